This is an optimization exercise on Yosys and OpenROAD, whose aim is small area, not a production implementation.
Function was checked by simulation only, so behaviour that the tests miss may differ from the original.
Runs are listed by start time; runs that overlapped did not see each other's results, and the first one shown may already differ from the original design.
The series may have gaps, and a smaller design here may also do less where the tests do not look. The flow treats the clock pin as an ideal source, which a real chip does not have.

### flow/run.sh
#!/bin/bash
# synth_recipe.tcl (not shown) runs the flow's synth.tcl, then flattens the netlist and writes it again
# the make line also repeats each setting of config.mk as NAME=value (left out here)
make -C /OpenROAD-flow-scripts/flow DESIGN_CONFIG=/design/flow/config.mk WORK_HOME=/design/flow/orfs CLKGATE_MAP_FILE= SYNTH_SCRIPT=/design/flow/synth_recipe.tcl finish
### flow/config.mk
export PLATFORM = sky130hd
export DESIGN_NAME = adc_capture_top
export DESIGN_NICKNAME = adc_capture_top
export VERILOG_FILES = /design/flow/design.v
export SDC_FILE = /design/flow/constraint.sdc
export NUM_CORES = 4
export LEC_CHECK = 0
export CAP_MARGIN = 20
export CORE_MARGIN = 2
export CORE_UTILIZATION = 40
export SLEW_MARGIN = 20
### flow/constraint.sdc
create_clock -name core_clock -period 5.0 [get_ports {adc_clk}]
set_input_delay 1.0000 -clock core_clock [delete_from_list [all_inputs] [get_ports {adc_clk}]]
set_output_delay 1.0000 -clock core_clock [all_outputs]
set_load 0.01 [all_outputs]
### flow/design.v
`timescale 1ns/1ns
module frame_deser #(
  parameter int EXTRA_REG = 1   
) (
  input  logic         adc_clk,
  input  logic         dcm_reset,
  input  logic [31:0]  adc_in,
  input  logic         adc_sync,
  input  logic         adc_overrange,
  output logic [133:0] frame,
  output logic         frame_valid
);
  localparam int SLOTS   = 4;
  localparam int FRAME_W = 134;
  logic [1:0] slot;
  logic       last_slot;
  assign last_slot = (slot == 2'(SLOTS - 1));
  always_ff @(posedge adc_clk) begin
    if (dcm_reset) begin
      slot <= '0;   
    end else begin
      slot <= slot + 1'b1;   
    end
  end
  logic [FRAME_W-1:0] frame_build;   
  logic [FRAME_W-1:0] frame_next;    
  always_comb begin
    frame_next = frame_build;
    frame_next[102 + 8*slot +: 8] = adc_in[31:24];   
    frame_next[70  + 8*slot +: 8] = adc_in[23:16];   
    frame_next[38  + 8*slot +: 8] = adc_in[15:8];    
    frame_next[6   + 8*slot +: 8] = adc_in[7:0];     
    frame_next[2 + slot]          = adc_sync;        
    if (slot[0]) begin
      frame_next[slot[1]] = frame_build[slot[1]] | adc_overrange;
    end else begin
      frame_next[slot[1]] = adc_overrange;   
    end
  end
  always_ff @(posedge adc_clk) begin
    frame_build <= frame_next;
  end
  logic [FRAME_W-1:0] frame_s1;
  logic               valid_s1;
  always_ff @(posedge adc_clk) begin
    if (last_slot) begin
      frame_s1 <= frame_next;   
    end
  end
  always_ff @(posedge adc_clk) begin
    if (dcm_reset) begin
      valid_s1 <= 1'b0;
    end else begin
      valid_s1 <= last_slot;   
    end
  end
  generate
    if (EXTRA_REG != 0) begin : g_extra_reg
      logic [FRAME_W-1:0] frame_s2;
      logic               valid_s2;
      always_ff @(posedge adc_clk) begin
        frame_s2 <= frame_s1;
      end
      always_ff @(posedge adc_clk) begin
        if (dcm_reset) begin
          valid_s2 <= 1'b0;
        end else begin
          valid_s2 <= valid_s1;
        end
      end
      assign frame       = frame_s2;
      assign frame_valid = valid_s2;   
    end else begin : g_no_extra_reg
      assign frame       = frame_s1;
      assign frame_valid = valid_s1;   
    end
  endgenerate
endmodule
`timescale 1ns/1ns
module frame_fifo (
  input  logic         adc_clk,
  input  logic         dcm_reset,
  input  logic [133:0] frame,
  input  logic         frame_valid,
  output logic [133:0] out_frame,
  output logic         out_valid,
  input  logic         out_ready,
  output logic         overflow
);
  localparam int FRAME_W    = 134;
  localparam int FIFO_DEPTH = 8;   
  logic [FRAME_W-1:0]              mem [FIFO_DEPTH];
  logic [$clog2(FIFO_DEPTH)-1:0]   wr_ptr;
  logic [$clog2(FIFO_DEPTH)-1:0]   rd_ptr;
  logic [$clog2(FIFO_DEPTH+1)-1:0] count;   
  logic full;
  logic wr_en;
  logic rd_en;
  assign full = (count == FIFO_DEPTH[$clog2(FIFO_DEPTH+1)-1:0]);
  assign out_valid = (count != '0);
  assign rd_en     = out_valid & out_ready;   
  assign wr_en = frame_valid & (~full | rd_en);
  assign out_frame = mem[rd_ptr];
  always_ff @(posedge adc_clk) begin
    if (wr_en) begin
      mem[wr_ptr] <= frame;
    end
  end
  always_ff @(posedge adc_clk) begin
    if (dcm_reset) begin
      wr_ptr <= '0;
      rd_ptr <= '0;
      count  <= '0;
    end else begin
      if (wr_en) begin
        wr_ptr <= wr_ptr + 1'b1;   
      end
      if (rd_en) begin
        rd_ptr <= rd_ptr + 1'b1;
      end
      case ({wr_en, rd_en})
        2'b10:   count <= count + 1'b1;
        2'b01:   count <= count - 1'b1;
        default: count <= count;   
      endcase
    end
  end
  always_ff @(posedge adc_clk) begin
    if (dcm_reset) begin
      overflow <= 1'b0;
    end else if (frame_valid & ~wr_en) begin
      overflow <= 1'b1;
    end
  end
endmodule
`timescale 1ns/1ns
module adc_capture_top #(
  parameter int EXTRA_REG = 1   
) (
  input  logic         adc_clk,
  input  logic         dcm_reset,
  input  logic [31:0]  adc_in,
  input  logic         adc_sync,
  input  logic         adc_overrange,
  output logic [133:0] out_frame,
  output logic         out_valid,
  input  logic         out_ready,
  output logic         overflow   
);
  logic [133:0] deser_frame;
  logic         deser_valid;   
  frame_deser #(
    .EXTRA_REG     (EXTRA_REG)
  ) u_frame_deser (
    .adc_clk       (adc_clk),
    .dcm_reset     (dcm_reset),
    .adc_in        (adc_in),
    .adc_sync      (adc_sync),
    .adc_overrange (adc_overrange),
    .frame         (deser_frame),
    .frame_valid   (deser_valid)
  );
  frame_fifo u_frame_fifo (
    .adc_clk     (adc_clk),
    .dcm_reset   (dcm_reset),
    .frame       (deser_frame),
    .frame_valid (deser_valid),
    .out_frame   (out_frame),
    .out_valid   (out_valid),
    .out_ready   (out_ready),
    .overflow    (overflow)
  );
endmodule
==> results of run 1 <==
[sequential cells by signal (all words and copies together) (netlist names), named ones only]
signal / count
u_frame_fifo.mem: 1072
u_frame_deser.frame_build: 134
u_frame_deser.frame_s1: 134
u_frame_deser.g_extra_reg.frame_s2: 134
u_frame_fifo.count: 4
u_frame_fifo.rd_ptr: 3
u_frame_fifo.wr_ptr: 3
u_frame_deser.slot: 2
u_frame_deser.g_extra_reg.valid_s2: 1
u_frame_deser.valid_s1: 1
u_frame_fifo.overflow: 1
[stage by stage]
| step | cells | instance area [um2] | hold slack (ps) |
|---|---|---|---|
| 5_1_grt | 4630 | 61620 | 331.0 |
| 3_3_place_gp | 4355 | 56730 | 324.4 |
| 4_1_cts | 4627 | 61620 | 325.0 |
| 3_5_place_dp | 4355 | 56740 | 326.9 |
| 6_report | 4630 | 61620 | 323.6 |
| 2_1_floorplan | 2493 | 52780 | 323.3 |
[worst min-delay path by stage]
| stage | from | to | depth (start not counted) |
|---|---|---|---|
| 3_5_place_dp | u_frame_deser.frame_s1[102]$_DFFE_PP_ | u_frame_deser.g_extra_reg.frame_s2[102]$_DFF_P_ | 0 |
| 4_1_cts | u_frame_deser.frame_s1[1]$_DFFE_PP_ | u_frame_deser.g_extra_reg.frame_s2[1]$_DFF_P_ | 0 |
| 6_report | u_frame_deser.frame_s1[1]$_DFFE_PP_ | u_frame_deser.g_extra_reg.frame_s2[1]$_DFF_P_ | 0 |
| 3_3_place_gp | u_frame_deser.frame_s1[59]$_DFFE_PP_ | u_frame_deser.g_extra_reg.frame_s2[59]$_DFF_P_ | 0 |
| 5_1_grt | u_frame_deser.frame_s1[1]$_DFFE_PP_ | u_frame_deser.g_extra_reg.frame_s2[1]$_DFF_P_ | 0 |
| 2_1_floorplan | u_frame_deser.frame_s1[0]$_DFFE_PP_ | u_frame_deser.g_extra_reg.frame_s2[0]$_DFF_P_ | 0 |
[cells by family (layout without fill, tap and decap cells)]
group | count (synthesis) | after routing | share of synthesized area [%]
xor gates and xnor gates | 6 | 6 | 0.09972
other | 0 | 3 | 0
muxes | 406 | 406 | 14.83
and+or+nand+nor | 182 | 182 | 1.436
AOI/OAI and AO/OA | 154 | 154 | 1.567
adders and majority gates | 12 | 12 | 0.2991
buffers and inverters | 241 | 620 | 2.193
DFF | 1492 | 1492 | 79.57
[layout by cell type (no fill, tap or decap), drive strengths merged, types with 4 or more instances in the layout]
cell / instances
edfxtp: 1206
dfxtp: 286
mux4: 268
clkbuf: 214
clkdlybuf4s50: 172
inv: 141
mux2: 135
nand2: 130
o21ai: 127
buf: 40
clkinv: 34
nor2: 23
ha: 11
bufinv: 10
clkinvlp: 9
a21oi: 8
nand2b: 7
nand3: 5
nor2b: 5
o22ai: 4
o211ai: 4
[final cells by class]
cell class,instances,share of cell area (%)
sequential,1492,68.08
multi-input combinational,760,15.84
clock buffer,214,6.859
timing repair buffer,212,3.768
tap,1755,3.563
clock inverter,58,1.052
inverter,136,0.8284
antenna,3,0.01218
[critical path, stage by stage (launching register included)]
cell and delay [ps]:
dfxtp_4 770, buf_4 520, mux4_1 630, mux2_2 310, clkdlybuf4s50_1 490
[per-layer routing]
layer  track usage (%)  up-vias  wire, um
met5                 0        -        75
met4             4.910       12      2344
met3             3.554      166      5724
met2             27.87      572     56220
met1             22.48    12638     48530
li1                  -    10395         -
==> results.txt, run 1 <==
Syn Nets=2542; Starting Density=40.20%; fillers=10886; critical path endpoint=out_frame[103]; first drt pass iteration count=5; period utilization=90.42%; final core area utilization=46.99%; Critical Path End Type=output port; die footprint=134700 um2; H-Tree Depth=4; IO Count=173; largest cells by area after synthesis=edfxtp_1 69%, dfxtp_1 11%, mux4_2 8.8%, mux4_1 3.1%, mux2_2 2.9%; HPWL Detailed=58750 um; register area=41950 um2; R2R Path End=u_frame_fifo.count[3]$_SDFFE_PP0P_; max-cap viol count=0; area share of the largest cell type after synthesis=68.71%; Synth top cells by count=1206 x edfxtp_1, 286 x dfxtp_1, 206 x mux4_2; synthesized cell area=52710 um2; Worst Path Arrival=3520 ps; CTS tree=done; #FFs+latches synth=1492; worst slack, placed=1222 ps; Post-DRT Antenna Nets=0; Yosys cell types=45; GRT Util Overall=16.84%; Iter 0 DRT Violations=2056; core outline area=131100 um2; CTS Buffer Depth=3; TNS Setup=0 ps; count leader, synth=edfxtp_1; Fmax achieved=0.2212 GHz; Slew HR=30.04%; worst skew pair latency=770 ps; RSZ-0062 raised after global routing=no; FF-to-FF setup slack=2300 ps; row cnt=133; worst min path class=reg -> reg; r2r startpoint=u_frame_fifo.count[0]$_SDFFE_PP0P_; Reg clk slew, reported paths=60 ps; register area share after synthesis=79.57%; detailed-route vias per instance=5.137; synthesized instance count=2493; largest net degree at the start of global routing=131; post-CTS setup repair buffer count=0; Root Driver=clkbuf_16; asr flop ratio synth=0%; Final nets=2797; Slew Viols, Final=0; first-pass GRT wire length=165900 um; hold buffers post-CTS=0; final wirelength=112900 um; crit path max fanout=23; # setup viols final=0; I/O Buffers=172; outcome=finished clean; Layout area overhead=16.91%; share of layout cells above drive strength 1=21.76%; routability cong.=0.6962; EDFF count, synth=1206; via count=23783; leading area contributor after synthesis=edfxtp_1; CTS Buf Count=146; Die Wd=367 um; drt wl/cell=24.38 um; initial antenna violation count=14; clock sinks=1492; Critical Path RT=4000 ps; Fin Clk Skew=27.43 ps; R2R depth=9; DR DRC count=0; Final Hold Fails=0; worst-margin pin slew=1049 ps; most used flip-flop cell after synthesis=edfxtp_1; CP startpoint kind=flop; GRT overflow=0; vias in the first global route=24837; minimum clock period=4521 ps; Final WS setup=479.2 ps; post_cts resized=0; synth warn=2; critical path type=reg -> out; area of the multi-input gates=9761 um2; syn_area_per_cell=21.14 um2; Die Ht=367 um
Power of run 1 is not shown: the default activity estimate is doubtful for this run.
==> run 2: changes to the inputs <==
==> flow/design.v (replaced) <==
`timescale 1ns/1ns
module frame_deser (
  input  logic         adc_clk,
  input  logic         dcm_reset,
  input  logic [31:0]  adc_in,
  input  logic         adc_sync,
  input  logic         adc_overrange,
  output logic [133:0] frame,
  output logic         frame_valid
);
  localparam int STAGES = 5;
  logic [1:0] slot;
  logic       valid_s1;
  logic       valid_s2;
  always_ff @(posedge adc_clk) begin
    if (dcm_reset) begin
      slot     <= '0;   
      valid_s1 <= 1'b0;
      valid_s2 <= 1'b0;
    end else begin
      slot     <= slot + 1'b1;   
      valid_s1 <= (slot == 2'd3);
      valid_s2 <= valid_s1;
    end
  end
  assign frame_valid = valid_s2;
  logic [31:0] data [STAGES];
  logic        sync [STAGES];
  logic        ovr  [STAGES];
  always_ff @(posedge adc_clk) begin
    data[0] <= adc_in;
    sync[0] <= adc_sync;
    ovr[0]  <= adc_overrange;
    for (int i = 1; i < STAGES; i++) begin
      data[i] <= data[i-1];
      sync[i] <= sync[i-1];
      ovr[i]  <= ovr[i-1];
    end
  end
  always_comb begin
    for (int n = 0; n < 4; n++) begin
      frame[102 + 8*n +: 8] = data[4-n][31:24];
      frame[70  + 8*n +: 8] = data[4-n][23:16];
      frame[38  + 8*n +: 8] = data[4-n][15:8];
      frame[6   + 8*n +: 8] = data[4-n][7:0];
      frame[2 + n]          = sync[4-n];
    end
    frame[0] = ovr[4] | ovr[3];
    frame[1] = ovr[2] | ovr[1];
  end
endmodule
`timescale 1ns/1ns
module frame_fifo (
  input  logic         adc_clk,
  input  logic         dcm_reset,
  input  logic [133:0] frame,
  input  logic         frame_valid,
  output logic [133:0] out_frame,
  output logic         out_valid,
  input  logic         out_ready,
  output logic         overflow
);
  localparam int FRAME_W    = 134;
  localparam int FIFO_DEPTH = 8;   
  logic [FRAME_W-1:0] mem [FIFO_DEPTH];
  logic [2:0]         wr_ptr;
  logic [2:0]         rd_ptr;
  logic [3:0]         count;   
  logic full;
  logic wr_en;
  logic rd_en;
  assign full      = count[3];
  assign out_valid = (count != '0);
  assign rd_en     = out_valid & out_ready;
  assign wr_en     = frame_valid & (~full | rd_en);
  always_comb begin
    out_frame = '0;
    for (int k = 0; k < FIFO_DEPTH; k++) begin
      out_frame = out_frame | (mem[k] & {FRAME_W{rd_ptr == 3'(k)}});
    end
  end
  always_ff @(posedge adc_clk) begin
    for (int k = 0; k < FIFO_DEPTH; k++) begin
      if (wr_en && wr_ptr == 3'(k)) begin
        mem[k] <= frame;
      end
    end
  end
  always_ff @(posedge adc_clk) begin
    if (dcm_reset) begin
      wr_ptr <= '0;
      rd_ptr <= '0;
      count  <= '0;
    end else begin
      if (wr_en) wr_ptr <= wr_ptr + 1'b1;
      if (rd_en) rd_ptr <= rd_ptr + 1'b1;
      case ({wr_en, rd_en})
        2'b10:   count <= count + 1'b1;
        2'b01:   count <= count - 1'b1;
        default: count <= count;
      endcase
    end
  end
  always_ff @(posedge adc_clk) begin
    if (dcm_reset) begin
      overflow <= 1'b0;
    end else if (frame_valid & ~wr_en) begin
      overflow <= 1'b1;
    end
  end
endmodule
`timescale 1ns/1ns
module adc_capture_top #(
  parameter int EXTRA_REG = 1   
) (
  input  logic         adc_clk,
  input  logic         dcm_reset,
  input  logic [31:0]  adc_in,
  input  logic         adc_sync,
  input  logic         adc_overrange,
  output logic [133:0] out_frame,
  output logic         out_valid,
  input  logic         out_ready,
  output logic         overflow   
);
  logic [133:0] deser_frame;
  logic         deser_valid;   
  frame_deser u_frame_deser (
    .adc_clk       (adc_clk),
    .dcm_reset     (dcm_reset),
    .adc_in        (adc_in),
    .adc_sync      (adc_sync),
    .adc_overrange (adc_overrange),
    .frame         (deser_frame),
    .frame_valid   (deser_valid)
  );
  frame_fifo u_frame_fifo (
    .adc_clk     (adc_clk),
    .dcm_reset   (dcm_reset),
    .frame       (deser_frame),
    .frame_valid (deser_valid),
    .out_frame   (out_frame),
    .out_valid   (out_valid),
    .out_ready   (out_ready),
    .overflow    (overflow)
  );
endmodule
==> run 2 against run 1 <==
Net effect: via count fell by 5.2%; largest cell class unchanged; sequential share of layout area rose by 2.8 points; flip-flop and latch count is 235 lower.
==> results.txt, run 2 <==
outcome=finished clean; Synth top cells by count=1072 x edfxtp_1, 185 x dfxtp_1, 178 x a221oi_1; antenna cells=0 (-3); synthesized instance count=2179 (-13%); Die Wd=330.4 um (-10%); HPWL Detailed=56460 um (-3.9%); CTS Buffer Depth=3 (unchanged); initial antenna violation count=2 (-12); critical path's top delay family=buffers and inverters; count leader, synth=edfxtp_1; syn_area_per_cell=19.55 um2 (-7.5%); GRT Util Overall=18.97% (+2.1 points); row cnt=119 (-11%); max-cap viol count=0 (unchanged); share of layout cells above drive strength 1=11.97% (-9.8 points); Yosys cell types=39 (-13%); Fmax achieved=0.2098 GHz (-5.2%); most used cell, CP=buf_4; cells along the critical path=inv_1 > ha_4 > buf_12 > buf_4 > buf_4 > a221oi_1 > o21ai_0 > clkdlybuf4s50_1; worst min path class=reg -> reg; first drt pass iteration count=19 (+14); slowest stage cell, crit path=clkdlybuf4s50_1; GRT overflow=0 (unchanged); Worst Path Arrival=3770 ps (+250 ps); commonest cells after routing, fill and taps aside=1072 x edfxtp_1, 184 x dfxtp_1, 178 x a221oi_1; synth warn=6 (+4); Critical Path End Type=output port; leading area contributor after synthesis=edfxtp_1; CP max stage delay=600 ps (-170 ps); largest cells by area after synthesis=edfxtp_1 76%, dfxtp_1 8.7%, a221oi_1 3.7%, a222oi_1 2.8%, a22o_1 1.4%; Reg clk slew, reported paths=60 ps (about the same); Die Ht=330.4 um (-10%); CP bufs+invs=5 (+3); asr flop ratio synth=0% (unchanged); CP startpoint kind=flop; Iter 0 DRT Violations=2523 (+23%); Starting Density=40.41% (+0.22 points); Post-DRT Antenna Nets=0 (unchanged); Slew HR=33.16% (+3.1 points); Syn Nets=2233 (-12%); vias in the first global route=22795 (-8.2%); Non-Filler Instances=3888 (-16%); CTS Buf Count=121 (-17%); register area share after synthesis=84.26% (+4.7 points); period utilization=95.34% (+4.9 points); RSZ-0062 raised after global routing=no; synthesized cell area=42600 um2 (-19%); Final nets=2445 (-13%); detailed-route vias per instance=5.796 (+13%); Slew Viols, Final=0 (unchanged); Inst Count DP=3659 (-16%); die footprint=109100 um2 (-19%); top flop regs=u_frame_fifo.mem (1072), u_frame_deser.data (160); worst-margin pin slew=992.1 ps (-57.37 ps); I/O Buffers=172 (unchanged); Critical Path RT=4000 ps (about the same); final wirelength=105200 um (-6.8%); Reg with most FFs=u_frame_fifo.mem; TNS Setup=0 ps (unchanged); EDFF count, synth=1072 (-11%); first-pass GRT wire length=152800 um (-7.9%); critical path type=reg -> out; commonest non-fill, non-tap cell in the layout=edfxtp_1; drt wl/cell=27.06 um (+11%); via count=22535 (-5.2%); DR DRC count=0 (unchanged); minimum clock period=4767 ps (+246.3 ps); clock sinks=1257 (-16%); largest net degree at the start of global routing=103 (-21%); # setup viols final=0 (unchanged); routability cong.=0.7470 (+7.3%); IO Count=173 (unchanged); #FFs+latches synth=1257 (-16%); H-Tree Depth=3 (-1); area share of the largest cell type after synthesis=75.56% (+6.9 points); post-CTS setup repair buffer count=0 (unchanged); core outline area=105400 um2 (-20%); crit path max fanout=59 (+160%); most used flip-flop cell after synthesis=edfxtp_1; worst skew pair latency=700 ps (-70 ps); Layout area overhead=18.86%; Final Hold Fails=0 (unchanged); number of flip-flops in the largest register=1072 (unchanged); CTS tree=done; Root Driver=clkbuf_16; Fin Clk Skew=22.86 ps (-4.570 ps)
-- run 2: worst reg2reg max path: stages, from the launching register on --
cell and delay [ps]:
dfxtp_1 340, or4_4 590, and2_4 220, ha_1 250, ha_1 340, a21oi_1 210, a21oi_1 120, or4_1 470
a21oi_1 150
-- run 2: area by class of cell --
| type | instances | area [um2] |
|---|---|---|
| inverters | 11 | 46.29 |
| clock inverters | 73 | 940.9 |
| multi-input cells | 763 | 6181 |
| repair buffers | 237 | 2570 |
| fillers | 8584 | 54780 |
| well taps | 1391 | 1740 |
| flip-flops and latches | 1257 | 35900 |
| clock buffers | 156 | 3261 |
-- run 2: path summary, 6_finish.rpt --
path,from,endpoint,slack [ps],cells after the start
max,u_frame_fifo.rd_ptr[0]$_SDFFE_PP0P_,out_frame[106],230,8
min,u_frame_deser.data[0][19]$_DFF_P_,u_frame_deser.data[1][19]$_DFF_P_,330,0
max reg2reg,u_frame_fifo.count[3]$_SDFFE_PP0P_,u_frame_fifo.count[3]$_SDFFE_PP0P_,2240,8
min reg2reg,u_frame_deser.data[0][19]$_DFF_P_,u_frame_deser.data[1][19]$_DFF_P_,330,0
-- run 2: repair_timing --
| item | 4_1_cts | 5_1_grt |
|---|---|---|
| hold buffers | 0 | 0 |
| resized for setup | 0 | 0 |
| endpoints found under the setup margin | 0 | 1 |
-- run 2: kinds of logic (layout without fill, tap and decap cells) --
| group | count (synthesis) | in the layout | share of synthesized area, % |
|---|---|---|---|
| flops | 1257 | 1257 | 84.26 |
| compound gates | 565 | 565 | 11.03 |
| buf+inv | 159 | 477 | 1.539 |
| simple gates | 125 | 125 | 1.316 |
| mux | 52 | 52 | 1.266 |
| fa+ha+maj | 17 | 17 | 0.5169 |
| xor+xnor | 4 | 4 | 0.08225 |
-- run 2: layer usage --
metal | wire length [um] | track usage (%) | up-vias
met5 | 0 | 0 | -
met4 | 1933 | 5.056 | 0
met3 | 7255 | 2.923 | 125
met2 | 51610 | 31.60 | 921
met1 | 44410 | 26.08 | 11840
li1 | - | - | 9649
-- run 2: through the flow --
step                setup WS (ps)  instance area [um2]  hold slack (ps)  util (%)
floorplan                   267.0                42610            309.6         -
global placement            969.2                46440            310.6     44.05
detailed placement          910.0                46440            312.1     44.05
CTS                         171.8                50640            328.8     48.04
global route                11.75                50640            331.1     48.04
finish                      232.9                50640            326.1     48.04
Power of run 2 is not shown: the default activity estimate is doubtful for this run.
==> run 3: changes to the inputs <==
--- a/flow/config.mk
+++ b/flow/config.mk
@@ -6,6 +6,7 @@
 export NUM_CORES = 4
 export LEC_CHECK = 0
-export CAP_MARGIN = 20
+export CAP_MARGIN = 0
 export CORE_MARGIN = 2
-export CORE_UTILIZATION = 40
-export SLEW_MARGIN = 20
+export CORE_UTILIZATION = 55
+export CTS_BUF_LIST = sky130_fd_sc_hd__clkbuf_2 sky130_fd_sc_hd__clkbuf_4 sky130_fd_sc_hd__clkbuf_8
+export SLEW_MARGIN = 0
==> run 3 against run 2 <==
Net effect: still clean on timing, DRC and antenna; via count up 1.5%; worst setup slack worse by 93 ps; hold slack worse by 6.8 ps; non-clock buffer count down 5; utilization up 17 points; critical path type unchanged.
==> results.txt, run 3 <==
EDFF count, synth=1072 (unchanged); period utilization=97.21% (+1.9 points); IO Count=173 (unchanged); leading area contributor after synthesis=edfxtp_1; cells along the critical path=inv_1 > ha_4 > buf_12 > a221oi_1 > o21ai_0 > clkdlybuf4s50_1; Final nets=2511 (+2.7%); max-cap viol count=0 (unchanged); core outline area=77080 um2 (-27%); fillers=5348 (-38%); critical path type=reg -> out; Critical Path End Type=output port; synth warn=6 (unchanged); Die Ht=282.3 um (-15%); register area share after synthesis=84.26% (unchanged); detailed-route vias per instance=6.238 (+7.6%); Fmax achieved=0.2057 GHz (-1.9%); Starting Density=55.27% (+15 points); Die Wd=282.3 um (-15%); CP startpoint kind=flop; CP max stage delay=670 ps (+70 ps); GRT overflow=0 (unchanged); #FFs+latches synth=1257 (unchanged); worst min path class=reg -> reg; share of layout cells above drive strength 1=16.97% (+5.0 points); worst-margin pin slew=1147 ps (+154.7 ps); worst skew pair latency=840 ps (+140 ps); clock sinks=1257 (unchanged); Highest Signal Layer=met4; WL met1=42940 um (-3.3%); via count=22868 (+1.5%); Final Cell Area=50060 um2 (-1.1%); Fin Clk Skew=43.72 ps (+20.86 ps); syn_area_per_cell=19.55 um2 (unchanged); row cnt=102 (-14%); Reg clk slew, reported paths=70 ps (about the same); top flop regs=u_frame_fifo.mem (1072), u_frame_deser.data (160); H-Tree Depth=4 (+1); die footprint=79700 um2 (-27%); commonest non-fill, non-tap cell in the layout=edfxtp_1; routability cong.=0.7378 (-1.2%); Root Driver=clkbuf_8; TNS Setup=0 ps (unchanged); minimum clock period=4860 ps (+93.30 ps); drt wl/cell=28.02 um (+3.6%); Layout area overhead=17.51%; Slew Viols, Final=0 (unchanged); asr flop ratio synth=0% (unchanged); HPWL Detailed=51490 um (-8.8%); # setup viols final=0 (unchanged); final hold slack=319.2 ps (-6.845 ps); most used flip-flop cell after synthesis=edfxtp_1; synthesized cell area=42600 um2 (unchanged); Final Hold Fails=0 (unchanged); vias in the first global route=22951 (+0.68%); first drt pass iteration count=7 (-12); first-pass GRT wire length=148400 um (-2.9%); GRT Util Overall=25.64% (+6.7 points); crit path max fanout=112 (+90%); Yosys cell types=39 (unchanged); initial antenna violation count=2 (unchanged); CTS Buf Count=191 (+58%); CP bufs+invs=3 (-2); area share of the largest cell type after synthesis=75.56% (unchanged); final wirelength=102700 um (-2.4%); outcome=finished clean; Reg with most FFs=u_frame_fifo.mem; Placement Cell Area=45860 um2 (-1.2%); CTS tree=done; Met3 Wirelength=7883 um (+8.7%); CTS Buffer Depth=3 (unchanged); Iter 0 DRT Violations=2566 (+1.7%); Critical Path RT=4000 ps (about the same); Worst Path Arrival=3860 ps (+90 ps); slowest stage cell, crit path=clkdlybuf4s50_1; number of flip-flops in the largest register=1072 (unchanged); largest cells by area after synthesis=edfxtp_1 76%, dfxtp_1 8.7%, a221oi_1 3.7%, a222oi_1 2.8%, a22o_1 1.4%; commonest cells after routing, fill and taps aside=1072 x edfxtp_1, 222 x clkbuf_8, 184 x dfxtp_1; Synth top cells by count=1072 x edfxtp_1, 185 x dfxtp_1, 178 x a221oi_1; count leader, synth=edfxtp_1; RSZ-0062 raised after global routing=no; synthesized instance count=2179 (unchanged); Met2 Wirelength=49410 um (-4.3%); largest net degree at the start of global routing=113 (+9.7%); critical path's top delay family=buffers and inverters; DR DRC count=0 (unchanged); Post-DRT Antenna Nets=0 (unchanged); Slew HR=23.39% (-9.8 points); Syn Nets=2233 (unchanged); I/O Buffers=172 (unchanged)
[run 3: cell count changes in the layout (fill, tap and decap cells not counted), sizes merged]
cell      change
bufinv       -16
and2          +1
clkinvlp      -3
clkbuf      +157
buf           -5
diode         +4
clkinv        -9
[run 3: through the flow]
| step | util, % | worst slack (ps) | cells |
|---|---|---|---|
| floorplan | - | 267.0 | 2179 |
| global placement | 59.50 | 923.6 | 3301 |
| detailed placement | 59.50 | 869.6 | 3301 |
| CTS | 64.87 | 28.63 | 3660 |
| global route | 64.93 | 10.48 | 3663 |
| finish | 64.94 | 139.6 | 3666 |
[run 3: worst paths after layout]
path,start,endpoint,slack [ps],cells after the start
setup reg to reg,u_frame_fifo.count[3]$_SDFFE_PP0P_,u_frame_fifo.count[3]$_SDFFE_PP0P_,2230,8
hold reg to reg,u_frame_deser.data[0][12]$_DFF_P_,u_frame_deser.data[1][12]$_DFF_P_,320,0
hold / removal,u_frame_deser.data[0][12]$_DFF_P_,u_frame_deser.data[1][12]$_DFF_P_,320,0
setup / recovery,u_frame_fifo.rd_ptr[0]$_SDFFE_PP0P_,out_frame[39],140,6
[run 3: worst reg2reg max path, stage by stage (launching register included)]
cell	delay, ps
dfxtp_1	350
or4_4	600
and2_4	230
ha_1	250
ha_1	330
a21oi_1	200
a21oi_1	110
or4_1	460
a21oi_1	170
[run 3: repair_timing]
action / 4_1_cts / 5_1_grt
pin swaps: 0 / 2
gates cloned: 1 / 0
hold buffers: 0 / 0
setup endpoints to repair: 2 / 22
setup buffers: 0 / 2
resized for setup: 0 / 4
[run 3: area by class of cell]
class | count | area (um2) | share of cell area [%]
inverters | 11 | 46.29 | 0.09248
clock buffers | 313 | 3739 | 7.468
multi-input cells | 764 | 6185 | 12.35
diodes | 4 | 10.01 | 0.02000
repair buffers | 232 | 2490 | 4.974
well taps | 1040 | 1301 | 2.599
flip-flops and latches | 1257 | 35900 | 71.71
clock inverters | 45 | 391.6 | 0.7823
[run 3: metal layers]
layer  vias up  GRT usage (%)
met4         0          8.818
met3       153          5.071
met1     11820          35.78
li1       9810              -
met5         -              0
met2      1085          40.84
[run 3: cell families (layout without fill, tap and decap cells)]
| logic type | Yosys count | after routing | synth area share, % |
|---|---|---|---|
| DFF | 1257 | 1257 | 84.26 |
| AOI/OAI and AO/OA | 565 | 565 | 11.03 |
| buffers and inverters | 159 | 601 | 1.539 |
| and+or+nand+nor | 125 | 126 | 1.316 |
| muxes | 52 | 52 | 1.266 |
| adders and majority gates | 17 | 17 | 0.5169 |
| xor gates and xnor gates | 4 | 4 | 0.08225 |
| other | 0 | 4 | 0 |
Power of run 3 is not shown: the default activity estimate is doubtful for this run.
==> run 4: changes to the inputs <==
==> flow/config.mk (replaced) <==
export PLATFORM = sky130hd
export DESIGN_NAME = adc_capture_top
export DESIGN_NICKNAME = adc_capture_top
export VERILOG_FILES = /design/flow/design.v
export SDC_FILE = /design/flow/constraint.sdc
export NUM_CORES = 4
export LEC_CHECK = 0
export CAP_MARGIN = 20
export CORE_MARGIN = 2
export CORE_UTILIZATION = 40
export CTS_BUF_LIST = sky130_fd_sc_hd__clkbuf_4
export SLEW_MARGIN = 20
==> run 4 against run 3 <==
Net effect: final cell count is 17% higher; routed wire length up 5.4%; synthesized cell count did not move; critical path depth unchanged.
==> results.txt, run 4 <==
CTS tree=done; Final WS setup=171.1 ps (+31.43 ps); FF-to-FF setup slack=2240 ps (about the same); largest cells by area after synthesis=edfxtp_1 76%, dfxtp_1 8.7%, a221oi_1 3.7%, a222oi_1 2.8%, a22o_1 1.4%; Starting Density=40.41% (-15 points); minimum clock period=4829 ps (-31.43 ps); Synth top cells by count=1072 x edfxtp_1, 185 x dfxtp_1, 178 x a221oi_1; routability cong.=0.7470 (+1.2%); HPWL Detailed=56460 um (+9.7%); Critical Path Source=u_frame_fifo.rd_ptr[1]$_SDFFE_PP0P_; Inst Count DP=3659 (+11%); share of layout cells above drive strength 1=23.26% (+6.3 points); top flop regs=u_frame_fifo.mem (1072), u_frame_deser.data (160); count leader, synth=edfxtp_1; EDFF count, synth=1072 (unchanged); r2r startpoint=u_frame_fifo.count[3]$_SDFFE_PP0P_; Root Driver=clkbuf_4; Die Wd=330.4 um (+17%); die footprint=109100 um2 (+37%); period utilization=96.58% (-0.63 points); GRT overflow=0 (unchanged); I/O Buffers=172 (unchanged); commonest non-fill, non-tap cell in the layout=edfxtp_1; Hold Path End=u_frame_deser.data[0][30]$_DFF_P_; area share of the largest cell type after synthesis=75.56% (unchanged); Yosys cell types=39 (unchanged); final hold slack=293.5 ps (-25.79 ps); Post-DRT Antenna Nets=0 (unchanged); leading area contributor after synthesis=edfxtp_1; DR DRC count=0 (unchanged); Hold Startpoint=adc_in[30]; Hold Path Depth=1 (+1); Die Ht=330.4 um (+17%); Reg with most FFs=u_frame_fifo.mem; cells along the critical path=inv_1 > ha_4 > buf_12 > a221oi_1 > o21ai_0 > clkdlybuf4s50_1; Slew Viols, Final=0 (unchanged); worst skew pair latency=1160 ps (+320 ps); IO Count=173 (unchanged); row cnt=119 (+17%); #FFs+latches synth=1257 (unchanged); slowest stage cell, crit path=clkdlybuf4s50_1; H-Tree Depth=5 (+1); drt wl/cell=25.34 um (-9.6%); core outline area=105400 um2 (+37%); worst-margin pin slew=840.0 ps (-306.7 ps); outcome=finished clean; hold buffers post-CTS=0 (unchanged); Slew HR=44.00% (+21 points); Final Hold Fails=0 (unchanged); via count=23880 (+4.4%); Critical Path End Type=output port; Worst Path Arrival=3830 ps (-30 ps); R2R depth=8 (unchanged); # setup viols final=0 (unchanged); syn_area_per_cell=19.55 um2 (unchanged); Layout area overhead=19.89%; first drt pass iteration count=18 (+11); Iter 0 DRT Violations=2488 (-3.0%); CP bufs+invs=3 (unchanged); Final nets=2679 (+6.7%); synthesized cell area=42600 um2 (unchanged); TNS Setup=0 ps (unchanged); synthesized instance count=2179 (unchanged); Fin Clk Skew=107.9 ps (+64.23 ps); largest net degree at the start of global routing=103 (-8.8%); synth warn=6 (unchanged); CP max stage delay=670 ps (about the same); crit path max fanout=49 (-56%); final wirelength=108200 um (+5.4%); Non-Filler Instances=4272 (+17%); RSZ-0062 raised after global routing=no; Syn Nets=2233 (unchanged); worst min path class=in -> reg; CP startpoint kind=flop; critical path type=reg -> out; initial antenna violation count=4 (+2); first-pass GRT wire length=156700 um (+5.6%); register area share after synthesis=84.26% (unchanged); number of flip-flops in the largest register=1072 (unchanged); R2R Path End=u_frame_fifo.count[3]$_SDFFE_PP0P_; vias in the first global route=24687 (+7.6%); CTS Buf Count=332 (+74%); clock sinks=1257 (unchanged); asr flop ratio synth=0% (unchanged); Critical Path RT=4000 ps (about the same); detailed-route vias per instance=5.590 (-10%); commonest cells after routing, fill and taps aside=1072 x edfxtp_1, 522 x clkbuf_4, 184 x dfxtp_1; Fmax achieved=0.2071 GHz (+0.65%); critical path's top delay family=buffers and inverters; worst slack, placed=910.0 ps (+40.40 ps); most used flip-flop cell after synthesis=edfxtp_1; CTS Buffer Depth=4 (+1); Reg clk slew, reported paths=70 ps (about the same); GRT Util Overall=19.60% (-6.0 points); max-cap viol count=0 (unchanged)
-- run 4: worst max-delay path by stage --
stage	depth (start not counted)	slack, ps	to
detailed placement	8	910	out_frame[117]
finish	6	170	out_frame[83]
CTS	6	10	out_frame[113]
global placement	8	970	out_frame[117]
floorplan	2	270	u_frame_fifo.mem[3][0]$_DFFE_PP_
global route	6	20	out_frame[79]
-- run 4: timing repair --
action	in CTS	in global routing
setup endpoints to repair	77	13
cloned	1	0
endpoints found under the hold margin	0	0
resized for setup	16	6
setup buffers	10	12
pin swaps	3	0
-- run 4: layout make-up --
class	instances	area, um2
fill	8726	54340
clock inverter	67	380.4
clock buffer	522	3919
timing repair buffer	259	2894
sequential	1257	35900
antenna	1	2.502
tap	1391	1740
inverter	11	46.29
multi-input combinational	764	6193
-- run 4: worst reg2reg max path, stage by stage, from the launching register on --
cell and delay (ps):
dfxtp_1 340, or4_4 600, and2_4 220, ha_1 250, ha_1 340, a21oi_1 210, a21oi_1 120, or4_1 470
a21oi_1 140
-- run 4: kinds of logic after synthesis --
family                     after synthesis  synth area share (%)
AOI/OAI and AO/OA                      565                 11.03
buffers and inverters                  159                 1.539
DFF                                   1257                 84.26
adders and majority gates               17                0.5169
muxes                                   52                 1.266
and+or+nand+nor                        125                 1.316
xor gates and xnor gates                 4               0.08225
-- run 4: per-layer routing --
layer  up-vias  GRT usage (%)  part of all wire, %
li1      10362              -                    -
met4         2          7.801                  2.6
met5         -              0               0.0065
met3       171          5.456                  8.3
met2      1111          31.77                   48
met1     12234          25.03                   41
-- run 4: through the flow --
stage               instance area, um2  util [%]
floorplan                        42610         -
global placement                 46440     44.05
detailed placement               46440     44.05
CTS                              50920     48.30
global route                     51070     48.45
finish                           51070     48.45
Power of run 4 is not shown: the default activity estimate is doubtful for this run.
==> run 5: changes to the inputs <==
==> flow/flow/run.sh (new file) <==
#!/bin/bash
set -o pipefail
cp standard.sh flow/standard.sh.copy 2>/dev/null
export BUFFER_PORTS_ARGS="-buffer_cell sky130_fd_sc_hd__buf_1"
export CTS_ARGS="-sink_clustering_enable -repair_clock_nets -dont_use_dummy_load"
bash standard.sh synth > synth.log 2>&1 || exit 1
bash standard.sh finish > finish.log 2>&1 || exit 1
==> flow/flow/standard.sh.copy (new file) <==
#!/bin/bash
# The standard flow's own layout of this design, on the ORFS make targets given (by default finish). After
# finish it leaves the final layout's DEF at /design/flow/out/final.def.
set -euo pipefail
make -C /OpenROAD-flow-scripts/flow DESIGN_CONFIG=/design/flow/config.mk WORK_HOME=/design/flow/orfs CLKGATE_MAP_FILE= SYNTH_SCRIPT=/design/flow/synth_recipe.tcl CAP_MARGIN=20 CORE_MARGIN=2 CORE_UTILIZATION=40 SLEW_MARGIN=20 "${@:-finish}"
if [[ -f /design/flow/orfs/results/sky130hd/adc_capture_top/base/6_final.odb ]]; then
  : # left out here: write the final layout as DEF
fi
==> flow/standard.sh (new file) <==
#!/bin/bash
# synth_recipe.tcl (not shown) runs the flow's synth.tcl, then flattens the netlist and writes it again
# the make line also repeats each setting of config.mk as NAME=value (left out here)
make -C /OpenROAD-flow-scripts/flow DESIGN_CONFIG=/design/flow/config.mk WORK_HOME=/design/flow/orfs CLKGATE_MAP_FILE= SYNTH_SCRIPT=/design/flow/synth_recipe.tcl "${@:-finish}"
--- a/flow/config.mk
+++ b/flow/config.mk
@@ -9,4 +9,3 @@
 export CORE_MARGIN = 2
 export CORE_UTILIZATION = 40
-export CTS_BUF_LIST = sky130_fd_sc_hd__clkbuf_4
 export SLEW_MARGIN = 20
removed: flow/run.sh
==> run 5 against run 4 <==
Net effect: still clean on timing, DRC and antenna; worst setup slack gained 390 ps; via count is 7.3% lower; non-clock buffer count down 35; global-route usage fell by 0.72 points; final cell count down 12%.
==> results.txt, run 5 <==
outcome=finished clean; Post-DRT Antenna Nets=0 (unchanged); crit path max fanout=63 (+29%); post-CTS setup repair buffer count=0 (-10); asr flop ratio synth=0% (unchanged); max-cap viol count=0 (unchanged); Final Hold Fails=0 (unchanged); largest cells by area after synthesis=edfxtp_1 76%, dfxtp_1 8.7%, a221oi_1 3.7%, a222oi_1 2.8%, a22o_1 1.4%; Yosys cell types=39 (unchanged); leading area contributor after synthesis=edfxtp_1; Critical Path End Type=output port; Iter 0 DRT Violations=2570 (+3.3%); drt wl/cell=27.72 um (+9.4%); period utilization=88.81% (-7.8 points); WL met1=43510 um (-0.94%); Root Driver=clkbuf_16; Die Wd=330.4 um (unchanged); Slew Viols, Final=0 (unchanged); worst-margin pin slew=986.4 ps (+146.3 ps); Layout area overhead=13.04%; vias in the first global route=22785 (-7.7%); minimum clock period=4440 ps (-388.6 ps); core outline area=105400 um2 (unchanged); Fmax achieved=0.2252 GHz (+8.8%); DR DRC count=0 (unchanged); CTS tree=done; most used flip-flop cell after synthesis=edfxtp_1; largest net degree at the start of global routing=144 (+40%); row cnt=119 (unchanged); final wirelength=104400 um (-3.5%); Die Ht=330.4 um (unchanged); #FFs+latches synth=1257 (unchanged); Simple-Gate Fraction of Synth Area=1.316% (unchanged); post_cts resized=0 (-16); count leader, synth=edfxtp_1; Slew HR=34.24% (-9.8 points); Highest Signal Layer=met5; CTS Buf Count=119 (-64%); clock sinks=1257 (unchanged); share of layout cells above drive strength 1=8.930% (-14 points); Starting Density=40.41% (unchanged); first drt pass iteration count=17 (-1); routability cong.=0.7411 (-0.79%); number of flip-flops in the largest register=1072 (unchanged); EDFF count, synth=1072 (unchanged); Worst Path Arrival=3440 ps (-390 ps); # setup viols final=0 (unchanged); Fin Clk Skew=51.92 ps (-56.03 ps); compound-cell area share of the yosys netlist=11.03% (unchanged); final core area utilization=45.68% (-2.8 points); fillers=8853 (+1.5%); synthesized cell area=42600 um2 (unchanged); Synth top cells by count=1072 x edfxtp_1, 185 x dfxtp_1, 178 x a221oi_1; CP startpoint kind=flop; RSZ-0062 raised after global routing=no; Met3 Wirelength=7648 um (-15%); syn_area_per_cell=19.55 um2 (unchanged); worst min path class=reg -> reg; first-pass GRT wire length=151400 um (-3.4%); register area share after synthesis=84.26% (unchanged); GRT overflow=0 (unchanged); HPWL Detailed=55030 um (-2.5%); hold buffers post-CTS=0 (unchanged); synth warn=6 (unchanged); via count=22141 (-7.3%); detailed-route vias per instance=5.878 (+5.1%); area share of the largest cell type after synthesis=75.56% (unchanged); post-synthesis mux area share=1.266% (unchanged); largest family of logic cells by synthesized area=compound AO/OA/AOI/OAI gates; commonest cells after routing, fill and taps aside=1072 x edfxtp_1, 184 x dfxtp_1, 178 x a221oi_1; I/O Buffers=172 (unchanged); H-Tree Depth=3 (-2); CTS Buffer Depth=3 (-1); GRT Util Overall=18.88% (-0.72 points); synthesized instance count=2179 (unchanged); Reg with most FFs=u_frame_fifo.mem; worst skew pair latency=690 ps (-470 ps); Final nets=2430 (-9.3%); Reg clk slew, reported paths=60 ps (about the same); die footprint=109100 um2 (unchanged); TNS Setup=0 ps (unchanged); top flop regs=u_frame_fifo.mem (1072), u_frame_deser.data (160); XOR/XNOR Fraction of Synth Area=0.08223% (unchanged); commonest non-fill, non-tap cell in the layout=edfxtp_1; initial antenna violation count=9 (+5); critical path type=reg -> out; IO Count=173 (unchanged); Critical Path RT=4000 ps (about the same); Syn Nets=2233 (unchanged); adder-cell share of the synthesized area=0.5169% (unchanged); Met2 Wirelength=50620 um (-3.5%)
-- run 5: worst max-delay path, stage by stage, from the launching register on --
cell      delay (ps)
dfxtp_4          750
buf_4            860
nand2_1          110
a221oi_1         390
o21ai_0          380
buf_1            230
-- run 5: layer usage --
| metal | track usage [%] | vias up |
|---|---|---|
| met5 | 0 | - |
| met4 | 5.951 | 2 |
| met3 | 3.491 | 156 |
| met2 | 31.16 | 913 |
| met1 | 25.46 | 11578 |
| li1 | - | 9492 |
-- run 5: final timing paths --
check | from | to | slack (ps) | depth (start not counted)
max reg2reg | u_frame_fifo.count[3]$_SDFFE_PP0P_ | u_frame_fifo.count[3]$_SDFFE_PP0P_ | 2150 | 8
max | u_frame_fifo.rd_ptr[2]$_SDFFE_PP0P_ | out_frame[20] | 560 | 5
min reg2reg | u_frame_deser.data[0][21]$_DFF_P_ | u_frame_deser.data[1][21]$_DFF_P_ | 320 | 0
min | u_frame_deser.data[0][21]$_DFF_P_ | u_frame_deser.data[1][21]$_DFF_P_ | 320 | 0
-- run 5: kinds of logic after synthesis --
kind of cell / Yosys count
compound gates: 565
flops: 1257
fa+ha+maj: 17
simple gates: 125
buf+inv: 159
mux: 52
xor+xnor: 4
-- run 5: metrics by stage --
step | setup WS (ps) | instance area [um2] | std cells | hold slack [ps]
after floorplan | 267.0 | 42610 | 2179 | 309.6
after global placement | 1293 | 45180 | 3646 | 309.9
after detailed placement | 1262 | 45180 | 3646 | 312.1
after CTS | 514.5 | 48150 | 3765 | 321.4
after global routing | 331.2 | 48150 | 3765 | 328.6
final | 559.7 | 48160 | 3767 | 321.9
-- run 5: layout make-up --
cell class	instances	area (um2)	area share [%]
repair buffers	224	1315	2.731
clock buffers	119	2978	6.183
well taps	1391	1740	3.614
diodes	2	5.005	0.01039
multi-input cells	763	6176	12.82
inverters	11	46.29	0.09613
flip-flops and latches	1257	35900	74.54
Power of run 5 is not shown: the default activity estimate is doubtful for this run.
==> run 6: changes to the inputs <==
--- a/flow/design.v
+++ b/flow/design.v
@@ -65,5 +65,5 @@
   logic [FRAME_W-1:0] mem [FIFO_DEPTH];
   logic [2:0]         wr_ptr;
-  logic [2:0]         rd_ptr;
+  logic [FIFO_DEPTH-1:0] rd_sel;   
   logic [3:0]         count;   
   logic full;
@@ -77,5 +77,5 @@
     out_frame = '0;
     for (int k = 0; k < FIFO_DEPTH; k++) begin
-      out_frame = out_frame | (mem[k] & {FRAME_W{rd_ptr == 3'(k)}});
+      out_frame = out_frame | (mem[k] & {FRAME_W{rd_sel[k]}});
     end
   end
@@ -90,9 +90,9 @@
     if (dcm_reset) begin
       wr_ptr <= '0;
-      rd_ptr <= '0;
+      rd_sel <= FIFO_DEPTH'(1);
       count  <= '0;
     end else begin
       if (wr_en) wr_ptr <= wr_ptr + 1'b1;
-      if (rd_en) rd_ptr <= rd_ptr + 1'b1;
+      if (rd_en) rd_sel <= {rd_sel[FIFO_DEPTH-2:0], rd_sel[FIFO_DEPTH-1]};
       case ({wr_en, rd_en})
         2'b10:   count <= count + 1'b1;
==> flow/flow/run.sh (replaced) <==
#!/bin/bash
# own flow: the standard layout (standard.sh) with small port buffers
# and a clock tree built from larger sink clusters without dummy loads.
# Each step writes its full output to its own log in the work folder.
set -o pipefail
export BUFFER_PORTS_ARGS="-buffer_cell sky130_fd_sc_hd__buf_1"
export CTS_ARGS="-sink_clustering_enable -repair_clock_nets -dont_use_dummy_load -sink_clustering_size 25 -sink_clustering_max_diameter 80"
bash standard.sh synth > synth.log 2>&1 || exit 1
bash standard.sh floorplan > floorplan.log 2>&1 || exit 1
bash standard.sh place > place.log 2>&1 || exit 1
bash standard.sh cts > cts.log 2>&1 || exit 1
bash standard.sh route > route.log 2>&1 || exit 1
bash standard.sh finish > finish.log 2>&1 || exit 1
removed: flow/flow/standard.sh.copy
==> run 6 against run 5 <==
Net effect: final area decreased by 4.7%; highest routed layer unchanged; first-iteration DRC count decreased by 27%; critical path type unchanged; global-route usage fell by 1.2 points; clock skew is 21 ps higher; sequential share of layout area increased by 3.9 points; hold slack got worse by 28 ps.
==> results.txt, run 6 <==
hold buffers post-CTS=0 (unchanged); IO Count=173 (unchanged); Fin Clk Skew=73.07 ps (+21.15 ps); EDFF count, synth=1072 (unchanged); via count=20921 (-5.5%); minimum clock period=3837 ps (-603.2 ps); R2R depth=9 (+1); Root Driver=clkbuf_16; cells along the critical path=buf_4 > a22oi_1 > nand4_1 > buf_1; worst-margin pin slew=1097 ps (+110.4 ps); Worst Path Arrival=2840 ps (-600 ps); row cnt=118 (-0.84%); Slew Viols, Final=0 (unchanged); slowest stage cell, crit path=dfxtp_4; # setup viols final=0 (unchanged); Die Ht=327.8 um (-0.77%); CTS Buffer Depth=3 (unchanged); Starting Density=40.41% (about the same); Final Hold Fails=0 (unchanged); number of flip-flops in the largest register=1072 (unchanged); register area share after synthesis=85.82% (+1.6 points); crit path max fanout=45 (-29%); share of layout cells above drive strength 1=5.669% (-3.3 points); clock sinks=1262 (+0.40%); Non-Filler Instances=3674 (-2.5%); number of stages on the worst setup path=4 (-1); critical path type=reg -> out; Iter 0 DRT Violations=1880 (-27%); outcome=finished clean; first drt pass iteration count=5 (-12); drt wl/cell=26.44 um (-4.6%); Layout area overhead=9.471%; post_cts resized=0 (unchanged); worst min path class=reg -> reg; worst skew pair latency=680 ps (about the same); initial antenna violation count=1 (-8); synthesized instance count=2143 (-1.7%); Reg clk slew, reported paths=100 ps (+40 ps); Final nets=2343 (-3.6%); Slew HR=26.88% (-7.4 points); routability cong.=0.7491 (+1.1%); Post-DRT Antenna Nets=0 (unchanged); top flop regs=u_frame_fifo.mem (1072), u_frame_deser.data (160), u_frame_fifo.rd_sel (8); GRT overflow=0 (unchanged); count leader, synth=edfxtp_1; Critical Path End Type=output port; first-pass GRT wire length=141900 um (-6.3%); final wirelength=97160 um (-6.9%); syn_area_per_cell=19.57 um2 (+0.11%); leading area contributor after synthesis=edfxtp_1; Yosys cell types=32 (-18%); HPWL Detailed=51050 um (-7.2%); CTS tree=done; commonest cells after routing, fill and taps aside=1072 x edfxtp_1, 536 x a22oi_1, 182 x dfxtp_1; Fmax achieved=0.2606 GHz (+16%); Synth top cells by count=1072 x edfxtp_1, 536 x a22oi_1, 190 x dfxtp_1; period utilization=76.74% (-12 points); post-CTS setup repair buffer count=0 (unchanged); DR DRC count=0 (unchanged); GRT Util Overall=17.68% (-1.2 points); TNS Setup=0 ps (unchanged); max-cap viol count=0 (unchanged); critical path's top delay family=flip-flops; CP bufs+invs=2 (unchanged); largest cells by area after synthesis=edfxtp_1 77%, a22oi_1 9.6%, dfxtp_1 9.1%, nand4_1 2.0%, clkbuf_1 0.55%; final core area utilization=44.24% (-1.4 points); synth warn=6 (unchanged); commonest non-fill, non-tap cell in the layout=edfxtp_1; Syn Nets=2191 (-1.9%); Critical Path RT=4000 ps (about the same); most used flip-flop cell after synthesis=edfxtp_1; Hold Path Depth=0 (unchanged); I/O Buffers=172 (unchanged); Inst Count DP=3614 (-0.88%); die footprint=107500 um2 (-1.5%); core outline area=103800 um2 (-1.5%); Die Wd=327.8 um (-0.77%); detailed-route vias per instance=5.694 (-3.1%); H-Tree Depth=2 (-1); CTS Buf Count=59 (-50%); RSZ-0062 raised after global routing=no; area share of the largest cell type after synthesis=76.75% (+1.2 points); CP max stage delay=890 ps (+30 ps); vias in the first global route=21463 (-5.8%); Reg with most FFs=u_frame_fifo.mem; synthesized cell area=41940 um2 (-1.5%); largest net degree at the start of global routing=79 (-45%); asr flop ratio synth=0% (unchanged); #FFs+latches synth=1262 (+0.40%); CP startpoint kind=flop
run 6: per-layer routing:
metal | global-route usage (%) | wire length, um | share of wire, %
met2 | 30.35 | 48620 | 50
met3 | 2.717 | 6087 | 6.3
met1 | 23.65 | 40350 | 42
met4 | 4.398 | 2093 | 2.2
met5 | 0 | 8 | 0.0082
run 6: final cells by class:
type,instances,area (um2)
Fill cell,8776,57880
Inverter,9,36.28
Clock buffer,59,1476
Tap cell,1380,1727
Timing Repair Buffer,215,1219
Antenna cell,1,2.502
Sequential cell,1262,36020
Multi-Input combinational cell,748,5430
run 6: kinds of logic after synthesis:
family / count (synthesis) / synth area share, %
adder cells (fa/ha/maj): 11 / 0.3460
AO/OA/AOI/OAI: 552 / 9.862
AND/OR/NAND/NOR: 182 / 2.580
buffers and inverters: 133 / 1.331
XOR/XNOR: 3 / 0.06266
flip-flops: 1262 / 85.82
run 6: final timing paths:
kind         slack [ps]                                  to                                 from
min reg2reg         290    u_frame_deser.data[1][6]$_DFF_P_     u_frame_deser.data[0][6]$_DFF_P_
max                1160                       out_frame[77]  u_frame_fifo.rd_sel[7]$_SDFFE_PP0P_
min                 290    u_frame_deser.data[1][6]$_DFF_P_     u_frame_deser.data[0][6]$_DFF_P_
max reg2reg        2210  u_frame_fifo.count[3]$_SDFFE_PP0P_   u_frame_fifo.count[3]$_SDFFE_PP0P_
run 6: through the flow:
stage | instance area, um2 | hold WS, ps | setup slack, ps
detailed placement | 44440 | 312.1 | 1447
global placement | 44440 | 309.5 | 1457
CTS | 45910 | 288.1 | 1090
floorplan | 41950 | 309.6 | 253.2
global route | 45910 | 303.2 | 1055
finish | 45920 | 294.0 | 1163
Power of run 6 is not shown: the default activity estimate is doubtful for this run.
==> run 7: changes to the inputs <==
--- a/flow/flow/run.sh
+++ b/flow/flow/run.sh
@@ -5,5 +5,5 @@
 set -o pipefail
 export BUFFER_PORTS_ARGS="-buffer_cell sky130_fd_sc_hd__buf_1"
-export CTS_ARGS="-sink_clustering_enable -repair_clock_nets -dont_use_dummy_load -sink_clustering_size 25 -sink_clustering_max_diameter 80"
+export CTS_ARGS="-sink_clustering_enable -repair_clock_nets -dont_use_dummy_load -sink_clustering_size 30 -sink_clustering_max_diameter 100"
 bash standard.sh synth > synth.log 2>&1 || exit 1
 bash standard.sh floorplan > floorplan.log 2>&1 || exit 1
==> run 7 against run 6 <==
Net effect: final cell count is 0.27% lower; hold slack improved by 40 ps; sequential share of layout area up 0.43 points; flip-flop and latch count unchanged; worst setup slack improved by 28 ps; largest cell class unchanged.
==> results.txt, run 7 <==
largest cells by area after synthesis=edfxtp_1 77%, a22oi_1 9.6%, dfxtp_1 9.1%, nand4_1 2.0%, clkbuf_1 0.55%; Syn Nets=2191 (unchanged); crit path max fanout=54 (+20%); synthesized cell area=41940 um2 (unchanged); Critical Path End Type=output port; I/O Buffers=172 (unchanged); register area=36020 um2 (unchanged); clock sinks=1262 (unchanged); die footprint=107500 um2 (unchanged); CTS Buffer Depth=3 (unchanged); TNS Setup=0 ps (unchanged); top flop regs=u_frame_fifo.mem (1072), u_frame_deser.data (160), u_frame_fifo.rd_sel (8); DR DRC count=0 (unchanged); first drt pass iteration count=5 (unchanged); H-Tree Depth=2 (unchanged); Final nets=2333 (-0.43%); EDFF count, synth=1072 (unchanged); Iter 0 DRT Violations=1947 (+3.6%); Yosys cell types=32 (unchanged); critical path type=reg -> out; Post-DRT Antenna Nets=0 (unchanged); CTS Buf Count=49 (-17%); post_cts resized=0 (unchanged); Reg clk slew, reported paths=120 ps (+20 ps); Synth top cells by count=1072 x edfxtp_1, 536 x a22oi_1, 190 x dfxtp_1; row cnt=118 (unchanged); detailed-route vias per instance=5.700 (+0.10%); HPWL Detailed=51050 um (unchanged); CP startpoint kind=flop; share of layout cells above drive strength 1=5.256% (-0.41 points); period utilization=76.19% (-0.55 points); post-CTS setup repair buffer count=0 (unchanged); vias in the first global route=21276 (-0.87%); number of flip-flops in the largest register=1072 (unchanged); via count=20885 (-0.17%); Slew HR=27.00% (+0.12 points); #FFs+latches synth=1262 (unchanged); area of the multi-input gates=5430 um2 (unchanged); syn_area_per_cell=19.57 um2 (unchanged); commonest cells after routing, fill and taps aside=1072 x edfxtp_1, 536 x a22oi_1, 182 x dfxtp_1; drt wl/cell=26.48 um (+0.12%); Slew Viols, Final=0 (unchanged); CTS tree=done; largest net degree at the start of global routing=79 (unchanged); worst-margin pin slew=1095 ps (-1.833 ps); GRT overflow=0 (unchanged); leading area contributor after synthesis=edfxtp_1; Critical Path RT=4000 ps (about the same); Die Ht=327.8 um (unchanged); most used flip-flop cell after synthesis=edfxtp_1; minimum clock period=3809 ps (-27.71 ps); core outline area=103800 um2 (unchanged); Final Hold Fails=0 (unchanged); Root Driver=clkbuf_16; Die Wd=327.8 um (unchanged); worst min path class=reg -> reg; Fin Clk Skew=86.10 ps (+13.03 ps); Starting Density=40.41% (unchanged); synth warn=6 (unchanged); IO Count=173 (unchanged); Layout area overhead=8.875%; commonest non-fill, non-tap cell in the layout=edfxtp_1; asr flop ratio synth=0% (unchanged); worst skew pair latency=650 ps (-30 ps); fillers=8806 (+0.34%); final wirelength=97010 um (-0.15%); # setup viols final=0 (unchanged); register area share after synthesis=85.82% (unchanged); routability cong.=0.7491 (unchanged); area share of the largest cell type after synthesis=76.75% (unchanged); Fmax achieved=0.2625 GHz (+0.73%); initial antenna violation count=1 (unchanged); Worst Path Arrival=2810 ps (-30 ps); hold buffers post-CTS=0 (unchanged); count leader, synth=edfxtp_1; first-pass GRT wire length=141500 um (-0.26%); max-cap viol count=0 (unchanged); synthesized instance count=2143 (unchanged); Reg with most FFs=u_frame_fifo.mem; outcome=finished clean; RSZ-0062 raised after global routing=no; GRT Util Overall=17.60% (-0.083 points)
run 7: critical path: stages (launching register included):
cell	delay, ps
dfxtp_4	1010
buf_12	350
a22oi_1	140
nand4_1	170
buf_1	430
run 7: layer usage:
layer / GRT usage [%] / vias to the layer above / part of all wire, %
li1: - / 9074 / -
met1: 23.67 / 11092 / 42
met2: 30.44 / 634 / 50
met3: 2.591 / 85 / 5.7
met4: 3.740 / 0 / 1.9
met5: 0 / - / 0
run 7: layout make-up:
type	count	share of cell area, %
well taps	1380	3.781
inverters	9	0.07946
clock buffers	49	2.685
diodes	1	0.005480
flip-flops and latches	1262	78.89
multi-input cells	748	11.89
repair buffers	215	2.669
run 7: path summary, 6_finish.rpt:
path	start	to	slack (ps)	cells after the start
max reg2reg	u_frame_fifo.count[3]$_SDFFE_PP0P_	u_frame_fifo.count[3]$_SDFFE_PP0P_	2210	9
min reg2reg	u_frame_deser.data[0][9]$_DFF_P_	u_frame_deser.data[1][9]$_DFF_P_	330	0
max	u_frame_fifo.rd_sel[0]$_SDFFE_PP1P_	out_frame[84]	1190	4
min	u_frame_deser.data[0][9]$_DFF_P_	u_frame_deser.data[1][9]$_DFF_P_	330	0
run 7: logic make-up (layout without fill, tap and decap cells):
group           count (synthesis)  after routing  share of synthesized area (%)
simple gates                  182            182                          2.580
fa+ha+maj                      11             11                         0.3460
xor+xnor                        3              3                        0.06266
compound gates                552            552                          9.862
flops                        1262           1262                          85.82
buf+inv                       133            273                          1.331
other cells                     0              1                              0
run 7: metrics by stage:
step	instances	util (%)	worst slack (ps)	hold WS [ps]	instance area (um2)
after floorplan	2143	-	253.2	309.6	41950
after global placement	3614	42.81	1457	309.5	44440
after detailed placement	3614	42.81	1447	312.1	44440
after CTS	3663	43.99	1115	335.9	45660
after global routing	3663	43.99	1082	341.9	45660
final	3664	44.00	1191	334.3	45670
Power of run 7 is not shown: the default activity estimate is doubtful for this run.
==> run 8: changes to the inputs <==
--- a/flow/config.mk
+++ b/flow/config.mk
@@ -8,4 +8,4 @@
 export CAP_MARGIN = 20
 export CORE_MARGIN = 2
-export CORE_UTILIZATION = 40
+export CORE_UTILIZATION = 65
 export SLEW_MARGIN = 20
==> run 8 against run 7 <==
Net effect: via count barely moved; synthesized area did not move; die area fell by 38%; clock-buffer cell count fell by 1; clock skew fell by 15 ps; flip-flop and latch count did not move; final cell count fell by 14%; synthesized cell count did not move; hold slack got worse by 2.8 ps; critical path depth did not move.
==> results.txt, run 8 <==
die footprint=66570 um2 (-38%); largest cells by area after synthesis=edfxtp_1 77%, a22oi_1 9.6%, dfxtp_1 9.1%, nand4_1 2.0%, clkbuf_1 0.55%; worst-margin pin slew=1097 ps (+1.959 ps); drt wl/cell=28.63 um (+8.1%); IO Count=173 (unchanged); Die Wd=258.0 um (-21%); routability cong.=0.7348 (-1.9%); Yosys cell types=32 (unchanged); Final Hold Fails=0 (unchanged); synthesized cell area=41940 um2 (unchanged); GRT Util Overall=27.10% (+9.5 points); first drt pass iteration count=7 (+2); #FFs+latches synth=1262 (unchanged); commonest cells after routing, fill and taps aside=1072 x edfxtp_1, 536 x a22oi_1, 182 x dfxtp_1; max-cap viol count=0 (unchanged); vias in the first global route=21162 (-0.54%); CP startpoint kind=flop; CTS Buf Count=48 (-2.0%); core outline area=64120 um2 (-38%); R2R depth=9 (unchanged); CTS Buffer Depth=3 (unchanged); synthesized instance count=2143 (unchanged); detailed-route vias per instance=6.644 (+17%); Iter 0 DRT Violations=1980 (+1.7%); Slew HR=26.87% (-0.13 points); Non-Filler Instances=3144 (-14%); # setup viols final=0 (unchanged); final wirelength=90000 um (-7.2%); clock sinks=1262 (unchanged); Root Driver=clkbuf_16; fillers=4032 (-54%); first-pass GRT wire length=133900 um (-5.4%); via count=20889 (+0.019%); worst skew pair latency=630 ps (-20 ps); Worst Path Arrival=2750 ps (-60 ps); Critical Path Source=u_frame_fifo.rd_sel[1]$_SDFFE_PP0P_; critical path type=reg -> out; Layout area overhead=7.356%; top flop regs=u_frame_fifo.mem (1072), u_frame_deser.data (160), u_frame_fifo.rd_sel (8); syn_area_per_cell=19.57 um2 (unchanged); I/O Buffers=172 (unchanged); TNS Setup=0 ps (unchanged); GRT overflow=0 (unchanged); asr flop ratio synth=0% (unchanged); worst min path class=reg -> reg; R2R Path End=u_frame_fifo.count[3]$_SDFFE_PP0P_; outcome=finished clean; CTS tree=done; period utilization=75.06% (-1.1 points); share of layout cells above drive strength 1=5.463% (+0.21 points); r2r startpoint=u_frame_fifo.count[3]$_SDFFE_PP0P_; Reg with most FFs=u_frame_fifo.mem; Slew Viols, Final=0 (unchanged); Syn Nets=2191 (unchanged); Starting Density=65.42% (+25 points); synth warn=6 (unchanged); Inst Count DP=3095 (-14%); Critical Path End Type=output port; critical path endpoint=out_frame[119]; Reg clk slew, reported paths=100 ps (-20 ps); initial antenna violation count=2 (+1); Final nets=2338 (+0.21%); row cnt=93 (-21%); Fin Clk Skew=71.53 ps (-14.57 ps); crit path max fanout=54 (unchanged); Critical Path RT=4000 ps (about the same); EDFF count, synth=1072 (unchanged); minimum clock period=3753 ps (-56.55 ps); FF-to-FF setup slack=2290 ps (+80 ps); post_cts resized=0 (unchanged); number of flip-flops in the largest register=1072 (unchanged); Die Ht=258.0 um (-21%); Synth top cells by count=1072 x edfxtp_1, 536 x a22oi_1, 190 x dfxtp_1; post-CTS setup repair buffer count=0 (unchanged); area share of the largest cell type after synthesis=76.75% (unchanged); Fmax achieved=0.2665 GHz (+1.5%); leading area contributor after synthesis=edfxtp_1; HPWL Detailed=46450 um (-9.0%); Post-DRT Antenna Nets=0 (unchanged); RSZ-0062 raised after global routing=no; commonest non-fill, non-tap cell in the layout=edfxtp_1; register area share after synthesis=85.82% (unchanged); hold buffers post-CTS=0 (unchanged); count leader, synth=edfxtp_1; DR DRC count=0 (unchanged); H-Tree Depth=2 (unchanged); most used flip-flop cell after synthesis=edfxtp_1; largest net degree at the start of global routing=79 (unchanged)
==> run 8: how the worst min path moves through the flow <==
| stage | slack, ps | depth (start not counted) | from | endpoint |
|---|---|---|---|---|
| floorplan | 310 | 0 | u_frame_deser.data[0][0]$_DFF_P_ | u_frame_deser.data[1][0]$_DFF_P_ |
| global placement | 310 | 0 | u_frame_deser.data[0][12]$_DFF_P_ | u_frame_deser.data[1][12]$_DFF_P_ |
| detailed placement | 310 | 0 | u_frame_deser.data[0][20]$_DFF_P_ | u_frame_deser.data[1][20]$_DFF_P_ |
| CTS | 330 | 0 | u_frame_deser.sync[0]$_DFF_P_ | u_frame_deser.sync[1]$_DFF_P_ |
| global route | 340 | 0 | u_frame_deser.data[0][20]$_DFF_P_ | u_frame_deser.data[1][20]$_DFF_P_ |
| finish | 330 | 0 | u_frame_deser.data[0][5]$_DFF_P_ | u_frame_deser.data[1][5]$_DFF_P_ |
==> run 8: cell families after synthesis <==
| group | share of synthesized area, % |
|---|---|
| flip-flops | 85.82 |
| buffers and inverters | 1.331 |
| AND/OR/NAND/NOR | 2.580 |
| XOR/XNOR | 0.06266 |
| AO/OA/AOI/OAI | 9.862 |
| adder cells (fa/ha/maj) | 0.3460 |
==> run 8: stage by stage <==
step                      hold slack (ps)  utilization (%)  instance area, um2  worst slack [ps]
after floorplan                     309.6                -               41950             253.2
after global placement              309.9            68.35               43820              1615
after detailed placement            312.1            68.35               43820              1560
after CTS                           333.7            70.23               45030              1231
after global routing                339.1            70.23               45030              1168
final                               331.4            70.23               45030              1247
==> run 8: layout make-up <==
cell class | count | area, um2 | share of cell area [%]
antenna | 1 | 2.502 | 0.005557
clock buffer | 48 | 1201 | 2.668
inverter | 9 | 36.28 | 0.08058
multi-input combinational | 748 | 5430 | 12.06
sequential | 1262 | 36020 | 80.00
tap | 855 | 1070 | 2.376
timing repair buffer | 221 | 1264 | 2.806
==> run 8: metal layers <==
layer | global-route usage (%) | routed length [um] | vias up | share of wire, %
li1 | - | - | 9098 | -
met1 | 39.54 | 38280 | 10957 | 43
met2 | 44.80 | 44220 | 731 | 49
met3 | 3.219 | 5533 | 101 | 6.1
met4 | 6.583 | 1958 | 2 | 2.2
met5 | 0 | 13 | - | 0.014
==> run 8: critical path, cell delays in order, from the launching register on <==
cell	delay (ps)
dfxtp_4	1010
buf_4	530
a22oi_1	180
nand4_1	200
buf_1	190
Power of run 8 is not shown: the default activity estimate is doubtful for this run.
==> run 9: changes to the inputs <==
--- a/flow/config.mk
+++ b/flow/config.mk
@@ -6,6 +6,7 @@
 export NUM_CORES = 4
 export LEC_CHECK = 0
-export CAP_MARGIN = 20
+export CAP_MARGIN = 0
 export CORE_MARGIN = 2
 export CORE_UTILIZATION = 65
-export SLEW_MARGIN = 20
+export GPL_TIMING_DRIVEN = 0
+export SLEW_MARGIN = 0
==> run 9 against run 8 <==
Net effect: final area increased by 0.90%; register-to-register slack got worse by 130 ps; sequential share of layout area shrank 0.78 points; via count rose by 3.9%; critical path depth rose by 2; synthesized cell count unchanged; non-clock buffer count up 94; final cell count grew 3.0%; global-route usage rose by 3.4 points; critical path type unchanged; largest cell class unchanged.
==> results.txt, run 9 <==
area of the multi-input gates=5430 um2 (unchanged); max-cap viol count=0 (unchanged); asr flop ratio synth=0% (unchanged); row cnt=93 (unchanged); worst skew pair latency=630 ps (about the same); syn_area_per_cell=19.57 um2 (unchanged); first drt pass iteration count=5 (-2); fillers=4030 (-0.050%); commonest non-fill, non-tap cell in the layout=edfxtp_1; post_cts resized=0 (unchanged); CP startpoint kind=flop; top flop regs=u_frame_fifo.mem (1072), u_frame_deser.data (160), u_frame_fifo.rd_sel (8); share of layout cells above drive strength 1=4.996% (-0.47 points); detailed-route vias per instance=6.704 (+0.91%); Critical Path RT=4000 ps (about the same); commonest cells after routing, fill and taps aside=1072 x edfxtp_1, 536 x a22oi_1, 203 x buf_1; largest net degree at the start of global routing=51 (-35%); first-pass GRT wire length=144300 um (+7.8%); via count=21709 (+3.9%); #FFs+latches synth=1262 (unchanged); clock sinks=1262 (unchanged); period utilization=84.39% (+9.3 points); Root Driver=clkbuf_16; count leader, synth=edfxtp_1; GRT Util Overall=30.55% (+3.4 points); Worst Path Arrival=3220 ps (+470 ps); EDFF count, synth=1072 (unchanged); post-CTS setup repair buffer count=0 (unchanged); crit path max fanout=10 (-81%); worst-margin pin slew=1421 ps (+323.7 ps); minimum clock period=4219 ps (+466.6 ps); leading area contributor after synthesis=edfxtp_1; Fin Clk Skew=64.44 ps (-7.094 ps); Layout area overhead=8.323%; outcome=finished clean; final wirelength=101500 um (+13%); worst min path class=reg -> reg; Final Hold Fails=0 (unchanged); area share of the largest cell type after synthesis=76.75% (unchanged); Critical Path End Type=output port; Iter 0 DRT Violations=2832 (+43%); drt wl/cell=31.35 um (+9.5%); Final WS setup=780.5 ps (-466.6 ps); number of flip-flops in the largest register=1072 (unchanged); Yosys cell types=32 (unchanged); largest cells by area after synthesis=edfxtp_1 77%, a22oi_1 9.6%, dfxtp_1 9.1%, nand4_1 2.0%, clkbuf_1 0.55%; Slew HR=5.293% (-22 points); Post-DRT Antenna Nets=0 (unchanged); synthesized instance count=2143 (unchanged); critical path type=reg -> out; HPWL Detailed=58920 um (+27%); worst slack, placed=1381 ps (-179.5 ps); I/O Buffers=171 (-0.58%); vias in the first global route=20910 (-1.2%); synth warn=6 (unchanged); CTS tree=done; Starting Density=65.42% (unchanged); initial antenna violation count=2 (unchanged); H-Tree Depth=2 (unchanged); register area=35990 um2 (about the same); Fmax achieved=0.2370 GHz (-11%); TNS Setup=0 ps (unchanged); Die Wd=258.0 um (unchanged); DR DRC count=0 (unchanged); CTS Buf Count=48 (unchanged); Die Ht=258.0 um (unchanged); synthesized cell area=41940 um2 (unchanged); hold buffers post-CTS=0 (unchanged); routability cong.=0.7550 (+2.7%); RSZ-0062 raised after global routing=no; Final nets=2432 (+4.0%); register area share after synthesis=85.82% (unchanged); Slew Viols, Final=0 (unchanged); Reg clk slew, reported paths=110 ps (about the same); CTS Buffer Depth=3 (unchanged); core outline area=64120 um2 (unchanged); die footprint=66570 um2 (unchanged); Syn Nets=2191 (unchanged); # setup viols final=0 (unchanged); Reg with most FFs=u_frame_fifo.mem; most used flip-flop cell after synthesis=edfxtp_1; IO Count=173 (unchanged); GRT overflow=0 (unchanged); Synth top cells by count=1072 x edfxtp_1, 536 x a22oi_1, 190 x dfxtp_1
## run 9: layout make-up
| type | count | area share, % |
|---|---|---|
| multi-input combinational | 748 | 11.95 |
| buffer | 124 | 1.148 |
| inverter | 9 | 0.07986 |
| timing repair buffer | 191 | 2.591 |
| antenna | 1 | 0.005508 |
| clock buffer | 48 | 2.644 |
| tap | 855 | 2.355 |
| sequential | 1262 | 79.22 |
## run 9: cell families after synthesis
| group | Yosys count | synth area share, % |
|---|---|---|
| compound gates | 552 | 9.862 |
| xor+xnor | 3 | 0.06266 |
| fa+ha+maj | 11 | 0.3460 |
| buf+inv | 133 | 1.331 |
| flops | 1262 | 85.82 |
| simple gates | 182 | 2.580 |
## run 9: final timing paths
path                                                     startpoint                                 end  depth (start not counted)  slack [ps]
worst max-delay path            u_frame_fifo.rd_sel[0]$_SDFFE_PP1P_                       out_frame[80]                          6         780
worst min-delay path              u_frame_deser.data[0][16]$_DFF_P_   u_frame_deser.data[1][16]$_DFF_P_                          0         340
worst max register to register   u_frame_fifo.count[3]$_SDFFE_PP0P_  u_frame_fifo.count[3]$_SDFFE_PP0P_                          9        2160
worst min register to register    u_frame_deser.data[0][16]$_DFF_P_   u_frame_deser.data[1][16]$_DFF_P_                          0         340
## run 9: per-stage QoR
| step | utilization [%] | instances | instance area [um2] | hold slack (ps) |
|---|---|---|---|---|
| 2_1_floorplan | - | 2143 | 41950 | 309.6 |
| 4_1_cts | 70.86 | 3237 | 45430 | 337.9 |
| 6_report | 70.86 | 3238 | 45430 | 335.7 |
| 3_3_place_gp | 68.10 | 3169 | 43660 | 309.5 |
| 5_1_grt | 70.86 | 3238 | 45430 | 341.4 |
| 3_5_place_dp | 68.99 | 3189 | 44230 | 312.1 |
## run 9: worst max-delay path, stage by stage (launching register included)
cell and delay, ps:
dfxtp_1 350, clkbuf_1 650, buf_2 460, buf_2 510, a22oi_1 170, nand4_1 250, buf_1 180
## run 9: metal layers
layer | track usage [%] | share of wire, % | routed length [um] | vias up
met5 | 0 | 0 | 0 | -
met4 | 8.478 | 2.7 | 2783 | 0
met3 | 5.006 | 8.4 | 8569 | 137
met2 | 49.81 | 49 | 49970 | 1066
met1 | 43.73 | 40 | 40200 | 11204
li1 | - | - | - | 9302
Power of run 9 is not shown: the default activity estimate is doubtful for this run.
==> run 10: changes to the inputs <==
--- a/flow/config.mk
+++ b/flow/config.mk
@@ -9,4 +9,3 @@
 export CORE_MARGIN = 2
 export CORE_UTILIZATION = 65
-export GPL_TIMING_DRIVEN = 0
 export SLEW_MARGIN = 0
==> run 10 against run 9 <==
Net effect: still clean on timing, DRC and antenna; first-iteration DRC count decreased by 30%; clock-buffer cell count unchanged; worst setup slack improved by 470 ps; non-clock buffer count decreased by 94; register-to-register slack improved by 130 ps; final area decreased by 0.89%; maximum frequency increased by 12%; flip-flop and latch count unchanged; die area unchanged; critical path type unchanged.
==> results.txt, run 10 <==
Critical Path End Type=output port; GRT overflow=0 (unchanged); Inst Count DP=3095 (-2.9%); worst min path class=reg -> reg; initial antenna violation count=2 (unchanged); row cnt=93 (unchanged); CTS Buffer Depth=3 (unchanged); final wirelength=90000 um (-11%); via count=20889 (-3.8%); drt wl/cell=28.63 um (-8.7%); share of layout cells above drive strength 1=5.463% (+0.47 points); CTS tree=done; post_cts resized=0 (unchanged); synthesized instance count=2143 (unchanged); area share of the largest cell type after synthesis=76.75% (unchanged); IO Count=173 (unchanged); #FFs+latches synth=1262 (unchanged); TNS Setup=0 ps (unchanged); Highest Signal Layer=met5; RSZ-0062 raised after global routing=no; Non-Filler Instances=3144 (-2.9%); most used flip-flop cell after synthesis=edfxtp_1; GRT Util Overall=27.10% (-3.4 points); Synth top cells by count=1072 x edfxtp_1, 536 x a22oi_1, 190 x dfxtp_1; Post-DRT Antenna Nets=0 (unchanged); minimum clock period=3753 ps (-466.6 ps); worst skew pair latency=630 ps (about the same); die footprint=66570 um2 (unchanged); hold buffers post-CTS=0 (unchanged); H-Tree Depth=2 (unchanged); core outline area=64120 um2 (unchanged); syn_area_per_cell=19.57 um2 (unchanged); leading area contributor after synthesis=edfxtp_1; Met2 Wirelength=44220 um (-12%); CP startpoint kind=flop; Root Driver=clkbuf_16; first drt pass iteration count=7 (+2); clock sinks=1262 (unchanged); Layout area overhead=7.356%; count leader, synth=edfxtp_1; DR DRC count=0 (unchanged); Final Hold Fails=0 (unchanged); CTS Buf Count=48 (unchanged); Fmax achieved=0.2665 GHz (+12%); Iter 0 DRT Violations=1980 (-30%); Met3 Wirelength=5533 um (-35%); outcome=finished clean; commonest non-fill, non-tap cell in the layout=edfxtp_1; first-pass GRT wire length=133900 um (-7.2%); largest cells by area after synthesis=edfxtp_1 77%, a22oi_1 9.6%, dfxtp_1 9.1%, nand4_1 2.0%, clkbuf_1 0.55%; synth warn=6 (unchanged); worst-margin pin slew=1097 ps (-323.7 ps); largest net degree at the start of global routing=79 (+55%); HPWL Detailed=46450 um (-21%); top flop regs=u_frame_fifo.mem (1072), u_frame_deser.data (160), u_frame_fifo.rd_sel (8); synthesized cell area=41940 um2 (unchanged); critical path type=reg -> out; Slew HR=26.87% (+22 points); detailed-route vias per instance=6.644 (-0.90%); Reg clk slew, reported paths=100 ps (about the same); Yosys cell types=32 (unchanged); number of flip-flops in the largest register=1072 (unchanged); post-CTS setup repair buffer count=0 (unchanged); WL met1=38280 um (-4.8%); Syn Nets=2191 (unchanged); Die Ht=258.0 um (unchanged); Final nets=2338 (-3.9%); Slew Viols, Final=0 (unchanged); Die Wd=258.0 um (unchanged); max-cap viol count=0 (unchanged); # setup viols final=0 (unchanged); Starting Density=65.42% (unchanged); register area share after synthesis=85.82% (unchanged); period utilization=75.06% (-9.3 points); Critical Path RT=4000 ps (about the same); commonest cells after routing, fill and taps aside=1072 x edfxtp_1, 536 x a22oi_1, 182 x dfxtp_1; Reg with most FFs=u_frame_fifo.mem; vias in the first global route=21162 (+1.2%); Worst Path Arrival=2750 ps (-470 ps); crit path max fanout=54 (+44); routability cong.=0.7348 (-2.7%); Fin Clk Skew=71.53 ps (+7.094 ps); EDFF count, synth=1072 (unchanged); asr flop ratio synth=0% (unchanged); I/O Buffers=172 (+0.58%)
## run 10: final cells by class
cell class / count / area, um2
Fill cell: 4032 / 19090
Sequential cell: 1262 / 36020
Antenna cell: 1 / 2.502
Timing Repair Buffer: 221 / 1264
Tap cell: 855 / 1070
Multi-Input combinational cell: 748 / 5430
Clock buffer: 48 / 1201
Inverter: 9 / 36.28
## run 10: worst paths after layout
path,endpoint,slack (ps),start,cells past startpoint
setup reg to reg,u_frame_fifo.count[3]$_SDFFE_PP0P_,2290,u_frame_fifo.count[3]$_SDFFE_PP0P_,9
hold / removal,u_frame_deser.data[1][5]$_DFF_P_,330,u_frame_deser.data[0][5]$_DFF_P_,0
hold reg to reg,u_frame_deser.data[1][5]$_DFF_P_,330,u_frame_deser.data[0][5]$_DFF_P_,0
setup / recovery,out_frame[119],1250,u_frame_fifo.rd_sel[1]$_SDFFE_PP0P_,4
## run 10: cell families after synthesis
logic type | after synthesis | share of synthesized area (%)
AOI/OAI and AO/OA | 552 | 9.862
xor gates and xnor gates | 3 | 0.06266
adders and majority gates | 11 | 0.3460
buffers and inverters | 133 | 1.331
DFF | 1262 | 85.82
and+or+nand+nor | 182 | 2.580
## run 10: metal layers
metal | global-route usage, % | vias up
met5 | 0 | -
met4 | 6.583 | 2
met3 | 3.219 | 101
met2 | 44.80 | 731
met1 | 39.54 | 10957
li1 | - | 9098
## run 10: worst max-delay path, cell delays in order, from the launching register on
cell and delay (ps):
dfxtp_4 1010, buf_4 530, a22oi_1 180, nand4_1 200, buf_1 190
## run 10: per-stage QoR
step	setup slack (ps)	hold slack, ps	util (%)	cell area [um2]
6_report	1247	331.4	70.23	45030
3_5_place_dp	1560	312.1	68.35	43820
4_1_cts	1231	333.7	70.23	45030
3_3_place_gp	1615	309.9	68.35	43820
2_1_floorplan	253.2	309.6	-	41950
5_1_grt	1168	339.1	70.23	45030
Power of run 10 is not shown: the default activity estimate is doubtful for this run.
==> run 11: changes to the inputs <==
--- a/flow/flow/run.sh
+++ b/flow/flow/run.sh
@@ -5,5 +5,5 @@
 set -o pipefail
 export BUFFER_PORTS_ARGS="-buffer_cell sky130_fd_sc_hd__buf_1"
-export CTS_ARGS="-sink_clustering_enable -repair_clock_nets -dont_use_dummy_load -sink_clustering_size 30 -sink_clustering_max_diameter 100"
+export CTS_ARGS="-sink_clustering_enable -repair_clock_nets -dont_use_dummy_load -sink_clustering_size 20 -sink_clustering_max_diameter 60 -buf_list sky130_fd_sc_hd__clkbuf_8"
 bash standard.sh synth > synth.log 2>&1 || exit 1
 bash standard.sh floorplan > floorplan.log 2>&1 || exit 1
--- a/flow/config.mk
+++ b/flow/config.mk
@@ -6,6 +6,6 @@
 export NUM_CORES = 4
 export LEC_CHECK = 0
-export CAP_MARGIN = 0
+export CAP_MARGIN = 20
 export CORE_MARGIN = 2
 export CORE_UTILIZATION = 65
-export SLEW_MARGIN = 0
+export SLEW_MARGIN = 20
==> run 11 against run 10 <==
Net effect: still clean on timing, DRC and antenna; non-clock buffer count did not move; clock-buffer cell count increased by 27; sequential share of layout area grew 0.30 points; clock skew fell by 9.4 ps; global-route usage rose by 0.30 points; final area decreased by 0.38%; critical path depth is the same; utilization shrank 0.26 points; synthesized cell count unchanged; critical endpoint unchanged; highest routed layer unchanged.
==> results.txt, run 11 <==
outcome=finished clean; Fin Clk Skew=62.11 ps (-9.422 ps); largest cells by area after synthesis=edfxtp_1 77%, a22oi_1 9.6%, dfxtp_1 9.1%, nand4_1 2.0%, clkbuf_1 0.55%; Post-DRT Antenna Nets=0 (unchanged); register area share after synthesis=85.82% (unchanged); adder-cell share of the synthesized area=0.3460% (unchanged); DR DRC count=0 (unchanged); largest net degree at the start of global routing=79 (unchanged); IO Count=173 (unchanged); area share of the largest cell type after synthesis=76.75% (unchanged); H-Tree Depth=3 (+1); Reg with most FFs=u_frame_fifo.mem; worst min path class=reg -> reg; Final nets=2365 (+1.2%); initial antenna violation count=3 (+1); via count=21024 (+0.65%); Reg clk slew, reported paths=110 ps (about the same); Die Ht=258.0 um (unchanged); worst slack, placed=1560 ps (unchanged); Starting Density=65.42% (unchanged); first-pass GRT wire length=135100 um (+0.92%); GRT Util Overall=27.40% (+0.30 points); period utilization=75.93% (+0.87 points); synth warn=6 (unchanged); Yosys cell types=32 (unchanged); synthesized instance count=2143 (unchanged); share of layout cells above drive strength 1=6.566% (+1.1 points); Syn Nets=2191 (unchanged); number of flip-flops in the largest register=1072 (unchanged); minimum clock period=3796 ps (+43.49 ps); Slew Viols, Final=0 (unchanged); register area=36020 um2 (unchanged); R2R depth=9 (unchanged); Synth top cells by count=1072 x edfxtp_1, 536 x a22oi_1, 190 x dfxtp_1; synthesized cell area=41940 um2 (unchanged); max-cap viol count=0 (unchanged); XOR/XNOR Fraction of Synth Area=0.06265% (unchanged); fillers=4050 (+0.45%); Slew HR=28.75% (+1.9 points); Critical Path End Type=output port; drt wl/cell=28.58 um (-0.16%); Final WS setup=1204 ps (-43.49 ps); post_cts resized=0 (unchanged); CTS Buf Count=75 (+56%); commonest non-fill, non-tap cell in the layout=edfxtp_1; worst skew pair latency=680 ps (+50 ps); leading area contributor after synthesis=edfxtp_1; first drt pass iteration count=5 (-2); # setup viols final=0 (unchanged); CTS Buffer Depth=3 (unchanged); clock sinks=1262 (unchanged); syn_area_per_cell=19.57 um2 (unchanged); area of the multi-input gates=5430 um2 (unchanged); post-synthesis mux area share=0% (unchanged); Simple-Gate Fraction of Synth Area=2.580% (unchanged); critical path endpoint=out_frame[119]; vias in the first global route=21482 (+1.5%); CP startpoint kind=flop; crit path max fanout=54 (unchanged); top flop regs=u_frame_fifo.mem (1072), u_frame_deser.data (160), u_frame_fifo.rd_sel (8); I/O Buffers=172 (unchanged); R2R Path End=u_frame_fifo.count[3]$_SDFFE_PP0P_; GRT overflow=0 (unchanged); most used flip-flop cell after synthesis=edfxtp_1; hold buffers post-CTS=0 (unchanged); Root Driver=clkbuf_8; count leader, synth=edfxtp_1; FF-to-FF setup slack=2300 ps (about the same); #FFs+latches synth=1262 (unchanged); routability cong.=0.7348 (unchanged); HPWL Detailed=46450 um (unchanged); post-CTS setup repair buffer count=0 (unchanged); compound-cell area share of the yosys netlist=9.862% (unchanged); commonest cells after routing, fill and taps aside=1072 x edfxtp_1, 536 x a22oi_1, 182 x dfxtp_1; CTS tree=done; Layout area overhead=6.954%; die footprint=66570 um2 (unchanged); detailed-route vias per instance=6.630 (-0.21%); largest family of logic cells by synthesized area=compound AO/OA/AOI/OAI gates; Worst Path Arrival=2800 ps (+50 ps); worst-margin pin slew=1069 ps (-28.11 ps); EDFF count, synth=1072 (unchanged); Fmax achieved=0.2634 GHz (-1.1%); row cnt=93 (unchanged); Die Wd=258.0 um (unchanged); Iter 0 DRT Violations=2059 (+4.0%); Critical Path RT=4000 ps (about the same); core outline area=64120 um2 (unchanged); RSZ-0062 raised after global routing=no; Critical Path Source=u_frame_fifo.rd_sel[1]$_SDFFE_PP0P_; asr flop ratio synth=0% (unchanged); Final Hold Fails=0 (unchanged); TNS Setup=0 ps (unchanged); r2r startpoint=u_frame_fifo.count[3]$_SDFFE_PP0P_; critical path type=reg -> out; final wirelength=90620 um (+0.70%)
==> run 11: cell families (layout without fill, tap and decap cells) <==
group,count (synthesis),after routing
buf+inv,133,305
flops,1262,1262
fa+ha+maj,11,11
simple gates,182,182
other cells,0,1
compound gates,552,552
xor+xnor,3,3
==> run 11: final cells by class <==
cell class | instances | share of cell area [%]
Timing Repair Buffer | 221 | 2.817
Inverter | 9 | 0.08089
Multi-Input combinational cell | 748 | 12.10
Clock buffer | 75 | 2.301
Sequential cell | 1262 | 80.31
Tap cell | 855 | 2.385
Antenna cell | 1 | 0.005578
==> run 11: through the flow <==
step / std cells / hold slack [ps] / utilization (%) / instance area (um2)
after CTS: 3170 / 262.7 / 69.96 / 44860
after detailed placement: 3095 / 312.1 / 68.35 / 43820
after floorplan: 2143 / 309.6 / - / 41950
after global placement: 3095 / 309.9 / 68.35 / 43820
final: 3171 / 258.8 / 69.97 / 44860
after global routing: 3171 / 245.8 / 69.97 / 44860
==> run 11: per-layer routing <==
layer  global-route usage, %  wire [um]  vias up
li1                        -          -     9134
met1                   39.41      37520    10963
met2                   45.15      44770      817
met3                   4.034       6612      108
met4                   6.920       1713        2
met5                       0         13        -
==> run 11: worst max-delay path, stage by stage, from the launching register on <==
cell and delay (ps):
dfxtp_4 1010, buf_4 540, a22oi_1 190, nand4_1 190, buf_1 190
==> run 11: worst min-delay path by stage <==
stage / to / startpoint / cells past startpoint
floorplan: u_frame_deser.data[1][0]$_DFF_P_ / u_frame_deser.data[0][0]$_DFF_P_ / 0
global placement: u_frame_deser.data[1][12]$_DFF_P_ / u_frame_deser.data[0][12]$_DFF_P_ / 0
detailed placement: u_frame_deser.data[1][20]$_DFF_P_ / u_frame_deser.data[0][20]$_DFF_P_ / 0
CTS: u_frame_deser.data[1][24]$_DFF_P_ / u_frame_deser.data[0][24]$_DFF_P_ / 0
global route: u_frame_deser.data[1][24]$_DFF_P_ / u_frame_deser.data[0][24]$_DFF_P_ / 0
finish: u_frame_deser.data[1][24]$_DFF_P_ / u_frame_deser.data[0][24]$_DFF_P_ / 0
Power of run 11 is not shown: the default activity estimate is doubtful for this run.
==> run 12: changes to the inputs <==
--- a/flow/flow/run.sh
+++ b/flow/flow/run.sh
@@ -5,5 +5,5 @@
 set -o pipefail
 export BUFFER_PORTS_ARGS="-buffer_cell sky130_fd_sc_hd__buf_1"
-export CTS_ARGS="-sink_clustering_enable -repair_clock_nets -dont_use_dummy_load -sink_clustering_size 20 -sink_clustering_max_diameter 60 -buf_list sky130_fd_sc_hd__clkbuf_8"
+export CTS_ARGS="-sink_clustering_enable -repair_clock_nets -dont_use_dummy_load -sink_clustering_size 30 -sink_clustering_max_diameter 100"
 bash standard.sh synth > synth.log 2>&1 || exit 1
 bash standard.sh floorplan > floorplan.log 2>&1 || exit 1
--- a/flow/config.mk
+++ b/flow/config.mk
@@ -8,4 +8,4 @@
 export CAP_MARGIN = 20
 export CORE_MARGIN = 2
-export CORE_UTILIZATION = 65
+export CORE_UTILIZATION = 70
 export SLEW_MARGIN = 20
==> run 12 against run 11 <==
Net effect: synthesized area stayed put; via count is essentially flat; register-to-register slack about the same; synthesized cell count is the same; hold slack better by 77 ps; routed wire length down 2.8%; clock skew rose by 11 ps; critical path depth unchanged; critical endpoint is now out_frame[115]; largest cell class unchanged; highest routed layer is now met4.
==> results.txt, run 12 <==
outcome=finished clean; minimum clock period=3753 ps (-43.49 ps); post_cts resized=0 (unchanged); Syn Nets=2191 (unchanged); number of flip-flops in the largest register=1072 (unchanged); Die Ht=248.8 um (-3.6%); worst-margin pin slew=1042 ps (-26.84 ps); clock sinks=1262 (unchanged); via count=21038 (+0.067%); count leader, synth=edfxtp_1; CTS Buf Count=48 (-36%); GRT overflow=0 (unchanged); detailed-route vias per instance=6.882 (+3.8%); first-pass GRT wire length=131700 um (-2.5%); DR DRC count=0 (unchanged); Critical Path End Type=output port; Critical Path RT=4000 ps (about the same); EDFF count, synth=1072 (unchanged); critical path endpoint=out_frame[115]; Slew HR=30.54% (+1.8 points); most used flip-flop cell after synthesis=edfxtp_1; share of layout cells above drive strength 1=5.298% (-1.3 points); R2R depth=9 (unchanged); I/O Buffers=172 (unchanged); post-CTS setup repair buffer count=0 (unchanged); initial antenna violation count=2 (-1); antenna cells=0 (-1); first drt pass iteration count=5 (unchanged); die footprint=61890 um2 (-7.0%); Die Wd=248.8 um (-3.6%); HPWL Detailed=44920 um (-3.3%); syn_area_per_cell=19.57 um2 (unchanged); core outline area=59130 um2 (-7.8%); CTS tree=done; CTS Buffer Depth=3 (unchanged); IO Count=173 (unchanged); synthesized instance count=2143 (unchanged); commonest cells after routing, fill and taps aside=1072 x edfxtp_1, 536 x a22oi_1, 182 x dfxtp_1; Synth top cells by count=1072 x edfxtp_1, 536 x a22oi_1, 190 x dfxtp_1; largest net degree at the start of global routing=135 (+71%); Iter 0 DRT Violations=2021 (-1.8%); Yosys cell types=32 (unchanged); # setup viols final=0 (unchanged); register area share after synthesis=85.82% (unchanged); worst skew pair latency=630 ps (-50 ps); CP startpoint kind=flop; synthesized cell area=41940 um2 (unchanged); top flop regs=u_frame_fifo.mem (1072), u_frame_deser.data (160), u_frame_fifo.rd_sel (8); GRT Util Overall=28.49% (+1.1 points); FF-to-FF setup slack=2290 ps (about the same); commonest non-fill, non-tap cell in the layout=edfxtp_1; worst min path class=reg -> reg; RSZ-0062 raised after global routing=no; crit path max fanout=47 (-13%); Slew Viols, Final=0 (unchanged); largest cells by area after synthesis=edfxtp_1 77%, a22oi_1 9.6%, dfxtp_1 9.1%, nand4_1 2.0%, clkbuf_1 0.55%; Final nets=2334 (-1.3%); vias in the first global route=21216 (-1.2%); Layout area overhead=7.034% (about the same); area share of the largest cell type after synthesis=76.75% (unchanged); Post-DRT Antenna Nets=0 (unchanged); drt wl/cell=28.82 um (+0.83%); Reg clk slew, reported paths=110 ps (about the same); #FFs+latches synth=1262 (unchanged); Fin Clk Skew=72.72 ps (+10.61 ps); synth warn=6 (unchanged); Worst Path Arrival=2750 ps (-50 ps); Final Hold Fails=0 (unchanged); leading area contributor after synthesis=edfxtp_1; r2r startpoint=u_frame_fifo.count[3]$_SDFFE_PP0P_; max-cap viol count=0 (unchanged); Fmax achieved=0.2665 GHz (+1.2%); TNS Setup=0 ps (unchanged); final core area utilization=75.92% (+6.0 points); H-Tree Depth=2 (-1); critical path type=reg -> out; Starting Density=70.93% (+5.5 points); row cnt=89 (-4.3%); period utilization=75.06% (-0.87 points); hold buffers post-CTS=0 (unchanged); Critical Path Source=u_frame_fifo.rd_sel[4]$_SDFFE_PP0P_; Reg with most FFs=u_frame_fifo.mem; asr flop ratio synth=0% (unchanged); Root Driver=clkbuf_16; routability cong.=0.7493 (+2.0%); final wirelength=88100 um (-2.8%); R2R Path End=u_frame_fifo.count[3]$_SDFFE_PP0P_
==> run 12: worst max-delay path: stages (launching register included) <==
cell,delay (ps)
dfxtp_4,910
buf_4,600
a22oi_1,190
nand4_1,210
buf_1,170
==> run 12: cells by family (layout without fill, tap and decap cells) <==
group	Yosys count	after routing	synth area share, %
buffers and inverters	133	274	1.331
flip-flops	1262	1262	85.82
XOR/XNOR	3	3	0.06266
AND/OR/NAND/NOR	182	182	2.580
adder cells (fa/ha/maj)	11	11	0.3460
AO/OA/AOI/OAI	552	552	9.862
==> run 12: worst min path at each step <==
stage	startpoint	end	slack, ps	cells after the start
6_report	u_frame_deser.data[0][24]$_DFF_P_	u_frame_deser.data[1][24]$_DFF_P_	340	0
2_1_floorplan	u_frame_deser.data[0][0]$_DFF_P_	u_frame_deser.data[1][0]$_DFF_P_	310	0
5_1_grt	u_frame_deser.data[0][15]$_DFF_P_	u_frame_deser.data[1][15]$_DFF_P_	340	0
4_1_cts	u_frame_deser.data[0][17]$_DFF_P_	u_frame_deser.data[1][17]$_DFF_P_	340	0
3_3_place_gp	u_frame_deser.data[0][12]$_DFF_P_	u_frame_deser.data[1][12]$_DFF_P_	310	0
3_5_place_dp	u_frame_deser.data[0][17]$_DFF_P_	u_frame_deser.data[1][17]$_DFF_P_	310	0
==> run 12: metrics by stage <==
stage | worst slack (ps) | hold WS (ps) | instances | area (um2)
detailed placement | 1613 | 312.1 | 3009 | 43690
global placement | 1600 | 309.8 | 3009 | 43690
CTS | 1245 | 336.4 | 3057 | 44890
floorplan | 253.2 | 309.6 | 2143 | 41950
global route | 1168 | 341.4 | 3057 | 44890
finish | 1247 | 336.3 | 3057 | 44890
==> run 12: layout make-up <==
type                    count  area, um2
repair buffers            217       1234
fillers                  3331      14240
multi-input cells         748       5430
well taps                 773      967.2
clock buffers              48       1201
inverters                   9      36.28
flip-flops and latches   1262      36020
==> run 12: per-layer routing <==
layer | vias up | track usage [%] | part of all wire [%]
met2 | 896 | 47.88 | 50
met5 | - | 0 | 0
li1 | 9087 | - | -
met4 | 0 | 6.390 | 1.8
met1 | 10968 | 41.22 | 40
met3 | 87 | 3.386 | 7.7
Power of run 12 is not shown: the default activity estimate is doubtful for this run.
==> run 13: changes to the inputs <==
--- a/flow/flow/run.sh
+++ b/flow/flow/run.sh
@@ -5,4 +5,5 @@
 set -o pipefail
 export BUFFER_PORTS_ARGS="-buffer_cell sky130_fd_sc_hd__buf_1"
+export RECOVER_POWER=100
 export CTS_ARGS="-sink_clustering_enable -repair_clock_nets -dont_use_dummy_load -sink_clustering_size 30 -sink_clustering_max_diameter 100"
 bash standard.sh synth > synth.log 2>&1 || exit 1
==> run 13 against run 12 <==
Net effect: now fails the layout checks on capacitance limit, slew limit; register-to-register slack lost 1300 ps; global-route usage is the same; synthesized area is the same; critical path depth is the same; critical path type unchanged; largest cell class unchanged; highest routed layer unchanged.
==> results.txt, run 13 <==
outcome=complete, but fails checks; Failed Checks=capacitance limit, slew limit; I/O Buffers=172 (unchanged); core outline area=59130 um2 (unchanged); asr flop ratio synth=0% (unchanged); count leader, synth=edfxtp_1; CTS tree=done; commonest non-fill, non-tap cell in the layout=edfxtp_1; final wirelength=88030 um (about the same); vias in the first global route=21216 (unchanged); largest net degree at the start of global routing=135 (unchanged); Fin Clk Skew=71.61 ps (-1.112 ps); Fmax achieved=0.2370 GHz (-11%); register area share after synthesis=85.82% (unchanged); antenna cells=0 (unchanged); Critical Path Source=u_frame_fifo.rd_sel[2]$_SDFFE_PP0P_; Starting Density=70.93% (unchanged); Hold Path End=u_frame_deser.data[1][17]$_DFF_P_; Most Crowded Layer GR=met2; #FFs+latches synth=1262 (unchanged); GRT Util Overall=28.49% (unchanged); Layout area overhead=6.581%; HPWL Detailed=44920 um (unchanged); met3 global-route usage=3.386% (unchanged); commonest cells after routing, fill and taps aside=1072 x edfxtp_1, 536 x a22oi_1, 182 x dfxtp_1; post-CTS setup repair buffer count=0 (unchanged); drt wl/cell=28.79 um (about the same); Reg clk slew, reported paths=100 ps (about the same); row cnt=89 (unchanged); detailed-route vias per instance=6.894 (+0.18%); top flop regs=u_frame_fifo.mem (1072), u_frame_deser.data (160), u_frame_fifo.rd_sel (8); Final WS setup=780.7 ps (-466.4 ps); Final Cell Area=44700 um2 (-0.42%); # setup viols final=0 (unchanged); Final nets=2334 (unchanged); CTS Buffer Depth=3 (unchanged); Critical Path RT=4000 ps (about the same); most used flip-flop cell after synthesis=edfxtp_1; Critical Path End Type=output port; R2R Path End=u_frame_fifo.mem[0][91]$_DFFE_PP_; routability cong.=0.7493 (unchanged); Slew HR=-89.24% (-120 points); Placement Cell Area=43690 um2 (unchanged); via count=21075 (+0.18%); DR DRC count=0 (unchanged); Hold Startpoint=u_frame_deser.data[0][17]$_DFF_P_; syn_area_per_cell=19.57 um2 (unchanged); worst min path class=reg -> reg; post_cts resized=0 (unchanged); final core area utilization=75.60% (-0.32 points); Reg with most FFs=u_frame_fifo.mem; critical path type=reg -> out; leading area contributor after synthesis=edfxtp_1; first drt pass iteration count=5 (unchanged); CP startpoint kind=flop; TNS Setup=0 ps (unchanged); Syn Nets=2191 (unchanged); hold buffers post-CTS=0 (unchanged); r2r startpoint=u_frame_fifo.count[3]$_SDFFE_PP0P_; M1 GR Usage=41.22% (unchanged); initial antenna violation count=2 (unchanged); Root Driver=clkbuf_16; CP max stage delay=1330 ps (+420 ps); largest cells by area after synthesis=edfxtp_1 77%, a22oi_1 9.6%, dfxtp_1 9.1%, nand4_1 2.0%, clkbuf_1 0.55%; die footprint=61890 um2 (unchanged); number of flip-flops in the largest register=1072 (unchanged); Final Hold Fails=0 (unchanged); EDFF count, synth=1072 (unchanged); Post-DRT Antenna Nets=0 (unchanged); synthesized instance count=2143 (unchanged); CTS Buf Count=48 (unchanged); Hold Path Depth=0 (unchanged); M2 GR Usage=47.88% (unchanged); R2R depth=4 (-5); worst skew pair latency=630 ps (about the same); RSZ-0062 raised after global routing=no; period utilization=84.39% (+9.3 points); worst-margin pin slew=2839 ps (+1797 ps); Synth top cells by count=1072 x edfxtp_1, 536 x a22oi_1, 190 x dfxtp_1; cells along the critical path=buf_4 > a22oi_1 > nand4_1 > buf_1; Die Ht=248.8 um (unchanged); Worst Path Arrival=3220 ps (+470 ps); Yosys cell types=32 (unchanged); IO Count=173 (unchanged); H-Tree Depth=2 (unchanged); crit path max fanout=50 (+6.4%); Iter 0 DRT Violations=2228 (+10%); share of layout cells above drive strength 1=4.466% (-0.83 points); synthesized cell area=41940 um2 (unchanged); worst slack, placed=1613 ps (unchanged); minimum clock period=4219 ps (+466.4 ps); Slew Viols, Final=643 (+643); first-pass GRT wire length=131700 um (unchanged); clock sinks=1262 (unchanged); area share of the largest cell type after synthesis=76.75% (unchanged); GRT overflow=0 (unchanged); Die Wd=248.8 um (unchanged); slowest stage cell, crit path=dfxtp_2; FF-to-FF setup slack=1020 ps (-1270 ps); max-cap viol count=11 (+11); synth warn=6 (unchanged)
[run 13: cell counts after synthesis]
No cell type changed its count.
[run 13: worst max-delay path by stage]
stage	depth (start not counted)	slack, ps	to
detailed placement	5	1610	u_frame_fifo.mem[2][9]$_DFFE_PP_
global route	5	640	u_frame_fifo.mem[0][117]$_DFFE_PP_
floorplan	2	250	u_frame_fifo.mem[3][0]$_DFFE_PP_
CTS	4	1250	out_frame[102]
global placement	10	1600	u_frame_fifo.count[3]$_SDFFE_PP0P_
finish	4	780	out_frame[104]
[run 13: logic make-up (layout without fill, tap and decap cells)]
logic type	Yosys count	after routing	share of synthesized area, %
fa+ha+maj	11	11	0.3460
xor+xnor	3	3	0.06266
flops	1262	1262	85.82
buf+inv	133	274	1.331
simple gates	182	182	2.580
compound gates	552	552	9.862
[run 13: routing by layer]
layer / wire length (um) / share of wire [%]
met1: 35800 / 41
met2: 44080 / 50
met3: 6507 / 7.4
met4: 1629 / 1.9
met5: 0 / 0
[run 13: critical path, delay by kind of cell, from the launching register on]
kind	cells	cell delay [ps]
and+or+nand+nor	1	280
buffers and inverters	2	740
DFF	1	1330
AOI/OAI and AO/OA	1	170
[run 13: area by class of cell]
class	instances	area, um2
clock buffers	48	1201
repair buffers	217	1106
well taps	773	967.2
fillers	3374	14430
inverters	9	35.03
flip-flops and latches	1262	36020
multi-input cells	748	5374
[run 13: metrics by stage]
stage / instances / hold WS [ps]
after floorplan: 2143 / 309.6
after global placement: 3009 / 309.8
after detailed placement: 3009 / 312.1
after CTS: 3057 / 336.4
after global routing: 3057 / 341.4
final: 3057 / 336.5
Power of run 13 is not shown: the default activity estimate is doubtful for this run.
==> run 14: changes to the inputs <==
--- a/flow/flow/run.sh
+++ b/flow/flow/run.sh
@@ -6,5 +6,5 @@
 export BUFFER_PORTS_ARGS="-buffer_cell sky130_fd_sc_hd__buf_1"
 export RECOVER_POWER=100
-export CTS_ARGS="-sink_clustering_enable -repair_clock_nets -dont_use_dummy_load -sink_clustering_size 30 -sink_clustering_max_diameter 100"
+export CTS_ARGS="-sink_clustering_enable -repair_clock_nets -dont_use_dummy_load -sink_clustering_size 20 -sink_clustering_max_diameter 60 -buf_list sky130_fd_sc_hd__clkbuf_8"
 bash standard.sh synth > synth.log 2>&1 || exit 1
 bash standard.sh floorplan > floorplan.log 2>&1 || exit 1
--- a/flow/config.mk
+++ b/flow/config.mk
@@ -8,4 +8,4 @@
 export CAP_MARGIN = 20
 export CORE_MARGIN = 2
-export CORE_UTILIZATION = 70
+export CORE_UTILIZATION = 65
 export SLEW_MARGIN = 20
==> run 14 against run 13 <==
Net effect: still fails the layout checks on capacitance limit, slew limit; sequential share of layout area hardly changed; register-to-register slack got worse by 160 ps; synthesized area stayed put; die area rose by 7.6%; critical path depth unchanged; routed wire length is 3.1% higher; worst setup slack got worse by 110 ps; flip-flop and latch count unchanged.
==> results.txt, run 14 <==
outcome=complete, but fails checks; Failed Checks=capacitance limit, slew limit; HPWL Detailed=46450 um (+3.4%); CP startpoint kind=flop; period utilization=86.66% (+2.3 points); CTS Buffer Depth=3 (unchanged); fillers=4080 (+21%); worst min path class=reg -> reg; critical path's top delay family=flip-flops; synthesized cell area=41940 um2 (unchanged); CP bufs+invs=2 (unchanged); hold buffers post-CTS=0 (unchanged); Starting Density=65.42% (-5.5 points); Final nets=2365 (+1.3%); Hold Path Depth=0 (unchanged); Critical Path RT=4000 ps (about the same); commonest cells after routing, fill and taps aside=1072 x edfxtp_1, 536 x a22oi_1, 182 x dfxtp_1; crit path max fanout=48 (-4.0%); Yosys cell types=32 (unchanged); H-Tree Depth=3 (+1); post-synthesis mux area share=0% (unchanged); R2R depth=4 (unchanged); top flop regs=u_frame_fifo.mem (1072), u_frame_deser.data (160), u_frame_fifo.rd_sel (8); number of stages on the worst setup path=4 (unchanged); Layout area overhead=6.536% (about the same); Syn Nets=2191 (unchanged); worst-margin pin slew=2894 ps (+55.34 ps); largest family of logic cells by synthesized area=compound AO/OA/AOI/OAI gates; Worst Path Arrival=3330 ps (+110 ps); Slew Viols, Final=520 (-19%); critical path type=reg -> out; asr flop ratio synth=0% (unchanged); Most Crowded Layer GR=met2; XOR/XNOR Fraction of Synth Area=0.06265% (unchanged); met3 global-route usage=4.034% (+0.65 points); vias in the first global route=21482 (+1.3%); compound-cell area share of the yosys netlist=9.862% (unchanged); Reg with most FFs=u_frame_fifo.mem; Reg clk slew, reported paths=110 ps (about the same); Fin Clk Skew=61.60 ps (-10.01 ps); register area share after synthesis=85.82% (unchanged); I/O Buffers=172 (unchanged); CTS Buf Count=75 (+56%); Simple-Gate Fraction of Synth Area=2.580% (unchanged); die footprint=66570 um2 (+7.6%); cells along the critical path=clkbuf_2 > a22oi_1 > nand4_1 > buf_1; most used flip-flop cell after synthesis=edfxtp_1; RSZ-0062 raised after global routing=no; largest net degree at the start of global routing=79 (-41%); Iter 0 DRT Violations=2118 (-4.9%); area share of the largest cell type after synthesis=76.75% (unchanged); leading area contributor after synthesis=edfxtp_1; Synth top cells by count=1072 x edfxtp_1, 536 x a22oi_1, 190 x dfxtp_1; GRT Util Overall=27.40% (-1.1 points); CP max stage delay=1270 ps (-60 ps); slowest stage cell, crit path=dfxtp_2; synth warn=6 (unchanged); # setup viols final=0 (unchanged); worst skew pair latency=680 ps (+50 ps); post-CTS setup repair buffer count=0 (unchanged); TNS Setup=0 ps (unchanged); commonest non-fill, non-tap cell in the layout=edfxtp_1; Fmax achieved=0.2308 GHz (-2.6%); largest cells by area after synthesis=edfxtp_1 77%, a22oi_1 9.6%, dfxtp_1 9.1%, nand4_1 2.0%, clkbuf_1 0.55%; IO Count=173 (unchanged); final wirelength=90750 um (+3.1%); minimum clock period=4333 ps (+113.5 ps); Final Hold Fails=0 (unchanged); row cnt=93 (+4.5%); adder-cell share of the synthesized area=0.3460% (unchanged); Slew HR=-92.93% (-3.7 points); M2 GR Usage=45.15% (-2.7 points); synthesized instance count=2143 (unchanged); Critical Path End Type=output port; share of layout cells above drive strength 1=5.918% (+1.5 points); EDFF count, synth=1072 (unchanged); Root Driver=clkbuf_8; GRT overflow=0 (unchanged); clock sinks=1262 (unchanged); DR DRC count=0 (unchanged); core outline area=64120 um2 (+8.4%); initial antenna violation count=4 (+2); via count=21123 (+0.23%); Post-DRT Antenna Nets=0 (unchanged); first-pass GRT wire length=135100 um (+2.6%); CTS tree=done; FF-to-FF setup slack=860 ps (-160 ps); first drt pass iteration count=5 (unchanged); syn_area_per_cell=19.57 um2 (unchanged); count leader, synth=edfxtp_1; routability cong.=0.7348 (-1.9%); Die Wd=258.0 um (+3.7%); number of flip-flops in the largest register=1072 (unchanged); #FFs+latches synth=1262 (unchanged); detailed-route vias per instance=6.661 (-3.4%); Die Ht=258.0 um (+3.7%); max-cap viol count=11 (unchanged); final hold slack=259.3 ps (-77.12 ps); drt wl/cell=28.62 um (-0.62%); post_cts resized=0 (unchanged); M1 GR Usage=39.41% (-1.8 points)
==> run 14: cell count changes in the layout (fill, tap and decap cells not counted), sizes merged <==
cell and delta:
clkbuf +27, buf +4, diode +1
==> run 14: through the flow <==
| step | cells | utilization, % | setup slack, ps | instance area [um2] |
|---|---|---|---|---|
| after global placement | 3095 | 68.35 | 1615 | 43820 |
| after global routing | 3171 | 69.69 | 560.1 | 44680 |
| after CTS | 3170 | 69.96 | 1153 | 44860 |
| after floorplan | 2143 | - | 253.2 | 41950 |
| after detailed placement | 3095 | 68.35 | 1560 | 43820 |
| final | 3171 | 69.69 | 667.2 | 44680 |
==> run 14: cell type report <==
| cell class | instances | area (um2) | share of cell area [%] |
|---|---|---|---|
| sequential | 1262 | 36020 | 80.60 |
| multi-input combinational | 748 | 5374 | 12.03 |
| timing repair buffer | 221 | 1154 | 2.582 |
| tap | 855 | 1070 | 2.394 |
| clock buffer | 75 | 1032 | 2.310 |
| inverter | 9 | 35.03 | 0.07840 |
| antenna | 1 | 2.502 | 0.005600 |
==> run 14: per-layer routing <==
metal,wire length [um],part of all wire [%],up-vias
met5,13,0.014,-
met4,1765,1.9,2
met3,6349,7.0,108
met2,44600,49,840
met1,38020,42,11040
li1,-,-,9133
==> run 14: logic make-up after synthesis <==
| kind of cell | Yosys count |
|---|---|
| flops | 1262 |
| compound gates | 552 |
| simple gates | 182 |
| buf+inv | 133 |
| fa+ha+maj | 11 |
| xor+xnor | 3 |
==> run 14: path summary, 6_finish.rpt <==
check | start | end
max reg2reg | u_frame_fifo.wr_ptr[0]$_SDFFE_PP0P_ | u_frame_fifo.mem[3][54]$_DFFE_PP_
min | u_frame_deser.data[0][24]$_DFF_P_ | u_frame_deser.data[1][24]$_DFF_P_
max | u_frame_fifo.rd_sel[6]$_SDFFE_PP0P_ | out_frame[41]
min reg2reg | u_frame_deser.data[0][24]$_DFF_P_ | u_frame_deser.data[1][24]$_DFF_P_
Power of run 14 is not shown: the default activity estimate is doubtful for this run.
==> run 15: changes to the inputs <==
==> flow/flow/run.sh (replaced) <==
#!/bin/bash
# Own flow: the standard layout (standard.sh) with three changes.
#  1. Synthesis runs synth_recipe.tcl unchanged but with an area-oriented
#     ABC mapping script (flow/abc_area_map.script) in place of ORFS's
#     abc_speed.script; registers, their names and cell types are as in the
#     standard synthesis, only the combinational mapping differs.
#  2. Ports are buffered with sky130_fd_sc_hd__buf_1.
#  3. The clock tree uses larger sink clusters and no dummy loads.
# Each step writes its full output to its own log in the work folder.
set -o pipefail
mkdir -p scripts_area
for f in "$FLOW_HOME"/scripts/*; do ln -sf "$f" scripts_area/; done
rm -f scripts_area/abc_speed.script
cp flow/abc_area_map.script scripts_area/abc_speed.script
bash standard.sh SCRIPTS_DIR=$PWD/scripts_area synth > synth.log 2>&1 || exit 1
export BUFFER_PORTS_ARGS="-buffer_cell sky130_fd_sc_hd__buf_1"
export CTS_ARGS="-sink_clustering_enable -repair_clock_nets -dont_use_dummy_load -sink_clustering_size 30 -sink_clustering_max_diameter 100"
bash standard.sh floorplan > floorplan.log 2>&1 || exit 1
bash standard.sh place > place.log 2>&1 || exit 1
bash standard.sh cts > cts.log 2>&1 || exit 1
bash standard.sh route > route.log 2>&1 || exit 1
bash standard.sh finish > finish.log 2>&1 || exit 1
==> flow/flow/abc_area_map.script (new file) <==
strash
&get -n
&fraig -x
&put
scorr
dc2
strash
&get -n
&dch -f
&nf
&put
==> run 15 against run 14 <==
Net effect: synthesized area is 2.5% lower; clock-buffer cell count is 27 lower; largest cell class unchanged; global-route usage is 0.68 points lower; clock skew is 13 ps higher; critical path type unchanged; maximum frequency is 15% higher; now clean on timing, DRC and antenna; flip-flop and latch count stayed put; highest routed layer is now met4; utilization is 2.2 points higher; die area is 2.5% lower; first-iteration DRC count is 44% higher; worst setup slack better by 580 ps; routed wire length is 4.6% lower.
==> results.txt, run 15 <==
top flop regs=u_frame_fifo.mem (1072), u_frame_deser.data (160), u_frame_fifo.rd_sel (8); CTS Buf Count=48 (-36%); Layout area overhead=8.847%; Fmax achieved=0.2664 GHz (+15%); critical path type=reg -> out; Reg with most FFs=u_frame_fifo.mem; Root Driver=clkbuf_16; Reg clk slew, reported paths=100 ps (about the same); HPWL Detailed=43080 um (-7.3%); post_cts resized=0 (unchanged); RSZ-0062 raised after global routing=no; Post-DRT Antenna Nets=0 (unchanged); Final Hold Fails=0 (unchanged); largest cells by area after synthesis=edfxtp_1 79%, dfxtp_1 9.3%, a222oi_1 6.3%, a22oi_1 2.6%, nand3_1 1.5%; worst-margin pin slew=1119 ps (-1775 ps); crit path max fanout=59 (+23%); CTS tree=done; most used flip-flop cell after synthesis=edfxtp_1; commonest non-fill, non-tap cell in the layout=edfxtp_1; GRT overflow=0 (unchanged); register area share after synthesis=88.03% (+2.2 points); final core area utilization=71.85% (+2.2 points); largest net degree at the start of global routing=135 (+71%); initial antenna violation count=0 (-4); Slew Viols, Final=0 (-100%); Die Wd=254.8 um (-1.2%); CTS Buffer Depth=3 (unchanged); post-CTS setup repair buffer count=0 (unchanged); asr flop ratio synth=0% (unchanged); Starting Density=66.01% (+0.60 points); Final nets=2208 (-6.6%); register area=36020 um2 (about the same); period utilization=75.09% (-12 points); CP startpoint kind=flop; syn_area_per_cell=21.59 um2 (+10%); routability cong.=0.7292 (-0.76%); Iter 0 DRT Violations=3040 (+44%); row cnt=91 (-2.2%); commonest cells after routing, fill and taps aside=1072 x edfxtp_1, 259 x a222oi_1, 182 x dfxtp_1; Worst Path Arrival=2750 ps (-580 ps); count leader, synth=edfxtp_1; Critical Path RT=4000 ps (about the same); GRT Util Overall=26.71% (-0.68 points); IO Count=173 (unchanged); worst slack, placed=1550 ps (-10.30 ps); worst skew pair latency=630 ps (-50 ps); first drt pass iteration count=7 (+2); number of flip-flops in the largest register=1072 (unchanged); TNS Setup=0 ps (unchanged); synthesized instance count=1894 (-12%); Die Ht=254.8 um (-1.2%); Critical Path End Type=output port; Fin Clk Skew=74.41 ps (+12.81 ps); DR DRC count=0 (unchanged); synth warn=6 (unchanged); share of layout cells above drive strength 1=5.005% (-0.91 points); Synth top cells by count=1072 x edfxtp_1, 259 x a222oi_1, 190 x dfxtp_1; leading area contributor after synthesis=edfxtp_1; fillers=3824 (-6.3%); final wirelength=86540 um (-4.6%); first-pass GRT wire length=127800 um (-5.5%); Final WS setup=1246 ps (+578.4 ps); worst min path class=reg -> reg; drt wl/cell=28.90 um (+0.97%); Yosys cell types=26 (-19%); max-cap viol count=0 (-11); I/O Buffers=172 (unchanged); Syn Nets=1942 (-11%); clock sinks=1262 (unchanged); outcome=finished clean; area share of the largest cell type after synthesis=78.73% (+2.0 points); H-Tree Depth=2 (-1); antenna cells=0 (-1); via count=20549 (-2.7%); core outline area=61940 um2 (-3.4%); Slew HR=25.21% (+120 points); area of the multi-input gates=4913 um2 (-8.6%); die footprint=64930 um2 (-2.5%); synthesized cell area=40890 um2 (-2.5%); minimum clock period=3754 ps (-578.4 ps); detailed-route vias per instance=6.861 (+3.0%); EDFF count, synth=1072 (unchanged); # setup viols final=0 (unchanged); hold buffers post-CTS=0 (unchanged); final hold slack=335.6 ps (+76.29 ps); #FFs+latches synth=1262 (unchanged); vias in the first global route=20364 (-5.2%)
[run 15: cell families after synthesis]
kind of cell	after synthesis	share of synthesized area, %
buffers and inverters	8	0.07344
xor gates and xnor gates	3	0.06427
AOI/OAI and AO/OA	419	9.202
adders and majority gates	11	0.3550
DFF	1262	88.03
and+or+nand+nor	190	2.249
muxes	1	0.02448
[run 15: per-layer routing]
metal / global-route usage [%] / wire, um / share of wire (%) / vias to the layer above
met1: 39.19 / 34630 / 40 / 10678
met2: 44.26 / 43250 / 50 / 949
li1: - / - / - / 8829
met5: 0 / 0 / 0 / -
met3: 3.021 / 7079 / 8.2 / 93
met4: 6.065 / 1579 / 1.8 / 0
[run 15: final cells by class]
class	instances	area share (%)
well taps	837	2.353
multi-input cells	624	11.04
repair buffers	216	2.896
flip-flops and latches	1262	80.94
clock buffers	48	2.699
inverters	8	0.06747
[run 15: through the flow]
step / cells / cell area (um2)
after global routing: 2995 / 44510
after CTS: 2995 / 44510
after global placement: 2947 / 43300
final: 2995 / 44510
after floorplan: 1894 / 40900
after detailed placement: 2947 / 43300
[run 15: path summary, 6_finish.rpt]
kind,endpoint,cells past startpoint,from,slack (ps)
setup reg to reg,u_frame_fifo.count[3]$_SDFFE_PP0P_,10,u_frame_fifo.count[3]$_SDFFE_PP0P_,1940
hold / removal,u_frame_deser.data[1][26]$_DFF_P_,0,u_frame_deser.data[0][26]$_DFF_P_,340
hold reg to reg,u_frame_deser.data[1][26]$_DFF_P_,0,u_frame_deser.data[0][26]$_DFF_P_,340
setup / recovery,out_frame[31],4,u_frame_fifo.rd_sel[7]$_SDFFE_PP0P_,1250
[run 15: worst max-delay path, cell delays in order (launching register included)]
cell      delay (ps)
dfxtp_4         1030
buf_4            580
a222oi_1         130
nand3_1          160
buf_1            200
Power of run 15 is not shown: the default activity estimate is doubtful for this run.
==> run 16: changes to the inputs <==
--- a/flow/flow/run.sh
+++ b/flow/flow/run.sh
@@ -15,5 +15,5 @@
 bash standard.sh SCRIPTS_DIR=$PWD/scripts_area synth > synth.log 2>&1 || exit 1
 export BUFFER_PORTS_ARGS="-buffer_cell sky130_fd_sc_hd__buf_1"
-export CTS_ARGS="-sink_clustering_enable -repair_clock_nets -dont_use_dummy_load -sink_clustering_size 30 -sink_clustering_max_diameter 100"
+export CTS_ARGS="-sink_clustering_enable -repair_clock_nets -dont_use_dummy_load -sink_clustering_size 20 -sink_clustering_max_diameter 60 -buf_list sky130_fd_sc_hd__clkbuf_8"
 bash standard.sh floorplan > floorplan.log 2>&1 || exit 1
 bash standard.sh place > place.log 2>&1 || exit 1
==> run 16 against run 15 <==
Net effect: die area unchanged; synthesized cell count unchanged; routed wire length rose by 0.44%; register-to-register slack better by 30 ps; first-iteration DRC count decreased by 1.7%; final cell count grew 0.90%; worst setup slack worse by 50 ps.
==> results.txt, run 16 <==
Final nets=2233 (+1.1%); Hold Path Depth=0 (unchanged); Worst Path Arrival=2800 ps (+50 ps); final core area utilization=71.54% (-0.31 points); clock sinks=1262 (unchanged); die footprint=64930 um2 (unchanged); CP max stage delay=1020 ps (about the same); Layout area overhead=8.379%; R2R Path End=u_frame_fifo.count[3]$_SDFFE_PP0P_; top flop regs=u_frame_fifo.mem (1072), u_frame_deser.data (160), u_frame_fifo.rd_sel (8); Final Hold Fails=0 (unchanged); worst skew pair latency=690 ps (+60 ps); Hold Path End=u_frame_deser.data[1][18]$_DFF_P_; Root Driver=clkbuf_8; HPWL Detailed=43080 um (unchanged); synthesized cell area=40890 um2 (unchanged); Final Cell Area=44310 um2 (-0.43%); core outline area=61940 um2 (unchanged); commonest non-fill, non-tap cell in the layout=edfxtp_1; drt wl/cell=28.76 um (-0.46%); Slew HR=25.72% (+0.52 points); most used flip-flop cell after synthesis=edfxtp_1; Post-DRT Antenna Nets=0 (unchanged); Reg with most FFs=u_frame_fifo.mem; worst slack, placed=1550 ps (unchanged); register area share after synthesis=88.03% (unchanged); post-CTS setup repair buffer count=0 (unchanged); r2r startpoint=u_frame_fifo.count[3]$_SDFFE_PP0P_; # setup viols final=0 (unchanged); synth warn=6 (unchanged); period utilization=76.08% (+0.99 points); count leader, synth=edfxtp_1; vias in the first global route=20565 (+0.99%); DR DRC count=0 (unchanged); area share of the largest cell type after synthesis=78.73% (unchanged); Critical Path RT=4000 ps (about the same); crit path max fanout=59 (unchanged); worst min path class=reg -> reg; final hold slack=323.8 ps (-11.79 ps); R2R depth=10 (unchanged); leading area contributor after synthesis=edfxtp_1; post_cts resized=0 (unchanged); critical path type=reg -> out; minimum clock period=3804 ps (+49.61 ps); I/O Buffers=172 (unchanged); CP bufs+invs=2 (unchanged); RSZ-0062 raised after global routing=no; EDFF count, synth=1072 (unchanged); final wirelength=86920 um (+0.44%); Fin Clk Skew=28.77 ps (-45.64 ps); CP startpoint kind=flop; Critical Path Source=u_frame_fifo.rd_sel[7]$_SDFFE_PP0P_; Slew Viols, Final=0 (unchanged); FF-to-FF setup slack=1970 ps (+30 ps); worst-margin pin slew=1112 ps (-7.749 ps); H-Tree Depth=3 (+1); first-pass GRT wire length=127700 um (about the same); largest cells by area after synthesis=edfxtp_1 79%, dfxtp_1 9.3%, a222oi_1 6.3%, a22oi_1 2.6%, nand3_1 1.5%; Iter 0 DRT Violations=2987 (-1.7%); GRT Util Overall=26.85% (+0.14 points); Fmax achieved=0.2629 GHz (-1.3%); Final WS setup=1196 ps (-49.61 ps); row cnt=91 (unchanged); IO Count=173 (unchanged); critical path's top delay family=flip-flops; syn_area_per_cell=21.59 um2 (unchanged); number of flip-flops in the largest register=1072 (unchanged); GRT overflow=0 (unchanged); commonest cells after routing, fill and taps aside=1072 x edfxtp_1, 259 x a222oi_1, 182 x dfxtp_1; hold buffers post-CTS=0 (unchanged); Reg clk slew, reported paths=110 ps (about the same); CTS Buffer Depth=3 (unchanged); Syn Nets=1942 (unchanged); asr flop ratio synth=0% (unchanged); via count=20580 (+0.15%); outcome=finished clean; detailed-route vias per instance=6.810 (-0.74%); Synth top cells by count=1072 x edfxtp_1, 259 x a222oi_1, 190 x dfxtp_1; synthesized instance count=1894 (unchanged); Starting Density=66.01% (unchanged); initial antenna violation count=1 (+1); largest net degree at the start of global routing=135 (unchanged); CTS tree=done; slowest stage cell, crit path=dfxtp_4; Yosys cell types=26 (unchanged); Die Ht=254.8 um (unchanged); fillers=3836 (+0.31%); routability cong.=0.7292 (unchanged); Placement Cell Area=43300 um2 (unchanged); max-cap viol count=0 (unchanged); share of layout cells above drive strength 1=6.093% (+1.1 points); cells along the critical path=buf_4 > a222oi_1 > nand3_1 > buf_1; Die Wd=254.8 um (unchanged); #FFs+latches synth=1262 (unchanged); Hold Startpoint=u_frame_deser.data[0][18]$_DFF_P_; CTS Buf Count=73 (+52%); Critical Path End Type=output port; first drt pass iteration count=8 (+1)
-- run 16: cell counts after synthesis --
No cell type changed its count.
-- run 16: worst reg2reg max path, delay by kind of cell, from the launching register on --
family	cells	cell delay [ps]
AOI/OAI and AO/OA	2	350
adders and majority gates	2	640
buffers and inverters	1	300
DFF	1	350
and+or+nand+nor	5	1320
-- run 16: layout make-up --
cell class	count	area (um2)	area share [%]
repair buffers	216	1289	2.908
multi-input cells	624	4913	11.09
well taps	837	1047	2.363
flip-flops and latches	1262	36020	81.29
inverters	8	30.03	0.06776
diodes	2	5.005	0.01129
clock buffers	73	1005	2.267
-- run 16: through the flow --
step,setup TNS (ps),std cells
finish,0,3022
global route,0,3021
CTS,0,3020
detailed placement,0,2947
global placement,0,2947
floorplan,-1020470,1894
-- run 16: per-layer routing --
layer  routed length (um)  up-vias  GRT usage, %
met5                    0        -             0
met4                 1628        0         6.850
met3                 7138      101         3.582
met2                43140      950         44.38
met1                35010    10664         38.76
li1                     -     8865             -
-- run 16: kinds of logic after synthesis --
| family | share of synthesized area, % |
|---|---|
| flops | 88.03 |
| xor+xnor | 0.06427 |
| fa+ha+maj | 0.3550 |
| mux | 0.02448 |
| buf+inv | 0.07344 |
| simple gates | 2.249 |
| compound gates | 9.202 |
-- run 16: how the worst max path moves through the flow --
stage                                                    to  depth (start not counted)
after floorplan            u_frame_fifo.mem[0][0]$_DFFE_PP_                          4
after global placement    u_frame_fifo.mem[2][65]$_DFFE_PP_                          7
after detailed placement  u_frame_fifo.mem[2][98]$_DFFE_PP_                          7
after CTS                                    out_frame[127]                          4
after global routing                         out_frame[107]                          4
final                                         out_frame[31]                          4
Power of run 16 is not shown: the default activity estimate is doubtful for this run.
==> run 17: changes to the inputs <==
--- a/flow/config.mk
+++ b/flow/config.mk
@@ -8,4 +8,4 @@
 export CAP_MARGIN = 20
 export CORE_MARGIN = 2
-export CORE_UTILIZATION = 65
+export CORE_UTILIZATION = 75
 export SLEW_MARGIN = 20
==> run 17 against run 16 <==
Net effect: global-route usage up 3.6 points; maximum frequency is 0.45% lower; clock-buffer cell count unchanged; hold slack lost 29 ps; utilization rose by 10 points; final cell count decreased by 4.7%; final area is 0.47% lower; critical endpoint is now out_frame[21]; sequential share of layout area up 0.39 points.
==> results.txt, run 17 <==
outcome=finished clean; share of layout cells above drive strength 1=6.136% (+0.043 points); EDFF count, synth=1072 (unchanged); Post-DRT Antenna Nets=0 (unchanged); commonest cells after routing, fill and taps aside=1072 x edfxtp_1, 259 x a222oi_1, 182 x dfxtp_1; row cnt=85 (-6.6%); GRT Util Overall=30.42% (+3.6 points); CTS tree=done; count leader, synth=edfxtp_1; initial antenna violation count=3 (+2); largest net degree at the start of global routing=116 (-14%); CTS Buf Count=73 (unchanged); DR DRC count=0 (unchanged); Final WS setup=1179 ps (-17.10 ps); Final Cell Area=44100 um2 (-0.47%); area of the multi-input gates=4913 um2 (unchanged); Slew Viols, Final=0 (unchanged); hold buffers post-CTS=0 (unchanged); asr flop ratio synth=0% (unchanged); period utilization=76.42% (+0.34 points); CP startpoint kind=flop; minimum clock period=3821 ps (+17.10 ps); CP bufs+invs=2 (unchanged); worst skew pair latency=700 ps (about the same); compound-cell area share of the yosys netlist=9.202% (unchanged); Syn Nets=1942 (unchanged); worst slack, placed=1714 ps (+164.0 ps); first drt pass iteration count=8 (unchanged); syn_area_per_cell=21.59 um2 (unchanged); critical path's top delay family=flip-flops; Final nets=2234 (+0.045%); Iter 0 DRT Violations=3311 (+11%); Placement Cell Area=43100 um2 (-0.48%); Synth top cells by count=1072 x edfxtp_1, 259 x a222oi_1, 190 x dfxtp_1; Hold Startpoint=u_frame_deser.data[0][10]$_DFF_P_; most used flip-flop cell after synthesis=edfxtp_1; #FFs+latches synth=1262 (unchanged); vias in the first global route=21066 (+2.4%); leading area contributor after synthesis=edfxtp_1; Simple-Gate Fraction of Synth Area=2.249% (unchanged); CTS Buffer Depth=3 (unchanged); final core area utilization=81.96% (+10 points); CP max stage delay=920 ps (-100 ps); largest cells by area after synthesis=edfxtp_1 79%, dfxtp_1 9.3%, a222oi_1 6.3%, a22oi_1 2.6%, nand3_1 1.5%; area share of the largest cell type after synthesis=78.73% (unchanged); Critical Path End Type=output port; Reg with most FFs=u_frame_fifo.mem; Root Driver=clkbuf_8; FF-to-FF setup slack=1890 ps (-80 ps); post-CTS setup repair buffer count=0 (unchanged); XOR/XNOR Fraction of Synth Area=0.06426% (unchanged); Die Wd=237.5 um (-6.8%); register area share after synthesis=88.03% (unchanged); fillers=2547 (-34%); drt wl/cell=29.22 um (+1.6%); number of stages on the worst setup path=4 (unchanged); Die Ht=237.5 um (-6.8%); Critical Path Source=u_frame_fifo.rd_sel[1]$_SDFFE_PP0P_; # setup viols final=0 (unchanged); synth warn=6 (unchanged); IO Count=173 (unchanged); Fmax achieved=0.2617 GHz (-0.45%); commonest non-fill, non-tap cell in the layout=edfxtp_1; clock sinks=1262 (unchanged); critical path type=reg -> out; HPWL Detailed=42940 um (-0.32%); slowest stage cell, crit path=dfxtp_4; max-cap viol count=0 (unchanged); final wirelength=84190 um (-3.1%); crit path max fanout=52 (-12%); first-pass GRT wire length=126500 um (-0.98%); largest family of logic cells by synthesized area=compound AO/OA/AOI/OAI gates; R2R depth=10 (unchanged); synthesized instance count=1894 (unchanged); RSZ-0062 raised after global routing=no; Starting Density=75.98% (+10 points); r2r startpoint=u_frame_fifo.count[3]$_SDFFE_PP0P_; top flop regs=u_frame_fifo.mem (1072), u_frame_deser.data (160), u_frame_fifo.rd_sel (8); routability cong.=0.7475 (+2.5%); post-synthesis mux area share=0.02448% (unchanged); detailed-route vias per instance=7.251 (+6.5%); cells along the critical path=buf_4 > a222oi_1 > nand3_1 > buf_1; I/O Buffers=172 (unchanged); post_cts resized=0 (unchanged); register area=36020 um2 (unchanged); H-Tree Depth=3 (unchanged); Critical Path RT=4000 ps (about the same); worst min path class=reg -> reg; Final Hold Fails=0 (unchanged); synthesized cell area=40890 um2 (unchanged); die footprint=56400 um2 (-13%); core outline area=53810 um2 (-13%); adder-cell share of the synthesized area=0.3550% (unchanged); worst-margin pin slew=915.4 ps (-196.1 ps); R2R Path End=u_frame_fifo.count[3]$_SDFFE_PP0P_; Reg clk slew, reported paths=110 ps (about the same); Worst Path Arrival=2820 ps (+20 ps); Layout area overhead=7.867%; Yosys cell types=26 (unchanged); GRT overflow=0 (unchanged); via count=20889 (+1.5%); Fin Clk Skew=53.80 ps (+25.03 ps); number of flip-flops in the largest register=1072 (unchanged); critical path endpoint=out_frame[21]; Slew HR=38.97% (+13 points)
[run 17: cell counts after synthesis]
No cell type changed its count.
[run 17: worst min path at each step]
stage / end / cells after the start
after floorplan: u_frame_deser.data[1][0]$_DFF_P_ / 0
after global placement: u_frame_deser.data[1][24]$_DFF_P_ / 0
after detailed placement: u_frame_deser.data[1][16]$_DFF_P_ / 0
after CTS: u_frame_deser.data[1][10]$_DFF_P_ / 0
after global routing: u_frame_deser.data[1][10]$_DFF_P_ / 0
final: u_frame_deser.data[1][10]$_DFF_P_ / 0
[run 17: layer usage]
layer | track usage [%] | routed length (um)
met3 | 4.587 | 8148
met1 | 43.94 | 31870
met4 | 8.043 | 1738
met5 | 0 | 20
met2 | 50.31 | 42420
[run 17: layout make-up]
type | instances | share of cell area [%]
Antenna cell | 1 | 0.005674
Sequential cell | 1262 | 81.68
Inverter | 8 | 0.06809
Tap cell | 696 | 1.974
Clock buffer | 73 | 2.278
Multi-Input combinational cell | 624 | 11.14
Timing Repair Buffer | 217 | 2.854
[run 17: cells by family after synthesis]
| family | Yosys count |
|---|---|
| AO/OA/AOI/OAI | 419 |
| XOR/XNOR | 3 |
| adder cells (fa/ha/maj) | 11 |
| buffers and inverters | 8 |
| flip-flops | 1262 |
| multiplexers | 1 |
| AND/OR/NAND/NOR | 190 |
[run 17: worst reg2reg max path: cells and delay by family (launching register included)]
family	cells	cell delay [ps]
fa+ha+maj	2	630
flops	1	380
compound gates	3	560
simple gates	4	1110
buf+inv	1	310
[run 17: through the flow]
stage,setup TNS [ps],std cells,hold slack [ps]
6_report,0,2881,294.9
2_1_floorplan,-1020470,1894,309.6
4_1_cts,0,2880,299.6
5_1_grt,0,2881,303.5
3_3_place_gp,0,2807,309.9
3_5_place_dp,0,2807,312.1
Power of run 17 is not shown: the default activity estimate is doubtful for this run.
==> run 18: changes to the inputs <==
--- a/flow/config.mk
+++ b/flow/config.mk
@@ -8,4 +8,5 @@
 export CAP_MARGIN = 20
 export CORE_MARGIN = 2
-export CORE_UTILIZATION = 75
+export CORE_UTILIZATION = 65
+export GPL_TIMING_DRIVEN = 0
 export SLEW_MARGIN = 20
==> run 18 against run 17 <==
Net effect: hold slack improved by 28 ps; still clean; largest cell class unchanged; critical path depth increased by 2; critical endpoint is now out_frame[28]; clock-buffer cell count unchanged.
==> results.txt, run 18 <==
post-synthesis mux area share=0.02448% (unchanged); minimum clock period=3785 ps (-36.58 ps); Slew HR=45.09% (+6.1 points); largest cells by area after synthesis=edfxtp_1 79%, dfxtp_1 9.3%, a222oi_1 6.3%, a22oi_1 2.6%, nand3_1 1.5%; #FFs+latches synth=1262 (unchanged); drt wl/cell=27.64 um (-5.4%); detailed-route vias per instance=6.688 (-7.8%); M2 GR Usage=44.97% (-5.3 points); Die Ht=254.8 um (+7.3%); worst skew pair latency=700 ps (about the same); core outline area=61940 um2 (+15%); M1 GR Usage=35.90% (-8.0 points); XOR/XNOR Fraction of Synth Area=0.06426% (unchanged); met3 global-route usage=4.766% (+0.18 points); R2R depth=10 (unchanged); r2r startpoint=u_frame_fifo.count[0]$_SDFFE_PP0P_; Iter 0 DRT Violations=2596 (-22%); Final nets=2267 (+1.5%); worst min path class=reg -> reg; largest family of logic cells by synthesized area=compound AO/OA/AOI/OAI gates; final wirelength=84450 um (+0.31%); register area share after synthesis=88.03% (unchanged); Critical Path RT=4000 ps (about the same); Syn Nets=1942 (unchanged); outcome=finished clean; Inst Count DP=2981 (+6.2%); crit path max fanout=49 (-5.8%); synth warn=6 (unchanged); die footprint=64930 um2 (+15%); GRT Util Overall=26.35% (-4.1 points); area share of the largest cell type after synthesis=78.73% (unchanged); CTS Buffer Depth=3 (unchanged); GRT overflow=0 (unchanged); synthesized instance count=1894 (unchanged); count leader, synth=edfxtp_1; H-Tree Depth=3 (unchanged); post-CTS setup repair buffer count=0 (unchanged); row cnt=91 (+7.1%); CP startpoint kind=flop; routability cong.=0.7001 (-6.3%); first-pass GRT wire length=125000 um (-1.2%); Slew Viols, Final=0 (unchanged); Hold Startpoint=u_frame_deser.ovr[1]$_DFF_P_; CTS Buf Count=73 (unchanged); Critical Path End Type=output port; Hold Path Depth=0 (unchanged); Worst Path Arrival=2780 ps (-40 ps); FF-to-FF setup slack=1490 ps (-400 ps); leading area contributor after synthesis=edfxtp_1; largest net degree at the start of global routing=51 (-56%); adder-cell share of the synthesized area=0.3550% (unchanged); Non-Filler Instances=3055 (+6.0%); via count=20431 (-2.2%); top flop regs=u_frame_fifo.mem (1072), u_frame_deser.data (160), u_frame_fifo.rd_sel (8); EDFF count, synth=1072 (unchanged); Post-DRT Antenna Nets=0 (unchanged); # setup viols final=0 (unchanged); Simple-Gate Fraction of Synth Area=2.249% (unchanged); asr flop ratio synth=0% (unchanged); Final Hold Fails=0 (unchanged); DR DRC count=0 (unchanged); synthesized cell area=40890 um2 (unchanged); Starting Density=66.01% (-10 points); Layout area overhead=11.39%; Fmax achieved=0.2642 GHz (+0.97%); Reg with most FFs=u_frame_fifo.mem; first drt pass iteration count=9 (+1); Hold Path End=u_frame_deser.ovr[2]$_DFF_P_; post_cts resized=0 (unchanged); commonest non-fill, non-tap cell in the layout=edfxtp_1; compound-cell area share of the yosys netlist=9.202% (unchanged); worst-margin pin slew=823.6 ps (-91.78 ps); Most Crowded Layer GR=met2; Reg clk slew, reported paths=110 ps (about the same); Fin Clk Skew=41.82 ps (-11.99 ps); Die Wd=254.8 um (+7.3%); Yosys cell types=26 (unchanged); HPWL Detailed=48630 um (+13%); period utilization=75.69% (-0.73 points); max-cap viol count=0 (unchanged); critical path type=reg -> out; most used flip-flop cell after synthesis=edfxtp_1; IO Count=173 (unchanged); R2R Path End=u_frame_fifo.mem[6][102]$_DFFE_PP_; share of layout cells above drive strength 1=7.533% (+1.4 points); initial antenna violation count=1 (-2); Synth top cells by count=1072 x edfxtp_1, 259 x a222oi_1, 190 x dfxtp_1; syn_area_per_cell=21.59 um2 (unchanged); clock sinks=1262 (unchanged); RSZ-0062 raised after global routing=no; vias in the first global route=20354 (-3.4%); final core area utilization=73.53% (-8.4 points); CTS tree=done; commonest cells after routing, fill and taps aside=1072 x edfxtp_1, 259 x a222oi_1, 182 x dfxtp_1; number of flip-flops in the largest register=1072 (unchanged); hold buffers post-CTS=0 (unchanged); I/O Buffers=172 (unchanged); Root Driver=clkbuf_8; final hold slack=323.4 ps (+28.50 ps)
==> run 18: cell counts after synthesis <==
No cell type changed its count.
==> run 18: cell families after synthesis <==
| kind of cell | Yosys count |
|---|---|
| DFF | 1262 |
| muxes | 1 |
| buffers and inverters | 8 |
| adders and majority gates | 11 |
| xor gates and xnor gates | 3 |
| and+or+nand+nor | 190 |
| AOI/OAI and AO/OA | 419 |
==> run 18: final cells by class <==
class,count,area [um2]
sequential,1262,36020
tap,837,1047
antenna,1,2.502
fill,3660,16390
timing repair buffer,250,2522
inverter,8,30.03
multi-input combinational,624,4913
clock buffer,73,1005
==> run 18: stage by stage <==
stage	setup TNS, ps	cell area (um2)	setup slack (ps)
2_1_floorplan	-1020470	40900	-1070
3_5_place_dp	0	44540	972.9
3_3_place_gp	-5537660	42600	-5165
6_report	0	45540	1215
4_1_cts	0	45540	1135
5_1_grt	0	45540	1052
==> run 18: critical path, stage by stage (launching register included) <==
cell,delay (ps)
dfxtp_4,640
buf_12,280
buf_12,250
buf_16,300
a222oi_1,180
nand3_1,120
buf_1,280
==> run 18: layer usage <==
layer	wire length (um)	vias to the layer above
li1	-	8931
met1	33300	10588
met2	42860	797
met3	6655	115
met4	1634	0
met5	0	-
==> run 18: worst max path at each step <==
stage	from	endpoint	cells past startpoint
floorplan	out_ready	u_frame_fifo.mem[0][0]$_DFFE_PP_	4
global placement	out_ready	u_frame_fifo.mem[1][126]$_DFFE_PP_	5
detailed placement	out_ready	u_frame_fifo.mem[6][110]$_DFFE_PP_	10
CTS	u_frame_fifo.rd_sel[2]$_SDFFE_PP0P_	out_frame[3]	6
global route	u_frame_fifo.rd_sel[2]$_SDFFE_PP0P_	out_frame[52]	6
finish	u_frame_fifo.rd_sel[2]$_SDFFE_PP0P_	out_frame[28]	6
Power of run 18 is not shown: the default activity estimate is doubtful for this run.
==> run 19: changes to the inputs <==
--- a/flow/design.v
+++ b/flow/design.v
@@ -64,12 +64,11 @@
   localparam int FIFO_DEPTH = 8;   
   logic [FRAME_W-1:0] mem [FIFO_DEPTH];
-  logic [2:0]         wr_ptr;
-  logic [FIFO_DEPTH-1:0] rd_sel;   
-  logic [3:0]         count;   
+  logic [3:0]         wr_ptr;
+  logic [3:0]         rd_ptr;
   logic full;
   logic wr_en;
   logic rd_en;
-  assign full      = count[3];
-  assign out_valid = (count != '0);
+  assign out_valid = (wr_ptr != rd_ptr);
+  assign full      = (wr_ptr == {~rd_ptr[3], rd_ptr[2:0]});
   assign rd_en     = out_valid & out_ready;
   assign wr_en     = frame_valid & (~full | rd_en);
@@ -77,10 +76,10 @@
     out_frame = '0;
     for (int k = 0; k < FIFO_DEPTH; k++) begin
-      out_frame = out_frame | (mem[k] & {FRAME_W{rd_sel[k]}});
+      out_frame = out_frame | (mem[k] & {FRAME_W{rd_ptr[2:0] == 3'(k)}});
     end
   end
   always_ff @(posedge adc_clk) begin
     for (int k = 0; k < FIFO_DEPTH; k++) begin
-      if (wr_en && wr_ptr == 3'(k)) begin
+      if (wr_en && wr_ptr[2:0] == 3'(k)) begin
         mem[k] <= frame;
       end
@@ -90,14 +89,8 @@
     if (dcm_reset) begin
       wr_ptr <= '0;
-      rd_sel <= FIFO_DEPTH'(1);
-      count  <= '0;
+      rd_ptr <= '0;
     end else begin
       if (wr_en) wr_ptr <= wr_ptr + 1'b1;
-      if (rd_en) rd_sel <= {rd_sel[FIFO_DEPTH-2:0], rd_sel[FIFO_DEPTH-1]};
-      case ({wr_en, rd_en})
-        2'b10:   count <= count + 1'b1;
-        2'b01:   count <= count - 1'b1;
-        default: count <= count;
-      endcase
+      if (rd_en) rd_ptr <= rd_ptr + 1'b1;
     end
   end
--- a/flow/config.mk
+++ b/flow/config.mk
@@ -9,4 +9,3 @@
 export CORE_MARGIN = 2
 export CORE_UTILIZATION = 65
-export GPL_TIMING_DRIVEN = 0
 export SLEW_MARGIN = 20
==> run 19 against run 18 <==
Net effect: critical path type unchanged; critical path depth fell by 1; sequential share of layout area rose by 1.9 points; largest cell class unchanged; global-route usage is 0.44 points higher; first-iteration DRC count up 17%; maximum frequency decreased by 15%; worst setup slack worse by 680 ps; final cell count fell by 1.9%.
==> results.txt, run 19 <==
DR DRC count=0 (unchanged); period utilization=89.29% (+14 points); synth warn=6 (unchanged); FF-to-FF setup slack=1750 ps (+260 ps); commonest non-fill, non-tap cell in the layout=edfxtp_1; initial antenna violation count=2 (+1); first drt pass iteration count=10 (+1); GRT Util Overall=26.79% (+0.44 points); Fmax achieved=0.2240 GHz (-15%); via count=20424 (-0.034%); largest cells by area after synthesis=edfxtp_1 79%, dfxtp_1 9.0%, a222oi_1 6.6%, a22oi_1 2.5%, nand3_1 1.7%; Root Driver=clkbuf_8; CTS Buffer Depth=3 (unchanged); top flop regs=u_frame_fifo.mem (1072), u_frame_deser.data (160); leading area contributor after synthesis=edfxtp_1; Slew Viols, Final=0 (unchanged); GRT overflow=0 (unchanged); synthesized instance count=1865 (-1.5%); number of flip-flops in the largest register=1072 (unchanged); register area share after synthesis=88.06% (about the same); synthesized cell area=40720 um2 (-0.42%); worst-margin pin slew=1324 ps (+500.7 ps); # setup viols final=0 (unchanged); Syn Nets=1915 (-1.4%); minimum clock period=4465 ps (+680.1 ps); post_cts resized=0 (unchanged); I/O Buffers=172 (unchanged); post-CTS setup repair buffer count=0 (unchanged); TNS Setup=0 ps (unchanged); max-cap viol count=0 (unchanged); critical path type=reg -> out; Reg with most FFs=u_frame_fifo.mem; row cnt=91 (unchanged); CP startpoint kind=flop; Synth top cells by count=1072 x edfxtp_1, 268 x a222oi_1, 183 x dfxtp_1; hold buffers post-CTS=0 (unchanged); HPWL Detailed=43170 um (-11%); die footprint=64660 um2 (-0.42%); Critical Path RT=4000 ps (about the same); Die Wd=254.3 um (-0.21%); largest net degree at the start of global routing=135 (+160%); RSZ-0062 raised after global routing=no; syn_area_per_cell=21.83 um2 (+1.1%); drt wl/cell=28.88 um (+4.5%); area share of the largest cell type after synthesis=79.06% (+0.33 points); outcome=finished clean; Post-DRT Antenna Nets=0 (unchanged); final hold slack=304.2 ps (-19.16 ps); CTS Buf Count=73 (unchanged); final wirelength=86580 um (+2.5%); Reg clk slew, reported paths=120 ps (about the same); worst skew pair latency=700 ps (about the same); most used flip-flop cell after synthesis=edfxtp_1; first-pass GRT wire length=126700 um (+1.4%); Worst Path Arrival=3460 ps (+680 ps); Critical Path End Type=output port; asr flop ratio synth=0% (unchanged); Fin Clk Skew=34.35 ps (-7.470 ps); share of layout cells above drive strength 1=6.435% (-1.1 points); Iter 0 DRT Violations=3038 (+17%); Slew HR=11.71% (-33 points); #FFs+latches synth=1255 (-0.55%); commonest cells after routing, fill and taps aside=1072 x edfxtp_1, 268 x a222oi_1, 183 x dfxtp_1; core outline area=61830 um2 (-0.18%); fillers=3764 (+2.8%); Yosys cell types=24 (-7.7%); detailed-route vias per instance=6.813 (+1.9%); vias in the first global route=20452 (+0.48%); CTS tree=done; routability cong.=0.7287 (+4.1%); IO Count=173 (unchanged); Starting Density=65.86% (-0.16 points); worst min path class=reg -> reg; clock sinks=1255 (-0.55%); Die Ht=254.3 um (-0.21%); Final nets=2212 (-2.4%); H-Tree Depth=3 (unchanged); Final Hold Fails=0 (unchanged); EDFF count, synth=1072 (unchanged); count leader, synth=edfxtp_1; crit path max fanout=61 (+24%); Layout area overhead=8.672%
run 19: final cells by class:
| type | instances | area (um2) | share of cell area [%] |
|---|---|---|---|
| antenna | 1 | 2.502 | 0.005656 |
| clock buffer | 73 | 1005 | 2.271 |
| inverter | 7 | 26.28 | 0.05938 |
| multi-input combinational | 603 | 4940 | 11.16 |
| sequential | 1255 | 35850 | 81.03 |
| tap | 837 | 1047 | 2.367 |
| timing repair buffer | 222 | 1371 | 3.099 |
run 19: metrics by stage:
step	util (%)	worst slack [ps]	instances	cell area, um2
2_1_floorplan	-	33.35	1865	40770
3_3_place_gp	69.94	1337	2924	43240
3_5_place_dp	69.94	1298	2924	43240
4_1_cts	71.56	511.2	2997	44240
5_1_grt	71.57	432.2	2998	44250
6_report	71.57	535.3	2998	44250
run 19: routing by layer:
layer | share of wire, % | vias to the layer above | global-route usage (%) | wire [um]
met2 | 50 | 931 | 44.38 | 43060
li1 | - | 8803 | - | -
met3 | 8.6 | 100 | 4.174 | 7438
met5 | 0.016 | - | 0 | 14
met1 | 40 | 10588 | 38.01 | 34520
met4 | 1.8 | 2 | 7.109 | 1544
run 19: path summary, 6_finish.rpt:
path,end,cells after the start,from
max,out_frame[112],5,u_frame_fifo.rd_ptr[2]$_SDFFE_PP0P_
min,u_frame_deser.data[1][21]$_DFF_P_,0,u_frame_deser.data[0][21]$_DFF_P_
max reg2reg,u_frame_fifo.mem[6][131]$_DFFE_PP_,6,u_frame_fifo.rd_ptr[2]$_SDFFE_PP0P_
min reg2reg,u_frame_deser.data[1][21]$_DFF_P_,0,u_frame_deser.data[0][21]$_DFF_P_
run 19: worst max-delay path, cell delays in order (launching register included):
cell	delay [ps]
dfxtp_1	730
and2_4	980
buf_4	420
a22oi_1	130
nand3_1	250
buf_1	190
run 19: cell families after synthesis:
logic type / Yosys count / synth area share [%]
DFF: 1255 / 88.06
AOI/OAI and AO/OA: 413 / 9.241
and+or+nand+nor: 171 / 2.102
adders and majority gates: 13 / 0.3995
buffers and inverters: 7 / 0.06455
xor gates and xnor gates: 5 / 0.1076
muxes: 1 / 0.02459
Power of run 19 is not shown: the default activity estimate is doubtful for this run.
==> run 20: changes to the inputs <==
--- a/flow/flow/run.sh
+++ b/flow/flow/run.sh
@@ -15,5 +15,5 @@
 bash standard.sh SCRIPTS_DIR=$PWD/scripts_area synth > synth.log 2>&1 || exit 1
 export BUFFER_PORTS_ARGS="-buffer_cell sky130_fd_sc_hd__buf_1"
-export CTS_ARGS="-sink_clustering_enable -repair_clock_nets -dont_use_dummy_load -sink_clustering_size 20 -sink_clustering_max_diameter 60 -buf_list sky130_fd_sc_hd__clkbuf_8"
+export CTS_ARGS="-sink_clustering_enable -repair_clock_nets -dont_use_dummy_load -sink_clustering_size 30 -sink_clustering_max_diameter 100"
 bash standard.sh floorplan > floorplan.log 2>&1 || exit 1
 bash standard.sh place > place.log 2>&1 || exit 1
==> run 20 against run 19 <==
Net effect: non-clock buffer count did not move; global-route usage fell by 0.23 points; final cell count fell by 0.90%; sequential share of layout area fell by 0.31 points; final area rose by 0.38%; first-iteration DRC count rose by 5.7%; critical path depth did not move; still clean; clock-buffer cell count fell by 26; critical path type unchanged; hold slack improved by 33 ps; clock skew fell by 1.1 ps.
==> results.txt, run 20 <==
Final WS setup=627.4 ps (+92.07 ps); Fmax achieved=0.2287 GHz (+2.1%); M1 GR Usage=37.98% (about the same); first drt pass iteration count=7 (-3); EDFF count, synth=1072 (unchanged); FF-to-FF setup slack=1780 ps (+30 ps); HPWL Detailed=43170 um (unchanged); Post-DRT Antenna Nets=0 (unchanged); R2R Path End=u_frame_fifo.mem[6][131]$_DFFE_PP_; r2r startpoint=u_frame_fifo.rd_ptr[2]$_SDFFE_PP0P_; Die Ht=254.3 um (unchanged); GRT overflow=0 (unchanged); detailed-route vias per instance=6.874 (+0.91%); Iter 0 DRT Violations=3210 (+5.7%); Hold Path End=u_frame_deser.data[1][25]$_DFF_P_; Most Crowded Layer GR=met2; CTS Buf Count=47 (-36%); # setup viols final=0 (unchanged); post-CTS setup repair buffer count=0 (unchanged); Final Hold Fails=0 (unchanged); RSZ-0062 raised after global routing=no; initial antenna violation count=0 (-2); met3 global-route usage=3.776% (-0.40 points); largest net degree at the start of global routing=135 (unchanged); Fin Clk Skew=33.25 ps (-1.095 ps); Slew HR=11.61% (-0.10 points); synthesized cell area=40720 um2 (unchanged); routability cong.=0.7287 (unchanged); crit path max fanout=61 (unchanged); Root Driver=clkbuf_16; Starting Density=65.86% (unchanged); Layout area overhead=9.087%; final core area utilization=71.84% (+0.27 points); period utilization=87.45% (-1.8 points); area share of the largest cell type after synthesis=79.06% (unchanged); largest cells by area after synthesis=edfxtp_1 79%, dfxtp_1 9.0%, a222oi_1 6.6%, a22oi_1 2.5%, nand3_1 1.7%; core outline area=61830 um2 (unchanged); DR DRC count=0 (unchanged); number of flip-flops in the largest register=1072 (unchanged); via count=20424 (unchanged); minimum clock period=4373 ps (-92.07 ps); Critical Path End Type=output port; Worst Path Arrival=3370 ps (-90 ps); CP startpoint kind=flop; Synth top cells by count=1072 x edfxtp_1, 268 x a222oi_1, 183 x dfxtp_1; worst slack, placed=1298 ps (unchanged); Die Wd=254.3 um (unchanged); worst-margin pin slew=1326 ps (+1.519 ps); top flop regs=u_frame_fifo.mem (1072), u_frame_deser.data (160); commonest non-fill, non-tap cell in the layout=edfxtp_1; register area share after synthesis=88.06% (unchanged); #FFs+latches synth=1255 (unchanged); Slew Viols, Final=0 (unchanged); commonest cells after routing, fill and taps aside=1072 x edfxtp_1, 268 x a222oi_1, 183 x dfxtp_1; post_cts resized=0 (unchanged); M2 GR Usage=44.37% (about the same); Reg with most FFs=u_frame_fifo.mem; final hold slack=337.5 ps (+33.29 ps); Final nets=2186 (-1.2%); Syn Nets=1915 (unchanged); I/O Buffers=172 (unchanged); hold buffers post-CTS=0 (unchanged); fillers=3730 (-0.90%); R2R depth=6 (unchanged); max-cap viol count=0 (unchanged); leading area contributor after synthesis=edfxtp_1; row cnt=91 (unchanged); syn_area_per_cell=21.83 um2 (unchanged); final wirelength=86090 um (-0.57%); GRT Util Overall=26.56% (-0.23 points); H-Tree Depth=2 (-1); drt wl/cell=28.98 um (+0.34%); Reg clk slew, reported paths=110 ps (about the same); first-pass GRT wire length=126300 um (-0.37%); synth warn=6 (unchanged); vias in the first global route=20275 (-0.87%); critical path type=reg -> out; CTS tree=done; IO Count=173 (unchanged); antenna cells=0 (-1); die footprint=64660 um2 (unchanged); outcome=finished clean; clock sinks=1255 (unchanged); Yosys cell types=24 (unchanged); Critical Path RT=4000 ps (about the same); TNS Setup=0 ps (unchanged); asr flop ratio synth=0% (unchanged); worst min path class=reg -> reg; most used flip-flop cell after synthesis=edfxtp_1; CTS Buffer Depth=3 (unchanged); Hold Path Depth=0 (unchanged); Hold Startpoint=u_frame_deser.data[0][25]$_DFF_P_; share of layout cells above drive strength 1=5.295% (-1.1 points); synthesized instance count=1865 (unchanged); count leader, synth=edfxtp_1; worst skew pair latency=630 ps (-70 ps)
## run 20: worst max path at each step
stage	slack, ps	cells past startpoint	start	to
5_1_grt	500	5	u_frame_fifo.rd_ptr[2]$_SDFFE_PP0P_	out_frame[112]
2_1_floorplan	30	2	out_ready	u_frame_fifo.mem[7][0]$_DFFE_PP_
3_3_place_gp	1340	5	u_frame_fifo.rd_ptr[2]$_SDFFE_PP0P_	out_frame[112]
4_1_cts	610	5	u_frame_fifo.rd_ptr[2]$_SDFFE_PP0P_	out_frame[112]
6_report	630	5	u_frame_fifo.rd_ptr[2]$_SDFFE_PP0P_	out_frame[112]
3_5_place_dp	1300	5	u_frame_fifo.rd_ptr[2]$_SDFFE_PP0P_	out_frame[112]
## run 20: metrics by stage
step | instances | cell area (um2)
after floorplan | 1865 | 40770
after global placement | 2924 | 43240
after detailed placement | 2924 | 43240
after CTS | 2971 | 44420
after global routing | 2971 | 44420
final | 2971 | 44420
## run 20: routing by layer
metal  wire, um  share of wire (%)  up-vias
li1           -                  -     8766
met2      42810                 50      908
met5          0                  0        -
met4       1665                1.9        0
met3       6905                8.0       92
met1      34710                 40    10658
## run 20: critical path: stages (launching register included)
cell and delay, ps:
dfxtp_1 730, and2_4 970, buf_4 420, a22oi_1 130, nand3_1 250, buf_1 190
## run 20: final cells by class
cell class                 count  area (um2)  share of cell area [%]
tap                          837        1047                   2.358
timing repair buffer         222        1371                   3.088
sequential                  1255       35850                   80.73
inverter                       7       26.28                 0.05916
multi-input combinational    603        4940                   11.12
clock buffer                  47        1176                   2.648
## run 20: cell families after synthesis
group | share of synthesized area (%)
mux | 0.02459
buf+inv | 0.06455
compound gates | 9.241
simple gates | 2.102
xor+xnor | 0.1076
fa+ha+maj | 0.3995
flops | 88.06
Power of run 20 is not shown: the default activity estimate is doubtful for this run.
==> run 21: changes to the inputs <==
--- a/flow/flow/run.sh
+++ b/flow/flow/run.sh
@@ -15,5 +15,5 @@
 bash standard.sh SCRIPTS_DIR=$PWD/scripts_area synth > synth.log 2>&1 || exit 1
 export BUFFER_PORTS_ARGS="-buffer_cell sky130_fd_sc_hd__buf_1"
-export CTS_ARGS="-sink_clustering_enable -repair_clock_nets -dont_use_dummy_load -sink_clustering_size 30 -sink_clustering_max_diameter 100"
+export CTS_ARGS="-sink_clustering_enable -repair_clock_nets -dont_use_dummy_load -sink_clustering_size 18 -sink_clustering_max_diameter 55 -buf_list sky130_fd_sc_hd__clkbuf_8"
 bash standard.sh floorplan > floorplan.log 2>&1 || exit 1
 bash standard.sh place > place.log 2>&1 || exit 1
==> run 21 against run 20 <==
Net effect: register-to-register slack improved by 40 ps; clock-buffer cell count rose by 38; non-clock buffer count did not move; final area barely moved; synthesized area did not move; maximum frequency rose by 0.34%; largest cell class unchanged; clock skew rose by 39 ps; via count rose by 0.85%; worst setup slack improved by 15 ps; first-iteration DRC count fell by 7.5%; highest routed layer unchanged.
==> results.txt, run 21 <==
outcome=finished clean; minimum clock period=4358 ps (-14.71 ps); detailed-route vias per instance=6.843 (-0.46%); # setup viols final=0 (unchanged); initial antenna violation count=1 (+1); most used flip-flop cell after synthesis=edfxtp_1; period utilization=87.16% (-0.29 points); CP startpoint kind=flop; HPWL Detailed=43170 um (unchanged); Root Driver=clkbuf_8; M2 GR Usage=44.48% (+0.12 points); register area share after synthesis=88.06% (unchanged); IO Count=173 (unchanged); worst min path class=reg -> reg; count leader, synth=edfxtp_1; Yosys cell types=24 (unchanged); met3 global-route usage=4.276% (+0.50 points); row cnt=91 (unchanged); asr flop ratio synth=0% (unchanged); via count=20597 (+0.85%); Worst Path Arrival=3360 ps (about the same); first-pass GRT wire length=127300 um (+0.81%); Layout area overhead=9.078% (about the same); Final nets=2224 (+1.7%); Fin Clk Skew=72.25 ps (+39.00 ps); max-cap viol count=0 (unchanged); area share of the largest cell type after synthesis=79.06% (unchanged); Critical Path Source=u_frame_fifo.rd_ptr[2]$_SDFFE_PP0P_; hold buffers post-CTS=0 (unchanged); DR DRC count=0 (unchanged); clock sinks=1255 (unchanged); number of flip-flops in the largest register=1072 (unchanged); vias in the first global route=20582 (+1.5%); EDFF count, synth=1072 (unchanged); post_cts resized=0 (unchanged); worst skew pair latency=710 ps (+80 ps); Final Hold Fails=0 (unchanged); final wirelength=86510 um (+0.49%); critical path endpoint=out_frame[112]; crit path max fanout=61 (unchanged); synthesized instance count=1865 (unchanged); #FFs+latches synth=1255 (unchanged); Reg clk slew, reported paths=100 ps (about the same); largest net degree at the start of global routing=135 (unchanged); GRT Util Overall=26.89% (+0.33 points); CTS Buf Count=85 (+81%); routability cong.=0.7287 (unchanged); Synth top cells by count=1072 x edfxtp_1, 268 x a222oi_1, 183 x dfxtp_1; CTS Buffer Depth=3 (unchanged); drt wl/cell=28.74 um (-0.81%); Slew HR=10.31% (-1.3 points); cells along the critical path=and2_4 > buf_4 > a22oi_1 > nand3_1 > buf_1; first drt pass iteration count=8 (+1); share of layout cells above drive strength 1=6.952% (+1.7 points); fillers=3716 (-0.38%); R2R Path End=u_frame_fifo.mem[6][48]$_DFFE_PP_; TNS Setup=0 ps (unchanged); CP max stage delay=960 ps (about the same); Most Crowded Layer GR=met2; largest cells by area after synthesis=edfxtp_1 79%, dfxtp_1 9.0%, a222oi_1 6.6%, a22oi_1 2.5%, nand3_1 1.7%; core outline area=61830 um2 (unchanged); M1 GR Usage=38.03% (+0.051 points); leading area contributor after synthesis=edfxtp_1; Inst Count DP=2924 (unchanged); slowest stage cell, crit path=and2_4; r2r startpoint=u_frame_fifo.rd_ptr[2]$_SDFFE_PP0P_; top flop regs=u_frame_fifo.mem (1072), u_frame_deser.data (160); commonest cells after routing, fill and taps aside=1072 x edfxtp_1, 268 x a222oi_1, 183 x dfxtp_1; die footprint=64660 um2 (unchanged); Fmax achieved=0.2295 GHz (+0.34%); Reg with most FFs=u_frame_fifo.mem; RSZ-0062 raised after global routing=no; Syn Nets=1915 (unchanged); commonest non-fill, non-tap cell in the layout=edfxtp_1; post-CTS setup repair buffer count=0 (unchanged); I/O Buffers=172 (unchanged); GRT overflow=0 (unchanged); H-Tree Depth=3 (+1); syn_area_per_cell=21.83 um2 (unchanged); Die Wd=254.3 um (unchanged); Non-Filler Instances=3010 (+1.3%); CTS tree=done; worst-margin pin slew=1345 ps (+19.55 ps); synthesized cell area=40720 um2 (unchanged); Critical Path End Type=output port; Starting Density=65.86% (unchanged); synth warn=6 (unchanged); critical path type=reg -> out; Iter 0 DRT Violations=2970 (-7.5%); Critical Path RT=4000 ps (about the same); R2R depth=6 (unchanged); Die Ht=254.3 um (unchanged); Slew Viols, Final=0 (unchanged); FF-to-FF setup slack=1820 ps (+40 ps); Post-DRT Antenna Nets=0 (unchanged)
run 21: cell counts after synthesis:
Identical to the previous run, type by type.
run 21: kinds of logic (layout without fill, tap and decap cells):
logic type | count (synthesis) | count (layout) | share of synthesized area [%]
and+or+nand+nor | 171 | 171 | 2.102
adders and majority gates | 13 | 13 | 0.3995
DFF | 1255 | 1255 | 88.06
xor gates and xnor gates | 5 | 5 | 0.1076
AOI/OAI and AO/OA | 413 | 413 | 9.241
muxes | 1 | 1 | 0.02459
other | 0 | 1 | 0
buffers and inverters | 7 | 314 | 0.06455
run 21: per-stage QoR:
stage               cell area, um2  worst slack [ps]  util [%]  hold slack, ps
floorplan                    40770             33.35         -           309.6
global placement             43240              1337     69.94           310.6
detailed placement           43240              1298     69.94           312.1
CTS                          44410             565.7     71.83           301.0
global route                 44410             478.9     71.83           312.3
finish                       44410             642.1     71.83           298.4
run 21: final cells by class:
type | instances | area (um2) | share of cell area (%)
flip-flops and latches | 1255 | 35850 | 80.73
multi-input cells | 603 | 4940 | 11.12
repair buffers | 222 | 1371 | 3.088
clock buffers | 85 | 1170 | 2.634
well taps | 837 | 1047 | 2.358
inverters | 7 | 26.28 | 0.05916
diodes | 1 | 2.502 | 0.005635
run 21: worst min path at each step:
stage                                                  from                           endpoint  slack (ps)  cells past startpoint
after floorplan            u_frame_deser.data[0][0]$_DFF_P_   u_frame_deser.data[1][0]$_DFF_P_         310                      0
after global placement    u_frame_deser.data[0][27]$_DFF_P_  u_frame_deser.data[1][27]$_DFF_P_         310                      0
after detailed placement  u_frame_deser.data[0][13]$_DFF_P_  u_frame_deser.data[1][13]$_DFF_P_         310                      0
after CTS                 u_frame_deser.data[0][22]$_DFF_P_  u_frame_deser.data[1][22]$_DFF_P_         300                      0
after global routing      u_frame_deser.data[0][22]$_DFF_P_  u_frame_deser.data[1][22]$_DFF_P_         310                      0
final                     u_frame_deser.data[0][22]$_DFF_P_  u_frame_deser.data[1][22]$_DFF_P_         300                      0
run 21: layer usage:
layer | up-vias | share of wire (%) | routed length [um]
met5 | - | 0 | 0
met4 | 0 | 2.0 | 1721
met3 | 119 | 8.1 | 7036
met2 | 933 | 50 | 43070
met1 | 10719 | 40 | 34680
li1 | 8826 | - | -
run 21: worst max-delay path, delay by kind of cell, from the launching register on:
family / cells / cell delay (ps)
and+or+nand+nor: 2 / 1210
DFF: 1 / 700
buffers and inverters: 2 / 610
AOI/OAI and AO/OA: 1 / 130
Power of run 21 is not shown: the default activity estimate is doubtful for this run.
==> run 22: changes to the inputs <==
--- a/flow/config.mk
+++ b/flow/config.mk
@@ -8,4 +8,4 @@
 export CAP_MARGIN = 20
 export CORE_MARGIN = 2
-export CORE_UTILIZATION = 65
+export CORE_UTILIZATION = 80
 export SLEW_MARGIN = 20
==> run 22 against run 21 <==
Net effect: non-clock buffer count decreased by 2; first-iteration DRC count increased by 39%; final cell count is 5.7% lower; utilization increased by 16 points; maximum frequency down 1.8%; routed wire length increased by 1.8%; final area is 0.83% lower; still clean on timing, DRC and antenna; synthesized cell count stayed put; flip-flop and latch count stayed put.
==> results.txt, run 22 <==
outcome=finished clean; r2r startpoint=u_frame_fifo.rd_ptr[2]$_SDFFE_PP0P_; row cnt=82 (-9.9%); Inst Count DP=2757 (-5.7%); #FFs+latches synth=1255 (unchanged); vias in the first global route=21684 (+5.4%); worst skew pair latency=690 ps (-20 ps); synthesized cell area=40720 um2 (unchanged); Iter 0 DRT Violations=4126 (+39%); Slew Viols, Final=0 (unchanged); Reg with most FFs=u_frame_fifo.mem; final wirelength=88080 um (+1.8%); CTS Buf Count=79 (-7.1%); initial antenna violation count=2 (+1); first-pass GRT wire length=130400 um (+2.4%); Layout area overhead=8.177%; drt wl/cell=31.05 um (+8.0%); slowest stage cell, crit path=dfxtp_1; Fmax achieved=0.2254 GHz (-1.8%); number of flip-flops in the largest register=1072 (unchanged); syn_area_per_cell=21.83 um2 (unchanged); worst-margin pin slew=1038 ps (-307.1 ps); Critical Path RT=4000 ps (about the same); Reg clk slew, reported paths=100 ps (about the same); Synth top cells by count=1072 x edfxtp_1, 268 x a222oi_1, 183 x dfxtp_1; Die Ht=229.6 um (-9.7%); Slew HR=30.78% (+20 points); CP max stage delay=740 ps (-220 ps); GRT overflow=0 (unchanged); critical path's top delay family=buffers and inverters; GRT Util Overall=33.76% (+6.9 points); clock sinks=1255 (unchanged); Critical Path End Type=output port; CP bufs+invs=3 (+1); area share of the largest cell type after synthesis=79.06% (unchanged); crit path max fanout=54 (-11%); most used flip-flop cell after synthesis=edfxtp_1; die footprint=52710 um2 (-18%); top flop regs=u_frame_fifo.mem (1072), u_frame_deser.data (160); CTS Buffer Depth=3 (unchanged); Hold Startpoint=u_frame_deser.ovr[0]$_DFF_P_; critical path type=reg -> out; RSZ-0062 raised after global routing=no; Starting Density=81.15% (+15 points); largest cells by area after synthesis=edfxtp_1 79%, dfxtp_1 9.0%, a222oi_1 6.6%, a22oi_1 2.5%, nand3_1 1.7%; register area share after synthesis=88.06% (unchanged); H-Tree Depth=3 (unchanged); # setup viols final=0 (unchanged); Final WS setup=564.3 ps (-77.85 ps); I/O Buffers=172 (unchanged); cells along the critical path=clkinv_1 > ha_4 > buf_4 > a222oi_1 > nand3_1 > buf_1; DR DRC count=0 (unchanged); worst min path class=reg -> reg; Final Hold Fails=0 (unchanged); routability cong.=0.7421 (+1.8%); Post-DRT Antenna Nets=0 (unchanged); commonest cells after routing, fill and taps aside=1072 x edfxtp_1, 268 x a222oi_1, 183 x dfxtp_1; asr flop ratio synth=0% (unchanged); Fin Clk Skew=34.94 ps (-37.32 ps); period utilization=88.71% (+1.6 points); synth warn=6 (unchanged); first drt pass iteration count=12 (+4); HPWL Detailed=44790 um (+3.8%); synthesized instance count=1865 (unchanged); EDFF count, synth=1072 (unchanged); post_cts resized=0 (unchanged); Worst Path Arrival=3440 ps (+80 ps); share of layout cells above drive strength 1=6.608% (-0.34 points); commonest non-fill, non-tap cell in the layout=edfxtp_1; hold buffers post-CTS=0 (unchanged); leading area contributor after synthesis=edfxtp_1; Non-Filler Instances=2837 (-5.7%); Die Wd=229.6 um (-9.7%); Syn Nets=1915 (unchanged); Root Driver=clkbuf_8; CTS tree=done; TNS Setup=0 ps (unchanged); CP startpoint kind=flop; post-CTS setup repair buffer count=0 (unchanged); max-cap viol count=0 (unchanged); core outline area=50170 um2 (-19%); Final nets=2216 (-0.36%); worst slack, placed=1413 ps (+114.6 ps); IO Count=173 (unchanged); Critical Path Source=u_frame_fifo.rd_ptr[2]$_SDFFE_PP0P_; detailed-route vias per instance=7.606 (+11%); count leader, synth=edfxtp_1; Yosys cell types=24 (unchanged); minimum clock period=4436 ps (+77.85 ps); via count=21577 (+4.8%); fillers=1962 (-47%); largest net degree at the start of global routing=135 (unchanged)
[run 22: area by class of cell]
class                           instances  area [um2]  share of cell area (%)
Clock buffer                           79        1087                   2.469
Antenna cell                            1       2.502                0.005682
Inverter                                7       26.28                 0.05966
Timing Repair Buffer                  220        1294                   2.937
Tap cell                              672       840.8                   1.909
Sequential cell                      1255       35850                   81.40
Multi-Input combinational cell        603        4940                   11.22
[run 22: layer usage]
layer  GRT usage [%]  part of all wire, %  vias up
li1                -                    -     8813
met2           54.46                   50     1715
met1           47.68                   35    10831
met4           13.11                  3.3        2
met3           5.914                   12      216
met5               0                0.015        -
[run 22: kinds of logic after synthesis]
| group | after synthesis | synth area share [%] |
|---|---|---|
| xor gates and xnor gates | 5 | 0.1076 |
| buffers and inverters | 7 | 0.06455 |
| and+or+nand+nor | 171 | 2.102 |
| AOI/OAI and AO/OA | 413 | 9.241 |
| adders and majority gates | 13 | 0.3995 |
| DFF | 1255 | 88.06 |
| muxes | 1 | 0.02459 |
[run 22: stage by stage]
| step | cell area (um2) | util [%] | hold WS, ps |
|---|---|---|---|
| floorplan | 40770 | - | 309.6 |
| global placement | 42950 | 85.62 | 309.5 |
| detailed placement | 42950 | 85.62 | 312.1 |
| CTS | 44040 | 87.78 | 310.8 |
| global route | 44040 | 87.79 | 322.2 |
| finish | 44040 | 87.79 | 312.8 |
[run 22: worst paths after layout]
| check | endpoint | slack (ps) | depth (start not counted) |
|---|---|---|---|
| worst min-delay path | u_frame_deser.ovr[1]$_DFF_P_ | 310 | 0 |
| worst max-delay path | out_frame[113] | 560 | 6 |
| worst max register to register | u_frame_fifo.mem[0][127]$_DFFE_PP_ | 1610 | 6 |
| worst min register to register | u_frame_deser.ovr[1]$_DFF_P_ | 310 | 0 |
[run 22: worst reg2reg max path: cells and delay by family (launching register included)]
| family | cells | cell delay (ps) |
|---|---|---|
| AO/OA/AOI/OAI | 1 | 410 |
| XOR/XNOR | 1 | 240 |
| flip-flops | 1 | 740 |
| buffers and inverters | 1 | 460 |
| AND/OR/NAND/NOR | 3 | 1130 |
Power of run 22 is not shown: the default activity estimate is doubtful for this run.
==> run 23: changes to the inputs <==
--- a/flow/flow/run.sh
+++ b/flow/flow/run.sh
@@ -15,5 +15,5 @@
 bash standard.sh SCRIPTS_DIR=$PWD/scripts_area synth > synth.log 2>&1 || exit 1
 export BUFFER_PORTS_ARGS="-buffer_cell sky130_fd_sc_hd__buf_1"
-export CTS_ARGS="-sink_clustering_enable -repair_clock_nets -dont_use_dummy_load -sink_clustering_size 18 -sink_clustering_max_diameter 55 -buf_list sky130_fd_sc_hd__clkbuf_8"
+export CTS_ARGS="-sink_clustering_enable -repair_clock_nets -dont_use_dummy_load -sink_clustering_size 20 -sink_clustering_max_diameter 60 -buf_list sky130_fd_sc_hd__clkbuf_8"
 bash standard.sh floorplan > floorplan.log 2>&1 || exit 1
 bash standard.sh place > place.log 2>&1 || exit 1
==> run 23 against run 22 <==
Net effect: still clean on timing, DRC and antenna; flip-flop and latch count did not move; non-clock buffer count unchanged; final cell count fell by 0.25%; routed wire length is 1.1% lower; first-iteration DRC count fell by 7.1%; utilization decreased by 0.19 points; register-to-register slack improved by 30 ps; hold slack improved by 6.2 ps; final area down 0.22%; clock-buffer cell count is 7 lower; critical path depth did not move; sequential share of layout area grew 0.18 points; critical path type unchanged.
==> results.txt, run 23 <==
first-pass GRT wire length=129600 um (-0.59%); IO Count=173 (unchanged); synthesized cell area=40720 um2 (unchanged); post_cts resized=0 (unchanged); hold buffers post-CTS=0 (unchanged); leading area contributor after synthesis=edfxtp_1; share of layout cells above drive strength 1=6.305% (-0.30 points); GRT overflow=0 (unchanged); Root Driver=clkbuf_8; outcome=finished clean; Die Wd=229.6 um (unchanged); slowest stage cell, crit path=dfxtp_1; worst skew pair latency=710 ps (+20 ps); Slew Viols, Final=0 (unchanged); largest family of logic cells by synthesized area=compound AO/OA/AOI/OAI gates; I/O Buffers=172 (unchanged); XOR/XNOR Fraction of Synth Area=0.1076% (unchanged); initial antenna violation count=1 (-1); TNS Setup=0 ps (unchanged); crit path max fanout=54 (unchanged); clock sinks=1255 (unchanged); post-CTS setup repair buffer count=0 (unchanged); first drt pass iteration count=11 (-1); Yosys cell types=24 (unchanged); DR DRC count=0 (unchanged); R2R Path End=u_frame_fifo.mem[0][55]$_DFFE_PP_; die footprint=52710 um2 (unchanged); FF-to-FF setup slack=1640 ps (+30 ps); routability cong.=0.7421 (unchanged); Critical Path RT=4000 ps (about the same); detailed-route vias per instance=7.583 (-0.29%); CP max stage delay=750 ps (about the same); count leader, synth=edfxtp_1; final hold slack=319.0 ps (+6.154 ps); GRT Util Overall=33.59% (-0.17 points); via count=21461 (-0.54%); Fin Clk Skew=30.91 ps (-4.028 ps); Reg clk slew, reported paths=110 ps (about the same); worst min path class=reg -> reg; critical path type=reg -> out; RSZ-0062 raised after global routing=no; Layout area overhead=7.941%; compound-cell area share of the yosys netlist=9.241% (unchanged); Worst Path Arrival=3450 ps (about the same); Final Hold Fails=0 (unchanged); critical path's top delay family=buffers and inverters; critical path endpoint=out_frame[113]; area share of the largest cell type after synthesis=79.06% (unchanged); top flop regs=u_frame_fifo.mem (1072), u_frame_deser.data (160); period utilization=89.04% (+0.32 points); HPWL Detailed=44790 um (unchanged); Die Ht=229.6 um (unchanged); core outline area=50170 um2 (unchanged); final wirelength=87110 um (-1.1%); Syn Nets=1915 (unchanged); H-Tree Depth=3 (unchanged); commonest non-fill, non-tap cell in the layout=edfxtp_1; worst-margin pin slew=1122 ps (+83.66 ps); synth warn=6 (unchanged); cells along the critical path=clkinv_1 > ha_4 > buf_4 > a222oi_1 > nand3_1 > buf_1; Fmax achieved=0.2246 GHz (-0.36%); # setup viols final=0 (unchanged); minimum clock period=4452 ps (+16.14 ps); number of flip-flops in the largest register=1072 (unchanged); CP startpoint kind=flop; EDFF count, synth=1072 (unchanged); CTS Buffer Depth=3 (unchanged); Iter 0 DRT Violations=3834 (-7.1%); largest net degree at the start of global routing=135 (unchanged); commonest cells after routing, fill and taps aside=1072 x edfxtp_1, 268 x a222oi_1, 183 x dfxtp_1; Simple-Gate Fraction of Synth Area=2.102% (unchanged); R2R depth=6 (unchanged); asr flop ratio synth=0% (unchanged); row cnt=82 (unchanged); final core area utilization=87.60% (-0.19 points); most used flip-flop cell after synthesis=edfxtp_1; Slew HR=25.20% (-5.6 points); max-cap viol count=0 (unchanged); CTS tree=done; drt wl/cell=30.78 um (-0.87%); Post-DRT Antenna Nets=0 (unchanged); #FFs+latches synth=1255 (unchanged); Reg with most FFs=u_frame_fifo.mem; r2r startpoint=u_frame_fifo.rd_ptr[2]$_SDFFE_PP0P_; Critical Path End Type=output port; Inst Count DP=2757 (unchanged); largest cells by area after synthesis=edfxtp_1 79%, dfxtp_1 9.0%, a222oi_1 6.6%, a22oi_1 2.5%, nand3_1 1.7%; Starting Density=81.15% (unchanged); synthesized instance count=1865 (unchanged); CP bufs+invs=3 (unchanged); vias in the first global route=21870 (+0.86%); syn_area_per_cell=21.83 um2 (unchanged); adder-cell share of the synthesized area=0.3995% (unchanged); register area share after synthesis=88.06% (unchanged); post-synthesis mux area share=0.02458% (unchanged); Critical Path Source=u_frame_fifo.rd_ptr[2]$_SDFFE_PP0P_; number of stages on the worst setup path=6 (unchanged); CTS Buf Count=72 (-8.9%); Synth top cells by count=1072 x edfxtp_1, 268 x a222oi_1, 183 x dfxtp_1; Final nets=2209 (-0.32%); Non-Filler Instances=2830 (-0.25%)
run 23: final cells by class:
cell class                      count  area [um2]
Multi-Input combinational cell    603        4940
Antenna cell                        1       2.502
Clock buffer                       72       991.0
Inverter                            7       26.28
Timing Repair Buffer              220        1294
Tap cell                          672       840.8
Fill cell                        1979        6222
Sequential cell                  1255       35850
run 23: cell families after synthesis:
family / Yosys count
simple gates: 171
buf+inv: 7
flops: 1255
xor+xnor: 5
fa+ha+maj: 13
mux: 1
compound gates: 413
run 23: layer usage:
| metal | global-route usage, % | routed length (um) | vias to the layer above |
|---|---|---|---|
| met1 | 47.03 | 30320 | 10792 |
| met2 | 54.56 | 43750 | 1671 |
| li1 | - | - | 8795 |
| met4 | 13.13 | 2601 | 0 |
| met3 | 5.852 | 10440 | 203 |
| met5 | 0 | 0 | - |
run 23: worst min-delay path by stage:
stage,from,end,slack (ps),cells after the start
floorplan,u_frame_deser.data[0][0]$_DFF_P_,u_frame_deser.data[1][0]$_DFF_P_,310,0
global placement,u_frame_deser.data[0][28]$_DFF_P_,u_frame_deser.data[1][28]$_DFF_P_,310,0
detailed placement,u_frame_deser.data[0][1]$_DFF_P_,u_frame_deser.data[1][1]$_DFF_P_,310,0
CTS,u_frame_deser.data[0][28]$_DFF_P_,u_frame_deser.data[1][28]$_DFF_P_,320,0
global route,u_frame_deser.ovr[0]$_DFF_P_,u_frame_deser.ovr[1]$_DFF_P_,330,0
finish,u_frame_deser.ovr[0]$_DFF_P_,u_frame_deser.ovr[1]$_DFF_P_,320,0
run 23: stage by stage:
stage / setup slack [ps] / cell area (um2)
2_1_floorplan: 33.35 / 40770
3_3_place_gp: 1520 / 42950
3_5_place_dp: 1413 / 42950
4_1_cts: 518.2 / 43950
5_1_grt: 467.4 / 43950
6_report: 548.1 / 43950
Power of run 23 is not shown: the default activity estimate is doubtful for this run.
==> run 24: changes to the inputs <==
--- a/flow/config.mk
+++ b/flow/config.mk
@@ -8,4 +8,4 @@
 export CAP_MARGIN = 20
 export CORE_MARGIN = 2
-export CORE_UTILIZATION = 80
+export CORE_UTILIZATION = 88
 export SLEW_MARGIN = 20
==> run 24 against run 23 <==
Net effect: synthesized area unchanged; the flow now stops in 3_5_place_dp; synthesized cell count unchanged.
==> results.txt, run 24 <==
outcome=did not finish; Fail Step=3_5_place_dp; Error=[ERROR DPL-0033] detailed placement checks failed during check placement.; Die Ht=219.1 um (-4.6%); synthesized instance count=1865 (unchanged); IO Count=173 (unchanged); #FFs+latches synth=1255 (unchanged); Starting Density=89.53% (+8.4 points); largest cells by area after synthesis=edfxtp_1 79%, dfxtp_1 9.0%, a222oi_1 6.6%, a22oi_1 2.5%, nand3_1 1.7%; synthesized cell area=40720 um2 (unchanged); count leader, synth=edfxtp_1; Synth top cells by count=1072 x edfxtp_1, 268 x a222oi_1, 183 x dfxtp_1; area share of the largest cell type after synthesis=79.06% (unchanged); synth warn=6 (unchanged); row cnt=78 (-4.9%); leading area contributor after synthesis=edfxtp_1; Syn Nets=1915 (unchanged); most used flip-flop cell after synthesis=edfxtp_1; HPWL Detailed=59700 um (+33%); I/O Buffers=172 (unchanged); Die Wd=219.1 um (-4.6%); syn_area_per_cell=21.83 um2 (unchanged); asr flop ratio synth=0% (unchanged); EDFF count, synth=1072 (unchanged); Yosys cell types=24 (unchanged); routability cong.=0.7672 (+3.4%); register area share after synthesis=88.06% (unchanged)
[run 24: cell counts after synthesis]
Identical to the previous run, type by type.
[run 24: cell families after synthesis]
group | share of synthesized area [%]
XOR/XNOR | 0.1076
flip-flops | 88.06
multiplexers | 0.02459
buffers and inverters | 0.06455
AO/OA/AOI/OAI | 9.241
AND/OR/NAND/NOR | 2.102
adder cells (fa/ha/maj) | 0.3995
[run 24: how the worst max path moves through the flow]
stage	from	end	slack, ps	cells after the start
after floorplan	out_ready	u_frame_fifo.mem[7][0]$_DFFE_PP_	30	2
after global placement	u_frame_fifo.rd_ptr[0]$_SDFFE_PP0P_	out_frame[115]	1400	6
[run 24: through the flow]
stage          setup WS (ps)  hold slack, ps
2_1_floorplan          33.35           309.6
3_3_place_gp            1396           309.5
==> run 25: changes to the inputs <==
--- a/flow/config.mk
+++ b/flow/config.mk
@@ -8,4 +8,5 @@
 export CAP_MARGIN = 20
 export CORE_MARGIN = 2
-export CORE_UTILIZATION = 88
+export CORE_UTILIZATION = 80
+export PLACE_DENSITY = 0.7
 export SLEW_MARGIN = 20
==> run 25 against run 24 <==
Net effect: the run now finishes clean; synthesized cell count is the same; synthesized area is the same.
==> results.txt, run 25 <==
cells along the critical path=clkinv_1 > ha_4 > buf_4 > a222oi_1 > nand3_1 > buf_1; worst skew pair latency=710 ps; R2R Path End=u_frame_fifo.mem[0][55]$_DFFE_PP_; synth warn=6 (unchanged); CTS Buf Count=72; minimum clock period=4452 ps; synthesized instance count=1865 (unchanged); outcome=finished clean; register area share after synthesis=88.06% (unchanged); Yosys cell types=24 (unchanged); detailed-route vias per instance=7.583; Hold Path Depth=0; max-cap viol count=0; Critical Path End Type=output port; CTS tree=done; first drt pass iteration count=11; #FFs+latches synth=1255 (unchanged); Syn Nets=1915 (unchanged); slowest stage cell, crit path=dfxtp_1; area share of the largest cell type after synthesis=79.06% (unchanged); row cnt=82 (+5.1%); syn_area_per_cell=21.83 um2 (unchanged); synthesized cell area=40720 um2 (unchanged); Hold Startpoint=u_frame_deser.ovr[0]$_DFF_P_; I/O Buffers=172 (unchanged); worst-margin pin slew=1122 ps; compound-cell area share of the yosys netlist=9.241% (unchanged); adder-cell share of the synthesized area=0.3995% (unchanged); IO Count=173 (unchanged); first-pass GRT wire length=129600 um; post-CTS setup repair buffer count=0; Post-DRT Antenna Nets=0; CP startpoint kind=flop; FF-to-FF setup slack=1640 ps; drt wl/cell=30.78 um; GRT Util Overall=33.59%; Slew Viols, Final=0; core outline area=50170 um2; R2R depth=6; Root Driver=clkbuf_8; largest family of logic cells by synthesized area=compound AO/OA/AOI/OAI gates; RSZ-0062 raised after global routing=no; Die Ht=229.6 um (+4.8%); commonest cells after routing, fill and taps aside=1072 x edfxtp_1, 268 x a222oi_1, 183 x dfxtp_1; Synth top cells by count=1072 x edfxtp_1, 268 x a222oi_1, 183 x dfxtp_1; most used flip-flop cell after synthesis=edfxtp_1; HPWL Detailed=44790 um (-25%); Final nets=2209; CP max stage delay=750 ps; initial antenna violation count=1; hold buffers post-CTS=0; post_cts resized=0; Critical Path RT=4000 ps; Final Hold Fails=0; die footprint=52710 um2; r2r startpoint=u_frame_fifo.rd_ptr[2]$_SDFFE_PP0P_; Layout area overhead=7.941%; Worst Path Arrival=3450 ps; share of layout cells above drive strength 1=6.305%; DR DRC count=0; count leader, synth=edfxtp_1; XOR/XNOR Fraction of Synth Area=0.1076% (unchanged); top flop regs=u_frame_fifo.mem (1072), u_frame_deser.data (160); routability cong.=0.7421 (-3.3%); final wirelength=87110 um; # setup viols final=0; TNS Setup=0 ps; post-synthesis mux area share=0.02458% (unchanged); GRT overflow=0; via count=21461; leading area contributor after synthesis=edfxtp_1; EDFF count, synth=1072 (unchanged); crit path max fanout=54; Die Wd=229.6 um (+4.8%); Fmax achieved=0.2246 GHz; Iter 0 DRT Violations=3834; Simple-Gate Fraction of Synth Area=2.102% (unchanged); Fin Clk Skew=30.91 ps; H-Tree Depth=3; clock sinks=1255; CTS Buffer Depth=3; critical path type=reg -> out; Reg clk slew, reported paths=110 ps; commonest non-fill, non-tap cell in the layout=edfxtp_1; asr flop ratio synth=0% (unchanged); worst min path class=reg -> reg; vias in the first global route=21870; number of flip-flops in the largest register=1072; Slew HR=25.20%; period utilization=89.04%; largest net degree at the start of global routing=135; Hold Path End=u_frame_deser.ovr[1]$_DFF_P_; largest cells by area after synthesis=edfxtp_1 79%, dfxtp_1 9.0%, a222oi_1 6.6%, a22oi_1 2.5%, nand3_1 1.7%; Starting Density=81.15% (-8.4 points); Reg with most FFs=u_frame_fifo.mem
==> run 25: cell counts after synthesis <==
Identical to the previous run, type by type.
==> run 25: metal layers <==
layer  share of wire (%)  global-route usage [%]  up-vias  routed length [um]
met1                  35                   47.03    10792               30320
met3                  12                   5.852      203               10440
li1                    -                       -     8795                   -
met5                   0                       0        -                   0
met2                  50                   54.56     1671               43750
met4                 3.0                   13.13        0                2601
==> run 25: area by class of cell <==
class	count	area, um2
clock buffers	72	991.0
inverters	7	26.28
repair buffers	220	1294
flip-flops and latches	1255	35850
multi-input cells	603	4940
diodes	1	2.502
well taps	672	840.8
fillers	1979	6222
==> run 25: worst max path at each step <==
stage	start	end	slack [ps]	cells past startpoint
after floorplan	out_ready	u_frame_fifo.mem[7][0]$_DFFE_PP_	30	2
after global placement	u_frame_fifo.rd_ptr[2]$_SDFFE_PP0P_	out_frame[22]	1520	5
after detailed placement	u_frame_fifo.rd_ptr[2]$_SDFFE_PP0P_	out_frame[113]	1410	6
after CTS	u_frame_fifo.rd_ptr[2]$_SDFFE_PP0P_	out_frame[113]	520	6
after global routing	u_frame_fifo.rd_ptr[2]$_SDFFE_PP0P_	out_frame[113]	470	6
final	u_frame_fifo.rd_ptr[2]$_SDFFE_PP0P_	out_frame[113]	550	6
==> run 25: logic make-up after synthesis <==
family,after synthesis
mux,1
flops,1255
fa+ha+maj,13
simple gates,171
xor+xnor,5
buf+inv,7
compound gates,413
==> run 25: worst max-delay path, delay by kind of cell (launching register included) <==
family	cells	cell delay, ps
buf+inv	3	800
fa+ha+maj	1	460
simple gates	1	160
flops	1	750
compound gates	1	550
==> run 25: through the flow <==
stage	cells	cell area (um2)	utilization (%)	hold WS, ps	setup slack [ps]
3_5_place_dp	2757	42950	85.62	312.1	1413
6_report	2830	43950	87.60	319.0	548.1
4_1_cts	2829	43950	87.59	321.0	518.2
5_1_grt	2830	43950	87.60	327.1	467.4
3_3_place_gp	2757	42950	85.62	309.5	1520
2_1_floorplan	1865	40770	-	309.6	33.35
Power of run 25 is not shown: the default activity estimate is doubtful for this run.

[re-timing with driven ports]
The flow's constraints put no driver on any port. The routed layouts listed below were extracted and timed again, unchanged, in two steps. Step 1 (the two cells are an assumption about what drives the block):
set clk [get_ports {adc_clk}]
set_driving_cell -lib_cell sky130_fd_sc_hd__clkbuf_16 $clk
set_driving_cell -lib_cell sky130_fd_sc_hd__buf_2 [delete_from_list [all_inputs] $clk]
Step 2 adds t to the input delays and takes it off the output delays; t is the mean of the earliest and latest rising clock arrival at the registers after step 1. Input paths then give back, and output paths get back, about the clock's delay inside the block. a / b / c = ideal / step 1 / step 2; a / b = the first two.
run | shift t [ns] | setup slack, ns | clock arrival spread, ns
run 1 | 0.835 | 0.479 / 0.408 / 1.243 | 0.031 / 0.032
run 2 | 0.758 | 0.233 / 0.166 / 0.924 | 0.026 / 0.026
run 3 | 0.884 | 0.140 / 0.077 / 0.961 | 0.045 / 0.044
run 4 | 1.159 | 0.171 / 0.109 / 1.051 | 0.138 / 0.138
run 5 | 0.718 | 0.560 / 0.498 / 1.215 | 0.061 / 0.061
run 6 | 0.713 | 1.163 / 1.100 / 1.435 | 0.077 / 0.078
run 7 | 0.677 | 1.191 / 1.128 / 1.442 | 0.094 / 0.094
run 8 | 0.665 | 1.247 / 1.178 / 1.618 | 0.071 / 0.071
run 9 | 0.662 | 0.781 / 0.718 / 1.380 | 0.078 / 0.079
run 10 | 0.665 | 1.247 / 1.178 / 1.618 | 0.071 / 0.071
run 11 | 0.718 | 1.204 / 1.141 / 1.646 | 0.065 / 0.065
run 12 | 0.662 | 1.247 / 1.181 / 1.652 | 0.084 / 0.083
run 13 | 0.663 | 0.781 / 0.714 / 0.244 | 0.081 / 0.081
run 14 | 0.717 | 0.667 / 0.606 / 0.228 | 0.070 / 0.070
run 15 | 0.654 | 1.246 / 1.184 / 1.558 | 0.074 / 0.074
run 16 | 0.740 | 1.196 / 1.137 / 1.547 | 0.035 / 0.035
run 17 | 0.737 | 1.179 / 1.119 / 1.733 | 0.054 / 0.054
run 18 | 0.736 | 1.215 / 1.155 / 1.006 | 0.042 / 0.042
run 19 | 0.742 | 0.535 / 0.473 / 1.214 | 0.041 / 0.041
run 20 | 0.683 | 0.627 / 0.560 / 1.244 | 0.035 / 0.035
run 21 | 0.730 | 0.642 / 0.581 / 1.312 | 0.075 / 0.075
run 22 | 0.734 | 0.564 / 0.510 / 1.244 | 0.043 / 0.043
run 23 | 0.744 | 0.548 / 0.494 / 1.239 | 0.049 / 0.049
run 25 | 0.744 | 0.548 / 0.494 / 1.239 | 0.049 / 0.049
The setup slack of run 13, which loses most, moves by -0.067 ns with the drivers and by -0.537 ns with both steps.
